From an optimization exercise on the open Yosys and OpenROAD flow, aimed at small area, a short achievable clock period and few clock cycles per item; shortcuts taken in it are not production practice. RTL that was checked went through simulation tests only; none was proved equivalent to the original. The runs stand in the order in which they began. Some may have run side by side, so a run need not build on the results above it, and the first need not be the original design. Not every run is shown, and edits may drop behaviour that the tests do not exercise. No functional check of the RTL was part of runs 3 and 4. No activity file was given, so power comes from the tool's default toggle rates.

===== flow/run.sh =====
#!/bin/bash
# synth_recipe.tcl (not shown) runs the flow's synth.tcl, then flattens the netlist and writes it again
# the make line also repeats each setting of config.mk as NAME=value (left out here)
make -C /OpenROAD-flow-scripts/flow DESIGN_CONFIG=/design/flow/config.mk WORK_HOME=/design/flow/orfs CLKGATE_MAP_FILE= SYNTH_SCRIPT=/design/flow/synth_recipe.tcl finish

===== flow/config.mk =====
export PLATFORM = sky130hd
export DESIGN_NAME = muldiv_sequencer
export DESIGN_NICKNAME = muldiv_sequencer
export VERILOG_FILES = /design/flow/design.v
export SDC_FILE = /design/flow/constraint.sdc
export NUM_CORES = 4
export LEC_CHECK = 0
export CAP_MARGIN = 20
export CORE_MARGIN = 2
export CORE_UTILIZATION = 40
export SLEW_MARGIN = 20

===== flow/constraint.sdc =====
create_clock -name core_clock -period 10.0 [get_ports {clk_i}]
set_input_delay 2.0000 -clock core_clock [delete_from_list [all_inputs] [get_ports {clk_i}]]
set_output_delay 2.0000 -clock core_clock [all_outputs]
set_load 0.01 [all_outputs]

===== flow/design.v =====
module muldiv_sequencer #(
  parameter bit FAST_SPECIAL = 1'b1,
  parameter int XLEN         = 64
) (
  input  logic            clk_i,
  input  logic            rst_i,
  input  logic            start_i,
  input  logic [2:0]      funct3_i,
  input  logic            word_i,
  input  logic [XLEN-1:0] op1_i,
  input  logic [XLEN-1:0] op2_i,
  input  logic            kill_i,
  output logic            stall_o,
  output logic            busy_o,
  output logic            done_o,
  output logic [XLEN-1:0] result_o
);
  localparam int WL = 32;
  typedef enum logic [1:0] {S_IDLE, S_CALC, S_FIX, S_DONE} state_t;
  state_t            state_q, state_d;
  logic [5:0]        cnt_q;
  logic [2:0]        op_q;
  logic              word_q;
  logic              neg_q;
  logic [XLEN-1:0]   hi_q, lo_q, opb_q, result_q;
  logic              accept;
  logic [2:0]        op_in;
  logic              is_div_in, a_signed, b_signed, a_neg, b_neg, b_zero, ovf, special;
  logic [XLEN-1:0]   a_val, b_val, a_mag, b_mag, min_val, special_res;
  assign accept = (state_q == S_IDLE) & start_i & ~kill_i;
  always_comb begin
    op_in       = (word_i & ~funct3_i[2]) ? 3'b000 : funct3_i;
    is_div_in   = op_in[2];
    a_signed    = is_div_in ? ~op_in[0] : ((op_in == 3'b001) | (op_in == 3'b010));
    b_signed    = is_div_in ? ~op_in[0] : (op_in == 3'b001);
    a_val       = word_i ? {{(XLEN-WL){a_signed & op1_i[WL-1]}}, op1_i[WL-1:0]} : op1_i;
    b_val       = word_i ? {{(XLEN-WL){b_signed & op2_i[WL-1]}}, op2_i[WL-1:0]} : op2_i;
    a_neg       = a_signed & a_val[XLEN-1];
    b_neg       = b_signed & b_val[XLEN-1];
    a_mag       = a_neg ? -a_val : a_val;
    b_mag       = b_neg ? -b_val : b_val;
    min_val     = word_i ? {{(XLEN-WL+1){1'b1}}, {(WL-1){1'b0}}} : {1'b1, {(XLEN-1){1'b0}}};
    b_zero      = (b_val == '0);
    ovf         = is_div_in & a_signed & (a_val == min_val) & (b_val == '1);
    special     = is_div_in & (b_zero | ovf);
    special_res = '0;
    if (op_in[1]) special_res = b_zero ? a_val : '0;
    else          special_res = b_zero ? '1 : a_val;
    if (word_i)   special_res = {{(XLEN-WL){special_res[WL-1]}}, special_res[WL-1:0]};
  end
  logic [XLEN:0]     mul_sum, div_shl;
  logic [XLEN-1:0]   div_diff;
  logic              div_ge;
  always_comb begin
    mul_sum  = {1'b0, hi_q} + ({1'b0, opb_q} & {(XLEN+1){lo_q[0]}});
    div_shl  = {hi_q, lo_q[XLEN-1]};
    div_ge   = (div_shl >= {1'b0, opb_q});
    div_diff = div_shl[XLEN-1:0] - opb_q;
  end
  logic [2*XLEN-1:0] prod, prod_s;
  logic [XLEN-1:0]   mul_res, div_raw, div_s, div_res, fix_res;
  always_comb begin
    prod    = {hi_q, lo_q};
    prod_s  = neg_q ? -prod : prod;
    if (word_q)              mul_res = {{(XLEN-WL){lo_q[XLEN-1]}}, lo_q[XLEN-1:XLEN-WL]};
    else if (op_q[1:0] == 0) mul_res = prod_s[XLEN-1:0];
    else                     mul_res = prod_s[2*XLEN-1:XLEN];
    div_raw = op_q[1] ? hi_q : lo_q;
    div_s   = neg_q ? -div_raw : div_raw;
    div_res = word_q ? {{(XLEN-WL){div_s[WL-1]}}, div_s[WL-1:0]} : div_s;
    fix_res = op_q[2] ? div_res : mul_res;
  end
  always_ff @(posedge clk_i or negedge rst_i) begin
    if (!rst_i) begin
      cnt_q    <= '0;
      op_q     <= '0;
      word_q   <= 1'b0;
      neg_q    <= 1'b0;
      hi_q     <= '0;
      lo_q     <= '0;
      opb_q    <= '0;
      result_q <= '0;
    end else begin
      if (accept) begin
        op_q   <= op_in;
        word_q <= word_i;
        neg_q  <= is_div_in ? (op_in[1] ? a_neg : ((a_neg ^ b_neg) & ~b_zero)) : (a_neg ^ b_neg);
        cnt_q  <= word_i ? 6'd31 : 6'd63;
        hi_q   <= '0;
        opb_q  <= is_div_in ? b_mag : a_mag;
        lo_q   <= is_div_in ? (word_i ? {a_mag[WL-1:0], {(XLEN-WL){1'b0}}} : a_mag) : b_mag;
      end else if (state_q == S_CALC) begin
        cnt_q <= cnt_q - 6'd1;
        if (op_q[2]) begin
          hi_q <= div_ge ? div_diff : div_shl[XLEN-1:0];
          lo_q <= {lo_q[XLEN-2:0], div_ge};
        end else begin
          hi_q <= mul_sum[XLEN:1];
          lo_q <= {mul_sum[0], lo_q[XLEN-1:1]};
        end
      end
      if ((state_q == S_FIX) && !kill_i)            result_q <= fix_res;
      else if (accept && FAST_SPECIAL && special)   result_q <= special_res;
    end
  end
  always_ff @(posedge clk_i or negedge rst_i) begin
    if (!rst_i) state_q <= S_IDLE;
    else        state_q <= state_d;
  end
  always_comb begin
    state_d = state_q;
    stall_o = 1'b0;
    busy_o  = 1'b0;
    done_o  = 1'b0;
    case (state_q)
      S_IDLE: begin
        stall_o = accept;
        if (accept) state_d = (FAST_SPECIAL && special) ? S_DONE : S_CALC;
      end
      S_CALC: begin
        stall_o = 1'b1;
        busy_o  = 1'b1;
        if (cnt_q == 6'd0) state_d = S_FIX;
      end
      S_FIX: begin
        stall_o = 1'b1;
        busy_o  = 1'b1;
        state_d = S_DONE;
      end
      S_DONE: begin
        done_o  = 1'b1;
        state_d = S_IDLE;
      end
      default: state_d = S_IDLE;
    endcase
    if (kill_i) state_d = S_IDLE;
  end
  assign result_o = result_q;
endmodule

==> results of run 1 <==
## final timing paths
check | to | slack (ns) | depth (start not counted) | startpoint
worst max-delay path | result_q[32] | 3.42 | 13 | op1_i[8]
worst min-delay path | opb_q[45] | 0.48 | 2 | opb_q[45]
worst max register to register | hi_q[63] | 4.01 | 16 | lo_q[0]
worst min register to register | opb_q[45] | 0.48 | 2 | opb_q[45]
max in group asynchronous | opb_q[16] | 6.62 | 3 | rst_i
min in group asynchronous | hi_q[58] | 1.45 | 1 | rst_i
## cells in the final DEF (no fill, tap or decap), types with 32 or more instances in the layout
| cell type | Yosys | final |
|---|---|---|
| xnor2_1 | 237 | 237 |
| a31oi_1 | 42 | 41 |
| nor3_1 | 113 | 113 |
| clkbuf_16 | 0 | 35 |
| or4_1 | 35 | 35 |
| dfrtp_1 | 269 | 265 |
| clkdlybuf4s50_1 | 0 | 199 |
| o31ai_1 | 85 | 85 |
| nand3_1 | 106 | 106 |
| nor2_1 | 419 | 414 |
| or3_1 | 51 | 51 |
| a21o_1 | 70 | 70 |
| ha_1 | 140 | 139 |
| mux2i_1 | 160 | 160 |
| nand4_1 | 69 | 69 |
| o221ai_1 | 51 | 51 |
| a21oi_1 | 424 | 423 |
| nand2_1 | 483 | 482 |
| nand2b_1 | 33 | 32 |
| o211ai_1 | 130 | 130 |
| nor4_1 | 44 | 44 |
| buf_4 | 1 | 69 |
| o21ai_0 | 492 | 492 |
| inv_1 | 149 | 149 |
| xor2_1 | 182 | 182 |
| a211oi_1 | 61 | 60 |
## Yosys cell counts (18+ instances only)
master | count | area share
o22ai_1 | 22 | 0.0041
a21o_1 | 70 | 0.016
inv_1 | 149 | 0.017
a31oi_1 | 42 | 0.0078
o21bai_1 | 31 | 0.0069
buf_2 | 19 | 0.0028
clkbuf_1 | 326 | 0.037
a21oi_1 | 424 | 0.063
maj3_1 | 28 | 0.0084
o221ai_1 | 51 | 0.013
nand4_1 | 69 | 0.013
nor3_1 | 113 | 0.017
and2_1 | 18 | 0.0034
a22oi_1 | 25 | 0.0056
ha_1 | 140 | 0.052
mux2i_1 | 160 | 0.048
mux2_2 | 21 | 0.0071
a211oi_1 | 61 | 0.014
buf_1 | 41 | 0.0046
o211ai_1 | 130 | 0.029
nor4_1 | 44 | 0.0082
and3_1 | 19 | 0.0035
nand2b_1 | 33 | 0.0062
or2_2 | 30 | 0.0056
o21ai_0 | 492 | 0.074
nand2_1 | 483 | 0.054
xnor2_1 | 237 | 0.062
nor2b_1 | 26 | 0.0049
o41ai_1 | 24 | 0.0063
or4_1 | 35 | 0.0078
dfrtp_1 | 269 | 0.20
o31ai_1 | 85 | 0.019
nand3_1 | 106 | 0.016
or3_1 | 51 | 0.0095
nor2_1 | 419 | 0.047
xor2_1 | 182 | 0.048
## worst reg2reg max path, delay by kind of cell, from the launching register on
| kind | cells | cell delay, ns |
|---|---|---|
| buffers and inverters | 3 | 0.84 |
| AOI/OAI and AO/OA | 9 | 3.57 |
| DFF | 1 | 0.54 |
| adders and majority gates | 1 | 0.40 |
| and+or+nand+nor | 3 | 0.50 |
## where the power goes
part	switching (mW)	total, mW	internal [mW]	leakage, nW
logic	6.23	9.88	3.65	10.2
clock network	0.554	1.30	0.747	0.547
registers	1.18	2.78	1.59	3.23
total	7.97	14.0	5.99	14.0
## per-layer routing
| metal | GRT usage | wire (µm) |
|---|---|---|
| met1 | 0.505 | 67800 |
| met2 | 0.555 | 70400 |
| met3 | 0.0712 | 16900 |
| met4 | 0.225 | 12000 |
| met5 | 0 | 68 |
## cell families after synthesis
kind of cell | after synthesis
buf+inv | 543
simple gates | 1498
compound gates | 1616
mux | 181
flops | 269
fa+ha+maj | 170
xor+xnor | 419
## flip-flops by register name (all words and copies together) (netlist names)
signal,count
word_q,1
state_q,2
opb_q,64
hi_q,64
cnt_q,6
op_q,3
neg_q,1
result_q,64
lo_q,64
## final cells by class
cell class	count	area [µm²]	area share
multi-input combinational	3884	24800	0.667
sequential	269	6740	0.182
clock buffer	50	992	0.0267
antenna	2	5.00	0.000135
tap	1080	1350	0.0364
timing repair buffer	271	2560	0.0691
inverter	152	571	0.0154
clock inverter	13	148	0.00397
## stage by stage
step	setup slack (ns)	power [mW]	cells	instance area [µm²]	utilization
floorplan	4.35	8.97	4696	33500	-
finish	3.42	14.0	5721	37100	0.446
detailed placement	3.03	12.3	5656	36000	0.432
global route	3.17	14.8	5719	37100	0.446
global placement	2.94	12.3	5656	36000	0.432
CTS	3.60	13.6	5719	37100	0.446
==> qor.txt, run 1 <==
GR Util All Layers -> 0.375
Setup violators final -> 0
Power Density -> 376 nW/µm²
H-Tree Depth -> 2
Slew Viols, Final -> 0
Combinational family with the most area after synthesis -> compound AO/OA/AOI/OAI gates
Area of the core -> 83300 µm²
Startpoint types -> input pin
FILL cells -> 8680
Fraction of layout cells with a size suffix above 1 -> 0.0459
Crit end category -> flip-flop
Top Family by Delay on Critical Path -> simple AND/OR/NAND/NOR gates
Die width -> 293 µm
Detail Route Antenna Nets -> 0
Yosys reg bits -> 269
Worst path buffer plus inverter count -> 3
Iteration count of the initial detailed-routing pass -> 8
Unrepaired setup endpoints after global routing -> false
Layout area overhead -> 10.9%
Synth Net Count -> 4974
CTS resizes -> 0
WL final -> 167 mm
Initial Utilization -> 0.402
Overflow after GRT -> 0
Post-CTS Setup Bufs -> 0
Slew margin rel. -> 0.215
Root Driver -> clkbuf_16
Peak VDD IR -> 0.000174 V
Min Tclk post-route -> 6.58 ns
Final hold slack -> 0.477 ns
Worst Hold Class -> reg -> reg
Rows -> 106
Total negative slack -> 0 ns
Status -> complete, no violations
Via count -> 37600
Tcrit/Tclk final -> 0.658
CP Data Required Time -> 10.45 ns
Max_cap viols -> 0
Most used DFF post-synth -> dfrtp_1
CTS clk-pin slew, worst paths -> 0.06 ns
Adder-cell share of the synthesized area -> 0.0619
Max stage delay on crit path -> 0.79 ns
P_leak -> 14.0 nW
Largest net degree at the start of global routing -> 149
Final Wtd Congestion -> 1.05
Die height -> 293 µm
Port bufs -> 202
Clk sinks -> 269
Fin. Hold Viols -> 0
Die area -> 86100 µm²
First-pass GRT wire length -> 241 mm
Deepest clock path buffer count -> 3
Post-synth cell types -> 92
Worst path most repeated cell -> nor3_1
Post-Syn Area per Cell -> 7.13 µm²
Synth Instances -> 4696
CP arrival -> 7.03 ns
Critical Path, Cell by Cell -> clkdlybuf4s50_1 -> or4_1 -> nor3_1 -> nand4_1 -> nor3_1 -> a31oi_2 -> buf_4 -> nor2_4 -> buf_4 -> nor2_1 -> a21oi_1 -> a22o_1 -> nor3_1
CTS tree -> done
Ports -> 203
Xor and xnor area share after synthesis -> 0.110
NumNets Final -> 4891
DP Wirelength -> 131 mm
Simple-gate portion of the synthesized area -> 0.210
Compound-Gate Fraction of Synth Area -> 0.301
Crit Path Max Fanout -> 41
Synth Cell Area -> 33500 µm²
Async set or reset register ratio after synthesis -> 1.00
Final clock skew -> 0.0286 ns
Worst-margin pin slew -> 1.17 ns
Vias/cell -> 6.57
Vias in the first global route -> 34500
Post-synthesis sequential area ratio -> 0.201
Crit-path slowest cell -> nor2_4
Critical path class -> in -> reg
Number of flops mapped to enable cells by yosys -> 0
Routed len/inst -> 29.2 µm
Initial antenna violation count -> 9
Yosys warns -> 1
Peak Freq -> 152 MHz
CTS Hold Bufs -> 0
Drt first-iter violations -> 5256
Multiplexer area fraction after synthesis -> 0.0549
Post-route DRC -> 0
CTS buffer count -> 35
Clock Latency Late Sink -> 0.57 ns
Testbench counts, summed over its fixed seeds: cycles 93,920, items 1,600.
==> run 2: changes to the inputs <==
==> flow/design.v (replaced) <==
module muldiv_sequencer #(
  parameter bit FAST_SPECIAL = 1'b1,
  parameter int XLEN         = 64
) (
  input  logic        clk_i,
  input  logic        rst_i,
  input  logic        start_i,
  input  logic [2:0]  funct3_i,
  input  logic        word_i,
  input  logic [63:0] op1_i,
  input  logic [63:0] op2_i,
  input  logic        kill_i,
  output logic        stall_o,
  output logic        busy_o,
  output logic        done_o,
  output logic [63:0] result_o
);
  localparam logic [2:0] S_IDLE = 3'd0, S_MUL = 3'd1, S_DPREP = 3'd2, S_DIV = 3'd3, S_DONE = 3'd4;
  logic [2:0]  state_q, state_d;
  logic [5:0]  cnt_q;         
  logic [1:0]  ncls_q;        
  logic        mulh_q;        
  logic        rem_q;         
  logic        dsgn_q;        
  logic        word_q;        
  logic        neg_q;         
  logic        msign_q;       
  logic        bprev_q;       
  logic [64:0] a_q;           
  logic        a_hi_q;        
  logic [63:0] hi_q;          
  logic [63:0] lo_q;          
  logic idle, accept;
  assign idle   = (state_q == S_IDLE);
  assign accept = idle & start_i & ~kill_i;
  logic [2:0]  op_in;
  logic        is_div_in, a_signed, b_signed;
  logic [64:0] a_x, b_x;
  logic [1:0]  ncls_a, ncls_b;
  logic        swap;
  function automatic logic [1:0] len_class(input logic [64:0] v);
    if ((&v[64:15]) | ~(|v[64:15]))      len_class = 2'd0;
    else if ((&v[64:31]) | ~(|v[64:31])) len_class = 2'd1;
    else if (v[64] == v[63])             len_class = 2'd2;
    else                                 len_class = 2'd3;
  endfunction
  always_comb begin
    op_in     = (word_i & ~funct3_i[2]) ? 3'b000 : funct3_i;
    is_div_in = op_in[2];
    a_signed  = is_div_in ? ~op_in[0] : ((op_in == 3'b000) | (op_in == 3'b001) | (op_in == 3'b010));
    b_signed  = is_div_in ? ~op_in[0] : ((op_in == 3'b000) | (op_in == 3'b001));
    a_x       = word_i ? {{33{a_signed & op1_i[31]}}, op1_i[31:0]} : {a_signed & op1_i[63], op1_i};
    b_x       = word_i ? {{33{b_signed & op2_i[31]}}, op2_i[31:0]} : {b_signed & op2_i[63], op2_i};
    ncls_a    = len_class(a_x);
    ncls_b    = len_class(b_x);
    swap      = ~is_div_in & (ncls_a < ncls_b);
  end
  logic [7:0]  mbits;
  logic [73:0] msum;
  logic [73:0] pp [4];
  logic [3:0]  pneg;
  always_comb begin
    logic [8:0] bb;
    logic [2:0] trip;
    logic [66:0] mag;
    mbits = (cnt_q == 6'd0 && ncls_q == 2'd3) ? {8{msign_q}} : lo_q[7:0];
    bb    = {mbits, bprev_q};
    for (int j = 0; j < 4; j++) begin
      trip = bb[2*j +: 3];
      mag  = '0;
      case (trip)
        3'b001, 3'b010, 3'b101, 3'b110: mag = {{2{a_q[64]}}, a_q};
        3'b011, 3'b100:                 mag = {a_q[64], a_q, 1'b0};
        default:                        mag = '0;
      endcase
      pneg[j] = trip[2] & ~(trip[1] & trip[0]);
      pp[j]   = {{7{mag[66] ^ pneg[j]}}, mag ^ {67{pneg[j]}}} << (2*j);
    end
    msum = {{10{hi_q[63]}}, hi_q} + pp[0] + pp[1] + pp[2] + pp[3]
         + {66'd0, pneg[3], 1'b0, pneg[2], 1'b0, pneg[1], 1'b0, pneg[0]};
  end
  logic [63:0] mhi_n, mlo_n, mres;
  always_comb begin
    logic [127:0] x;
    mhi_n = msum[71:8];
    mlo_n = {msum[7:0], lo_q[63:8]};
    x     = {mhi_n, mlo_n};
    if (!mulh_q) begin
      case (ncls_q)
        2'd0:    mres = x[111:48];
        2'd1:    mres = x[95:32];
        default: mres = x[63:0];
      endcase
    end else begin
      case (ncls_q)
        2'd0:    mres = {{48{x[127]}}, x[127:112]};
        2'd1:    mres = {{32{x[127]}}, x[127:96]};
        2'd2:    mres = x[127:64];
        default: mres = x[119:56];
      endcase
    end
  end
  function automatic logic [6:0] bitlen(input logic [63:0] v);
    bitlen = 7'd0;
    for (int i = 0; i < 64; i++) if (v[i]) bitlen = 7'(i + 1);
  endfunction
  logic        an, bn, bzero, dneg;
  logic [63:0] amag, bmag, ax, bx;
  logic [7:0]  dlen;
  logic [6:0]  dsh;
  logic [65:0] bsh;
  always_comb begin
    an    = dsgn_q & a_q[63];
    bn    = dsgn_q & lo_q[63];
    ax    = a_q[63:0] ^ {64{an}};
    bx    = lo_q ^ {64{bn}};
    amag  = ax + {63'd0, an};
    bmag  = bx + {63'd0, bn};
    bzero = (lo_q == 64'd0);
    dlen  = {1'b0, bitlen(ax)} + {7'd0, an} - {1'b0, bitlen(bx)};
    dneg  = dlen[7];
    dsh   = dlen[6:0] | 7'd1;
    bsh   = {2'b00, bmag} << dsh;
  end
  logic [66:0] dt1, dt2;
  logic        ge1, ge2;
  logic [63:0] rem1, rem2;
  logic [65:0] bs;
  always_comb begin
    bs   = {a_hi_q, a_q};
    dt1  = {3'b000, hi_q} - {1'b0, bs};
    ge1  = ~dt1[66];
    rem1 = ge1 ? dt1[63:0] : hi_q;
    dt2  = {3'b000, rem1} - {2'b00, bs[65:1]};
    ge2  = ~dt2[66];
    rem2 = ge2 ? dt2[63:0] : rem1;
  end
  always_ff @(posedge clk_i or negedge rst_i) begin
    if (!rst_i) begin
      lo_q   <= '0;
      neg_q  <= 1'b0;
      word_q <= 1'b0;
    end else begin
      if (accept) begin
        lo_q   <= swap ? a_x[63:0] : b_x[63:0];
        neg_q  <= 1'b0;
        word_q <= word_i;
      end else begin
        case (state_q)
          S_MUL: lo_q <= (cnt_q == 6'd0) ? mres : mlo_n;
          S_DPREP: begin
            if (bzero)     lo_q <= rem_q ? a_q[63:0] : 64'hFFFF_FFFF_FFFF_FFFF;
            else if (dneg) lo_q <= rem_q ? a_q[63:0] : 64'd0;
            else           lo_q <= 64'd0;
            neg_q <= ~bzero & ~dneg & (rem_q ? an : (an ^ bn));
          end
          S_DIV: lo_q <= (cnt_q == 6'd0 && rem_q) ? rem2 : {lo_q[61:0], ge1, ge2};
          default: ;
        endcase
      end
    end
  end
  always_ff @(posedge clk_i) begin
    if (accept) begin
      a_q     <= swap ? b_x : a_x;
      a_hi_q  <= 1'b0;
      hi_q    <= '0;
      msign_q <= swap ? a_x[64] : b_x[64];
      bprev_q <= 1'b0;
      ncls_q  <= swap ? ncls_a : ncls_b;
      mulh_q  <= (op_in[1:0] != 2'b00);
      rem_q   <= op_in[1];
      dsgn_q  <= ~op_in[0];
      case (swap ? ncls_a : ncls_b)
        2'd0:    cnt_q <= 6'd1;
        2'd1:    cnt_q <= 6'd3;
        2'd2:    cnt_q <= 6'd7;
        default: cnt_q <= 6'd8;
      endcase
    end else begin
      case (state_q)
        S_MUL: begin
          hi_q    <= mhi_n;
          bprev_q <= lo_q[7];
          cnt_q   <= cnt_q - 6'd1;
        end
        S_DPREP: begin
          hi_q           <= amag;
          {a_hi_q, a_q}  <= bsh;
          cnt_q          <= dlen[6:1];
        end
        S_DIV: begin
          hi_q          <= rem2;
          {a_hi_q, a_q} <= {2'b00, bs[65:2]};
          cnt_q         <= cnt_q - 6'd1;
        end
        default: ;
      endcase
    end
  end
  always_ff @(posedge clk_i or negedge rst_i) begin
    if (!rst_i) state_q <= S_IDLE;
    else        state_q <= state_d;
  end
  always_comb begin
    state_d = state_q;
    case (state_q)
      S_IDLE:  if (accept) state_d = is_div_in ? S_DPREP : S_MUL;
      S_MUL:   if (cnt_q == 6'd0) state_d = S_DONE;
      S_DPREP: state_d = (bzero | dneg) ? S_DONE : S_DIV;
      S_DIV:   if (cnt_q == 6'd0) state_d = S_DONE;
      S_DONE:  state_d = S_IDLE;
      default: state_d = S_IDLE;
    endcase
    if (kill_i && state_q != S_IDLE && state_q != S_DONE) state_d = S_IDLE;
  end
  assign busy_o  = (state_q != S_IDLE) & (state_q != S_DONE);
  assign done_o  = (state_q == S_DONE);
  assign stall_o = busy_o | accept;
  logic [63:0] rneg;
  assign rneg     = (lo_q ^ {64{neg_q}}) + {63'd0, neg_q};
  assign result_o = word_q ? {{32{rneg[31]}}, rneg[31:0]} : rneg;
endmodule
==> run 2 against run 1 <==
  * Routed wire length up 110%
  * Sequential share of layout area down 9.5 points
  * Die area up 61%
  * Core utilization up 1.3 points
  * Clock skew up 0.020 ns
  * Critical endpoint is now lo_q[7]
  * Register-to-register slack worse by 3.7 ns
==> qor.txt, run 2 <==
FILL cells -> 13800 (+59%)
Post-synth top cells -> 711 x a21oi_1, 612 x nand2_1, 603 x o21ai_0, 584 x xnor2_1, 532 x nor2_1
Clk sinks -> 212 (-21%)
Detail Route Antenna Nets -> 0 (unchanged)
Port bufs -> 202 (unchanged)
Post-synthesis sequential area ratio -> 0.0989 (-0.102)
Initial antenna violation count -> 41 (+32)
Post-synth cell types -> 125 (+36%)
Hold Path Stages -> 2 (unchanged)
RR Startpoint -> cnt_q[0]
Layout area overhead -> 14.2%
Most common cell after layout, fill and taps aside -> a21oi_1
Post-CTS Setup Bufs -> 0 (unchanged)
Crit end category -> flip-flop
Overflow after GRT -> 0 (unchanged)
Initial Utilization -> 0.402 (-0.000510)
Yosys warns -> 2 (+1)
Worst Hold End -> bprev_q
CTS clk-pin slew, worst paths -> 0.06 ns (about the same)
R2R depth -> 31 (+15)
Final Wtd Congestion -> 1.12 (+6.3%)
Largest cells by area after synthesis -> xnor2_1 9.4%, fa_1 7.5%, ha_1 7.0%, a21oi_1 6.6%, o21ai_0 5.6%
WL final -> 347 mm (+110%)
Final clock skew -> 0.0490 ns (+0.0203 ns)
Final hold slack -> 0.505 ns (+0.0276 ns)
Via count -> 66200 (+76%)
GR Util All Layers -> 0.482 (+0.107)
Largest net degree at the start of global routing -> 74 (-50%)
Count leader, synth -> a21oi_1
Unrepaired setup endpoints after global routing -> false
Peak Freq -> 103 MHz (-32%)
H-Tree Depth -> 2 (unchanged)
Synth Instances -> 7595 (+62%)
Die height -> 372 µm (+27%)
Startpoint types -> flip-flop
Yosys reg bits -> 212 (-21%)
Drt first-iter violations -> 10900 (+110%)
Reg-to-reg endpoint -> lo_q[7]
Async set or reset register ratio after synthesis -> 0.325 (-0.675)
Status -> complete, no violations
Die area -> 138000 µm² (+61%)
CTS buffer count -> 34 (-2.9%)
Flip-flop count of the largest register after layout -> 65
Total negative slack -> 0 ns (unchanged)
Rows -> 135 (+27%)
Max_cap viols -> 0 (unchanged)
Slew margin rel. -> 0.148 (-0.0672)
Synth Cell Area -> 54200 µm² (+62%)
Fin. Hold Viols -> 0 (unchanged)
Crit-path slowest cell -> a2111oi_0
Setup violators final -> 0 (unchanged)
CTS tree -> done
CP Data Required Time -> 10.48 ns (+0.03 ns)
Routed len/inst -> 36.3 µm (+24%)
Post-route DRC -> 0 (unchanged)
Worst path buffer plus inverter count -> 6 (+3)
Commonest non-fill, non-tap cells in the layout -> 710 x a21oi_1, 609 x nand2_1, 598 x o21ai_0
Hold path start -> bprev_q
Max stage delay on crit path -> 0.73 ns (-0.06 ns)
Most flops, register -> a_q
Number of flops mapped to enable cells by yosys -> 77 (+77)
Min Tclk post-route -> 9.71 ns (+3.13 ns)
R2R setup slack -> 0.29 ns (-3.72 ns)
Root Driver -> clkbuf_16
Top Family by Delay on Critical Path -> compound AO/OA/AOI/OAI gates
Area leader, netlist -> xnor2_1
Fraction of layout cells with a size suffix above 1 -> 0.112 (+0.0664)
Clock Latency Late Sink -> 0.64 ns (+0.07 ns)
Deepest clock path buffer count -> 3 (unchanged)
Area of the multi-input gates -> 44400 µm² (+79%)
Most used DFF post-synth -> edfxtp_1
Share of the synthesized area in the top cell type -> 0.0944 (-0.107)
Ports -> 203 (unchanged)
Biggest regs -> a_q: 65 flops, hi_q: 64 flops, lo_q: 64 flops
CP arrival -> 10.19 ns (+3.16 ns)
FF/Latch Area -> 5370 µm² (-20%)
Die width -> 372 µm (+27%)
Tcrit/Tclk final -> 0.971 (+0.313)
Vias/cell -> 6.93 (+5.5%)
NumNets Final -> 8361 (+71%)
Crit Path Max Fanout -> 21 (-49%)
Post-Syn Area per Cell -> 7.14 µm² (about the same)
Area of the core -> 135000 µm² (+62%)
Critical path class -> reg -> reg
Synth Net Count -> 8239 (+66%)
DP Wirelength -> 275 mm (+110%)
First-pass GRT wire length -> 475 mm (+97%)
Vias in the first global route -> 60100 (+74%)
Worst-margin pin slew -> 1.27 ns (+0.0988 ns)
Iteration count of the initial detailed-routing pass -> 12 (+4)
Worst Hold Class -> reg -> reg
Slew Viols, Final -> 0 (unchanged)
==> run 2: cell count changes in the layout (fill, tap and decap cells not counted), moves of 92 or more <==
cell	delta
o21ai_0	+106
mux2i_1	+92
fa_1	+201
a21oi_1	+287
a22oi_1	+198
inv_1	+377
buf_4	+476
nand2_1	+127
dfrtp_1	-198
ha_1	+161
xnor2_1	+341
nor2_1	+103
==> run 2: what timing repair did <==
item | CTS | global route
hold buffers | 0 | 0
setup endpoints to repair | 0 | 23
endpoints found under the hold margin | 0 | 0
gates resized for setup | 0 | 6
==> run 2: kinds of logic after synthesis <==
| kind of cell | share of synthesized area |
|---|---|
| AO/OA/AOI/OAI | 0.321 |
| AND/OR/NAND/NOR | 0.169 |
| buffers and inverters | 0.0877 |
| XOR/XNOR | 0.115 |
| adder cells (fa/ha/maj) | 0.146 |
| multiplexers | 0.0626 |
| flip-flops | 0.0989 |
==> run 2: layout make-up <==
type / instances / area share
Multi-Input combinational cell: 6151 / 0.717
Timing Repair Buffer: 773 / 0.107
Sequential cell: 212 / 0.0867
Tap cell: 1781 / 0.0360
Inverter: 545 / 0.0332
Clock buffer: 43 / 0.0151
Clock inverter: 19 / 0.00441
Antenna cell: 22 / 0.000889
==> run 2: layer usage <==
layer,track usage,part of all wire,vias up
met3,0.184,0.14,1245
met2,0.664,0.39,5169
met1,0.622,0.39,32000
met4,0.308,0.081,28
li1,-,-,27700
met5,0.0157,0.0013,-
==> run 2: through the flow <==
step                worst slack (ns)  cells  utilization  instance area [µm²]
detailed placement             0.407   9461        0.449                60600
CTS                            0.329   9523        0.458                61800
global placement               0.389   9461        0.449                60600
floorplan                       2.32   7595            -                54200
finish                         0.290   9546        0.459                61900
global route                 0.00653   9525        0.458                61900
==> run 2: worst min-delay path, stage by stage, from the launching register on <==
cell and delay (ns):
dfxtp_1 0.34, nand2_1 0.07, a21oi_1 0.06
==> run 2: how the worst max path moves through the flow <==
stage,start,end,cells after the start
after floorplan,cnt_q[0],lo_q[29],31
after global placement,cnt_q[0],lo_q[10],28
after detailed placement,cnt_q[0],lo_q[10],28
after CTS,cnt_q[0],lo_q[10],28
after global routing,cnt_q[0],lo_q[10],30
final,cnt_q[0],lo_q[7],31
Testbench counts for the RTL of run 2, summed over its fixed seeds: cycles 10,830, items 1,600.
Power of run 2 is left out: the tool's default activity adds up to more than one toggle a clock period on the data nets, which glitch-free logic cannot reach.
==> run 3: changes to the inputs <==
--- a/flow/design.v
+++ b/flow/design.v
@@ -16,17 +16,21 @@
   output logic [63:0] result_o
 );
-  localparam logic [2:0] S_IDLE = 3'd0, S_MUL = 3'd1, S_DPREP = 3'd2, S_DIV = 3'd3, S_DONE = 3'd4;
+  localparam logic [2:0] S_IDLE = 3'd0, S_MUL = 3'd1, S_DPREP = 3'd2, S_DIV = 3'd3,
+                         S_DNEG = 3'd4, S_DONE = 3'd5;
   logic [2:0]  state_q, state_d;
   logic [5:0]  cnt_q;         
+  logic        last_q;        
+  logic        last9_q;       
   logic [1:0]  ncls_q;        
   logic        mulh_q;        
   logic        rem_q;         
   logic        dsgn_q;        
+  logic        dnegr_q;       
   logic        word_q;        
-  logic        neg_q;         
   logic        msign_q;       
   logic        bprev_q;       
   logic [64:0] a_q;           
-  logic        a_hi_q;        
+  logic [66:0] o_q;           
+  logic        cin_q;
   logic [63:0] hi_q;          
   logic [63:0] lo_q;          
@@ -37,5 +41,5 @@
   logic        is_div_in, a_signed, b_signed;
   logic [64:0] a_x, b_x;
-  logic [1:0]  ncls_a, ncls_b;
+  logic [1:0]  ncls_a, ncls_b, ncls_m;
   logic        swap;
   function automatic logic [1:0] len_class(input logic [64:0] v);
@@ -55,4 +59,5 @@
     ncls_b    = len_class(b_x);
     swap      = ~is_div_in & (ncls_a < ncls_b);
+    ncls_m    = swap ? ncls_a : ncls_b;
   end
   logic [7:0]  mbits;
@@ -60,13 +65,18 @@
   logic [73:0] pp [4];
   logic [3:0]  pneg;
-  always_comb begin
-    logic [8:0] bb;
-    logic [2:0] trip;
+  logic        an;
+  assign an = dsgn_q & a_q[63];
+  always_comb begin
+    logic [8:0]  bb;
+    logic [2:0]  trip;
     logic [66:0] mag;
-    mbits = (cnt_q == 6'd0 && ncls_q == 2'd3) ? {8{msign_q}} : lo_q[7:0];
-    bb    = {mbits, bprev_q};
+    case (state_q)
+      S_DPREP: mbits = an ? 8'hFF : 8'h01;    
+      S_DNEG:  mbits = 8'hFF;                 
+      default: mbits = last9_q ? {8{msign_q}} : lo_q[7:0];
+    endcase
+    bb = {mbits, bprev_q};
     for (int j = 0; j < 4; j++) begin
       trip = bb[2*j +: 3];
-      mag  = '0;
       case (trip)
         3'b001, 3'b010, 3'b101, 3'b110: mag = {{2{a_q[64]}}, a_q};
@@ -105,55 +115,51 @@
     for (int i = 0; i < 64; i++) if (v[i]) bitlen = 7'(i + 1);
   endfunction
-  logic        an, bn, bzero, dneg;
-  logic [63:0] amag, bmag, ax, bx;
+  logic        bn, bzero, dneg;
+  logic [63:0] ax, bx;
   logic [7:0]  dlen;
   logic [6:0]  dsh;
-  logic [65:0] bsh;
-  always_comb begin
-    an    = dsgn_q & a_q[63];
+  logic [66:0] bsh;
+  always_comb begin
     bn    = dsgn_q & lo_q[63];
     ax    = a_q[63:0] ^ {64{an}};
     bx    = lo_q ^ {64{bn}};
-    amag  = ax + {63'd0, an};
-    bmag  = bx + {63'd0, bn};
     bzero = (lo_q == 64'd0);
     dlen  = {1'b0, bitlen(ax)} + {7'd0, an} - {1'b0, bitlen(bx)};
     dneg  = dlen[7];
     dsh   = dlen[6:0] | 7'd1;
-    bsh   = {2'b00, bmag} << dsh;
-  end
-  logic [66:0] dt1, dt2;
+    bsh   = ({{3{bn}}, lo_q} << dsh) ^ {67{~bn}};
+  end
+  logic [67:0] dt1, dt2;
   logic        ge1, ge2;
-  logic [63:0] rem1, rem2;
-  logic [65:0] bs;
-  always_comb begin
-    bs   = {a_hi_q, a_q};
-    dt1  = {3'b000, hi_q} - {1'b0, bs};
-    ge1  = ~dt1[66];
+  logic [63:0] rem1, rem2, qn;
+  logic [66:0] o2;
+  always_comb begin
+    o2   = {o_q[66], o_q[66:1]};
+    dt1  = {4'b0000, hi_q} + {o_q[66], o_q} + {67'd0, cin_q};
+    ge1  = ~dt1[67];
     rem1 = ge1 ? dt1[63:0] : hi_q;
-    dt2  = {3'b000, rem1} - {2'b00, bs[65:1]};
-    ge2  = ~dt2[66];
+    dt2  = {4'b0000, rem1} + {o2[66], o2} + {67'd0, cin_q};
+    ge2  = ~dt2[67];
     rem2 = ge2 ? dt2[63:0] : rem1;
+    qn   = {lo_q[61:0], ge1, ge2};
   end
   always_ff @(posedge clk_i or negedge rst_i) begin
     if (!rst_i) begin
       lo_q   <= '0;
-      neg_q  <= 1'b0;
       word_q <= 1'b0;
     end else begin
       if (accept) begin
         lo_q   <= swap ? a_x[63:0] : b_x[63:0];
-        neg_q  <= 1'b0;
         word_q <= word_i;
       end else begin
         case (state_q)
-          S_MUL: lo_q <= (cnt_q == 6'd0) ? mres : mlo_n;
+          S_MUL: lo_q <= last_q ? mres : mlo_n;
           S_DPREP: begin
             if (bzero)     lo_q <= rem_q ? a_q[63:0] : 64'hFFFF_FFFF_FFFF_FFFF;
             else if (dneg) lo_q <= rem_q ? a_q[63:0] : 64'd0;
             else           lo_q <= 64'd0;
-            neg_q <= ~bzero & ~dneg & (rem_q ? an : (an ^ bn));
           end
-          S_DIV: lo_q <= (cnt_q == 6'd0 && rem_q) ? rem2 : {lo_q[61:0], ge1, ge2};
+          S_DIV:  lo_q <= (last_q && rem_q) ? rem2 : qn;
+          S_DNEG: lo_q <= msum[63:0];
           default: ;
         endcase
@@ -164,13 +170,14 @@
     if (accept) begin
       a_q     <= swap ? b_x : a_x;
-      a_hi_q  <= 1'b0;
       hi_q    <= '0;
       msign_q <= swap ? a_x[64] : b_x[64];
       bprev_q <= 1'b0;
-      ncls_q  <= swap ? ncls_a : ncls_b;
+      ncls_q  <= ncls_m;
       mulh_q  <= (op_in[1:0] != 2'b00);
       rem_q   <= op_in[1];
       dsgn_q  <= ~op_in[0];
-      case (swap ? ncls_a : ncls_b)
+      last9_q <= 1'b0;
+      last_q  <= 1'b0;
+      case (ncls_m)
         2'd0:    cnt_q <= 6'd1;
         2'd1:    cnt_q <= 6'd3;
@@ -184,14 +191,21 @@
           bprev_q <= lo_q[7];
           cnt_q   <= cnt_q - 6'd1;
+          last_q  <= (cnt_q == 6'd1);
+          last9_q <= (cnt_q == 6'd1) && (ncls_q == 2'd3);
         end
         S_DPREP: begin
-          hi_q           <= amag;
-          {a_hi_q, a_q}  <= bsh;
-          cnt_q          <= dlen[6:1];
+          hi_q    <= msum[63:0];
+          o_q     <= bsh;
+          cin_q   <= ~bn;
+          cnt_q   <= dlen[6:1];
+          last_q  <= (dlen[6:1] == 6'd0);
+          dnegr_q <= rem_q ? an : (an ^ bn);
         end
         S_DIV: begin
-          hi_q          <= rem2;
-          {a_hi_q, a_q} <= {2'b00, bs[65:2]};
-          cnt_q         <= cnt_q - 6'd1;
+          hi_q   <= (last_q && dnegr_q) ? 64'd0 : rem2;
+          a_q    <= {1'b0, rem_q ? rem2 : qn};
+          o_q    <= {{2{o_q[66]}}, o_q[66:2]};
+          cnt_q  <= cnt_q - 6'd1;
+          last_q <= (cnt_q == 6'd1);
         end
         default: ;
@@ -207,7 +221,8 @@
     case (state_q)
       S_IDLE:  if (accept) state_d = is_div_in ? S_DPREP : S_MUL;
-      S_MUL:   if (cnt_q == 6'd0) state_d = S_DONE;
+      S_MUL:   if (last_q) state_d = S_DONE;
       S_DPREP: state_d = (bzero | dneg) ? S_DONE : S_DIV;
-      S_DIV:   if (cnt_q == 6'd0) state_d = S_DONE;
+      S_DIV:   if (last_q) state_d = dnegr_q ? S_DNEG : S_DONE;
+      S_DNEG:  state_d = S_DONE;
       S_DONE:  state_d = S_IDLE;
       default: state_d = S_IDLE;
@@ -218,6 +233,4 @@
   assign done_o  = (state_q == S_DONE);
   assign stall_o = busy_o | accept;
-  logic [63:0] rneg;
-  assign rneg     = (lo_q ^ {64{neg_q}}) + {63'd0, neg_q};
-  assign result_o = word_q ? {{32{rneg[31]}}, rneg[31:0]} : rneg;
+  assign result_o = {word_q ? {32{lo_q[31]}} : lo_q[63:32], lo_q[31:0]};
 endmodule
--- a/flow/config.mk
+++ b/flow/config.mk
@@ -9,3 +9,4 @@
 export CORE_MARGIN = 2
 export CORE_UTILIZATION = 40
+export SETUP_SLACK_MARGIN = 5
 export SLEW_MARGIN = 20
==> run 3 against run 2 <==
  * Still clean
  * Critical path depth fell by 1
  * Area after synthesis fell by 2.7%
  * Worst hold slack improved by 0.048 ns
  * Core utilization rose by 13 points
  * Sequential share of layout area rose by 1.1 points
  * Global-route usage rose by 5.0 points
  * Cell area rose by 24%
  * Die area fell by 2.7%
  * Cell count rose by 1.0%
  * Flip-flop and latch count rose by 69
  * Routed wire length rose by 11%
  * Highest routed layer unchanged
==> qor.txt, run 3 <==
Worst Hold Class -> reg -> reg
Die width -> 367 µm (-1.3%)
Biggest regs -> o_q: 67 flops, a_q: 65 flops
Max_cap viols -> 0 (unchanged)
DP Wirelength -> 261 mm (-5.1%)
Multiplexer area fraction after synthesis -> 0.0710 (+0.00844)
Most flops, register -> o_q
Post-synth top cells -> 639 x o21ai_0, 632 x nor2_1, 619 x a21oi_1, 615 x nand2_1, 494 x clkbuf_1
Flip-flop count of the largest register after layout -> 67 (+3.1%)
Most used DFF post-synth -> edfxtp_1
Simple-gate portion of the synthesized area -> 0.162 (-0.00652)
Post-synth cell types -> 105 (-16%)
Via count -> 69100 (+4.4%)
Unrepaired setup endpoints after global routing -> true
Synth Net Count -> 7825 (-5.0%)
Crit-path slowest cell -> o211ai_1
Fraction of layout cells with a size suffix above 1 -> 0.325 (+0.212)
WL final -> 385 mm (+11%)
Synth Cell Area -> 52700 µm² (-2.7%)
Critical path class -> reg -> reg
Clock Latency Late Sink -> 0.68 ns (+0.04 ns)
Final Wtd Congestion -> 1.16 (+4.1%)
Post-route DRC -> 0 (unchanged)
Drt first-iter violations -> 11300 (+3.4%)
H-Tree Depth -> 2 (unchanged)
Detail Route Antenna Nets -> 0 (unchanged)
CTS buffer count -> 43 (+26%)
Min Tclk post-route -> 7.97 ns (-1.74 ns)
CTS Hold Bufs -> 0 (unchanged)
Startpoint types -> flip-flop
Initial Utilization -> 0.402 (+0.000605)
Fin. Hold Viols -> 0 (unchanged)
Worst-margin pin slew -> 1.31 ns (+0.0371 ns)
Worst Hold End -> bprev_q
Iteration count of the initial detailed-routing pass -> 10 (-2)
Rows -> 133 (-1.5%)
Reg-to-reg endpoint -> lo_q[0]
Number of flops mapped to enable cells by yosys -> 146 (+90%)
CP arrival -> 8.55 ns (-1.64 ns)
Post-synthesis sequential area ratio -> 0.141 (+0.0419)
Layout area overhead -> 45.6%
Routed len/inst -> 39.9 µm (+9.9%)
Die area -> 135000 µm² (-2.7%)
Slew Viols, Final -> 0 (unchanged)
GR peak layer -> met2
Port bufs -> 202 (unchanged)
R2R setup slack -> 2.03 ns (+1.74 ns)
Met3 Use GR -> 0.257 (+0.0728)
GR Util All Layers -> 0.532 (+0.0498)
First-pass GRT wire length -> 507 mm (+6.7%)
Post-Syn Area per Cell -> 7.34 µm² (+2.8%)
Async set or reset register ratio after synthesis -> 0.242 (-0.0835)
Status -> complete, no violations
NumNets Final -> 8473 (+1.3%)
Yosys warns -> 2 (unchanged)
Commonest non-fill, non-tap cells in the layout -> 599 x buf_4, 505 x nor2_1, 504 x nand2_1
CP Data Required Time -> 10.58 ns (+0.10 ns)
CTS tree -> done
Most common cell after layout, fill and taps aside -> buf_4
Tcrit/Tclk final -> 0.797 (-0.174)
Count leader, synth -> o21ai_0
Vias/cell -> 7.16 (+3.4%)
Yosys reg bits -> 281 (+33%)
Crit Path Max Fanout -> 6 (-71%)
Peak Freq -> 126 MHz (+22%)
Deepest clock path buffer count -> 3 (unchanged)
Crit end category -> flip-flop
Final clock skew -> 0.0247 ns (-0.0243 ns)
Die height -> 367 µm (-1.3%)
Ports -> 203 (unchanged)
Root Driver -> clkbuf_16
Initial antenna violation count -> 40 (-2.4%)
Max stage delay on crit path -> 0.88 ns (+0.15 ns)
Clk sinks -> 281 (+33%)
Combinational family with the most area after synthesis -> compound AO/OA/AOI/OAI gates
Slew margin rel. -> 0.105 (-0.0436)
Adder-cell share of the synthesized area -> 0.149 (+0.00312)
Xor and xnor area share after synthesis -> 0.0878 (-0.0276)
M1 GR Usage -> 0.617 (-0.00499)
Largest net degree at the start of global routing -> 85 (+15%)
Total negative slack -> 0 ns (unchanged)
Area leader, netlist -> edfxtp_1
R2R depth -> 30 (-3.2%)
Met2 Use GR -> 0.717 (+0.0525)
RR Startpoint -> state_q[0]
Hold Path Stages -> 2 (unchanged)
Hold path start -> bprev_q
CTS clk-pin slew, worst paths -> 0.07 ns (about the same)
Largest cells by area after synthesis -> edfxtp_1 8.3%, fa_1 7.8%, ha_1 7.0%, o21ai_0 6.1%, a21oi_1 5.9%
Share of the synthesized area in the top cell type -> 0.0831 (-0.0112)
Overflow after GRT -> 0 (unchanged)
Compound-Gate Fraction of Synth Area -> 0.305 (-0.0157)
Setup violators final -> 0 (unchanged)
Synth Instances -> 7186 (-5.4%)
Vias in the first global route -> 62600 (+4.1%)
Area of the core -> 131000 µm² (-2.8%)
## run 3: changes by cell type after synthesis, moves of 35 or more
cell,change
xnor2_1,-268
inv_1,-45
a22oi_1,+70
o21ai_0,+36
a21oi_1,-92
o21a_1,-35
edfxtp_1,+69
a22o_1,-61
xor2_1,+86
buf_1,-35
nor2_1,+100
## run 3: worst max path at each step
stage / start / slack (ns) / end / cells after the start
floorplan: state_q[2] / 3.38 / lo_q[4] / 32
global placement: hi_q[8] / 0.29 / hi_q[53] / 24
detailed placement: hi_q[8] / 0.26 / hi_q[53] / 24
CTS: state_q[1] / 2.52 / lo_q[0] / 31
global route: state_q[2] / 2.11 / lo_q[0] / 31
finish: state_q[0] / 2.03 / lo_q[0] / 30
## run 3: worst max-delay path, delay by kind of cell (launching register included)
family	cells	cell delay [ns]
AO/OA/AOI/OAI	13	3.82
adder cells (fa/ha/maj)	5	1.93
buffers and inverters	7	0.92
flip-flops	1	0.57
XOR/XNOR	2	0.29
AND/OR/NAND/NOR	3	0.27
## run 3: layout make-up
| type | instances | area (µm²) |
|---|---|---|
| inverters | 490 | 1850 |
| fillers | 11400 | 54300 |
| clock buffers | 53 | 1150 |
| multi-input cells | 5787 | 50400 |
| clock inverters | 27 | 338 |
| diodes | 22 | 55.1 |
| repair buffers | 1231 | 13300 |
| flip-flops and latches | 281 | 7500 |
| well taps | 1755 | 2200 |
## run 3: repair_timing
action / CTS / global route
gates cloned: 46 / 10
setup buffers: 433 / 223
resized for setup: 1313 / 767
pin swaps: 456 / 489
setup endpoints to repair: 272 / 276
## run 3: per-stage QoR
stage | cells | hold WS (ns) | setup WS (ns) | util | cell area [µm²]
6_report | 9646 | 0.553 | 2.03 | 0.586 | 76800
5_1_grt | 9628 | 0.572 | 2.11 | 0.585 | 76800
4_1_cts | 9389 | 0.546 | 2.52 | 0.542 | 71100
3_5_place_dp | 8830 | 0.537 | 0.262 | 0.447 | 58700
3_3_place_gp | 8830 | 0.533 | 0.292 | 0.447 | 58700
2_1_floorplan | 7186 | 0.488 | 3.38 | - | 54800
## run 3: per-layer routing
| metal | vias up | wire [µm] |
|---|---|---|
| met5 | - | 1090 |
| met4 | 42 | 45100 |
| met3 | 2089 | 61400 |
| met2 | 6169 | 147000 |
| met1 | 33400 | 131000 |
| li1 | 27400 | - |
## run 3: cells by family (layout without fill, tap and decap cells)
group,Yosys count,count (layout)
AOI/OAI and AO/OA,2498,2500
and+or+nand+nor,1896,1901
buffers and inverters,1128,1801
xor gates and xnor gates,528,531
adders and majority gates,503,503
muxes,352,352
DFF,281,281
other,0,22
Power of run 3 is left out for the same reason.
==> run 4: changes to the inputs <==
==> flow/design.v (replaced) <==
module muldiv_sequencer #(
  parameter bit FAST_SPECIAL = 1'b1,
  parameter int XLEN         = 64
) (
  input  logic        clk_i,
  input  logic        rst_i,
  input  logic        start_i,
  input  logic [2:0]  funct3_i,
  input  logic        word_i,
  input  logic [63:0] op1_i,
  input  logic [63:0] op2_i,
  input  logic        kill_i,
  output logic        stall_o,
  output logic        busy_o,
  output logic        done_o,
  output logic [63:0] result_o
);
  localparam logic [2:0] S_IDLE = 3'd0, S_MUL = 3'd1, S_FIN = 3'd2, S_DPREP = 3'd3,
                         S_DIV = 3'd4, S_DNEG = 3'd5, S_DONE = 3'd6;
  logic [2:0]  state_q, state_d;
  logic [5:0]  cnt_q;         
  logic        last_q;        
  logic [1:0]  ncls_q;        
  logic        mulh_q;        
  logic        rem_q;         
  logic        dsgn_q;        
  logic        an_q;          
  logic        dnegr_q;       
  logic        word_q;        
  logic        msign_q;       
  logic [3:0]  bone_q, btwo_q, bneg_q;   
  logic [66:0] a_q;           
  logic        cin_q;         
  logic [64:0] hs_q;          
  logic [64:0] hc_q;          
  logic [63:0] lo_q;          
  logic idle, accept;
  assign idle   = (state_q == S_IDLE);
  assign accept = idle & start_i & ~kill_i;
  function automatic logic [11:0] booth4(input logic [8:0] bb);   
    logic [3:0] one, two, neg;
    for (int j = 0; j < 4; j++) begin
      one[j] = bb[2*j+1] ^ bb[2*j];
      two[j] = (bb[2*j+2] & ~bb[2*j+1] & ~bb[2*j]) | (~bb[2*j+2] & bb[2*j+1] & bb[2*j]);
      neg[j] = bb[2*j+2] & ~(bb[2*j+1] & bb[2*j]);
    end
    booth4 = {one, two, neg};
  endfunction
  function automatic logic [1:0] len_class(input logic [64:0] v);
    if ((&v[64:15]) | ~(|v[64:15]))      len_class = 2'd0;
    else if ((&v[64:31]) | ~(|v[64:31])) len_class = 2'd1;
    else if (v[64] == v[63])             len_class = 2'd2;
    else                                 len_class = 2'd3;
  endfunction
  function automatic logic [6:0] clz64(input logic [63:0] v);
    logic [63:0]  z, nz;
    logic [383:0] c, nc;    
    z = ~v;
    c = '0;
    for (int l = 0; l < 6; l++) begin
      nz = z;
      nc = c;
      for (int i = 0; i < (64 >> (l + 1)); i++) begin
        nz[i] = z[2*i+1] & z[2*i];
        nc[6*i +: 6] = z[2*i+1] ? (6'(1 << l) | c[12*i +: 6]) : c[12*i+6 +: 6];
      end
      z = nz;
      c = nc;
    end
    clz64 = z[0] ? 7'd64 : {1'b0, c[5:0]};
  endfunction
  function automatic logic [67:0] padd(input logic [67:0] a, input logic [67:0] b, input logic cin);
    logic [68:0] g, p, ng, np;
    g = {a & b, cin};
    p = {a ^ b, 1'b0};
    for (int l = 0; l < 7; l++) begin
      ng = g;
      np = p;
      for (int i = 0; i < 69; i++)
        if ((i >> l) & 1) begin
          ng[i] = g[i] | (p[i] & g[((i >> l) << l) - 1]);
          np[i] = p[i] & p[((i >> l) << l) - 1];
        end
      g = ng;
      p = np;
    end
    padd = (a ^ b) ^ g[67:0];
  endfunction
  localparam logic [71:0] KB0 = 72'd0 - (72'h5555 << 57);
  localparam logic [71:0] KB1 = 72'd0 - (72'h5555_5555 << 41);
  localparam logic [71:0] KB2 = 72'd0 - (72'h5555_5555_5555_5555 << 9);
  localparam logic [71:0] KB3 = 72'd0 - (72'h55_5555_5555_5555_5555 << 1);
  logic [2:0]  op_in;
  logic        is_div_in, a_signed, b_signed, an_in;
  logic [64:0] a_x, b_x, m_x, c_x;
  logic [1:0]  ncls_a, ncls_b, ncls_m;
  logic        swap;
  always_comb begin
    op_in     = (word_i & ~funct3_i[2]) ? 3'b000 : funct3_i;
    is_div_in = op_in[2];
    a_signed  = is_div_in ? ~op_in[0] : ((op_in == 3'b000) | (op_in == 3'b001) | (op_in == 3'b010));
    b_signed  = is_div_in ? ~op_in[0] : ((op_in == 3'b000) | (op_in == 3'b001));
    a_x       = word_i ? {{33{a_signed & op1_i[31]}}, op1_i[31:0]} : {a_signed & op1_i[63], op1_i};
    b_x       = word_i ? {{33{b_signed & op2_i[31]}}, op2_i[31:0]} : {b_signed & op2_i[63], op2_i};
    an_in     = is_div_in & a_x[64];
    ncls_a    = len_class(a_x);
    ncls_b    = len_class(b_x);
    swap      = ~is_div_in & (ncls_a < ncls_b);
    ncls_m    = swap ? ncls_a : ncls_b;
    m_x       = swap ? a_x : b_x;
    c_x       = swap ? b_x : (a_x ^ {65{an_in}});
  end
  function automatic logic [145:0] csa(input logic [72:0] x, input logic [72:0] y, input logic [72:0] z);
    logic [72:0] s, c;
    s = x ^ y ^ z;
    c = (x & y) | (x & z) | (y & z);
    csa = {s, c[71:0], 1'b0};
  endfunction
  logic [72:0] rw [4];
  logic [72:0] xv, ms, mc;
  logic [8:0]  lowsum;
  always_comb begin
    logic [65:0]  mag, pp;
    logic [71:0]  kb;
    logic [72:0]  s1, c1, s2, c2, s3, c3, s4, c4;
    for (int j = 0; j < 4; j++) begin
      mag   = ({66{bone_q[j]}} & {a_q[64], a_q[64:0]}) | ({66{btwo_q[j]}} & {a_q[64:0], 1'b0});
      pp    = mag ^ {66{bneg_q[j]}};
      rw[j] = {7'd0, ~pp[65], pp[64:0]} << (2*j);
    end
    case (ncls_q)
      2'd0:    kb = KB0;
      2'd1:    kb = KB1;
      2'd2:    kb = KB2;
      default: kb = KB3;
    endcase
    xv = {1'b0, last_q ? kb : 72'd0} | {66'd0, bneg_q[3], 1'b0, bneg_q[2], 1'b0, bneg_q[1], 1'b0, bneg_q[0]};
    {s1, c1} = csa(rw[0], rw[1], rw[2]);
    {s2, c2} = csa({8'd0, hs_q}, {8'd0, hc_q}, rw[3]);
    {s3, c3} = csa(s1, c1, s2);
    {s4, c4} = csa(s3, c3, c2);
    {ms, mc} = csa(s4, c4, xv);
    lowsum   = {1'b0, ms[7:0]} + {1'b0, mc[7:0]} + {8'd0, cin_q};
  end
  logic [11:0] bsel_acc, bsel_nxt;
  always_comb begin
    bsel_acc = swap ? booth4({a_x[7:0], 1'b0}) : booth4({b_x[7:0], 1'b0});
    bsel_nxt = booth4({(cnt_q == 6'd1 && ncls_q == 2'd3) ? {8{msign_q}} : lo_q[15:8], lo_q[7]});
  end
  logic [67:0] t1, t2, t3, x3s, x3c;
  logic [66:0] ah;
  logic        ge1, ge2;
  logic [63:0] rem2, qn;
  always_comb begin
    ah   = {a_q[66], a_q[66:1]};
    t1   = padd({3'd0, hs_q}, {a_q[66], a_q}, cin_q);
    t2   = padd({3'd0, hs_q}, {ah[66], ah}, cin_q);
    x3s  = {3'd0, hs_q} ^ {a_q[66], a_q} ^ {ah[66], ah};
    x3c  = ({3'd0, hs_q} & {a_q[66], a_q}) | ({3'd0, hs_q} & {ah[66], ah}) | ({a_q[66], a_q} & {ah[66], ah});
    t3   = padd(x3s, {x3c[66:0], cin_q}, cin_q);
    ge1  = ~t1[67];
    ge2  = ge1 ? ~t3[67] : ~t2[67];
    case ({ge1, ge2})
      2'b11:   rem2 = t3[63:0];
      2'b10:   rem2 = t1[63:0];
      2'b01:   rem2 = t2[63:0];
      default: rem2 = hs_q[63:0];
    endcase
    qn = {lo_q[61:0], ge1, ge2};
  end
  logic [63:0] mres;
  always_comb begin
    logic [127:0] x;
    x = {t1[63:0], lo_q};
    if (!mulh_q) begin
      case (ncls_q)
        2'd0:    mres = x[111:48];
        2'd1:    mres = x[95:32];
        default: mres = x[63:0];
      endcase
    end else begin
      case (ncls_q)
        2'd0:    mres = {{48{x[127]}}, x[127:112]};
        2'd1:    mres = {{32{x[127]}}, x[127:96]};
        2'd2:    mres = x[127:64];
        default: mres = x[119:56];
      endcase
    end
  end
  logic        an, bn, bzero, dneg;
  logic [63:0] ax, bx, araw;
  logic [7:0]  dlen;
  logic [6:0]  za, zb;
  logic [6:0]  dsh;
  logic [66:0] bsh;
  always_comb begin
    an    = an_q;
    bn    = dsgn_q & lo_q[63];
    ax    = a_q[63:0];
    araw  = a_q[63:0] ^ {64{an}};
    bx    = lo_q ^ {64{bn}};
    bzero = (lo_q == 64'd0);
    za    = clz64(ax);
    zb    = clz64(bx);
    dlen  = {1'b0, zb} - {1'b0, za} + {7'd0, an};
    dneg  = dlen[7];
    dsh   = dlen[6:0] | 7'd1;
    bsh   = ({{3{bn}}, lo_q} << dsh) ^ {67{~bn}};
  end
  always_ff @(posedge clk_i or negedge rst_i) begin
    if (!rst_i) begin
      lo_q   <= '0;
      word_q <= 1'b0;
    end else begin
      if (accept) begin
        lo_q   <= m_x[63:0];
        word_q <= word_i;
      end else begin
        case (state_q)
          S_MUL: lo_q <= {lowsum[7:0], lo_q[63:8]};
          S_FIN: lo_q <= mres;
          S_DPREP: begin
            if (bzero)     lo_q <= rem_q ? araw : 64'hFFFF_FFFF_FFFF_FFFF;
            else if (dneg) lo_q <= rem_q ? araw : 64'd0;
            else           lo_q <= 64'd0;
          end
          S_DIV:  lo_q <= (last_q && rem_q) ? rem2 : qn;
          S_DNEG: lo_q <= t1[63:0];
          default: ;
        endcase
      end
    end
  end
  always_ff @(posedge clk_i) begin
    if (accept) begin
      a_q     <= {{2{c_x[64]}}, c_x};
      cin_q   <= an_in;
      hs_q    <= '0;
      hc_q    <= '0;
      msign_q <= m_x[64];
      {bone_q, btwo_q, bneg_q} <= bsel_acc;
      ncls_q  <= ncls_m;
      mulh_q  <= (op_in[1:0] != 2'b00);
      rem_q   <= op_in[1];
      dsgn_q  <= ~op_in[0];
      an_q    <= an_in;
      last_q  <= 1'b0;
      case (ncls_m)
        2'd0:    cnt_q <= 6'd1;
        2'd1:    cnt_q <= 6'd3;
        2'd2:    cnt_q <= 6'd7;
        default: cnt_q <= 6'd8;
      endcase
    end else begin
      case (state_q)
        S_MUL: begin
          hs_q   <= ms[72:8];
          if (last_q) a_q <= {2'b00, mc[72:8]};
          else        hc_q <= mc[72:8];
          cin_q  <= lowsum[8];
          {bone_q, btwo_q, bneg_q} <= bsel_nxt;
          cnt_q  <= cnt_q - 6'd1;
          last_q <= (cnt_q == 6'd1);
        end
        S_DPREP: begin
          hs_q    <= {1'b0, t1[63:0]};
          a_q     <= bsh;
          cin_q   <= ~bn;
          cnt_q   <= dlen[6:1];
          last_q  <= (dlen[6:1] == 6'd0);
          dnegr_q <= rem_q ? an : (an ^ bn);
        end
        S_DIV: begin
          if (last_q && dnegr_q) begin
            hs_q  <= '0;
            a_q   <= {3'b111, ~(rem_q ? rem2 : qn)};
            cin_q <= 1'b1;
          end else begin
            hs_q  <= {1'b0, rem2};
            a_q   <= {{2{a_q[66]}}, a_q[66:2]};
          end
          cnt_q  <= cnt_q - 6'd1;
          last_q <= (cnt_q == 6'd1);
        end
        default: ;
      endcase
    end
  end
  always_ff @(posedge clk_i or negedge rst_i) begin
    if (!rst_i) state_q <= S_IDLE;
    else        state_q <= state_d;
  end
  always_comb begin
    state_d = state_q;
    case (state_q)
      S_IDLE:  if (accept) state_d = is_div_in ? S_DPREP : S_MUL;
      S_MUL:   if (last_q) state_d = S_FIN;
      S_FIN:   state_d = S_DONE;
      S_DPREP: state_d = (bzero | dneg) ? S_DONE : S_DIV;
      S_DIV:   if (last_q) state_d = dnegr_q ? S_DNEG : S_DONE;
      S_DNEG:  state_d = S_DONE;
      S_DONE:  state_d = S_IDLE;
      default: state_d = S_IDLE;
    endcase
    if (kill_i && state_q != S_IDLE && state_q != S_DONE) state_d = S_IDLE;
  end
  assign busy_o  = (state_q != S_IDLE) & (state_q != S_DONE);
  assign done_o  = (state_q == S_DONE);
  assign stall_o = busy_o | accept;
  assign result_o = {word_q ? {32{lo_q[31]}} : lo_q[63:32], lo_q[31:0]};
endmodule
--- a/flow/config.mk
+++ b/flow/config.mk
@@ -8,5 +8,6 @@
 export CAP_MARGIN = 20
 export CORE_MARGIN = 2
-export CORE_UTILIZATION = 40
+export CORE_UTILIZATION = 65
+export PLACE_DENSITY = 0.75
 export SETUP_SLACK_MARGIN = 5
 export SLEW_MARGIN = 20
==> run 4 against run 3 <==
  * The flow now stops in global routing (5_1_grt)
  * Synthesized cell count increased by 2.9%
  * Area after synthesis increased by 5.9%
==> qor.txt, run 4 <==
Status -> did not finish
Stage reached -> global routing (5_1_grt)
Error -> [ERROR GRT-0232] Routing congestion too high. Check the congestion heatmap in the GUI.
Synth Net Count -> 8192 (+4.7%)
Pre-CTS setup slack -> 2.50 ns (+2.24 ns)
Clk sinks -> 292 (+3.9%)
Async set or reset register ratio after synthesis -> 0.233 (-0.00912)
Area leader, netlist -> fa_1
Post-synth cell types -> 122 (+16%)
DP Wirelength -> 229 mm (-12%)
Deepest clock path buffer count -> 3 (unchanged)
Yosys reg bits -> 292 (+3.9%)
Rows -> 107 (-20%)
Final Wtd Congestion -> 1.28 (+9.5%)
Overflow after GRT -> 1
Die height -> 297 µm (-19%)
Count leader, synth -> a21oi_1
Die width -> 297 µm (-19%)
Initial Utilization -> 0.656 (+0.254)
Yosys warns -> 2 (unchanged)
Most used DFF post-synth -> dfxtp_1
Post-synth top cells -> 795 x a21oi_1, 727 x nand2_1, 571 x inv_1, 494 x nor2_1, 491 x clkbuf_1
Largest net degree at the start of global routing -> 99
Share of the synthesized area in the top cell type -> 0.133 (+0.0501)
Ports -> 203 (unchanged)
Port bufs -> 202 (unchanged)
Root Driver -> clkbuf_16
Largest cells by area after synthesis -> fa_1 13%, xnor2_1 7.5%, a21oi_1 7.1%, ha_1 6.4%, edfxtp_1 5.1%
CTS Hold Bufs -> 0 (unchanged)
Post-Syn Area per Cell -> 7.56 µm² (+2.9%)
Synth Instances -> 7396 (+2.9%)
Number of flops mapped to enable cells by yosys -> 94 (-36%)
H-Tree Depth -> 2 (unchanged)
Post-synthesis sequential area ratio -> 0.128 (-0.0133)
Synth Cell Area -> 55900 µm² (+5.9%)
CTS buffer count -> 41 (-4.7%)
GR Util All Layers -> 0.761
[run 4: changes by cell type after synthesis, moves of 37 or more]
| cell | change |
|---|---|
| buf_1 | +37 |
| nand2_1 | +112 |
| nor2_1 | -138 |
| dfxtp_1 | +63 |
| inv_1 | +87 |
| mux2i_1 | -64 |
| mux2_2 | -61 |
| a21o_1 | -45 |
| edfxtp_1 | -52 |
| xnor2_1 | +164 |
| xor2_1 | -71 |
| o21ai_0 | -158 |
| fa_1 | +166 |
| a21oi_1 | +176 |
[run 4: what timing repair did]
| action | 4_1_cts |
|---|---|
| setup buffers | 209 |
| gates resized for setup | 659 |
| pin swaps | 219 |
| cloned | 27 |
| setup endpoints to repair | 224 |
[run 4: metal layers]
metal  overflow  track usage
met4          0        0.695
met3          0        0.617
met2          1        0.907
met5          0        0.374
met1          0        0.791
[run 4: worst max-delay path by stage]
stage	from	slack, ns	to
after global placement	a_q[27]	1.79	a_q[40]
after detailed placement	lo_q[63]	2.50	a_q[40]
after CTS	lo_q[63]	4.18	a_q[50]
after floorplan	a_q[55]	4.80	a_q[48]
[run 4: cell families after synthesis]
family	synth area share
AO/OA/AOI/OAI	0.299
XOR/XNOR	0.0975
adder cells (fa/ha/maj)	0.198
buffers and inverters	0.0892
flip-flops	0.128
multiplexers	0.0428
AND/OR/NAND/NOR	0.147
[run 4: through the flow]
step                utilization  std cells  area [µm²]
detailed placement        0.692       8321       59000
CTS                       0.768       8632       65400
floorplan                     -       7396       56300
global placement          0.692       8317       58900
==> run 5: changes to the inputs <==
--- a/flow/design.v
+++ b/flow/design.v
@@ -17,5 +17,5 @@
 );
   localparam logic [2:0] S_IDLE = 3'd0, S_MUL = 3'd1, S_FIN = 3'd2, S_DPREP = 3'd3,
-                         S_DIV = 3'd4, S_DNEG = 3'd5, S_DONE = 3'd6;
+                         S_DIV = 3'd4, S_DNEG = 3'd5, S_DONE = 3'd6, S_DSH = 3'd7;
   logic [2:0]  state_q, state_d;
   logic [5:0]  cnt_q;         
@@ -26,6 +26,10 @@
   logic        dsgn_q;        
   logic        an_q;          
+  logic        bn_q;          
+  logic [6:0]  dsh_q;         
   logic        dnegr_q;       
   logic        word_q;        
+  logic        hi32_q;        
+  logic        skip_q;        
   logic        msign_q;       
   logic [3:0]  bone_q, btwo_q, bneg_q;   
@@ -47,9 +51,20 @@
     booth4 = {one, two, neg};
   endfunction
-  function automatic logic [1:0] len_class(input logic [64:0] v);
-    if ((&v[64:15]) | ~(|v[64:15]))      len_class = 2'd0;
-    else if ((&v[64:31]) | ~(|v[64:31])) len_class = 2'd1;
-    else if (v[64] == v[63])             len_class = 2'd2;
-    else                                 len_class = 2'd3;
+  function automatic logic [1:0] len_class(input logic [63:0] v, input logic w, input logic sg);
+    logic m1, m0, u1, u0, f16, f32, f64;
+    m1  = &v[31:15];
+    m0  = ~(|v[31:15]);
+    u1  = &v[63:32];
+    u0  = ~(|v[63:32]);
+    if (w) begin
+      f16 = m0 | (sg & m1);
+      f32 = 1'b1;
+      f64 = 1'b1;
+    end else begin
+      f16 = (m0 & u0) | (sg & m1 & u1);
+      f32 = (~v[31] & u0) | (sg & v[31] & u1);
+      f64 = sg | ~v[63];
+    end
+    len_class = f16 ? 2'd0 : f32 ? 2'd1 : f64 ? 2'd2 : 2'd3;
   endfunction
   function automatic logic [6:0] clz64(input logic [63:0] v);
@@ -92,5 +107,5 @@
   localparam logic [71:0] KB3 = 72'd0 - (72'h55_5555_5555_5555_5555 << 1);
   logic [2:0]  op_in;
-  logic        is_div_in, a_signed, b_signed, an_in;
+  logic        is_div_in, a_signed, b_signed, an_in, bn_in;
   logic [64:0] a_x, b_x, m_x, c_x;
   logic [1:0]  ncls_a, ncls_b, ncls_m;
@@ -104,9 +119,10 @@
     b_x       = word_i ? {{33{b_signed & op2_i[31]}}, op2_i[31:0]} : {b_signed & op2_i[63], op2_i};
     an_in     = is_div_in & a_x[64];
-    ncls_a    = len_class(a_x);
-    ncls_b    = len_class(b_x);
+    bn_in     = is_div_in & b_x[64];
+    ncls_a    = len_class(op1_i, word_i, a_signed);
+    ncls_b    = len_class(op2_i, word_i, b_signed);
     swap      = ~is_div_in & (ncls_a < ncls_b);
     ncls_m    = swap ? ncls_a : ncls_b;
-    m_x       = swap ? a_x : b_x;
+    m_x       = swap ? a_x : (b_x ^ {65{bn_in}});
     c_x       = swap ? b_x : (a_x ^ {65{an_in}});
   end
@@ -188,5 +204,5 @@
     end
   end
-  logic        an, bn, bzero, dneg;
+  logic        an, bn, bzero, dneg, apow;
   logic [63:0] ax, bx, araw;
   logic [7:0]  dlen;
@@ -196,15 +212,16 @@
   always_comb begin
     an    = an_q;
-    bn    = dsgn_q & lo_q[63];
+    bn    = bn_q;
     ax    = a_q[63:0];
     araw  = a_q[63:0] ^ {64{an}};
-    bx    = lo_q ^ {64{bn}};
-    bzero = (lo_q == 64'd0);
+    bx    = lo_q;
+    bzero = (lo_q == 64'd0) & ~bn;
     za    = clz64(ax);
     zb    = clz64(bx);
-    dlen  = {1'b0, zb} - {1'b0, za} + {7'd0, an};
+    apow  = an & ~(|({1'b0, ax[63:1]} & ~ax));
+    dlen  = {1'b0, zb} - {1'b0, za} + {7'd0, apow};
     dneg  = dlen[7];
     dsh   = dlen[6:0] | 7'd1;
-    bsh   = ({{3{bn}}, lo_q} << dsh) ^ {67{~bn}};
+    bsh   = ~(({3'b000, hc_q[63:0]} << dsh_q) | ~({67{1'b1}} << dsh_q) & {67{bn}});
   end
   always_ff @(posedge clk_i or negedge rst_i) begin
@@ -212,17 +229,16 @@
       lo_q   <= '0;
       word_q <= 1'b0;
+      hi32_q <= 1'b0;
     end else begin
       if (accept) begin
         lo_q   <= m_x[63:0];
         word_q <= word_i;
+        hi32_q <= ~is_div_in & word_i & (ncls_m == 2'd1);
       end else begin
         case (state_q)
           S_MUL: lo_q <= {lowsum[7:0], lo_q[63:8]};
           S_FIN: lo_q <= mres;
-          S_DPREP: begin
-            if (bzero)     lo_q <= rem_q ? araw : 64'hFFFF_FFFF_FFFF_FFFF;
-            else if (dneg) lo_q <= rem_q ? araw : 64'd0;
-            else           lo_q <= 64'd0;
-          end
+          S_DPREP: lo_q <= rem_q ? araw : {64{bzero}};
+          S_DSH:  lo_q <= 64'd0;
           S_DIV:  lo_q <= (last_q && rem_q) ? rem2 : qn;
           S_DNEG: lo_q <= t1[63:0];
@@ -245,4 +261,6 @@
       dsgn_q  <= ~op_in[0];
       an_q    <= an_in;
+      skip_q  <= ~is_div_in & (word_i ? (ncls_m == 2'd1) : (op_in[1:0] == 2'b00 && ncls_m == 2'd2));
+      bn_q    <= bn_in;
       last_q  <= 1'b0;
       case (ncls_m)
@@ -265,10 +283,14 @@
         S_DPREP: begin
           hs_q    <= {1'b0, t1[63:0]};
-          a_q     <= bsh;
-          cin_q   <= ~bn;
+          hc_q    <= {1'b0, lo_q};
+          dsh_q   <= dsh;
           cnt_q   <= dlen[6:1];
           last_q  <= (dlen[6:1] == 6'd0);
           dnegr_q <= rem_q ? an : (an ^ bn);
         end
+        S_DSH: begin
+          a_q     <= bsh;
+          cin_q   <= ~bn;
+        end
         S_DIV: begin
           if (last_q && dnegr_q) begin
@@ -287,7 +309,15 @@
     end
   end
+  logic busy_q, done_q;
   always_ff @(posedge clk_i or negedge rst_i) begin
-    if (!rst_i) state_q <= S_IDLE;
-    else        state_q <= state_d;
+    if (!rst_i) begin
+      state_q <= S_IDLE;
+      busy_q  <= 1'b0;
+      done_q  <= 1'b0;
+    end else begin
+      state_q <= state_d;
+      busy_q  <= (state_d != S_IDLE) && (state_d != S_DONE);
+      done_q  <= (state_d == S_DONE);
+    end
   end
   always_comb begin
@@ -295,7 +325,8 @@
     case (state_q)
       S_IDLE:  if (accept) state_d = is_div_in ? S_DPREP : S_MUL;
-      S_MUL:   if (last_q) state_d = S_FIN;
+      S_MUL:   if (last_q) state_d = skip_q ? S_DONE : S_FIN;
       S_FIN:   state_d = S_DONE;
-      S_DPREP: state_d = (bzero | dneg) ? S_DONE : S_DIV;
+      S_DPREP: state_d = (bzero | dneg) ? S_DONE : S_DSH;
+      S_DSH:   state_d = S_DIV;
       S_DIV:   if (last_q) state_d = dnegr_q ? S_DNEG : S_DONE;
       S_DNEG:  state_d = S_DONE;
@@ -305,7 +336,9 @@
     if (kill_i && state_q != S_IDLE && state_q != S_DONE) state_d = S_IDLE;
   end
-  assign busy_o  = (state_q != S_IDLE) & (state_q != S_DONE);
-  assign done_o  = (state_q == S_DONE);
-  assign stall_o = busy_o | accept;
-  assign result_o = {word_q ? {32{lo_q[31]}} : lo_q[63:32], lo_q[31:0]};
+  assign busy_o  = busy_q;
+  assign done_o  = done_q;
+  assign stall_o = busy_q | accept;
+  logic [31:0] lo32;
+  assign lo32     = hi32_q ? lo_q[63:32] : lo_q[31:0];
+  assign result_o = {word_q ? {32{lo32[31]}} : lo_q[63:32], lo32};
 endmodule
--- a/flow/config.mk
+++ b/flow/config.mk
@@ -8,6 +8,6 @@
 export CAP_MARGIN = 20
 export CORE_MARGIN = 2
-export CORE_UTILIZATION = 65
-export PLACE_DENSITY = 0.75
+export CORE_UTILIZATION = 40
 export SETUP_SLACK_MARGIN = 5
 export SLEW_MARGIN = 20
+export TNS_END_PERCENT = 5
==> run 5 against run 4 <==
  * Now clean on timing, DRC and antenna
  * Synthesized cell count decreased by 1.1%
  * Area after synthesis increased by 0.32%
==> qor.txt, run 5 <==
Post-synth cell types -> 100 (-18%)
Max stage delay on crit path -> 1.08 ns
Clk sinks -> 302 (+3.4%)
GR Util All Layers -> 0.528
Worst path buffer plus inverter count -> 2
Post-Syn Area per Cell -> 7.66 µm² (+1.4%)
Commonest non-fill, non-tap cells in the layout -> 635 x a21oi_1, 587 x nand2_1, 577 x nor2_1
Top Family by Delay on Critical Path -> simple AND/OR/NAND/NOR gates
Post-route DRC -> 0
Largest net degree at the start of global routing -> 81
Root Driver -> clkbuf_16
Slew Viols, Final -> 0
CTS buffer count -> 46 (+12%)
Yosys warns -> 2 (unchanged)
R2R setup slack -> 4.38 ns
Async set or reset register ratio after synthesis -> 0.235 (+0.00222)
FILL cells -> 14000
Overflow after GRT -> 0
Instance count on the critical path -> 12
Detail Route Antenna Nets -> 0
Die width -> 378 µm (+27%)
Biggest regs -> a_q: 67 flops, hc_q: 65 flops
Count leader, synth -> a21oi_1
Die area -> 143000 µm²
Max_cap viols -> 0
Post-synth top cells -> 653 x a21oi_1, 601 x nand2_1, 598 x nor2_1, 566 x inv_1, 503 x clkbuf_1
Crit end category -> flip-flop
Port bufs -> 202 (unchanged)
Flip-flop count of the largest register after layout -> 67
Slew margin rel. -> 0.0836
Vias in the first global route -> 62700
WL final -> 391 mm
Share of the synthesized area in the top cell type -> 0.133 (-0.000428)
CTS clk-pin slew, worst paths -> 0.07 ns
Layout area overhead -> 18.2%
Rows -> 137 (+28%)
DP Wirelength -> 287 mm (+25%)
Die height -> 378 µm (+27%)
Most common cell after layout, fill and taps aside -> a21oi_1
Initial antenna violation count -> 50
Synth Net Count -> 8110 (-1.0%)
Area leader, netlist -> fa_1
Post-synthesis sequential area ratio -> 0.132 (+0.00468)
Critical Path, Cell by Cell -> buf_4 -> ha_1 -> nand4_1 -> nor4_1 -> and2_1 -> a211oi_4 -> o21ai_4 -> buf_4 -> mux2i_1 -> mux2i_2 -> a21oi_1 -> o21ai_0
Critical path class -> reg -> reg
Status -> complete, no violations
Crit Path Max Fanout -> 19
CP arrival -> 6.19 ns
Synth Instances -> 7316 (-1.1%)
NumNets Final -> 8250
Peak Freq -> 178 MHz
Area of the core -> 139000 µm²
Fraction of layout cells with a size suffix above 1 -> 0.136
Worst path most repeated cell -> buf_4
Unrepaired setup endpoints after global routing -> true
Fin. Hold Viols -> 0
Ports -> 203 (unchanged)
Worst-margin pin slew -> 1.36 ns
Total negative slack -> 0 ns
Largest cells by area after synthesis -> fa_1 13%, ha_1 6.4%, a21oi_1 5.8%, xnor2_1 5.5%, edfxtp_1 5.4%
Most used DFF post-synth -> dfxtp_1
Min Tclk post-route -> 5.62 ns
Drt first-iter violations -> 12100
Clock Latency Late Sink -> 0.69 ns
RR Startpoint -> a_q[51]
First-pass GRT wire length -> 524 mm
Worst Hold Class -> reg -> reg
CTS tree -> done
Vias/cell -> 7.21
Final clock skew -> 0.0347 ns
Tcrit/Tclk final -> 0.562
Crit-path slowest cell -> nor4_1
Reg-to-reg endpoint -> lo_q[24]
CP Data Required Time -> 10.58 ns
Crit path capture -> lo_q[24]
H-Tree Depth -> 2 (unchanged)
Final Wtd Congestion -> 1.11 (-13%)
Routed len/inst -> 41.5 µm
Deepest clock path buffer count -> 3 (unchanged)
Synth Cell Area -> 56100 µm² (+0.32%)
Via count -> 67800
Initial Utilization -> 0.402 (-0.254)
Number of flops mapped to enable cells by yosys -> 101 (+7.4%)
Setup violators final -> 0
R2R depth -> 12
Startpoint types -> flip-flop
Yosys reg bits -> 302 (+3.4%)
Final hold slack -> 0.455 ns
Most flops, register -> a_q
Iteration count of the initial detailed-routing pass -> 10
CP startpoint -> a_q[51]
-- run 5: changes by cell type after synthesis, sizes merged, moves of 31 or more --
| cell | before | now |
|---|---|---|
| mux2 | 18 | 49 |
| xnor2 | 481 | 351 |
| a21oi | 800 | 654 |
| nand3 | 117 | 67 |
| xor2 | 140 | 250 |
| buf | 187 | 139 |
| nand2 | 728 | 601 |
| o21a | 27 | 68 |
| nor2 | 497 | 600 |
| a21o | 60 | 105 |
-- run 5: kinds of logic after synthesis --
kind of cell,share of synthesized area
compound gates,0.298
simple gates,0.139
buf+inv,0.0822
fa+ha+maj,0.197
xor+xnor,0.0940
flops,0.132
mux,0.0584
-- run 5: cell type report --
class / instances / area, µm² / share of cell area
clock buffer: 64 / 1330 / 0.0201
inverter: 569 / 2160 / 0.0325
antenna: 37 / 92.6 / 0.00140
sequential: 302 / 7440 / 0.112
clock inverter: 21 / 287 / 0.00432
tap: 1876 / 2350 / 0.0354
timing repair buffer: 727 / 6610 / 0.0998
timing repair inverter: 1 / 8.76 / 0.000132
multi-input combinational: 5809 / 46000 / 0.694
-- run 5: per-stage QoR --
step	cell area, µm²	std cells	setup slack (ns)	utilization
floorplan	56100	7316	4.63	-
finish	66300	9406	4.38	0.475
global route	66200	9374	4.47	0.475
global placement	60700	9066	2.84	0.435
detailed placement	60700	9069	2.87	0.436
CTS	65500	9337	4.75	0.470
-- run 5: worst min-delay path by stage --
| stage | startpoint | end | slack (ns) | cells past startpoint |
|---|---|---|---|---|
| CTS | hc_q[62] | hc_q[62] | 0.46 | 2 |
| global placement | hc_q[62] | hc_q[62] | 0.44 | 2 |
| floorplan | hc_q[62] | hc_q[62] | 0.44 | 2 |
| finish | hc_q[62] | hc_q[62] | 0.46 | 2 |
| global route | hc_q[62] | hc_q[62] | 0.49 | 2 |
| detailed placement | hc_q[62] | hc_q[62] | 0.45 | 2 |
-- run 5: per-layer routing --
| metal | up-vias | wire, µm | global-route usage |
|---|---|---|---|
| met5 | - | 1300 | 0.0268 |
| met4 | 46 | 36100 | 0.370 |
| met3 | 1593 | 65200 | 0.273 |
| met2 | 6449 | 147000 | 0.702 |
| met1 | 33100 | 141000 | 0.645 |
| li1 | 26700 | - | - |
-- run 5: timing repair --
action / in CTS / in global routing
resized for setup: 378 / 61
endpoints found under the setup margin: 262 / 240
hold buffers: 0 / 0
pin swaps: 99 / 40
setup buffers: 169 / 28
cloned: 14 / 3
-- run 5: worst reg2reg max path: stages, from the launching register on --
cell and delay [ns]:
edfxtp_1 0.52, buf_4 0.28, ha_1 0.45, nand4_1 0.35, nor4_1 1.09, and2_1 0.43
a211oi_4 0.15, o21ai_4 0.35, buf_4 0.48, mux2i_1 0.23, mux2i_2 0.67, a21oi_1 0.29
o21ai_0 0.23
Testbench counts for the RTL of run 5, summed over its fixed seeds: cycles 12,039, items 1,600.
Power of run 5 is left out for the same reason.
==> run 6: changes to the inputs <==
--- a/flow/design.v
+++ b/flow/design.v
@@ -17,5 +17,5 @@
 );
   localparam logic [2:0] S_IDLE = 3'd0, S_MUL = 3'd1, S_FIN = 3'd2, S_DPREP = 3'd3,
-                         S_DIV = 3'd4, S_DNEG = 3'd5, S_DONE = 3'd6, S_DSH = 3'd7;
+                         S_DIV = 3'd4, S_DNEG = 3'd5, S_DONE = 3'd6;
   logic [2:0]  state_q, state_d;
   logic [5:0]  cnt_q;         
@@ -27,5 +27,6 @@
   logic        an_q;          
   logic        bn_q;          
-  logic [6:0]  dsh_q;         
+  logic [6:0]  za_q, zb_q;
+  logic        apow_q;        
   logic        dnegr_q;       
   logic        word_q;        
@@ -109,4 +110,5 @@
   logic        is_div_in, a_signed, b_signed, an_in, bn_in;
   logic [64:0] a_x, b_x, m_x, c_x;
+  logic [63:0] ad_x, bd_x;
   logic [1:0]  ncls_a, ncls_b, ncls_m;
   logic        swap;
@@ -126,4 +128,6 @@
     m_x       = swap ? a_x : (b_x ^ {65{bn_in}});
     c_x       = swap ? b_x : (a_x ^ {65{an_in}});
+    ad_x      = a_x[63:0] ^ {64{an_in}};    
+    bd_x      = b_x[63:0] ^ {64{bn_in}};
   end
   function automatic logic [145:0] csa(input logic [72:0] x, input logic [72:0] y, input logic [72:0] z);
@@ -217,11 +221,11 @@
     bx    = lo_q;
     bzero = (lo_q == 64'd0) & ~bn;
-    za    = clz64(ax);
-    zb    = clz64(bx);
-    apow  = an & ~(|({1'b0, ax[63:1]} & ~ax));
+    za    = za_q;
+    zb    = zb_q;
+    apow  = apow_q;
     dlen  = {1'b0, zb} - {1'b0, za} + {7'd0, apow};
     dneg  = dlen[7];
     dsh   = dlen[6:0] | 7'd1;
-    bsh   = ~(({3'b000, hc_q[63:0]} << dsh_q) | ~({67{1'b1}} << dsh_q) & {67{bn}});
+    bsh   = ~(({3'b000, lo_q} << dsh) | ~({67{1'b1}} << dsh) & {67{bn}});
   end
   always_ff @(posedge clk_i or negedge rst_i) begin
@@ -239,6 +243,5 @@
           S_MUL: lo_q <= {lowsum[7:0], lo_q[63:8]};
           S_FIN: lo_q <= mres;
-          S_DPREP: lo_q <= rem_q ? araw : {64{bzero}};
-          S_DSH:  lo_q <= 64'd0;
+          S_DPREP: lo_q <= (bzero | dneg) ? (rem_q ? araw : {64{bzero}}) : 64'd0;
           S_DIV:  lo_q <= (last_q && rem_q) ? rem2 : qn;
           S_DNEG: lo_q <= t1[63:0];
@@ -261,4 +264,7 @@
       dsgn_q  <= ~op_in[0];
       an_q    <= an_in;
+      za_q    <= clz64(ad_x);
+      apow_q  <= an_in & ~(|({1'b0, ad_x[63:1]} & ~ad_x));
+      zb_q    <= clz64(bd_x);
       skip_q  <= ~is_div_in & (word_i ? (ncls_m == 2'd1) : (op_in[1:0] == 2'b00 && ncls_m == 2'd2));
       bn_q    <= bn_in;
@@ -283,11 +289,7 @@
         S_DPREP: begin
           hs_q    <= {1'b0, t1[63:0]};
-          hc_q    <= {1'b0, lo_q};
-          dsh_q   <= dsh;
           cnt_q   <= dlen[6:1];
           last_q  <= (dlen[6:1] == 6'd0);
           dnegr_q <= rem_q ? an : (an ^ bn);
-        end
-        S_DSH: begin
           a_q     <= bsh;
           cin_q   <= ~bn;
@@ -327,6 +329,5 @@
       S_MUL:   if (last_q) state_d = skip_q ? S_DONE : S_FIN;
       S_FIN:   state_d = S_DONE;
-      S_DPREP: state_d = (bzero | dneg) ? S_DONE : S_DSH;
-      S_DSH:   state_d = S_DIV;
+      S_DPREP: state_d = (bzero | dneg) ? S_DONE : S_DIV;
       S_DIV:   if (last_q) state_d = dnegr_q ? S_DNEG : S_DONE;
       S_DNEG:  state_d = S_DONE;
==> run 6 against run 5 <==
  * First-iteration DRC count is 11% lower
  * Fmax is 4.2% higher
  * Critical path depth stayed put
  * Worst hold slack worse by 0.00055 ns
  * Highest routed layer unchanged
  * Via count is 2.2% higher
  * Flip-flop and latch count is 9 higher
  * Clock skew is 0.0072 ns higher
  * Critical path type unchanged
  * Sequential share of layout area is 0.12 points higher
  * Cell count is 3.3% higher
==> qor.txt, run 6 <==
Critical path class -> reg -> reg
Max stage delay on crit path -> 0.80 ns (-0.28 ns)
Most used DFF post-synth -> dfxtp_1
Area of the multi-input gates -> 47400 µm² (+3.2%)
Most flops, register -> a_q
GR Util All Layers -> 0.500 (-0.0280)
Final clock skew -> 0.0419 ns (+0.00721 ns)
Iteration count of the initial detailed-routing pass -> 9 (-1)
Startpoint types -> flip-flop
H-Tree Depth -> 2 (unchanged)
Share of the synthesized area in the top cell type -> 0.128 (-0.00503)
Fin. Hold Viols -> 0 (unchanged)
Worst-margin pin slew -> 1.34 ns (-0.0183 ns)
Initial antenna violation count -> 33 (-34%)
Crit end category -> flip-flop
Post-synthesis sequential area ratio -> 0.132 (-0.000367)
Drt first-iter violations -> 10800 (-11%)
Count leader, synth -> nand2_1
Deepest clock path buffer count -> 3 (unchanged)
CP arrival -> 6.01 ns (-0.18 ns)
Post-Syn Area per Cell -> 7.55 µm² (-1.5%)
Commonest non-fill, non-tap cells in the layout -> 743 x nand2_1, 616 x o21ai_0, 579 x inv_1
WL final -> 389 mm (-0.55%)
Yosys reg bits -> 311 (+3.0%)
Detail Route Antenna Nets -> 0 (unchanged)
Yosys warns -> 2 (unchanged)
Slew margin rel. -> 0.0960 (+0.0124)
Overflow after GRT -> 0 (unchanged)
FF/Latch Area -> 7690 µm² (+3.3%)
CTS clk-pin slew, worst paths -> 0.06 ns (about the same)
Most common cell after layout, fill and taps aside -> nand2_1
Crit Path Max Fanout -> 15 (-4)
CTS tree -> done
Async set or reset register ratio after synthesis -> 0.228 (-0.00680)
CTS Hold Bufs -> 0 (unchanged)
R2R depth -> 12 (unchanged)
Setup violators final -> 0 (unchanged)
First-pass GRT wire length -> 523 mm (-0.34%)
NumNets Final -> 8528 (+3.4%)
Largest cells by area after synthesis -> fa_1 13%, xnor2_1 7.0%, ha_1 6.1%, edfxtp_1 5.7%, o21ai_0 5.6%
Synth Cell Area -> 58300 µm² (+3.9%)
Hold Path Stages -> 2 (unchanged)
Number of flops mapped to enable cells by yosys -> 110 (+8.9%)
CP Data Required Time -> 10.62 ns (+0.04 ns)
Rows -> 140 (+2.2%)
Clock Latency Late Sink -> 0.70 ns (about the same)
Post-synth cell types -> 115 (+15%)
Max_cap viols -> 0 (unchanged)
Tcrit/Tclk final -> 0.539 (-0.0225)
DP Wirelength -> 285 mm (-0.95%)
Worst path buffer plus inverter count -> 2 (unchanged)
Initial Utilization -> 0.401 (-0.00103)
Slew Viols, Final -> 0 (unchanged)
Vias in the first global route -> 63900 (+1.9%)
Biggest regs -> a_q: 67 flops, hc_q: 65 flops
Layout area overhead -> 16.2%
Total negative slack -> 0 ns (unchanged)
Clk sinks -> 311 (+3.0%)
Ports -> 203 (unchanged)
Worst Hold Class -> reg -> reg
Min Tclk post-route -> 5.39 ns (-0.225 ns)
Root Driver -> clkbuf_16
Area of the core -> 145000 µm² (+4.2%)
Largest net degree at the start of global routing -> 93 (+15%)
FILL cells -> 14700 (+5.0%)
Status -> complete, no violations
Fraction of layout cells with a size suffix above 1 -> 0.127 (-0.00826)
Peak Freq -> 185 MHz (+4.2%)
Synth Instances -> 7717 (+5.5%)
Synth Net Count -> 8511 (+4.9%)
Critical Path, Cell by Cell -> buf_4 -> nor4_1 -> nand4_1 -> nor4_1 -> nand4_1 -> o311ai_0 -> o31ai_4 -> buf_4 -> a21oi_1 -> a2111oi_1 -> a31oi_2 -> a211o_1
Port bufs -> 202 (unchanged)
Final Wtd Congestion -> 1.09 (-1.7%)
Area leader, netlist -> fa_1
R2R setup slack -> 4.61 ns (+0.22 ns)
CTS buffer count -> 49 (+6.5%)
Die width -> 386 µm (+1.9%)
Die height -> 386 µm (+1.9%)
Flip-flop count of the largest register after layout -> 67 (unchanged)
Crit-path slowest cell -> nor4_1
Routed len/inst -> 40.0 µm (-3.7%)
Unrepaired setup endpoints after global routing -> true
Post-synth top cells -> 757 x nand2_1, 657 x o21ai_0, 607 x a21oi_1, 586 x inv_1, 526 x clkbuf_1
Via count -> 69300 (+2.2%)
Instance count on the critical path -> 12 (unchanged)
Post-route DRC -> 0 (unchanged)
Top Family by Delay on Critical Path -> compound AO/OA/AOI/OAI gates
Vias/cell -> 7.14 (-1.0%)
Die area -> 149000 µm² (+3.9%)
[run 6: through the flow]
| step | area, µm² | util | instances | setup slack (ns) | hold WS (ns) |
|---|---|---|---|---|---|
| detailed placement | 62600 | 0.431 | 9433 | 2.82 | 0.446 |
| finish | 67700 | 0.466 | 9712 | 4.61 | 0.455 |
| floorplan | 58300 | - | 7717 | 4.65 | 0.425 |
| global placement | 62600 | 0.431 | 9433 | 2.92 | 0.444 |
| CTS | 66300 | 0.457 | 9638 | 4.76 | 0.461 |
| global route | 67700 | 0.466 | 9694 | 4.81 | 0.475 |
[run 6: cell type report]
type                            count  area share
Inverter                          588      0.0331
Tap cell                         1917      0.0354
Clock inverter                     23     0.00510
Clock buffer                       69      0.0209
Sequential cell                   311       0.114
Timing Repair Buffer              654      0.0905
Multi-Input combinational cell   6130       0.701
Antenna cell                       20    0.000739
[run 6: final timing paths]
kind / from / to
worst min-delay path: hc_q[19] / hc_q[19]
worst max-delay path: lo_q[53] / lo_q[56]
worst max register to register: lo_q[53] / lo_q[56]
worst min register to register: hc_q[19] / hc_q[19]
max in group asynchronous: rst_i / lo_q[31]
min in group asynchronous: rst_i / busy_q
[run 6: repair_timing]
| item | CTS | global route |
|---|---|---|
| gates cloned | 14 | 8 |
| setup buffers | 99 | 42 |
| resized for setup | 317 | 277 |
| pin swaps | 38 | 62 |
| endpoints found under the setup margin | 265 | 255 |
[run 6: worst min-delay path: stages (launching register included)]
cell     delay [ns]
dfxtp_1        0.32
nand2_1        0.05
o21ai_0        0.05
[run 6: logic make-up after synthesis]
kind of cell | count (synthesis) | synth area share
AOI/OAI and AO/OA | 2756 | 0.314
muxes | 253 | 0.0460
DFF | 311 | 0.132
buffers and inverters | 1283 | 0.0850
and+or+nand+nor | 1860 | 0.144
xor gates and xnor gates | 596 | 0.0897
adders and majority gates | 658 | 0.189
[run 6: per-layer routing]
metal  global-route usage  up-vias  part of all wire
met5                    0        -           0.00066
met4                0.342       36             0.090
met3                0.189     1560              0.14
met2                0.703     5861              0.40
met1                0.628    34000              0.37
li1                     -    27800                 -
Testbench counts for the RTL of run 6, summed over its fixed seeds: cycles 11,560, items 1,600.
Power of run 6 is left out for the same reason.
==> run 7: changes to the inputs <==
--- a/flow/design.v
+++ b/flow/design.v
@@ -126,5 +126,5 @@
     swap      = ~is_div_in & (ncls_a < ncls_b);
     ncls_m    = swap ? ncls_a : ncls_b;
-    m_x       = swap ? a_x : (b_x ^ {65{bn_in}});
+    m_x       = swap ? a_x : b_x;
     c_x       = swap ? b_x : (a_x ^ {65{an_in}});
     ad_x      = a_x[63:0] ^ {64{an_in}};    
@@ -220,5 +220,5 @@
     araw  = a_q[63:0] ^ {64{an}};
     bx    = lo_q;
-    bzero = (lo_q == 64'd0) & ~bn;
+    bzero = (lo_q == 64'd0);
     za    = za_q;
     zb    = zb_q;
@@ -227,5 +227,5 @@
     dneg  = dlen[7];
     dsh   = dlen[6:0] | 7'd1;
-    bsh   = ~(({3'b000, lo_q} << dsh) | ~({67{1'b1}} << dsh) & {67{bn}});
+    bsh   = ({{3{bn}}, lo_q} << dsh) ^ {67{~bn}};
   end
   always_ff @(posedge clk_i or negedge rst_i) begin
==> run 7 against run 6 <==
  * Cell count down 3.0%
  * Core utilization grew 0.21 points
  * Global-route usage fell by 2.7 points
  * Area after synthesis decreased by 2.9%
  * First-iteration DRC count up 0.92%
  * Largest cell class unchanged
  * Die area is 2.8% lower
  * Worst hold slack improved by 0.0060 ns
  * Register-to-register slack hardly changed
  * Clock-buffer cell count fell by 13
  * Routed wire length shrank 8.3%
  * Clock skew increased by 0.0067 ns
==> qor.txt, run 7 <==
Status -> complete, no violations
Layout area overhead -> 16.8%
Post-synth top cells -> 700 x nand2_1, 660 x a21oi_1, 592 x o21ai_0, 565 x inv_1, 548 x clkbuf_1
Most used DFF post-synth -> dfxtp_1
Unrepaired setup endpoints after global routing -> true
Count leader, synth -> nand2_1
Deepest clock path buffer count -> 3 (unchanged)
GR Util All Layers -> 0.473 (-0.0270)
Worst Hold End -> hc_q[63]
Total negative slack -> 0 ns (unchanged)
Commonest non-fill, non-tap cells in the layout -> 688 x nand2_1, 638 x a21oi_1, 559 x inv_1
Post-Syn Area per Cell -> 7.62 µm² (+0.88%)
CTS buffer count -> 46 (-6.1%)
Port bufs -> 202 (unchanged)
Reg-to-reg endpoint -> lo_q[4]
Critical path class -> reg -> reg
Synth Instances -> 7429 (-3.7%)
First-pass GRT wire length -> 491 mm (-6.1%)
Flip-flop count of the largest register after layout -> 67 (unchanged)
Xor and xnor area share after synthesis -> 0.0967 (+0.00702)
Simple-gate portion of the synthesized area -> 0.136 (-0.00732)
Compound-Gate Fraction of Synth Area -> 0.302 (-0.0121)
Yosys reg bits -> 311 (unchanged)
Slew margin rel. -> 0.112 (+0.0163)
Peak Freq -> 186 MHz (+0.13%)
Largest net degree at the start of global routing -> 131 (+41%)
Slew Viols, Final -> 0 (unchanged)
CP Data Required Time -> 10.65 ns (+0.03 ns)
Worst path most repeated cell -> a21oi_1
Root Driver -> clkbuf_16
Drt first-iter violations -> 10900 (+0.92%)
Met3 Use GR -> 0.200 (+0.0113)
Area leader, netlist -> fa_1
Crit end category -> flip-flop
Initial antenna violation count -> 32 (-3.0%)
Via count -> 66600 (-4.0%)
Die width -> 380 µm (-1.4%)
Critical Path, Cell by Cell -> buf_6 -> buf_4 -> ha_1 -> o211ai_1 -> o21ai_2 -> o311ai_4 -> a21bo_2 -> a2111oi_0 -> or3_1 -> a21oi_1 -> xnor2_2 -> o221ai_1 -> a21oi_1 -> a21oi_1 -> nand2_1
Clk sinks -> 311 (unchanged)
Max_cap viols -> 0 (unchanged)
Setup violators final -> 0 (unchanged)
CTS Hold Bufs -> 0 (unchanged)
R2R setup slack -> 4.61 ns (about the same)
Hold path start -> hc_q[63]
Post-synthesis sequential area ratio -> 0.136 (+0.00391)
Tcrit/Tclk final -> 0.539 (-0.000728)
Final Wtd Congestion -> 1.12 (+2.5%)
Adder-cell share of the synthesized area -> 0.195 (+0.00561)
Share of the synthesized area in the top cell type -> 0.132 (+0.00379)
WL final -> 356 mm (-8.3%)
Most flops, register -> a_q
Combinational family with the most area after synthesis -> compound AO/OA/AOI/OAI gates
Detail Route Antenna Nets -> 0 (unchanged)
DP Wirelength -> 258 mm (-9.2%)
Max stage delay on crit path -> 0.93 ns (+0.13 ns)
Hold Path Stages -> 2 (unchanged)
Number of flops mapped to enable cells by yosys -> 110 (unchanged)
Post-route DRC -> 0 (unchanged)
Clock Latency Late Sink -> 0.72 ns (+0.02 ns)
Startpoint types -> flip-flop
Iteration count of the initial detailed-routing pass -> 9 (unchanged)
CP arrival -> 6.03 ns (+0.02 ns)
Synth Net Count -> 8223 (-3.4%)
Min Tclk post-route -> 5.39 ns (-0.00728 ns)
Biggest regs -> a_q: 67 flops, hc_q: 65 flops
Die height -> 380 µm (-1.4%)
Largest cells by area after synthesis -> fa_1 13%, xnor2_1 6.9%, ha_1 6.3%, a21oi_1 5.8%, edfxtp_1 5.8%
M1 GR Usage -> 0.596 (-0.0318)
Fraction of layout cells with a size suffix above 1 -> 0.124 (-0.00376)
Overflow after GRT -> 0 (unchanged)
GR peak layer -> met2
Multiplexer area fraction after synthesis -> 0.0511 (+0.00506)
Ports -> 203 (unchanged)
Crit Path Max Fanout -> 7 (-8)
Worst-margin pin slew -> 1.33 ns (-0.0134 ns)
Async set or reset register ratio after synthesis -> 0.228 (unchanged)
NumNets Final -> 8266 (-3.1%)
Synth Cell Area -> 56600 µm² (-2.9%)
FILL cells -> 14100 (-4.1%)
Routed len/inst -> 37.8 µm (-5.5%)
Yosys warns -> 2 (unchanged)
Most common cell after layout, fill and taps aside -> nand2_1
RR Startpoint -> a_q[2]
Vias/cell -> 7.07 (-1.0%)
Final clock skew -> 0.0485 ns (+0.00666 ns)
Initial Utilization -> 0.401 (about the same)
CTS clk-pin slew, worst paths -> 0.06 ns (about the same)
CTS tree -> done
Met2 Use GR -> 0.643 (-0.0599)
H-Tree Depth -> 2 (unchanged)
R2R depth -> 15 (+3)
Vias in the first global route -> 62100 (-2.8%)
Post-synth cell types -> 93 (-19%)
Die area -> 145000 µm² (-2.8%)
CP startpoint -> a_q[2]
Area of the core -> 141000 µm² (-2.9%)
Rows -> 138 (-1.4%)
Worst Hold Class -> reg -> reg
Crit-path slowest cell -> xnor2_2
Fin. Hold Viols -> 0 (unchanged)
[run 7: changes by cell type after synthesis, moves of 26 or more]
cell and delta:
o21ai_0 -65, buf_2 -64, nand2_1 -57, a21oi_1 +53, nor2_1 -49, xor2_1 +48
o211ai_1 -35, a21o_1 -31, buf_1 +26
[run 7: stage by stage]
step,util,cells,hold WS [ns],worst slack [ns],cell area (µm²)
after floorplan,-,7429,0.425,4.86,56700
final,0.468,9423,0.461,4.61,66100
after global placement,0.432,9122,0.437,2.68,60900
after global routing,0.468,9402,0.485,4.70,66000
after detailed placement,0.432,9126,0.450,2.70,61000
after CTS,0.457,9338,0.464,4.77,64500
[run 7: timing repair]
action / 4_1_cts / 5_1_grt
resized for setup: 303 / 274
pin swaps: 44 / 47
endpoints found under the setup margin: 309 / 297
cloned: 7 / 5
setup buffers: 119 / 49
[run 7: how the worst max path moves through the flow]
stage	to	slack, ns	cells after the start
after floorplan	skip_q	4.86	18
after global placement	a_q[18]	2.68	10
after detailed placement	a_q[18]	2.70	10
after CTS	a_q[25]	4.77	15
after global routing	hs_q[21]	4.70	14
final	lo_q[4]	4.61	15
[run 7: critical path: cells and delay by family, from the launching register on]
kind	cells	cell delay [ns]
compound gates	9	2.64
xor+xnor	1	0.93
flops	1	0.55
simple gates	2	0.42
fa+ha+maj	1	0.39
buf+inv	2	0.37
[run 7: per-layer routing]
layer / vias up / part of all wire
met3: 1418 / 0.15
met4: 26 / 0.090
met5: - / 0.00063
met2: 5811 / 0.39
li1: 26900 / -
met1: 32500 / 0.37
[run 7: final cells by class]
class                           instances  area (µm²)  area share
Clock inverter                         30         293     0.00443
Timing Repair Buffer                  662        6140      0.0929
Clock buffer                           56        1220      0.0185
Tap cell                             1890        2360      0.0358
Multi-Input combinational cell       5881       46200       0.699
Inverter                              570        2150      0.0326
Antenna cell                           23        57.6    0.000871
Sequential cell                       311        7690       0.116
[run 7: logic make-up (layout without fill, tap and decap cells)]
family	after synthesis	count (layout)
fa+ha+maj	658	658
simple gates	1719	1719
compound gates	2603	2606
xor+xnor	625	625
flops	311	311
other cells	0	23
buf+inv	1241	1318
mux	272	273
Testbench counts for the RTL of run 7, summed over its fixed seeds: cycles 11,560, items 1,600.
Power of run 7 is left out for the same reason.
==> run 8: changes to the inputs <==
--- a/flow/config.mk
+++ b/flow/config.mk
@@ -9,4 +9,5 @@
 export CORE_MARGIN = 2
 export CORE_UTILIZATION = 40
+export PLACE_DENSITY = 0.68
 export SETUP_SLACK_MARGIN = 5
 export SLEW_MARGIN = 20
==> run 8 against run 7 <==
  * Still clean on timing, DRC and antenna
  * Setup slack worse by 0.16 ns
  * Via count up 0.17%
  * Worst hold slack better by 0.0059 ns
  * Critical path depth down 2
==> qor.txt, run 8 <==
FF/Latch Area -> 7690 µm² (about the same)
Overflow after GRT -> 0 (unchanged)
Worst Hold Class -> reg -> reg
FILL cells -> 14000 (-0.54%)
CP arrival -> 5.96 ns (-0.07 ns)
CTS Hold Bufs -> 0 (unchanged)
Slew margin rel. -> 0.0959 (-0.0163)
First-pass GRT wire length -> 469 mm (-4.5%)
Most flops, register -> a_q
Unrepaired setup endpoints after global routing -> true
CTS buffer count -> 44 (-4.3%)
Critical path class -> reg -> reg
Final Wtd Congestion -> 1.12 (-0.44%)
Die width -> 380 µm (unchanged)
Die height -> 380 µm (unchanged)
NumNets Final -> 8195 (-0.86%)
Final clock skew -> 0.0249 ns (-0.0236 ns)
Total negative slack -> 0 ns (unchanged)
Deepest clock path buffer count -> 3 (unchanged)
Async set or reset register ratio after synthesis -> 0.228 (unchanged)
Synth Instances -> 7429 (unchanged)
Tcrit/Tclk final -> 0.555 (+0.0163)
Flip-flop count of the largest register after layout -> 67 (unchanged)
Vias in the first global route -> 62200 (+0.10%)
Startpoint types -> flip-flop
Number of flops mapped to enable cells by yosys -> 110 (unchanged)
CTS tree -> done
Routed len/inst -> 35.7 µm (-5.7%)
DP Wirelength -> 242 mm (-6.4%)
Biggest regs -> a_q: 67 flops, hc_q: 65 flops
Iteration count of the initial detailed-routing pass -> 10 (+1)
Ports -> 203 (unchanged)
Commonest non-fill, non-tap cells in the layout -> 691 x nand2_1, 638 x a21oi_1, 559 x inv_1, 559 x o21ai_0, 430 x xnor2_1
Dpl cells -> 9117 (-0.099%)
Yosys reg bits -> 311 (unchanged)
CTS clk-pin slew, worst paths -> 0.07 ns (about the same)
Layout area overhead -> 15.0%
Share of the synthesized area in the top cell type -> 0.132 (unchanged)
Slew Viols, Final -> 0 (unchanged)
Drt first-iter violations -> 12300 (+13%)
Post-Syn Area per Cell -> 7.62 µm² (unchanged)
Clock Latency Late Sink -> 0.66 ns (-0.06 ns)
Port bufs -> 202 (unchanged)
Area of the multi-input gates -> 45900 µm² (-0.49%)
Most used DFF post-synth -> dfxtp_1
Post-route DRC -> 0 (unchanged)
Area leader, netlist -> fa_1
Status -> complete, no violations
WL final -> 334 mm (-6.4%)
Initial Utilization -> 0.401 (unchanged)
Min Tclk post-route -> 5.55 ns (+0.163 ns)
Rows -> 138 (unchanged)
Clk sinks -> 311 (unchanged)
Post-synth cell types -> 93 (unchanged)
Area of the core -> 141000 µm² (unchanged)
Max_cap viols -> 0 (unchanged)
Fin. Hold Viols -> 0 (unchanged)
Count leader, synth -> nand2_1
Fraction of layout cells with a size suffix above 1 -> 0.109 (-0.0148)
Worst-margin pin slew -> 1.35 ns (+0.0180 ns)
Detail Route Antenna Nets -> 0 (unchanged)
Synth Cell Area -> 56600 µm² (unchanged)
GR Util All Layers -> 0.445 (-0.0277)
Largest cells by area after synthesis -> fa_1 13%, xnor2_1 6.9%, ha_1 6.3%, a21oi_1 5.8%, edfxtp_1 5.8%
Initial antenna violation count -> 35 (+9.4%)
Via count -> 66700 (+0.17%)
Post-synthesis sequential area ratio -> 0.136 (unchanged)
Vias/cell -> 7.13 (+0.91%)
Crit Path Max Fanout -> 43 (+36)
Most common cell after layout, fill and taps aside -> nand2_1
Largest net degree at the start of global routing -> 97 (-26%)
Synth Net Count -> 8223 (unchanged)
CP Data Required Time -> 10.41 ns (-0.24 ns)
Crit end category -> flip-flop
Cell Count, Final, Fillers Out -> 9354 (-0.73%)
Die area -> 145000 µm² (unchanged)
Peak Freq -> 180 MHz (-2.9%)
Root Driver -> clkbuf_16
Post-synth top cells -> 700 x nand2_1, 660 x a21oi_1, 592 x o21ai_0, 565 x inv_1, 548 x clkbuf_1
Setup violators final -> 0 (unchanged)
Yosys warns -> 2 (unchanged)
H-Tree Depth -> 2 (unchanged)
-- run 8: layer usage --
layer | vias to the layer above | global-route usage | wire [µm]
met1 | 32000 | 0.542 | 116000
met5 | - | 0.0271 | 668
li1 | 26700 | - | -
met4 | 40 | 0.334 | 33400
met2 | 6259 | 0.610 | 129000
met3 | 1656 | 0.197 | 54300
-- run 8: final cells by class --
class	count	share of cell area
Clock buffer	62	0.0198
Multi-Input combinational cell	5881	0.705
Timing Repair Buffer	593	0.0833
Antenna cell	29	0.00111
Sequential cell	311	0.118
Inverter	570	0.0331
Clock inverter	18	0.00275
Tap cell	1890	0.0363
-- run 8: metrics by stage --
| stage | instance area, µm² | setup WS [ns] | hold WS [ns] | util |
|---|---|---|---|---|
| after CTS | 63900 | 4.80 | 0.465 | 0.453 |
| after floorplan | 56700 | 4.86 | 0.425 | - |
| after global placement | 60900 | 2.80 | 0.444 | 0.431 |
| final | 65100 | 4.45 | 0.467 | 0.461 |
| after global routing | 65000 | 4.67 | 0.486 | 0.461 |
| after detailed placement | 60900 | 2.73 | 0.452 | 0.432 |
-- run 8: cells by family after synthesis --
family,Yosys count,synth area share
AO/OA/AOI/OAI,2603,0.302
XOR/XNOR,625,0.0967
adder cells (fa/ha/maj),658,0.195
buffers and inverters,1241,0.0829
flip-flops,311,0.136
multiplexers,272,0.0511
AND/OR/NAND/NOR,1719,0.136
-- run 8: final timing paths --
| kind | slack (ns) | cells after the start | from | endpoint |
|---|---|---|---|---|
| min in group asynchronous | 1.31 | 1 | rst_i | busy_q |
| max in group asynchronous | 7.32 | 2 | rst_i | lo_q[43] |
| max reg2reg | 4.45 | 13 | bone_q[2] | a_q[23] |
| min | 0.47 | 2 | hc_q[63] | hc_q[63] |
| min reg2reg | 0.47 | 2 | hc_q[63] | hc_q[63] |
| max | 4.45 | 13 | bone_q[2] | a_q[23] |
-- run 8: critical path, cell delays in order, from the launching register on --
cell and delay, ns:
edfxtp_1 0.32, buf_4 0.32, buf_4 0.55, a22oi_1 0.20, xnor2_1 0.19, fa_1 0.53
fa_1 0.50, inv_1 0.06, fa_1 0.48, inv_1 0.06, fa_1 0.53, a222oi_1 1.11
o21ai_0 0.18, a21o_1 0.20
-- run 8: what timing repair did --
item | 4_1_cts | 5_1_grt
setup buffers | 83 | 29
endpoints found under the hold margin | 0 | 0
pin swaps | 36 | 29
setup endpoints to repair | 252 | 244
gates cloned | 9 | 1
gates resized for setup | 295 | 149
Power of run 8 is left out for the same reason.
==> run 9: changes to the inputs <==
--- a/flow/config.mk
+++ b/flow/config.mk
@@ -9,6 +9,5 @@
 export CORE_MARGIN = 2
 export CORE_UTILIZATION = 40
-export PLACE_DENSITY = 0.68
 export SETUP_SLACK_MARGIN = 5
 export SLEW_MARGIN = 20
-export TNS_END_PERCENT = 5
+export TNS_END_PERCENT = 1
==> run 9 against run 8 <==
  * Still clean
  * Non-clock buffer count grew 48
  * Area after synthesis unchanged
  * Routed wire length is 5.8% higher
  * Clock-buffer cell count is 6 lower
  * Setup slack better by 0.13 ns
  * Register-to-register slack improved by 0.13 ns
  * Synthesized cell count did not move
  * Clock skew increased by 0.025 ns
  * Worst hold slack worse by 0.0014 ns
  * Cell count is 0.50% higher
  * Global-route usage increased by 2.6 points
  * First-iteration DRC count is 13% lower
  * Highest routed layer unchanged
==> qor.txt, run 9 <==
Worst Hold Class -> reg -> reg
Commonest non-fill, non-tap cells in the layout -> 688 x nand2_1, 639 x a21oi_1, 561 x inv_1
Simple-gate portion of the synthesized area -> 0.136 (unchanged)
Die width -> 380 µm (unchanged)
GR Util All Layers -> 0.471 (+0.0262)
Post-route DRC -> 0 (unchanged)
Largest cells by area after synthesis -> fa_1 13%, xnor2_1 6.9%, ha_1 6.3%, a21oi_1 5.8%, edfxtp_1 5.8%
Setup ws final -> 4.58 ns (+0.127 ns)
Crit end category -> flip-flop
Number of flops mapped to enable cells by yosys -> 110 (unchanged)
Most common cell after layout, fill and taps aside -> nand2_1
Xor and xnor area share after synthesis -> 0.0967 (unchanged)
Adder-cell share of the synthesized area -> 0.195 (unchanged)
Post-Syn Area per Cell -> 7.62 µm² (unchanged)
Critical path class -> reg -> reg
Most flops, register -> a_q
DP Area -> 61000 µm² (+0.15%)
Unrepaired setup endpoints after global routing -> true
GR peak layer -> met2
CTS buffer count -> 46 (+4.5%)
Startpoint types -> flip-flop
Post-synth cell types -> 93 (unchanged)
Die height -> 380 µm (unchanged)
Peak Freq -> 184 MHz (+2.3%)
Rows -> 138 (unchanged)
Post-synthesis sequential area ratio -> 0.136 (unchanged)
Routed len/inst -> 37.6 µm (+5.3%)
Area of the core -> 141000 µm² (unchanged)
Synth Instances -> 7429 (unchanged)
Pre-CTS setup slack -> 2.70 ns (-0.0216 ns)
Fin. Hold Viols -> 0 (unchanged)
Final Wtd Congestion -> 1.12 (+0.44%)
First-pass GRT wire length -> 489 mm (+4.4%)
CP Data Required Time -> 10.56 ns (+0.15 ns)
Biggest regs -> a_q: 67 flops, hc_q: 65 flops
Multiplexer area fraction after synthesis -> 0.0511 (unchanged)
Fin area -> 65600 µm² (+0.72%)
Cell Count, Final, Fillers Out -> 9401 (+0.50%)
CTS Hold Bufs -> 0 (unchanged)
Fraction of layout cells with a size suffix above 1 -> 0.117 (+0.00858)
Max_cap viols -> 0 (unchanged)
Via count -> 66000 (-1.1%)
Ports -> 203 (unchanged)
CTS tree -> done
NumNets Final -> 8244 (+0.60%)
CTS clk-pin slew, worst paths -> 0.06 ns (about the same)
Setup violators final -> 0 (unchanged)
Drt first-iter violations -> 10700 (-13%)
Yosys warns -> 2 (unchanged)
Synth Net Count -> 8223 (unchanged)
Overflow after GRT -> 0 (unchanged)
DP Wirelength -> 258 mm (+6.8%)
Met3 Use GR -> 0.195 (-0.00262)
Layout area overhead -> 15.9%
FILL cells -> 14200 (+1.1%)
Port bufs -> 202 (unchanged)
Root Driver -> clkbuf_16
Share of the synthesized area in the top cell type -> 0.132 (unchanged)
Slew Viols, Final -> 0 (unchanged)
Largest net degree at the start of global routing -> 131 (+35%)
WL final -> 353 mm (+5.8%)
Critical Path, Cell by Cell -> buf_4 -> buf_4 -> ha_1 -> a21oi_1 -> o21ai_0 -> a211oi_2 -> o21ai_1 -> o2111ai_2 -> nand2_1 -> a221oi_1 -> xor2_1 -> inv_1 -> a311o_1 -> a31oi_1 -> o211ai_1
Post-synth top cells -> 700 x nand2_1, 660 x a21oi_1, 592 x o21ai_0, 565 x inv_1, 548 x clkbuf_1
Dpl cells -> 9126 (+0.099%)
Flip-flop count of the largest register after layout -> 67 (unchanged)
Synth Cell Area -> 56600 µm² (unchanged)
M1 GR Usage -> 0.596 (+0.0547)
Crit-path slowest cell -> inv_1
Total negative slack -> 0 ns (unchanged)
Count leader, synth -> nand2_1
Die area -> 145000 µm² (unchanged)
Met2 Use GR -> 0.645 (+0.0352)
Worst path most repeated cell -> buf_4
Clk sinks -> 311 (unchanged)
Initial Utilization -> 0.401 (unchanged)
Worst-margin pin slew -> 1.30 ns (-0.0465 ns)
Iteration count of the initial detailed-routing pass -> 8 (-2)
CP arrival -> 5.98 ns (+0.02 ns)
Crit Path Max Fanout -> 5 (-88%)
Final clock skew -> 0.0495 ns (+0.0246 ns)
Tcrit/Tclk final -> 0.542 (-0.0127)
H-Tree Depth -> 2 (unchanged)
Clock Latency Late Sink -> 0.72 ns (+0.06 ns)
Deepest clock path buffer count -> 3 (unchanged)
Area leader, netlist -> fa_1
Min Tclk post-route -> 5.42 ns (-0.127 ns)
Max stage delay on crit path -> 0.47 ns (-0.64 ns)
Slew margin rel. -> 0.129 (+0.0332)
Combinational family with the most area after synthesis -> compound AO/OA/AOI/OAI gates
Async set or reset register ratio after synthesis -> 0.228 (unchanged)
Most used DFF post-synth -> dfxtp_1
Initial antenna violation count -> 34 (-2.9%)
Detail Route Antenna Nets -> 0 (unchanged)
Vias in the first global route -> 62000 (-0.27%)
Compound-Gate Fraction of Synth Area -> 0.302 (unchanged)
Vias/cell -> 7.02 (-1.6%)
Yosys reg bits -> 311 (unchanged)
Status -> complete, no violations
[run 9: cell counts after synthesis]
Identical to the previous run, type by type.
[run 9: layout make-up]
cell class,instances,area [µm²],area share
inverter,570,2150,0.0328
tap,1890,2360,0.0361
clock inverter,30,293,0.00447
antenna,23,57.6,0.000878
clock buffer,56,1220,0.0186
sequential,311,7690,0.117
timing repair buffer,641,5830,0.0889
multi-input combinational,5880,46000,0.701
[run 9: cell families (layout without fill, tap and decap cells)]
family,after synthesis,after routing
AND/OR/NAND/NOR,1719,1719
adder cells (fa/ha/maj),658,658
buffers and inverters,1241,1297
flip-flops,311,311
XOR/XNOR,625,625
other,0,23
multiplexers,272,273
AO/OA/AOI/OAI,2603,2605
[run 9: through the flow]
stage	util	hold WS, ns
finish	0.465	0.465
global route	0.465	0.485
CTS	0.455	0.464
detailed placement	0.432	0.450
global placement	0.432	0.437
floorplan	-	0.425
[run 9: final timing paths]
kind | startpoint | to | slack, ns | cells past startpoint
setup / recovery | a_q[24] | lo_q[10] | 4.58 | 15
hold / removal | hc_q[49] | hc_q[49] | 0.47 | 2
setup reg to reg | a_q[24] | lo_q[10] | 4.58 | 15
hold reg to reg | hc_q[49] | hc_q[49] | 0.47 | 2
max in group asynchronous | rst_i | lo_q[21] | 7.53 | 2
min in group asynchronous | rst_i | done_q | 1.24 | 1
[run 9: what timing repair did]
item | 4_1_cts | 5_1_grt
gates resized for setup | 266 | 210
pin swaps | 37 | 40
gates cloned | 6 | 2
endpoints found under the setup margin | 309 | 303
setup buffers | 107 | 45
[run 9: worst max-delay path: cells and delay by family, from the launching register on]
kind            cells  cell delay (ns)
compound gates      9             2.99
flops               1             0.36
fa+ha+maj           1             0.37
simple gates        1             0.21
xor+xnor            1             0.46
buf+inv             3             0.85
[run 9: layer usage]
metal	wire [µm]	share of wire	vias up
met5	229	0.00065	-
met4	31500	0.089	20
met3	52600	0.15	1364
met2	137000	0.39	5606
met1	132000	0.37	32200
li1	-	-	26800
Power of run 9 is left out for the same reason.
==> run 10: changes to the inputs <==
--- a/flow/config.mk
+++ b/flow/config.mk
@@ -6,4 +6,5 @@
 export NUM_CORES = 4
 export LEC_CHECK = 0
+export ABC_AREA = 1
 export CAP_MARGIN = 20
 export CORE_MARGIN = 2
@@ -11,3 +12,3 @@
 export SETUP_SLACK_MARGIN = 5
 export SLEW_MARGIN = 20
-export TNS_END_PERCENT = 1
+export TNS_END_PERCENT = 5
==> run 10 against run 9 <==
  * Still clean
  * Non-clock buffer count fell by 92
  * First-iteration DRC count increased by 8.6%
  * Global-route usage rose by 4.1 points
  * Sequential share of layout area decreased by 0.19 points
  * Cell count increased by 18%
  * Core utilization hardly changed
  * Routed wire length up 12%
==> qor.txt, run 10 <==
Status -> complete, no violations
Worst Hold End -> hc_q[3]
Setup violators final -> 0 (unchanged)
Worst Hold Class -> reg -> reg
CTS tree -> done
Iteration count of the initial detailed-routing pass -> 12 (+4)
First-pass GRT wire length -> 529 mm (+8.0%)
Post-synth top cells -> 2113 x nand2_1, 1131 x inv_1, 888 x o21ai_0, 830 x a21oi_1, 564 x nor2_1
Number of flops mapped to enable cells by yosys -> 110 (unchanged)
Vias/cell -> 6.56 (-6.5%)
Startpoint types -> flip-flop
Post-synthesis sequential area ratio -> 0.133 (-0.00233)
Layout area overhead -> 15.7%
Synth Instances -> 9033 (+22%)
Via count -> 72700 (+10%)
Max_cap viols -> 0 (unchanged)
Most common cell after layout, fill and taps aside -> nand2_1
Flip-flop count of the largest register after layout -> 67 (unchanged)
Hold Path Stages -> 2 (unchanged)
H-Tree Depth -> 2 (unchanged)
Min Tclk post-route -> 5.43 ns (+0.00981 ns)
Initial antenna violation count -> 58 (+71%)
Yosys reg bits -> 311 (unchanged)
Worst-margin pin slew -> 1.25 ns (-0.0510 ns)
Post-synth cell types -> 82 (-12%)
Root Driver -> clkbuf_16
WL final -> 394 mm (+12%)
Fin. Hold Viols -> 0 (unchanged)
RR Startpoint -> a_q[64]
Hold path start -> hc_q[3]
Overflow after GRT -> 0 (unchanged)
Total negative slack -> 0 ns (unchanged)
Clk sinks -> 311 (unchanged)
Slew Viols, Final -> 0 (unchanged)
Initial Utilization -> 0.402 (+0.000619)
Reg-to-reg endpoint -> a_q[57]
Tcrit/Tclk final -> 0.543 (+0.000981)
Final clock skew -> 0.0528 ns (+0.00326 ns)
Share of the synthesized area in the top cell type -> 0.138 (+0.00615)
Port bufs -> 202 (unchanged)
CTS buffer count -> 46 (unchanged)
Die height -> 383 µm (+0.86%)
GR Util All Layers -> 0.512 (+0.0407)
Yosys warns -> 2 (unchanged)
Peak Freq -> 184 MHz (-0.18%)
Biggest regs -> a_q: 67 flops, hc_q: 65 flops
Vias in the first global route -> 65700 (+6.0%)
Die width -> 383 µm (+0.86%)
Drt first-iter violations -> 11600 (+8.6%)
Synth Net Count -> 9827 (+20%)
Synth Cell Area -> 57600 µm² (+1.7%)
Largest cells by area after synthesis -> nand2_1 14%, fa_1 13%, o21ai_0 7.7%, inv_1 7.4%, a21oi_1 7.2%
Most flops, register -> a_q
Post-Syn Area per Cell -> 6.37 µm² (-16%)
Slew margin rel. -> 0.165 (+0.0354)
Crit Path Max Fanout -> 10 (+5)
Largest net degree at the start of global routing -> 90 (-31%)
Commonest non-fill, non-tap cells in the layout -> 2054 x nand2_1, 1109 x inv_1, 845 x o21ai_0
Count leader, synth -> nand2_1
R2R depth -> 15 (unchanged)
Fraction of layout cells with a size suffix above 1 -> 0.0960 (-0.0214)
Rows -> 139 (+0.72%)
R2R setup slack -> 4.57 ns (about the same)
Detail Route Antenna Nets -> 0 (unchanged)
Post-route DRC -> 0 (unchanged)
Final Wtd Congestion -> 1.13 (+1.1%)
Most used DFF post-synth -> dfxtp_1
Routed len/inst -> 35.5 µm (-5.5%)
NumNets Final -> 9895 (+20%)
DP Wirelength -> 295 mm (+14%)
Async set or reset register ratio after synthesis -> 0.228 (unchanged)
Die area -> 147000 µm² (+1.7%)
CTS clk-pin slew, worst paths -> 0.07 ns (about the same)
Crit end category -> flip-flop
Area of the core -> 143000 µm² (+1.6%)
Clock Latency Late Sink -> 0.70 ns (-0.02 ns)
Deepest clock path buffer count -> 3 (unchanged)
Final hold slack -> 0.480 ns (+0.0151 ns)
Area leader, netlist -> nand2_1
CP arrival -> 5.86 ns (-0.12 ns)
CP Data Required Time -> 10.43 ns (-0.13 ns)
Unrepaired setup endpoints after global routing -> true
Critical path class -> reg -> reg
Ports -> 203 (unchanged)
run 10: critical path: stages (launching register included):
cell and delay (ns):
edfxtp_1 1.13, inv_1 0.38, o22ai_1 0.29, xor2_1 0.20, fa_1 0.49, fa_1 0.50, inv_1 0.05, fa_1 0.48
inv_1 0.05, fa_1 0.36, inv_1 0.20, o22ai_1 0.30, a311oi_1 0.40, o21ai_0 0.18, nand2_1 0.11, nand2_1 0.07
run 10: final cells by class:
| class | instances | area, µm² |
|---|---|---|
| multi-input cells | 6975 | 44300 |
| fillers | 15100 | 76700 |
| clock inverters | 22 | 214 |
| repair inverters | 4 | 32.5 |
| flip-flops and latches | 311 | 7690 |
| inverters | 1214 | 4760 |
| repair buffers | 549 | 5770 |
| clock buffers | 62 | 1320 |
| well taps | 1903 | 2380 |
| diodes | 52 | 130 |
run 10: worst max path at each step:
stage                        from       to  slack, ns  cells after the start
after CTS                 a_q[24]  a_q[17]       4.84                     15
after global placement     word_i  za_q[3]       2.77                     18
after global routing       a_q[2]  a_q[15]       4.75                     31
after floorplan           start_i  stall_o       4.93                      5
after detailed placement   word_i  a_q[65]       2.76                     16
final                     a_q[64]  a_q[57]       4.57                     15
run 10: cells by family (layout without fill, tap and decap cells):
logic type	Yosys count	count (layout)	share of synthesized area
xor+xnor	428	428	0.0680
buf+inv	1757	1851	0.118
simple gates	3346	3356	0.241
other cells	0	52	0
mux	5	5	0.000913
flops	311	311	0.133
compound gates	2528	2528	0.248
fa+ha+maj	658	658	0.191
run 10: what timing repair did:
| item | in CTS | in global routing |
|---|---|---|
| hold buffers | 0 | 0 |
| pin swaps | 16 | 19 |
| setup buffers | 84 | 86 |
| resized for setup | 239 | 163 |
| cloned | 18 | 6 |
| endpoints found under the setup margin | 317 | 212 |
| hold endpoints to repair | 0 | 0 |
run 10: stage by stage:
| stage | instance area [µm²] | utilization | setup slack (ns) | cells |
|---|---|---|---|---|
| after floorplan | 57600 | - | 4.93 | 9033 |
| after global placement | 61200 | 0.427 | 2.77 | 10800 |
| after detailed placement | 61300 | 0.427 | 2.76 | 10800 |
| after CTS | 64800 | 0.452 | 4.84 | 10900 |
| after global routing | 66500 | 0.464 | 4.75 | 11100 |
| final | 66600 | 0.465 | 4.57 | 11100 |
run 10: routing by layer:
metal / vias to the layer above / wire length (µm) / global-route usage
met3: 1523 / 60900 / 0.220
met2: 6121 / 154000 / 0.707
met5: - / 398 / 0.00552
li1: 30300 / - / -
met1: 34800 / 143000 / 0.633
met4: 40 / 35200 / 0.362
Power of run 10 is left out for the same reason.
==> run 11: changes to the inputs <==
--- a/flow/design.v
+++ b/flow/design.v
@@ -33,39 +33,38 @@
   logic        hi32_q;        
   logic        skip_q;        
-  logic        msign_q;       
-  logic [3:0]  bone_q, btwo_q, bneg_q;   
+  logic [5:0]  bone_q, btwo_q, bneg_q;   
   logic [66:0] a_q;           
   logic        cin_q;         
   logic [64:0] hs_q;          
   logic [64:0] hc_q;          
-  logic [63:0] lo_q;          
+  logic [71:0] lo_q;          
   logic idle, accept;
   assign idle   = (state_q == S_IDLE);
   assign accept = idle & start_i & ~kill_i;
-  function automatic logic [11:0] booth4(input logic [8:0] bb);   
-    logic [3:0] one, two, neg;
-    for (int j = 0; j < 4; j++) begin
+  function automatic logic [17:0] booth6(input logic [12:0] bb);   
+    logic [5:0] one, two, neg;
+    for (int j = 0; j < 6; j++) begin
       one[j] = bb[2*j+1] ^ bb[2*j];
       two[j] = (bb[2*j+2] & ~bb[2*j+1] & ~bb[2*j]) | (~bb[2*j+2] & bb[2*j+1] & bb[2*j]);
       neg[j] = bb[2*j+2] & ~(bb[2*j+1] & bb[2*j]);
     end
-    booth4 = {one, two, neg};
+    booth6 = {one, two, neg};
   endfunction
   function automatic logic [1:0] len_class(input logic [63:0] v, input logic w, input logic sg);
-    logic m1, m0, u1, u0, f16, f32, f64;
-    m1  = &v[31:15];
-    m0  = ~(|v[31:15]);
-    u1  = &v[63:32];
-    u0  = ~(|v[63:32]);
+    logic m1, m0, h1, h0, u1, u0, f12, f36;
+    m1  = &v[31:11];
+    m0  = ~(|v[31:11]);
+    h1  = &v[34:32];
+    h0  = ~(|v[34:32]);
+    u1  = &v[63:35];
+    u0  = ~(|v[63:35]);
     if (w) begin
-      f16 = m0 | (sg & m1);
-      f32 = 1'b1;
-      f64 = 1'b1;
+      f12 = m0 | (sg & m1);
+      f36 = 1'b1;
     end else begin
-      f16 = (m0 & u0) | (sg & m1 & u1);
-      f32 = (~v[31] & u0) | (sg & v[31] & u1);
-      f64 = sg | ~v[63];
+      f12 = (m0 & h0 & u0) | (sg & m1 & h1 & u1);
+      f36 = u0 | (sg & u1);
     end
-    len_class = f16 ? 2'd0 : f32 ? 2'd1 : f64 ? 2'd2 : 2'd3;
+    len_class = f12 ? 2'd0 : f36 ? 2'd1 : 2'd2;
   endfunction
   function automatic logic [6:0] clz64(input logic [63:0] v);
@@ -103,8 +102,7 @@
     padd = (a ^ b) ^ g[67:0];
   endfunction
-  localparam logic [71:0] KB0 = 72'd0 - (72'h5555 << 57);
-  localparam logic [71:0] KB1 = 72'd0 - (72'h5555_5555 << 41);
-  localparam logic [71:0] KB2 = 72'd0 - (72'h5555_5555_5555_5555 << 9);
-  localparam logic [71:0] KB3 = 72'd0 - (72'h55_5555_5555_5555_5555 << 1);
+  localparam logic [75:0] KB0 = 76'd0 - (76'h555 << 65);
+  localparam logic [75:0] KB1 = 76'd0 - (76'h5_5555_5555 << 41);
+  localparam logic [75:0] KB2 = 76'd0 - (76'h55_5555_5555_5555_5555 << 5);
   logic [2:0]  op_in;
   logic        is_div_in, a_signed, b_signed, an_in, bn_in;
@@ -131,40 +129,42 @@
     bd_x      = b_x[63:0] ^ {64{bn_in}};
   end
-  function automatic logic [145:0] csa(input logic [72:0] x, input logic [72:0] y, input logic [72:0] z);
-    logic [72:0] s, c;
+  function automatic logic [155:0] csa(input logic [77:0] x, input logic [77:0] y, input logic [77:0] z);
+    logic [77:0] s, c;
     s = x ^ y ^ z;
     c = (x & y) | (x & z) | (y & z);
-    csa = {s, c[71:0], 1'b0};
+    csa = {s, c[76:0], 1'b0};
   endfunction
-  logic [72:0] rw [4];
-  logic [72:0] xv, ms, mc;
-  logic [8:0]  lowsum;
+  logic [77:0] rw [6];
+  logic [77:0] xv, ms, mc;
+  logic [12:0] lowsum;
   always_comb begin
     logic [65:0]  mag, pp;
-    logic [71:0]  kb;
-    logic [72:0]  s1, c1, s2, c2, s3, c3, s4, c4;
-    for (int j = 0; j < 4; j++) begin
+    logic [75:0]  kb;
+    logic [77:0]  s1, c1, s2, c2, s3, c3, s4, c4, s5, c5, s6, c6;
+    for (int j = 0; j < 6; j++) begin
       mag   = ({66{bone_q[j]}} & {a_q[64], a_q[64:0]}) | ({66{btwo_q[j]}} & {a_q[64:0], 1'b0});
       pp    = mag ^ {66{bneg_q[j]}};
-      rw[j] = {7'd0, ~pp[65], pp[64:0]} << (2*j);
+      rw[j] = {12'd0, ~pp[65], pp[64:0]} << (2*j);
     end
     case (ncls_q)
       2'd0:    kb = KB0;
       2'd1:    kb = KB1;
-      2'd2:    kb = KB2;
-      default: kb = KB3;
+      default: kb = KB2;
     endcase
-    xv = {1'b0, last_q ? kb : 72'd0} | {66'd0, bneg_q[3], 1'b0, bneg_q[2], 1'b0, bneg_q[1], 1'b0, bneg_q[0]};
+    xv = {2'b00, last_q ? kb : 76'd0}
+       | {67'd0, bneg_q[5], 1'b0, bneg_q[4], 1'b0, bneg_q[3], 1'b0, bneg_q[2], 1'b0, bneg_q[1], 1'b0, bneg_q[0]};
     {s1, c1} = csa(rw[0], rw[1], rw[2]);
-    {s2, c2} = csa({8'd0, hs_q}, {8'd0, hc_q}, rw[3]);
-    {s3, c3} = csa(s1, c1, s2);
-    {s4, c4} = csa(s3, c3, c2);
-    {ms, mc} = csa(s4, c4, xv);
-    lowsum   = {1'b0, ms[7:0]} + {1'b0, mc[7:0]} + {8'd0, cin_q};
+    {s2, c2} = csa(rw[3], rw[4], rw[5]);
+    {s3, c3} = csa({13'd0, hs_q}, {13'd0, hc_q}, xv);
+    {s4, c4} = csa(s1, c1, s2);
+    {s5, c5} = csa(c2, s3, c3);
+    {s6, c6} = csa(s4, c4, s5);
+    {ms, mc} = csa(s6, c6, c5);
+    lowsum   = {1'b0, ms[11:0]} + {1'b0, mc[11:0]} + {12'd0, cin_q};
   end
-  logic [11:0] bsel_acc, bsel_nxt;
+  logic [17:0] bsel_acc, bsel_nxt;
   always_comb begin
-    bsel_acc = swap ? booth4({a_x[7:0], 1'b0}) : booth4({b_x[7:0], 1'b0});
-    bsel_nxt = booth4({(cnt_q == 6'd1 && ncls_q == 2'd3) ? {8{msign_q}} : lo_q[15:8], lo_q[7]});
+    bsel_acc = swap ? booth6({a_x[11:0], 1'b0}) : booth6({b_x[11:0], 1'b0});
+    bsel_nxt = booth6({lo_q[23:12], lo_q[11]});
   end
   logic [67:0] t1, t2, t3, x3s, x3c;
@@ -191,18 +191,17 @@
   logic [63:0] mres;
   always_comb begin
-    logic [127:0] x;
+    logic [135:0] x;
     x = {t1[63:0], lo_q};
     if (!mulh_q) begin
       case (ncls_q)
-        2'd0:    mres = x[111:48];
-        2'd1:    mres = x[95:32];
+        2'd0:    mres = x[123:60];
+        2'd1:    mres = x[99:36];
         default: mres = x[63:0];
       endcase
     end else begin
       case (ncls_q)
-        2'd0:    mres = {{48{x[127]}}, x[127:112]};
-        2'd1:    mres = {{32{x[127]}}, x[127:96]};
-        2'd2:    mres = x[127:64];
-        default: mres = x[119:56];
+        2'd0:    mres = {{52{x[135]}}, x[135:124]};
+        2'd1:    mres = {{28{x[135]}}, x[135:100]};
+        default: mres = x[127:64];
       endcase
     end
@@ -219,6 +218,6 @@
     ax    = a_q[63:0];
     araw  = a_q[63:0] ^ {64{an}};
-    bx    = lo_q;
-    bzero = (lo_q == 64'd0);
+    bx    = lo_q[63:0];
+    bzero = (lo_q[63:0] == 64'd0);
     za    = za_q;
     zb    = zb_q;
@@ -227,5 +226,5 @@
     dneg  = dlen[7];
     dsh   = dlen[6:0] | 7'd1;
-    bsh   = ({{3{bn}}, lo_q} << dsh) ^ {67{~bn}};
+    bsh   = ({{3{bn}}, lo_q[63:0]} << dsh) ^ {67{~bn}};
   end
   always_ff @(posedge clk_i or negedge rst_i) begin
@@ -236,14 +235,14 @@
     end else begin
       if (accept) begin
-        lo_q   <= m_x[63:0];
+        lo_q   <= {{7{m_x[64]}}, m_x};
         word_q <= word_i;
         hi32_q <= ~is_div_in & word_i & (ncls_m == 2'd1);
       end else begin
         case (state_q)
-          S_MUL: lo_q <= {lowsum[7:0], lo_q[63:8]};
-          S_FIN: lo_q <= mres;
-          S_DPREP: lo_q <= (bzero | dneg) ? (rem_q ? araw : {64{bzero}}) : 64'd0;
-          S_DIV:  lo_q <= (last_q && rem_q) ? rem2 : qn;
-          S_DNEG: lo_q <= t1[63:0];
+          S_MUL: lo_q <= {lowsum[11:0], lo_q[71:12]};
+          S_FIN: lo_q <= {8'd0, mres};
+          S_DPREP: lo_q <= {8'd0, (bzero | dneg) ? (rem_q ? araw : {64{bzero}}) : 64'd0};
+          S_DIV:  lo_q <= {8'd0, (last_q && rem_q) ? rem2 : qn};
+          S_DNEG: lo_q <= {8'd0, t1[63:0]};
           default: ;
         endcase
@@ -257,5 +256,4 @@
       hs_q    <= '0;
       hc_q    <= '0;
-      msign_q <= m_x[64];
       {bone_q, btwo_q, bneg_q} <= bsel_acc;
       ncls_q  <= ncls_m;
@@ -268,19 +266,18 @@
       zb_q    <= clz64(bd_x);
       skip_q  <= ~is_div_in & (word_i ? (ncls_m == 2'd1) : (op_in[1:0] == 2'b00 && ncls_m == 2'd2));
+      last_q  <= ~is_div_in & (ncls_m == 2'd0);
       bn_q    <= bn_in;
-      last_q  <= 1'b0;
       case (ncls_m)
-        2'd0:    cnt_q <= 6'd1;
-        2'd1:    cnt_q <= 6'd3;
-        2'd2:    cnt_q <= 6'd7;
-        default: cnt_q <= 6'd8;
+        2'd0:    cnt_q <= 6'd0;
+        2'd1:    cnt_q <= 6'd2;
+        default: cnt_q <= 6'd5;
       endcase
     end else begin
       case (state_q)
         S_MUL: begin
-          hs_q   <= ms[72:8];
-          if (last_q) a_q <= {2'b00, mc[72:8]};
-          else        hc_q <= mc[72:8];
-          cin_q  <= lowsum[8];
+          hs_q   <= ms[76:12];
+          if (last_q) a_q <= {2'b00, mc[76:12]};
+          else        hc_q <= mc[76:12];
+          cin_q  <= lowsum[12];
           {bone_q, btwo_q, bneg_q} <= bsel_nxt;
           cnt_q  <= cnt_q - 6'd1;
@@ -341,5 +338,5 @@
   assign stall_o = busy_q | accept;
   logic [31:0] lo32;
-  assign lo32     = hi32_q ? lo_q[63:32] : lo_q[31:0];
+  assign lo32     = hi32_q ? lo_q[67:36] : lo_q[31:0];
   assign result_o = {word_q ? {32{lo32[31]}} : lo_q[63:32], lo32};
 endmodule
--- a/flow/config.mk
+++ b/flow/config.mk
@@ -6,5 +6,4 @@
 export NUM_CORES = 4
 export LEC_CHECK = 0
-export ABC_AREA = 1
 export CAP_MARGIN = 20
 export CORE_MARGIN = 2
==> run 11 against run 10 <==
  * Critical path type unchanged
  * Global-route usage down 1.4 points
  * Sequential share of layout area down 0.59 points
  * Flip-flop and latch count up 13
  * Cell count down 6.7%
  * Highest routed layer unchanged
  * Die area up 12%
  * Still clean
==> qor.txt, run 11 <==
Status -> complete, no violations
FILL cells -> 16100 (+6.4%)
Total negative slack -> 0 ns (unchanged)
Area of the multi-input gates -> 52500 µm² (+19%)
Via count -> 73800 (+1.4%)
Area leader, netlist -> fa_1
Final Wtd Congestion -> 1.09 (-3.8%)
Clk sinks -> 324 (+4.2%)
Post-synth cell types -> 120 (+46%)
Drt first-iter violations -> 12100 (+4.3%)
CTS Hold Bufs -> 0 (unchanged)
Layout Utilization -> 0.458 (-0.00677)
Yosys warns -> 2 (unchanged)
Final hold slack -> 0.472 ns (-0.00802 ns)
NumNets Final -> 9063 (-8.4%)
Crit Path Max Fanout -> 15 (+5)
Clock Latency Late Sink -> 0.73 ns (+0.03 ns)
Post-Syn Area per Cell -> 7.90 µm² (+24%)
Root Driver -> clkbuf_16
Overflow after GRT -> 0 (unchanged)
Min Tclk post-route -> 5.52 ns (+0.0817 ns)
Worst-margin pin slew -> 1.31 ns (+0.0595 ns)
Biggest regs -> lo_q: 72 flops, a_q: 67 flops, hc_q: 65 flops
Synth Net Count -> 9098 (-7.4%)
Area of the core -> 160000 µm² (+12%)
Crit end category -> flip-flop
Most common cell after layout, fill and taps aside -> inv_1
Slew margin rel. -> 0.128 (-0.0368)
Flip-flop count of the largest register after layout -> 72 (+7.5%)
RR Startpoint -> bone_q[3]
Fin. Hold Viols -> 0 (unchanged)
CP startpoint -> bone_q[3]
Setup ws final -> 4.48 ns (-0.0817 ns)
Fraction of layout cells with a size suffix above 1 -> 0.119 (+0.0231)
CP arrival -> 5.99 ns (+0.13 ns)
Post-synth top cells -> 640 x inv_1, 609 x o21ai_0, 580 x a21oi_1, 573 x nand2_1, 513 x clkbuf_1
Layout area overhead -> 14.0%
Multiplexer area fraction after synthesis -> 0.0484 (+0.0475)
Pre-CTS setup slack -> 2.90 ns (+0.143 ns)
Startpoint types -> flip-flop
Initial Utilization -> 0.402 (about the same)
Most flops, register -> lo_q
Largest net degree at the start of global routing -> 100 (+11%)
WL final -> 421 mm (+7.0%)
Yosys reg bits -> 324 (+4.2%)
H-Tree Depth -> 2 (unchanged)
Async set or reset register ratio after synthesis -> 0.244 (+0.0155)
R2R setup slack -> 4.48 ns (-0.08 ns)
Synth Cell Area -> 64500 µm² (+12%)
Synth Instances -> 8158 (-9.7%)
Port bufs -> 202 (unchanged)
Post-synthesis sequential area ratio -> 0.125 (-0.00866)
Worst Hold Class -> reg -> reg
Routed len/inst -> 40.7 µm (+15%)
First-pass GRT wire length -> 573 mm (+8.4%)
Die width -> 405 µm (+5.7%)
Most used DFF post-synth -> dfxtp_1
CTS tree -> done
Commonest non-fill, non-tap cells in the layout -> 635 x inv_1, 585 x o21ai_0, 564 x nand2_1, 564 x a21oi_1, 496 x fa_1
Ports -> 203 (unchanged)
Largest cells by area after synthesis -> fa_1 15%, ha_1 6.0%, xnor2_1 5.9%, edfxtp_1 5.4%, a22oi_1 5.0%
R2R depth -> 13 (-2)
Count leader, synth -> inv_1
Vias in the first global route -> 69200 (+5.3%)
Die area -> 164000 µm² (+12%)
Share of the synthesized area in the top cell type -> 0.154 (+0.0166)
Die height -> 405 µm (+5.7%)
DP Wirelength -> 313 mm (+6.1%)
Iteration count of the initial detailed-routing pass -> 10 (-2)
Reg-to-reg endpoint -> a_q[11]
Vias/cell -> 7.13 (+8.7%)
Deepest clock path buffer count -> 3 (unchanged)
CTS clk-pin slew, worst paths -> 0.06 ns (about the same)
Compound-Gate Fraction of Synth Area -> 0.297 (+0.0495)
CP Data Required Time -> 10.48 ns (+0.05 ns)
Post-route DRC -> 0 (unchanged)
Peak Freq -> 181 MHz (-1.5%)
GR Util All Layers -> 0.497 (-0.0144)
Combinational family with the most area after synthesis -> compound AO/OA/AOI/OAI gates
Slew Viols, Final -> 0 (unchanged)
Critical path class -> reg -> reg
Unrepaired setup endpoints after global routing -> true
Tcrit/Tclk final -> 0.552 (+0.00817)
Crit path capture -> a_q[11]
Max_cap viols -> 0 (unchanged)
Setup violators final -> 0 (unchanged)
CTS buffer count -> 48 (+4.3%)
Initial antenna violation count -> 51 (-12%)
Final clock skew -> 0.0515 ns (-0.00123 ns)
Rows -> 147 (+5.8%)
Adder-cell share of the synthesized area -> 0.214 (+0.0224)
Detail Route Antenna Nets -> 0 (unchanged)
Xor and xnor area share after synthesis -> 0.0989 (+0.0309)
Simple-gate portion of the synthesized area -> 0.133 (-0.108)
FF/Latch Area -> 8040 µm² (+4.6%)
Number of flops mapped to enable cells by yosys -> 116 (+5.5%)
## run 11: changes by cell type after synthesis, sizes merged, moves of 90 or more
cell and change:
o22ai -306, xnor2 +387, mux2i +206, nand2 -1555, clkbuf +90, a211oi +92, nor3 +121, o21ai -284
inv -540, a21oi -240, a22oi +424, fa +125, nand3 -218
## run 11: metrics by stage
| stage | cells | cell area (µm²) |
|---|---|---|
| after floorplan | 8158 | 64500 |
| after global placement | 10100 | 69100 |
| after detailed placement | 10100 | 69100 |
| after CTS | 10300 | 72800 |
| after global routing | 10300 | 73400 |
| final | 10300 | 73500 |
## run 11: cells by family (layout without fill, tap and decap cells)
kind of cell | Yosys count | after routing
AO/OA/AOI/OAI | 2814 | 2814
AND/OR/NAND/NOR | 1835 | 1835
buffers and inverters | 1365 | 1370
adder cells (fa/ha/maj) | 804 | 804
XOR/XNOR | 727 | 727
flip-flops | 324 | 324
multiplexers | 289 | 289
other | 0 | 24
## run 11: how the worst min path moves through the flow
stage / start / to / cells past startpoint
2_1_floorplan: hc_q[64] / hc_q[64] / 2
3_3_place_gp: hc_q[58] / hc_q[58] / 1
3_5_place_dp: hc_q[56] / hc_q[56] / 1
4_1_cts: hc_q[56] / hc_q[56] / 1
5_1_grt: hc_q[58] / hc_q[58] / 1
6_report: hc_q[56] / hc_q[56] / 1
## run 11: area by class of cell
type / instances / area share
Antenna cell: 24 / 0.000817
Timing Repair Buffer: 636 / 0.0820
Tap cell: 2160 / 0.0368
Inverter: 644 / 0.0332
Multi-Input combinational cell: 6469 / 0.715
Sequential cell: 324 / 0.109
Clock inverter: 34 / 0.00528
Clock buffer: 56 / 0.0176
## run 11: worst max-delay path: stages, from the launching register on
cell,delay (ns)
edfxtp_1,0.38
buf_12,0.17
buf_4,0.28
buf_4,0.37
a22oi_1,0.16
xor2_1,0.18
fa_1,0.50
fa_1,0.54
fa_1,0.51
inv_1,0.05
fa_1,0.58
a222oi_1,1.10
o21ai_0,0.18
a21o_1,0.20
## run 11: layer usage
layer	up-vias	track usage	wire length, µm
met5	-	0.00833	304
met4	40	0.303	33100
met3	1514	0.205	61900
met2	6301	0.696	167000
met1	36400	0.632	159000
li1	29500	-	-
## run 11: what timing repair did
item                       CTS  global route
setup endpoints to repair  278           235
gates cloned                 4             4
setup buffers               84            17
gates resized for setup    397           145
pin swaps                   40            30
Testbench counts for the RTL of run 11, summed over its fixed seeds: cycles 10,519, items 1,600.
Power of run 11 is left out for the same reason.

==> port drivers added, routing unchanged <==
How much do the figures lean on ideal ports? The routed layouts below were timed once more, with nothing changed but the port constraints. Step 1 sets driving cells, clkbuf_16 on the clock port and buf_2 on the other inputs (assumed; they add their load-dependent delay and slew). Step 2, shift: input delay + t, output delay - t, t = (earliest + latest rising clock arrival at the registers) / 2. This alone moves slack from input paths to output paths. Three values: ideal ports, drivers, drivers and shift; two values: the first two.
run | t, ns | slack for setup (ns) | latest minus earliest clock arrival (ns) | worst data-port slew with drivers (ns)
run 1 | 0.635 | 3.416 / 3.472 / 2.837 | 0.032 / 0.032 | 0.06
run 2 | 0.703 | 0.290 / 0.290 / 0.290 | 0.049 / 0.049 | 0.12
run 3 | 0.752 | 2.033 / 2.033 / 2.033 | 0.025 / 0.025 | 0.11
run 5 | 0.758 | 4.381 / 4.381 / 3.858 | 0.034 / 0.035 | 0.10
run 6 | 0.766 | 4.606 / 4.606 / 4.076 | 0.042 / 0.043 | 0.13
run 7 | 0.783 | 4.613 / 4.613 / 3.933 | 0.050 / 0.050 | 0.11
run 8 | 0.734 | 4.450 / 4.450 / 3.872 | 0.026 / 0.025 | 0.09
run 9 | 0.781 | 4.576 / 4.576 / 3.919 | 0.050 / 0.050 | 0.11
run 10 | 0.754 | 4.567 / 4.567 / 4.098 | 0.054 / 0.053 | 0.13
run 11 | 0.785 | 4.485 / 4.485 / 3.876 | 0.052 / 0.052 | 0.07
After both steps every run listed still meets setup and hold. The setup slack of run 7, which loses most, moves by 0.000 ns with the drivers and by -0.680 ns with both steps.
